Source: an optimization exercise on an open RTL-to-GDS flow (aim: small area, a short achievable clock period and few clock cycles per item). Production flows keep margins and buffers that such runs may drop. At most, simulation tests tie the RTL to the original design; equivalence was not proved. The runs stand in the order in which they began. Some may have run side by side, so a run need not build on the results above it, and the first need not be the original design. The series may have gaps, and a smaller design here may also do less where the tests do not look. The RTL of runs 4 to 9, 19 to 22, 29 and 30 was laid out without a check of its function.

<file path="design.v">
package lchd_pkg;
    localparam int KEY_W             = 32;
    localparam int COUNT_W           = 16;
    localparam int CAP_W             = 5;
    localparam int TOTAL_W           = 32;
    localparam int MAX_ENTRIES_DFLT  = 16;
    localparam logic [CAP_W-1:0]   CAP_RESET = CAP_W'(16);
    localparam logic [COUNT_W-1:0] COUNT_MAX = '1;
    localparam logic [TOTAL_W-1:0] TOTAL_MAX = '1;
    localparam int RES_BITS = 1 + TOTAL_W;
    localparam int RES_W    = ((RES_BITS + 7) / 8) * 8;
    typedef struct packed {
        logic [KEY_W-1:0]   key;
        logic [COUNT_W-1:0] count;
    } entry_t;
endpackage
module lfu_cache_hit_detector_core #(
    parameter int MAX_ENTRIES = lchd_pkg::MAX_ENTRIES_DFLT
) (
    input  logic                          clk,
    input  logic                          rst_n,
    input  logic                          cfg_we,
    input  logic [lchd_pkg::CAP_W-1:0]    cfg_wdata,
    input  logic                          s_axis_tvalid,
    output logic                          s_axis_tready,
    input  logic [lchd_pkg::KEY_W-1:0]    s_axis_tdata,
    output logic                          m_axis_tvalid,
    input  logic                          m_axis_tready,
    output logic [lchd_pkg::RES_W-1:0]    m_axis_tdata
);
    localparam int IDX_W = (MAX_ENTRIES > 1) ? $clog2(MAX_ENTRIES) : 1;
    localparam int OCC_W = $clog2(MAX_ENTRIES + 1);
    localparam int CH_W  = IDX_W + 2;
    localparam int CMP_W = (OCC_W > lchd_pkg::CAP_W) ? OCC_W : lchd_pkg::CAP_W;
    localparam logic [OCC_W-1:0] OCC_FULL = OCC_W'(MAX_ENTRIES);
    typedef enum logic [8:0] {
        ST_IDLE      = 9'b000000001,
        ST_SEARCH    = 9'b000000010,
        ST_SD_CHECK  = 9'b000000100,
        ST_SD_LEFT   = 9'b000001000,
        ST_SD_RIGHT  = 9'b000010000,
        ST_SD_DECIDE = 9'b000100000,
        ST_UP_STEP   = 9'b001000000,
        ST_UP_WRITE  = 9'b010000000,
        ST_FINISH    = 9'b100000000
    } state_t;
    logic [lchd_pkg::KEY_W+lchd_pkg::COUNT_W-1:0] entry_mem [0:MAX_ENTRIES-1];
    lchd_pkg::entry_t rd_data_reg;
    logic             rd_en;
    logic [IDX_W-1:0] rd_addr;
    logic             wr_en;
    logic [IDX_W-1:0] wr_addr;
    lchd_pkg::entry_t           wr_data;
    state_t             state_reg, state_next;
    logic [OCC_W-1:0]   occ_reg, occ_next;
    logic [lchd_pkg::CAP_W-1:0]   cap_reg, cap_next;
    logic [lchd_pkg::TOTAL_W-1:0] hits_reg, hits_next;
    logic               m_valid_reg, m_valid_next;
    logic [OCC_W-1:0]   idx_reg, idx_next;        
    logic               rdv_reg, rdv_next;        
    logic [IDX_W-1:0]   rdidx_reg, rdidx_next;    
    logic [lchd_pkg::KEY_W-1:0]   key_reg, key_next;
    lchd_pkg::entry_t             cur_reg, cur_next;        
    lchd_pkg::entry_t             child_reg, child_next;    
    logic [IDX_W-1:0]   pos_reg, pos_next;
    logic [IDX_W-1:0]   cpos_reg, cpos_next;
    logic [IDX_W-1:0]   parent_reg, parent_next;
    logic               hit_reg, hit_next;
    logic               m_hit_reg, m_hit_next;
    logic [lchd_pkg::TOTAL_W-1:0] m_total_reg, m_total_next;
    logic [CH_W-1:0]  left_w, right_w, occ_w;
    logic [CMP_W-1:0] occ_c, cap_c;
    logic             room;
    logic             out_free;
    logic             key_match;
    assign left_w  = (CH_W'(pos_reg) << 1) + CH_W'(1);
    assign right_w = left_w + CH_W'(1);
    assign occ_w   = CH_W'(occ_reg);
    assign occ_c = CMP_W'(occ_reg);
    assign cap_c = CMP_W'(cap_reg);
    assign room  = ((occ_c < cap_c) || (occ_reg == '0)) && (occ_reg < OCC_FULL);
    assign out_free  = !m_valid_reg || m_axis_tready;
    assign key_match = rdv_reg && (rd_data_reg.key == key_reg);
    assign s_axis_tready = (state_reg == ST_IDLE);
    assign m_axis_tvalid = m_valid_reg;
    assign m_axis_tdata  = lchd_pkg::RES_W'({m_total_reg, m_hit_reg});
    always_comb
    begin
        state_next   = state_reg;
        occ_next     = occ_reg;
        cap_next     = cfg_we ? cfg_wdata : cap_reg;
        hits_next    = hits_reg;
        m_valid_next = m_valid_reg;
        idx_next     = idx_reg;
        rdv_next     = 1'b0;
        rdidx_next   = rdidx_reg;
        key_next     = key_reg;
        cur_next     = cur_reg;
        child_next   = child_reg;
        pos_next     = pos_reg;
        cpos_next    = cpos_reg;
        parent_next  = parent_reg;
        hit_next     = hit_reg;
        m_hit_next   = m_hit_reg;
        m_total_next = m_total_reg;
        rd_en        = 1'b0;
        rd_addr      = '0;
        wr_en        = 1'b0;
        wr_addr      = '0;
        wr_data      = cur_reg;
        if (m_valid_reg && m_axis_tready)
        begin
            m_valid_next = 1'b0;
        end
        case (state_reg)
            ST_IDLE:
            begin
                if (s_axis_tvalid)
                begin
                    key_next   = s_axis_tdata;
                    idx_next   = '0;
                    state_next = ST_SEARCH;
                end
            end
            ST_SEARCH:
            begin
                if (idx_reg < occ_reg)
                begin
                    rd_en      = 1'b1;
                    rd_addr    = idx_reg[IDX_W-1:0];
                    rdv_next   = 1'b1;
                    rdidx_next = idx_reg[IDX_W-1:0];
                    idx_next   = idx_reg + OCC_W'(1);
                end
                if (key_match)
                begin
                    hit_next      = 1'b1;
                    pos_next      = rdidx_reg;
                    cur_next.key  = key_reg;
                    cur_next.count = (rd_data_reg.count == lchd_pkg::COUNT_MAX) ?
                                     lchd_pkg::COUNT_MAX : rd_data_reg.count + lchd_pkg::COUNT_W'(1);
                    if (hits_reg != lchd_pkg::TOTAL_MAX)
                    begin
                        hits_next = hits_reg + lchd_pkg::TOTAL_W'(1);
                    end
                    rdv_next   = 1'b0;
                    state_next = ST_SD_CHECK;
                end
                else if (!rdv_reg && (idx_reg >= occ_reg)
                         || rdv_reg && (OCC_W'(rdidx_reg) + OCC_W'(1) == occ_reg))
                begin
                    hit_next       = 1'b0;
                    cur_next.key   = key_reg;
                    cur_next.count = '0;
                    rdv_next       = 1'b0;
                    if (room)
                    begin
                        pos_next   = occ_reg[IDX_W-1:0];
                        occ_next   = occ_reg + OCC_W'(1);
                        state_next = ST_UP_STEP;
                    end
                    else
                    begin
                        wr_en      = 1'b1;
                        wr_addr    = '0;
                        wr_data    = {key_reg, {lchd_pkg::COUNT_W{1'b0}}};
                        state_next = ST_FINISH;
                    end
                end
            end
            ST_SD_CHECK:
            begin
                if (left_w >= occ_w)
                begin
                    wr_en      = 1'b1;
                    wr_addr    = pos_reg;
                    state_next = ST_FINISH;
                end
                else
                begin
                    rd_en      = 1'b1;
                    rd_addr    = left_w[IDX_W-1:0];
                    state_next = ST_SD_LEFT;
                end
            end
            ST_SD_LEFT:
            begin
                child_next = rd_data_reg;
                cpos_next  = left_w[IDX_W-1:0];
                if (right_w < occ_w)
                begin
                    rd_en      = 1'b1;
                    rd_addr    = right_w[IDX_W-1:0];
                    state_next = ST_SD_RIGHT;
                end
                else
                begin
                    state_next = ST_SD_DECIDE;
                end
            end
            ST_SD_RIGHT:
            begin
                if (rd_data_reg.count < child_reg.count)
                begin
                    child_next = rd_data_reg;
                    cpos_next  = right_w[IDX_W-1:0];
                end
                state_next = ST_SD_DECIDE;
            end
            ST_SD_DECIDE:
            begin
                wr_en = 1'b1;
                wr_addr = pos_reg;
                if (child_reg.count >= cur_reg.count)
                begin
                    wr_data    = cur_reg;
                    state_next = ST_FINISH;
                end
                else
                begin
                    wr_data    = child_reg;
                    pos_next   = cpos_reg;
                    state_next = ST_SD_CHECK;
                end
            end
            ST_UP_STEP:
            begin
                if (pos_reg == '0)
                begin
                    wr_en      = 1'b1;
                    wr_addr    = '0;
                    state_next = ST_FINISH;
                end
                else
                begin
                    parent_next = (pos_reg - IDX_W'(1)) >> 1;
                    rd_en       = 1'b1;
                    rd_addr     = (pos_reg - IDX_W'(1)) >> 1;
                    state_next  = ST_UP_WRITE;
                end
            end
            ST_UP_WRITE:
            begin
                wr_en      = 1'b1;
                wr_addr    = pos_reg;
                wr_data    = rd_data_reg;
                pos_next   = parent_reg;
                state_next = ST_UP_STEP;
            end
            ST_FINISH:
            begin
                if (out_free)
                begin
                    m_valid_next = 1'b1;
                    m_hit_next   = hit_reg;
                    m_total_next = hits_reg;
                    state_next   = ST_IDLE;
                end
            end
            default:
            begin
                state_next = ST_IDLE;
            end
        endcase
    end
    always_ff @(posedge clk or negedge rst_n)
    begin
        if (!rst_n)
        begin
            state_reg   <= ST_IDLE;
            occ_reg     <= '0;
            cap_reg     <= lchd_pkg::CAP_RESET;
            hits_reg    <= '0;
            m_valid_reg <= 1'b0;
            idx_reg     <= '0;
            rdv_reg     <= 1'b0;
        end
        else
        begin
            state_reg   <= state_next;
            occ_reg     <= occ_next;
            cap_reg     <= cap_next;
            hits_reg    <= hits_next;
            m_valid_reg <= m_valid_next;
            idx_reg     <= idx_next;
            rdv_reg     <= rdv_next;
        end
    end
    always_ff @(posedge clk)
    begin
        rdidx_reg   <= rdidx_next;
        key_reg     <= key_next;
        cur_reg     <= cur_next;
        child_reg   <= child_next;
        pos_reg     <= pos_next;
        cpos_reg    <= cpos_next;
        parent_reg  <= parent_next;
        hit_reg     <= hit_next;
        m_hit_reg   <= m_hit_next;
        m_total_reg <= m_total_next;
    end
    always_ff @(posedge clk)
    begin
        if (wr_en)
        begin
            entry_mem[wr_addr] <= wr_data;
        end
        if (rd_en)
        begin
            rd_data_reg <= entry_mem[rd_addr];
        end
    end
endmodule
</file>
<file path="constraint.sdc">
create_clock -name core_clock -period 5.0 [get_ports {clk}]
set_input_delay 1.0000 -clock core_clock [delete_from_list [all_inputs] [get_ports {clk}]]
set_output_delay 1.0000 -clock core_clock [all_outputs]
set_load 0.01 [all_outputs]
</file>
<file path="config.mk">
export PLATFORM = sky130hd
export DESIGN_NAME = lfu_cache_hit_detector_core
export DESIGN_NICKNAME = lfu_cache_hit_detector_core
export VERILOG_FILES = /design/flow/design.v
export SDC_FILE = /design/flow/constraint.sdc
export NUM_CORES = 4
export LEC_CHECK = 0
export CAP_MARGIN = 20
export CORE_MARGIN = 2
export CORE_UTILIZATION = 40
export SLEW_MARGIN = 20
</file>
<file path="run.sh">
#!/bin/bash
# synth_recipe.tcl (not shown) runs the flow's synth.tcl, then flattens the netlist and writes it again
# the make line also repeats each setting of config.mk as NAME=value (left out here)
make -C /OpenROAD-flow-scripts/flow DESIGN_CONFIG=/design/flow/config.mk WORK_HOME=/design/flow/orfs CLKGATE_MAP_FILE= SYNTH_SCRIPT=/design/flow/synth_recipe.tcl finish
</file>
==> impl_metrics.csv, run 1 <==
group,metric,value,unit
cts,post_cts_buffers,0,
placed_design,post-dp-hpwl,59.2,mm
floorplan,die_height,333,µm
logic_synthesis,syn_inst,2768,
critical_path,cp.required,5.52,ns
logic_synthesis,synth-edff-count,993,
timing,min_period_over_period,0.891,
logic_synthesis,ys_types,69,
drt,routed_wl,106,mm
cells_and_area,regMostFlops,"entry_mem",
critical_path,cp_max_fo,29,
cts,path_clk_slew,0.07,ns
cts,cts_tree,"done",
drt,drtPass1Iterations,7,
cells_and_area,fin_nets,3021,
critical_path,end_kind,"flop",
logic_synthesis,synthAdderAreaFrac,0.0162,
logic_synthesis,synth-xor-area-share,0.0182,
critical_path,crit_path_start_kind,"flop",
global_route,track_usage,0.190,
critical_path,worstSetupPathType,"flop to flop",
placed_design,post_dp_cell_area,46700,µm²
cts,clock_path_buffers,3,
critical_path,rrSetupSlack,0.55,ns
logic_synthesis,yosys_warnings,1,
global_route,grt_pass1_vias,24700,
cells_and_area,nFillCells,9131,
global_route,grt_pass1_wl,159,mm
floorplan,io_pins,84,
cells_and_area,final-seq-area,31300,µm²
critical_path,crit_top_cell,"a221o_1",
logic_synthesis,synth-seq-cells,1051,
cts,ctsResizeCount,0,
drt,vias,24900,
placed_design,io_buffers,76,
logic_synthesis,synth_top_cell_by_area,"edfxtp_1",
cts,cts_sinks,1051,
logic_synthesis,synth_compound_area_frac,0.0848,
floorplan,start_util,0.404,
drt,ant_nets,0,
logic_synthesis,synth_comb_area_leader,"compound AO/OA/AOI/OAI gates",
critical_path,arrival,4.97,ns
logic_synthesis,synth_area_leaders,"edfxtp_1, mux2i_1, dfrtp_1",
cells_and_area,final_common_cell,"edfxtp_1",
timing,fin_ws,0.545,ns
timing,setup_violations,0,
run_status,status,"finished clean",
drt,routedWlPerCell,24.0,µm
cts,cts_buffers,106,
flow_run,cap_violations,0,
worst_hold_path,min_path_type,"flop to flop",
drt,via_per_inst,5.65,
cells_and_area,final_cell_mix,"edfxtp_1, mux2i_1, nand2_1",
timing,period_needed,4.45,ns
logic_synthesis,syn_area_per_cell,15.6,µm²
cts,root_buffer,"clkbuf_16",
critical_path,critPathTopFamily,"compound AO/OA/AOI/OAI gates",
critical_path,critPathSlowestCell,"edfxtp_1",
timing,final.setup.tns,0,ns
logic_synthesis,synth_mux_area_frac,0.0679,
drt,first_iter_violations,2441,
critical_path,worst-path-buf-inv,2,
cts,clock_latency,0.69,ns
timing,fmax,224,MHz
timing,clock_skew,0.0414,ns
logic_synthesis,seq_area_frac_synth,0.723,
timing,grt_setup_unrepaired,"no",
floorplan,die_area,111000,µm²
global_route,grt-ovfl-total,0,
floorplan,core_area,107000,µm²
cells_and_area,multiInputGateArea,11100,µm²
logic_synthesis,synth-simple-area-share,0.0636,
logic_synthesis,synthArstFlopShare,0.0552,
cells_and_area,largest_register_ffs,768,
placed_design,globalplace.congestion,0.888,
timing,finalHoldViolCount,0,
logic_synthesis,syn_area,43300,µm²
cells_and_area,diodes,0,
timing,slew_headroom,0.270,
cts,hold_buffers,0,
logic_synthesis,ys.flop_type,"edfxtp_1",
floorplan,rows,120,
drt,drc,0,
cells_and_area,final_util,0.468,
global_route,grt_max_degree,105,
timing,worst_pin_slew,1.09,ns
critical_path,max_stage_delay,0.73,ns
logic_synthesis,netlist.area_leader.share,0.689,
floorplan,die_w,333,µm
cts,cts.htree.levels,3,
cells_and_area,drive_above_1_share,0.110,
timing,finalMaxSlewViolations,0,
placed_design,dp_slack,0.677,ns
cells_and_area,area_delta_synth_final,15.9,%
critical_path,crit_path_cell_trace,"inv_1 -> ha_1 -> nand2b_1 -> a21oi_1 -> a2111oi_4 -> o21bai_1 -> a221o_1 -> nor2_4 -> buf_4 -> a221o_1",
cells_and_area,design_area,50100,µm²
global_route,antenna_found_initial,0,
[cell families (layout without fill, tap and decap cells)]
| logic type | after synthesis | count (layout) |
|---|---|---|
| AOI/OAI and AO/OA | 493 | 493 |
| adders and majority gates | 56 | 56 |
| DFF | 1051 | 1051 |
| buffers and inverters | 236 | 470 |
| xor gates and xnor gates | 90 | 90 |
| and+or+nand+nor | 548 | 548 |
| muxes | 293 | 293 |
| other | 1 | 7 |
[layout make-up]
class | count | share of cell area
clock buffers | 134 | 0.0566
clock inverters | 59 | 0.0124
inverters | 78 | 0.00584
multi-input cells | 1487 | 0.222
flip-flops and latches | 1051 | 0.624
well taps | 1403 | 0.0350
repair buffers | 199 | 0.0445
[layer usage]
layer  track usage  part of all wire  vias up
li1              -                 -    11100
met1         0.270              0.44    12700
met2         0.302              0.47      960
met3        0.0288             0.067      178
met4        0.0554             0.026        0
met5             0                 0        -
[stage by stage]
step | cells | hold slack (ns)
2_1_floorplan | 2774 | 0.400
3_3_place_gp | 4218 | 0.450
5_1_grt | 4411 | 0.481
3_5_place_dp | 4218 | 0.457
6_report | 4411 | 0.466
4_1_cts | 4411 | 0.472
[worst reg2reg max path, cell delays in order, from the launching register on]
cell and delay, ns:
edfxtp_1 0.73, inv_1 0.22, ha_1 0.34, nand2b_1 0.15
a21oi_1 0.36, a2111oi_4 0.17, o21bai_1 0.22, a221o_1 0.40
nor2_4 0.73, buf_4 0.65, a221o_1 0.31
[Yosys cell counts (5+ instances only)]
master and instances:
buf_6 18, a21o_1 11, nand3_1 26, and4b_1 5, edfxtp_1 993, a222oi_1 25
nor4_1 14, a21oi_1 35, and3_1 19, nand4_1 23, nor2b_1 7, xnor2_1 38
nand2_1 229, a22oi_1 19, a221oi_1 8, and4_1 6, xor2_1 52, nor2_1 74
inv_1 78, mux2i_1 289, a31oi_1 102, ha_1 56, dfrtp_1 56, and2_1 102
a22o_1 51, a221o_1 57, buf_4 18, o21ai_0 58, nand2b_1 7, nand4b_1 7
a211oi_1 101, nor3_1 9, clkbuf_1 77, buf_2 37
[worst paths after layout]
check / from / to / cells after the start
min reg2reg: hit_reg$_SDFFCE_PP1P_ / m_hit_reg$_DFFE_PP_ / 0
max in group asynchronous: rst_n / hits_reg[5]$_DFFE_PN0P_ / 2
max: pos_reg[0]$_DFFE_PP_ / rd_data_reg[6]$_DFFE_PP_ / 10
max reg2reg: pos_reg[0]$_DFFE_PP_ / rd_data_reg[6]$_DFFE_PP_ / 10
min in group asynchronous: rst_n / state_reg[3]$_DFFE_PN0P_ / 2
min: hit_reg$_SDFFCE_PP1P_ / m_hit_reg$_DFFE_PP_ / 0
Testbench counts, summed over its fixed seeds: cycles 196,921, items 12,000.
Power of run 1 is not shown: the default activity estimate is doubtful for this run.
==> run 2, diff against run 1 <==
==> design.v (replaced) <==
package lchd_pkg;
    localparam int KEY_W             = 32;
    localparam int COUNT_W           = 16;
    localparam int CAP_W             = 5;
    localparam int TOTAL_W           = 32;
    localparam int MAX_ENTRIES_DFLT  = 16;
    localparam logic [CAP_W-1:0]   CAP_RESET = CAP_W'(16);
    localparam logic [COUNT_W-1:0] COUNT_MAX = '1;
    localparam logic [TOTAL_W-1:0] TOTAL_MAX = '1;
    localparam int RES_BITS = 1 + TOTAL_W;
    localparam int RES_W    = ((RES_BITS + 7) / 8) * 8;
    typedef struct packed {
        logic [KEY_W-1:0]   key;
        logic [COUNT_W-1:0] count;
    } entry_t;
endpackage
module lfu_cache_hit_detector_core #(
    parameter int MAX_ENTRIES = lchd_pkg::MAX_ENTRIES_DFLT
) (
    input  logic                          clk,
    input  logic                          rst_n,
    input  logic                          cfg_we,
    input  logic [lchd_pkg::CAP_W-1:0]    cfg_wdata,
    input  logic                          s_axis_tvalid,
    output logic                          s_axis_tready,
    input  logic [lchd_pkg::KEY_W-1:0]    s_axis_tdata,
    output logic                          m_axis_tvalid,
    input  logic                          m_axis_tready,
    output logic [lchd_pkg::RES_W-1:0]    m_axis_tdata
);
    localparam int N     = MAX_ENTRIES;
    localparam int KW    = lchd_pkg::KEY_W;
    localparam int CW    = lchd_pkg::COUNT_W;
    localparam int TW    = lchd_pkg::TOTAL_W;
    localparam int CAPW  = lchd_pkg::CAP_W;
    localparam int IDX_W = (N > 1) ? $clog2(N) : 1;
    logic [KW-1:0] key_q [0:N-1];
    logic [CW-1:0] cnt_q [0:N-1];
    logic [N-1:0]  v_q;
    logic [CAPW-1:0] cap_q;
    logic [TW-1:0] hits_q;
    logic          kv_q;
    logic [KW-1:0] k_q;
    logic [N-1:0]  meq_q;
    logic          hv_q, tv_q;
    logic          h_hit_q, t_hit_q;
    logic [TW-1:0] h_tot_q;
    logic upd, s_hs, pop;
    assign upd   = kv_q & ~tv_q;
    assign s_axis_tready = ~(kv_q & tv_q);
    assign s_hs  = s_axis_tvalid & s_axis_tready;
    assign pop   = hv_q & m_axis_tready;
    assign m_axis_tvalid = hv_q;
    assign m_axis_tdata  = lchd_pkg::RES_W'({h_tot_q, h_hit_q});
    logic [N-1:0] m, nsat, eqp, gl, gr, on, last, fh, ins;
    logic [N-1:0] sel_l, sel_r, sel_k, sel_p, hold, inc;
    logic         hit, miss, room;
    logic [IDX_W-1:0] lim;
    always_comb
    begin
        for (int i = 0; i < N; i++)
        begin
            m[i]    = upd & meq_q[i] & v_q[i];
            nsat[i] = ~&cnt_q[i];
            eqp[i]  = (i == 0) ? 1'b0 : (cnt_q[i] == cnt_q[(i-1)/2]);
        end
        for (int i = 0; i < N; i++)
        begin
            gl[i] = (2*i+1 < N) ? (v_q[(2*i+1) % N] & eqp[(2*i+1) % N]) : 1'b0;
            gr[i] = (2*i+2 < N) ? (v_q[(2*i+2) % N] & eqp[(2*i+2) % N] & ~gl[i]) : 1'b0;
        end
        for (int i = 0; i < N; i++)
        begin
            on[i] = m[i] & nsat[i];
            if (i > 0)
            begin
                on[i] = on[i] | (on[(i-1)/2] & (((i % 2) == 1) ? gl[(i-1)/2] : gr[(i-1)/2]));
            end
            last[i] = on[i] & ~gl[i] & ~gr[i];
        end
        for (int i = 0; i < N; i++)
        begin
            fh[i] = ~v_q[i] & ((i == 0) ? 1'b1 : v_q[(i+N-1) % N]);
        end
        for (int i = N-1; i >= 0; i--)
        begin
            ins[i] = fh[i];
            if (2*i+1 < N) ins[i] = ins[i] | ins[(2*i+1) % N];
            if (2*i+2 < N) ins[i] = ins[i] | ins[(2*i+2) % N];
        end
        hit  = |m;
        miss = upd & ~hit;
        if (cap_q == '0)
            lim = '0;
        else if (cap_q > CAPW'(N))
            lim = IDX_W'(N-1);
        else
            lim = IDX_W'(cap_q - CAPW'(1));
        room = ~v_q[lim];
        for (int i = 0; i < N; i++)
        begin
            sel_l[i] = on[i] & gl[i];
            sel_r[i] = on[i] & gr[i];
            sel_k[i] = last[i] | ((i == 0) ? miss : 1'b0);
            sel_p[i] = (i == 0) ? 1'b0 : (miss & room & ins[i]);
            hold[i]  = ~(sel_l[i] | sel_r[i] | sel_k[i] | sel_p[i]);
            inc[i]   = last[i];
        end
    end
    logic [KW-1:0] key_n [0:N-1];
    logic [CW-1:0] cnt_n [0:N-1];
    logic [N-1:0]  v_n;
    always_comb
    begin
        for (int i = 0; i < N; i++)
        begin
            key_n[i] = ({KW{hold[i]}}  & key_q[i])
                     | ({KW{sel_k[i]}} & k_q)
                     | ({KW{sel_p[i]}} & key_q[(i-1)/2])
                     | ({KW{sel_l[i]}} & key_q[(2*i+1) % N])
                     | ({KW{sel_r[i]}} & key_q[(2*i+2) % N]);
            if (inc[i])
                cnt_n[i] = cnt_q[i] + CW'(1);
            else if (i == 0 && miss)
                cnt_n[i] = '0;
            else if (sel_p[i])
                cnt_n[i] = cnt_q[(i-1)/2];
            else
                cnt_n[i] = cnt_q[i];
            v_n[i] = v_q[i] | (miss & room & fh[i]);
        end
    end
    logic [N-1:0] eqx, meq_n;
    logic         eqk;
    always_comb
    begin
        for (int i = 0; i < N; i++)
        begin
            eqx[i] = (s_axis_tdata == key_q[i]);
        end
        eqk = (s_axis_tdata == k_q);
        for (int i = 0; i < N; i++)
        begin
            meq_n[i] = (hold[i]  & eqx[i])
                     | (sel_k[i] & eqk)
                     | (sel_p[i] & eqx[(i-1)/2])
                     | (sel_l[i] & eqx[(2*i+1) % N])
                     | (sel_r[i] & eqx[(2*i+2) % N]);
        end
    end
    always_ff @(posedge clk)
    begin
        for (int i = 0; i < N; i++)
        begin
            key_q[i] <= key_n[i];
            cnt_q[i] <= cnt_n[i];
        end
        if (s_hs)
        begin
            k_q   <= s_axis_tdata;
            meq_q <= meq_n;
        end
    end
    logic [TW-1:0] hits_n;
    assign hits_n = (hit && (hits_q != lchd_pkg::TOTAL_MAX)) ? hits_q + TW'(1) : hits_q;
    logic load_head;
    assign load_head = (upd & (~hv_q | pop)) | (pop & tv_q);
    always_ff @(posedge clk or negedge rst_n)
    begin
        if (!rst_n)
        begin
            v_q    <= '0;
            cap_q  <= lchd_pkg::CAP_RESET;
            hits_q <= '0;
            kv_q   <= 1'b0;
            hv_q   <= 1'b0;
            tv_q   <= 1'b0;
        end
        else
        begin
            v_q    <= v_n;
            if (cfg_we)
                cap_q <= cfg_wdata;
            hits_q <= hits_n;
            kv_q   <= s_hs | (kv_q & ~upd);
            if (load_head)
                hv_q <= 1'b1;
            else if (pop)
                hv_q <= 1'b0;
            if (pop)
                tv_q <= 1'b0;
            else if (upd & hv_q)
                tv_q <= 1'b1;
        end
    end
    always_ff @(posedge clk)
    begin
        if (load_head)
        begin
            h_hit_q <= tv_q ? t_hit_q : hit;
            h_tot_q <= hits_n;
        end
        if (upd & hv_q & ~pop)
        begin
            t_hit_q <= hit;
        end
    end
endmodule
==> run 2 against run 1 <==
  * Still clean on timing, DRC and antenna
  * Via count grew 84%
  * First-iteration DRC count rose by 150%
  * Critical path depth grew 2
  * Synthesized cell count is 110% higher
  * Final area is 18% higher
  * Non-clock buffer count up 58
  * Worst setup slack got worse by 0.045 ns
  * Flip-flop and latch count decreased by 145
  * Fmax decreased by 0.99%
  * Clock skew grew 0.00053 ns
  * Worst hold slack got worse by 0.40 ns
  * Core utilization is 2.4 points lower
==> impl_metrics.csv, run 2 <==
group,metric,value,unit
timing,slew_headroom,0.217,
critical_path,crit_path_cell_trace,"clkinv_1 -> ha_1 -> nor4b_2 -> nor3_1 -> mux2i_1 -> a2111oi_1 -> a221oi_2 -> buf_4 -> and3b_1 -> buf_4 -> a22o_1 -> a21o_1",
floorplan,die_w,371,µm
floorplan,start_util,0.403,
critical_path,cp.required,5.47,ns
drt,vias,45700,
cts,root_buffer,"clkbuf_16",
critical_path,r2r_end,"meq_q[10]$_DFFE_PP_",
logic_synthesis,yosysMostFrequentCell,"xnor2_1",
timing,finalHoldViolCount,0,
cts,clock_latency,0.74,ns
placed_design,io_buffers,76,
critical_path,max_stage_delay,0.69,ns
cells_and_area,reg_top3,"key_q x512, cnt_q x256",
timing,min_period_over_period,0.900,
logic_synthesis,ys.flop_type,"dfxtp_1",
drt,drtPass1Iterations,6,
critical_path,critPathTopFamily,"compound AO/OA/AOI/OAI gates",
worst_hold_path,min_path_type,"primary input to async pin",
logic_synthesis,synth_area_leaders,"dfxtp_1, edfxtp_1, xnor2_1",
timing,grt_setup_unrepaired,"no",
drt,routed_wl,203,mm
cells_and_area,final-seq-area,21800,µm²
cells_and_area,area_delta_synth_final,10.2,%
drt,via_per_inst,6.23,
timing,clock_skew,0.0419,ns
cts,cts_tree,"done",
timing,period_needed,4.50,ns
logic_synthesis,seq_area_frac_synth,0.406,
floorplan,io_pins,84,
timing,setup_violations,0,
cells_and_area,largest_register_ffs,512,
drt,first_iter_violations,5988,
cells_and_area,final_util,0.444,
critical_path,arrival,4.97,ns
cells_and_area,final_common_cell,"xnor2_1",
global_route,antenna_found_initial,3,
global_route,grt_pass1_wl,296,mm
global_route,grt_max_degree,68,
cts,post_cts_buffers,0,
cells_and_area,nFillCells,12800,
logic_synthesis,synth-seq-cells,906,
floorplan,die_height,371,µm
critical_path,end_kind,"flop",
cts,path_clk_slew,0.06,ns
logic_synthesis,netlist.area_leader.share,0.191,
logic_synthesis,yosys_warnings,5,
drt,ant_nets,0,
global_route,grt-ovfl-total,0,
critical_path,crit_path_start_kind,"flop",
critical_path,critPathSlowestCell,"a2111oi_1",
run_status,status,"finished clean",
logic_synthesis,ys_types,91,
cts,cts_buffers,100,
cts,clock_path_buffers,3,
global_route,grt_pass1_vias,42800,
cts,cts.htree.levels,3,
cells_and_area,fin_nets,5540,
cells_and_area,regMostFlops,"key_q",
cells_and_area,drive_above_1_share,0.0805,
critical_path,cp_max_fo,34,
cells_and_area,multiInputGateArea,29500,µm²
logic_synthesis,synthArstFlopShare,0.0618,
logic_synthesis,syn_area_per_cell,9.46,µm²
logic_synthesis,synth-edff-count,338,
logic_synthesis,synth_top_cell_by_area,"dfxtp_1",
timing,finalMaxSlewViolations,0,
critical_path,crit_top_cell,"buf_4",
placed_design,post-dp-hpwl,137,mm
critical_path,rrSetupSlack,0.50,ns
critical_path,r2r-start,"cap_q[0]$_DFFE_PN0P_",
floorplan,core_area,133000,µm²
flow_run,cap_violations,0,
drt,routedWlPerCell,27.6,µm
drt,drc,0,
floorplan,die_area,137000,µm²
floorplan,rows,134,
logic_synthesis,synthTopCellsByCount,"xnor2_1, dfxtp_1, nand2_1, xor2_1, clkbuf_1",
logic_synthesis,syn_inst,5684,
timing,fmax,222,MHz
logic_synthesis,syn_area,53700,µm²
placed_design,globalplace.congestion,0.973,
timing,worst_pin_slew,1.16,ns
critical_path,worstSetupPathType,"flop to flop",
timing,final.setup.tns,0,ns
global_route,track_usage,0.286,
critical_path,worst-path-buf-inv,3,
cts,hold_buffers,0,
cells_and_area,final_cell_mix,"xnor2_1, dfxtp_1, nand2_1",
critical_path,ff2ff_path_depth,12,
cts,cts_sinks,906,
cts,ctsResizeCount,0,
run 2: cell type report:
type                            count  share of cell area
Multi-Input combinational cell   4159               0.498
Sequential cell                   906               0.368
Clock buffer                      135              0.0487
Tap cell                         1768              0.0373
Timing Repair Buffer              257              0.0370
Clock inverter                     53             0.00722
Inverter                           56             0.00355
Antenna cell                        2           0.0000845
run 2: cell families after synthesis:
kind of cell	count (synthesis)	share of synthesized area
adder cells (fa/ha/maj)	19	0.00438
AO/OA/AOI/OAI	1214	0.177
multiplexers	239	0.0454
flip-flops	906	0.406
buffers and inverters	625	0.0487
other	1	0.0000698
AND/OR/NAND/NOR	1643	0.150
XOR/XNOR	1037	0.169
run 2: routing by layer:
| metal | global-route usage | wire, µm | share of wire | up-vias |
|---|---|---|---|---|
| met5 | 0 | 0 | 0 | - |
| met1 | 0.389 | 82200 | 0.41 | 22300 |
| met3 | 0.0591 | 21300 | 0.11 | 577 |
| met2 | 0.423 | 86400 | 0.43 | 2741 |
| met4 | 0.155 | 12700 | 0.063 | 0 |
| li1 | - | - | - | 20100 |
run 2: how the worst max path moves through the flow:
stage	startpoint	endpoint	slack, ns	depth (start not counted)
3_3_place_gp	cap_q[0]$_DFFE_PN0P_	meq_q[9]$_DFFE_PP_	0.51	12
5_1_grt	cap_q[0]$_DFFE_PN0P_	meq_q[7]$_DFFE_PP_	0.30	12
2_1_floorplan	cap_q[0]$_DFFE_PN0P_	cnt_q[2][0]$_DFFE_PP_	1.20	15
4_1_cts	cap_q[0]$_DFFE_PN0P_	cnt_q[10][0]$_DFFE_PP_	0.55	11
3_5_place_dp	cap_q[0]$_DFFE_PN0P_	cnt_q[10][6]$_DFFE_PP_	0.54	11
6_report	cap_q[0]$_DFFE_PN0P_	meq_q[10]$_DFFE_PP_	0.50	12
run 2: metrics by stage:
stage / hold WS (ns) / instance area [µm²] / std cells / worst slack (ns)
after floorplan: 0.447 / 53800 / 5690 / 1.20
after global placement: 0.473 / 55900 / 7146 / 0.506
after detailed placement: 0.473 / 55900 / 7146 / 0.544
after CTS: 0.0403 / 59200 / 7334 / 0.547
after global routing: 0.0363 / 59200 / 7334 / 0.303
final: 0.0671 / 59200 / 7336 / 0.500
Testbench counts for the RTL of run 2, summed over its fixed seeds: cycles 12,016, items 12,000.
Power of run 2 is not shown: the default activity estimate is doubtful for this run.
==> run 3, diff against run 2 <==
--- a/design.v
+++ b/design.v
@@ -38,5 +38,5 @@
     logic [CW-1:0] cnt_q [0:N-1];
     logic [N-1:0]  v_q;
-    logic [CAPW-1:0] cap_q;
+    logic [N-1:0]  lim_q;    
     logic [TW-1:0] hits_q;
     logic          kv_q;
@@ -46,4 +46,15 @@
     logic          h_hit_q, t_hit_q;
     logic [TW-1:0] h_tot_q;
+    function automatic logic [N-1:0] lim_dec(input logic [CAPW-1:0] cap);
+        logic [N-1:0] r;
+        r = '0;
+        if (cap == '0)
+            r[0] = 1'b1;
+        else if (cap > CAPW'(N))
+            r[N-1] = 1'b1;
+        else
+            r[cap - CAPW'(1)] = 1'b1;
+        lim_dec = r;
+    endfunction
     logic upd, s_hs, pop;
     assign upd   = kv_q & ~tv_q;
@@ -53,8 +64,6 @@
     assign m_axis_tvalid = hv_q;
     assign m_axis_tdata  = lchd_pkg::RES_W'({h_tot_q, h_hit_q});
-    logic [N-1:0] m, nsat, eqp, gl, gr, on, last, fh, ins;
-    logic [N-1:0] sel_l, sel_r, sel_k, sel_p, hold, inc;
+    logic [N-1:0] m, mh, nsat, eqp, gl, gr, go, stop, on, last, fh, ins, mins, missch;
     logic         hit, miss, room;
-    logic [IDX_W-1:0] lim;
     always_comb
     begin
@@ -63,19 +72,34 @@
             m[i]    = upd & meq_q[i] & v_q[i];
             nsat[i] = ~&cnt_q[i];
+            mh[i]   = m[i] & nsat[i];
             eqp[i]  = (i == 0) ? 1'b0 : (cnt_q[i] == cnt_q[(i-1)/2]);
         end
         for (int i = 0; i < N; i++)
         begin
-            gl[i] = (2*i+1 < N) ? (v_q[(2*i+1) % N] & eqp[(2*i+1) % N]) : 1'b0;
-            gr[i] = (2*i+2 < N) ? (v_q[(2*i+2) % N] & eqp[(2*i+2) % N] & ~gl[i]) : 1'b0;
-        end
-        for (int i = 0; i < N; i++)
-        begin
-            on[i] = m[i] & nsat[i];
-            if (i > 0)
+            gl[i]   = (2*i+1 < N) ? (v_q[(2*i+1) % N] & eqp[(2*i+1) % N]) : 1'b0;
+            gr[i]   = (2*i+2 < N) ? (v_q[(2*i+2) % N] & eqp[(2*i+2) % N] & ~gl[i]) : 1'b0;
+            stop[i] = ~gl[i] & ~gr[i];
+        end
+        for (int i = 0; i < N; i++)
+        begin
+            go[i] = (i == 0) ? 1'b0 : (((i % 2) == 1) ? gl[(i-1)/2] : gr[(i-1)/2]);
+        end
+        for (int i = 0; i < N; i++)
+        begin
+            on[i] = mh[i];
+            for (int d = 1; d <= IDX_W; d++)
             begin
-                on[i] = on[i] | (on[(i-1)/2] & (((i % 2) == 1) ? gl[(i-1)/2] : gr[(i-1)/2]));
+                if (((i+1) >> d) >= 1)
+                begin
+                    logic r;
+                    r = 1'b1;
+                    for (int e = 0; e < d; e++)
+                    begin
+                        r = r & go[((i+1) >> e) - 1];
+                    end
+                    on[i] = on[i] | (mh[((i+1) >> d) - 1] & r);
+                end
             end
-            last[i] = on[i] & ~gl[i] & ~gr[i];
+            last[i] = on[i] & stop[i];
         end
         for (int i = 0; i < N; i++)
@@ -89,25 +113,18 @@
             if (2*i+2 < N) ins[i] = ins[i] | ins[(2*i+2) % N];
         end
+        room = ~|(v_q & lim_q);
+        for (int i = 0; i < N; i++)
+        begin
+            mins[i] = (i == 0) ? 1'b1 : (room & ins[i]);
+        end
         hit  = |m;
         miss = upd & ~hit;
-        if (cap_q == '0)
-            lim = '0;
-        else if (cap_q > CAPW'(N))
-            lim = IDX_W'(N-1);
-        else
-            lim = IDX_W'(cap_q - CAPW'(1));
-        room = ~v_q[lim];
-        for (int i = 0; i < N; i++)
-        begin
-            sel_l[i] = on[i] & gl[i];
-            sel_r[i] = on[i] & gr[i];
-            sel_k[i] = last[i] | ((i == 0) ? miss : 1'b0);
-            sel_p[i] = (i == 0) ? 1'b0 : (miss & room & ins[i]);
-            hold[i]  = ~(sel_l[i] | sel_r[i] | sel_k[i] | sel_p[i]);
-            inc[i]   = last[i];
-        end
+        missch = {N{miss}} & mins;
     end
     logic [KW-1:0] key_n [0:N-1];
     logic [CW-1:0] cnt_n [0:N-1];
+    logic [KW-1:0] kh [0:N-1];
+    logic [KW-1:0] km [0:N-1];
+    logic [CW-1:0] cm [0:N-1];
     logic [N-1:0]  v_n;
     always_comb
@@ -115,17 +132,9 @@
         for (int i = 0; i < N; i++)
         begin
-            key_n[i] = ({KW{hold[i]}}  & key_q[i])
-                     | ({KW{sel_k[i]}} & k_q)
-                     | ({KW{sel_p[i]}} & key_q[(i-1)/2])
-                     | ({KW{sel_l[i]}} & key_q[(2*i+1) % N])
-                     | ({KW{sel_r[i]}} & key_q[(2*i+2) % N]);
-            if (inc[i])
-                cnt_n[i] = cnt_q[i] + CW'(1);
-            else if (i == 0 && miss)
-                cnt_n[i] = '0;
-            else if (sel_p[i])
-                cnt_n[i] = cnt_q[(i-1)/2];
-            else
-                cnt_n[i] = cnt_q[i];
+            kh[i] = gl[i] ? key_q[(2*i+1) % N] : (gr[i] ? key_q[(2*i+2) % N] : k_q);
+            km[i] = (i == 0) ? k_q : key_q[(i-1)/2];
+            cm[i] = (i == 0) ? '0 : cnt_q[(i-1)/2];
+            key_n[i] = on[i] ? kh[i] : (missch[i] ? km[i] : key_q[i]);
+            cnt_n[i] = last[i] ? cnt_q[i] + CW'(1) : (missch[i] ? cm[i] : cnt_q[i]);
             v_n[i] = v_q[i] | (miss & room & fh[i]);
         end
@@ -142,9 +151,6 @@
         for (int i = 0; i < N; i++)
         begin
-            meq_n[i] = (hold[i]  & eqx[i])
-                     | (sel_k[i] & eqk)
-                     | (sel_p[i] & eqx[(i-1)/2])
-                     | (sel_l[i] & eqx[(2*i+1) % N])
-                     | (sel_r[i] & eqx[(2*i+2) % N]);
+            meq_n[i] = on[i] ? (gl[i] ? eqx[(2*i+1) % N] : (gr[i] ? eqx[(2*i+2) % N] : eqk))
+                     : (missch[i] ? ((i == 0) ? eqk : eqx[(i-1)/2]) : eqx[i]);
         end
     end
@@ -171,5 +177,5 @@
         begin
             v_q    <= '0;
-            cap_q  <= lchd_pkg::CAP_RESET;
+            lim_q  <= lim_dec(lchd_pkg::CAP_RESET);
             hits_q <= '0;
             kv_q   <= 1'b0;
@@ -181,5 +187,5 @@
             v_q    <= v_n;
             if (cfg_we)
-                cap_q <= cfg_wdata;
+                lim_q <= lim_dec(cfg_wdata);
             hits_q <= hits_n;
             kv_q   <= s_hs | (kv_q & ~upd);
--- a/config.mk
+++ b/config.mk
@@ -9,3 +9,4 @@
 export CORE_MARGIN = 2
 export CORE_UTILIZATION = 40
+export SETUP_SLACK_MARGIN = 2.0
 export SLEW_MARGIN = 20
==> run 3 against run 2 <==
  * Still clean on timing, DRC and antenna
  * Clock skew grew 0.0018 ns
  * Worst hold slack improved by 0.31 ns
  * Clock-buffer cell count up 2
  * Final area grew 27%
  * Routed wire length rose by 17%
  * Worst setup slack gained 0.63 ns
  * Core utilization increased by 8.7 points
  * Die area is 6.0% higher
  * Flip-flop and latch count grew 11
  * Synthesized cell count fell by 10%
  * Cell count grew 3.8%
  * Largest cell class unchanged
==> impl_metrics.csv, run 3 <==
group,metric,value,unit
cells_and_area,largest_register_ffs,512,
cts,cts_tree,"done",
critical_path,ff2ff_path_depth,12,
timing,grt_setup_unrepaired,"yes",
cells_and_area,area_delta_synth_final,31.8,%
drt,routed_wl,238,mm
critical_path,r2r_end,"key_q[6][11]$_DFFE_PP_",
critical_path,r2r-start,"cnt_q[0][9]$_SDFFCE_PN0P_",
cells_and_area,final_common_cell,"edfxtp_1",
cells_and_area,nFillCells,11700,
drt,vias,47300,
cts,path_clk_slew,0.06,ns
worst_hold_path,min_path_type,"primary input to async pin",
floorplan,die_w,382,µm
logic_synthesis,synth-simple-area-share,0.124,
critical_path,crit_path_start_kind,"primary input",
logic_synthesis,synthAdderAreaFrac,0.00500,
logic_synthesis,syn_area_per_cell,11.2,µm²
global_route,grt-ovfl-total,0,
cells_and_area,regMostFlops,"key_q",
timing,final.setup.tns,0,ns
drt,via_per_inst,6.21,
critical_path,arrival,4.46,ns
timing,period_needed,3.87,ns
drt,drc,0,
timing,worst_pin_slew,1.13,ns
cells_and_area,final_cell_mix,"edfxtp_1, xor2_1, buf_4",
cells_and_area,fin_nets,5693,
cells_and_area,final-seq-area,27200,µm²
logic_synthesis,seq_area_frac_synth,0.477,
global_route,grt_pass1_vias,43700,
global_route,grt_pass1_wl,315,mm
critical_path,end_kind,"flop",
critical_path,rrSetupSlack,1.67,ns
flow_run,cap_violations,0,
placed_design,globalplace.congestion,0.994,
cells_and_area,multiInputGateArea,31700,µm²
logic_synthesis,synth-seq-cells,917,
logic_synthesis,netlist.area_leader.share,0.448,
logic_synthesis,yosys_warnings,8,
global_route,grt_max_degree,68,
cts,cts_sinks,917,
drt,routedWlPerCell,31.2,µm
logic_synthesis,ys_types,77,
logic_synthesis,syn_area,57000,µm²
timing,clock_skew,0.0438,ns
logic_synthesis,synth_top_cell_by_area,"edfxtp_1",
global_route,antenna_found_initial,5,
drt,first_iter_violations,6839,
global_route,track_usage,0.296,
critical_path,worst-path-buf-inv,2,
cts,root_buffer,"clkbuf_16",
logic_synthesis,synth-edff-count,850,
logic_synthesis,synth-xor-area-share,0.160,
floorplan,core_area,142000,µm²
cts,clock_latency,0.77,ns
logic_synthesis,ys.flop_type,"edfxtp_1",
critical_path,critPathTopFamily,"simple AND/OR/NAND/NOR gates",
logic_synthesis,synth_mux_area_frac,0.137,
drt,drtPass1Iterations,9,
timing,finalMaxSlewViolations,0,
cells_and_area,reg_top3,"key_q x512, cnt_q x256",
floorplan,rows,138,
critical_path,worstSetupPathType,"primary input to flop",
logic_synthesis,synth_compound_area_frac,0.0595,
run_status,status,"finished clean",
drt,ant_nets,0,
cts,cts_buffers,108,
critical_path,max_stage_delay,0.96,ns
placed_design,post-dp-hpwl,133,mm
floorplan,io_pins,84,
timing,min_period_over_period,0.773,
critical_path,critPathSlowestCell,"nor4_1",
logic_synthesis,synthTopCellsByCount,"edfxtp_1, xor2_1, mux2_2, xnor2_1, nand2_1",
floorplan,die_height,382,µm
timing,slew_headroom,0.242,
floorplan,start_util,0.403,
critical_path,cp.required,5.60,ns
cts,clock_path_buffers,3,
logic_synthesis,synthArstFlopShare,0.0731,
critical_path,crit_path_cell_trace,"dlygate4sd2_1 -> buf_4 -> xor2_1 -> nor4_1 -> nand4_1 -> mux2i_1 -> mux2i_1 -> mux2i_1",
timing,setup_violations,0,
timing,fmax,259,MHz
cts,cts.htree.levels,3,
floorplan,die_area,146000,µm²
timing,finalHoldViolCount,0,
logic_synthesis,synth_area_leaders,"edfxtp_1, mux2_2, xor2_1",
placed_design,io_buffers,76,
cells_and_area,drive_above_1_share,0.331,
logic_synthesis,syn_inst,5092,
critical_path,path_depth,8,
critical_path,crit_top_cell,"mux2i_1",
logic_synthesis,yosysMostFrequentCell,"edfxtp_1",
logic_synthesis,synth_comb_area_leader,"XOR/XNOR gates",
critical_path,cp_max_fo,7,
## run 3: cell count changes in the layout (fill, tap and decap cells not counted), moves of 93 or more
cell	delta
a21oi_1	-93
buf_4	+239
nor2b_1	-99
buf_6	+114
a22o_1	-186
xnor2_1	-178
nand2_1	-185
nor2_1	-133
mux2_2	+281
dfxtp_1	-512
xor2_1	+152
a221o_1	-258
edfxtp_1	+512
mux2_4	+243
## run 3: through the flow
step	instance area [µm²]	instances	worst slack, ns	utilization	hold slack (ns)
floorplan	57200	5098	1.92	-	0.446
global placement	59800	6769	0.603	0.423	0.472
detailed placement	59800	6769	0.620	0.423	0.475
CTS	70900	7454	1.81	0.501	0.388
global route	75200	7613	1.35	0.531	0.445
finish	75200	7613	1.13	0.531	0.379
## run 3: what timing repair did
action,in CTS,in global routing
hold buffers,0,0
setup endpoints to repair,1518,1414
setup buffers,382,91
resized for setup,543,574
cloned,102,64
pin swaps,91,98
## run 3: layout make-up
type,instances,area share
tap,1890,0.0315
sequential,917,0.362
clock inverter,64,0.00709
timing repair inverter,1,0.0000666
timing repair buffer,828,0.137
clock buffer,137,0.0384
inverter,41,0.00210
multi-input combinational,3732,0.422
antenna,3,0.0000999
## run 3: per-layer routing
metal  share of wire  global-route usage  vias to the layer above
li1                -                   -                    19600
met1            0.36               0.387                    23300
met2            0.44               0.443                     3449
met3            0.11              0.0595                      974
met4           0.090               0.201                        2
met5        0.000046                   0                        -
## run 3: worst max-delay path by stage
stage | slack [ns] | from | to
finish | 1.13 | s_axis_tdata[4] | meq_q[4]$_DFFE_PP_
global route | 1.35 | s_axis_tdata[30] | meq_q[4]$_DFFE_PP_
CTS | 1.81 | cnt_q[0][12]$_SDFFCE_PN0P_ | cnt_q[14][3]$_DFFE_PP_
detailed placement | 0.62 | cnt_q[1][1]$_DFFE_PP_ | key_q[3][10]$_DFFE_PP_
global placement | 0.60 | cnt_q[1][1]$_DFFE_PP_ | key_q[3][13]$_DFFE_PP_
floorplan | 1.92 | cnt_q[0][0]$_SDFFCE_PN0P_ | cnt_q[14][0]$_DFFE_PP_
## run 3: cell families after synthesis
logic type	count (synthesis)
compound gates	479
xor+xnor	1044
fa+ha+maj	23
buf+inv	501
flops	917
mux	712
other cells	1
simple gates	1415
## run 3: worst reg2reg max path: stages (launching register included)
cell       delay (ns)
edfxtp_1         0.36
buf_4            0.20
xnor2_1          0.20
nand4_1          0.18
or4_4            0.59
o2111ai_4        0.32
buf_6            0.15
buf_6            0.08
a211o_4          0.14
and2_4           0.23
buf_6            0.18
buf_12           0.16
mux2_4           0.31
Testbench counts for the RTL of run 3, summed over its fixed seeds: cycles 12,016, items 12,000.
Power of run 3 is not shown: the default activity estimate is doubtful for this run.
==> run 4, diff against run 3 <==
==> design.v (replaced) <==
package lchd_pkg;
    localparam int KEY_W             = 32;
    localparam int COUNT_W           = 16;
    localparam int CAP_W             = 5;
    localparam int TOTAL_W           = 32;
    localparam int MAX_ENTRIES_DFLT  = 16;
    localparam logic [CAP_W-1:0]   CAP_RESET = CAP_W'(16);
    localparam logic [COUNT_W-1:0] COUNT_MAX = '1;
    localparam logic [TOTAL_W-1:0] TOTAL_MAX = '1;
    localparam int RES_BITS = 1 + TOTAL_W;
    localparam int RES_W    = ((RES_BITS + 7) / 8) * 8;
    typedef struct packed {
        logic [KEY_W-1:0]   key;
        logic [COUNT_W-1:0] count;
    } entry_t;
endpackage
module lfu_cache_hit_detector_core #(
    parameter int MAX_ENTRIES = lchd_pkg::MAX_ENTRIES_DFLT
) (
    input  logic                          clk,
    input  logic                          rst_n,
    input  logic                          cfg_we,
    input  logic [lchd_pkg::CAP_W-1:0]    cfg_wdata,
    input  logic                          s_axis_tvalid,
    output logic                          s_axis_tready,
    input  logic [lchd_pkg::KEY_W-1:0]    s_axis_tdata,
    output logic                          m_axis_tvalid,
    input  logic                          m_axis_tready,
    output logic [lchd_pkg::RES_W-1:0]    m_axis_tdata
);
    localparam int N     = MAX_ENTRIES;
    localparam int KW    = lchd_pkg::KEY_W;
    localparam int CW    = lchd_pkg::COUNT_W;
    localparam int TW    = lchd_pkg::TOTAL_W;
    localparam int CAPW  = lchd_pkg::CAP_W;
    localparam int IDX_W = (N > 1) ? $clog2(N) : 1;
    function automatic logic [N-1:0] lim_dec(input logic [CAPW-1:0] cap);
        logic [N-1:0] r;
        r = '0;
        if (cap == '0)
            r[0] = 1'b1;
        else if (cap > CAPW'(N))
            r[N-1] = 1'b1;
        else
            r[cap - CAPW'(1)] = 1'b1;
        lim_dec = r;
    endfunction
    logic [KW-1:0]    kp_q  [0:N-1];    
    logic [IDX_W-1:0] ptr_q [0:N-1];    
    logic [CW-1:0]    cnt_q [0:N-1];
    logic [N-1:0]  v_q;
    logic [N-1:0]  eq_q;
    logic [N-1:0]  sat_q;               
    logic [N-1:0]  lim_q;
    logic          room_q;              
    logic          kv_q;
    logic [KW-1:0] k_q;
    logic [N-1:0]  meq_q;
    logic          hit_q;               
    logic          rdy_q;
    logic          hv_q, tv_q;
    logic          h_hit_q, t_hit_q;
    logic [TW-1:0] h_tot_q;
    logic upd, s_hs, pop;
    assign upd   = kv_q & ~tv_q;
    assign s_axis_tready = rdy_q;
    assign s_hs  = s_axis_tvalid & rdy_q;
    assign pop   = hv_q & m_axis_tready;
    assign m_axis_tvalid = hv_q;
    assign m_axis_tdata  = lchd_pkg::RES_W'({h_tot_q, h_hit_q});
    logic [N-1:0] mh, gl, gr, go, stop, on, last, fh, ins, mins, missch;
    logic         hit, miss, room;
    always_comb
    begin
        for (int i = 0; i < N; i++)
        begin
            mh[i]   = upd & meq_q[i] & v_q[i] & ~sat_q[i];
        end
        for (int i = 0; i < N; i++)
        begin
            gl[i]   = (2*i+1 < N) ? (v_q[(2*i+1) % N] & eq_q[(2*i+1) % N]) : 1'b0;
            gr[i]   = (2*i+2 < N) ? (v_q[(2*i+2) % N] & eq_q[(2*i+2) % N] & ~gl[i]) : 1'b0;
            stop[i] = ~gl[i] & ~gr[i];
        end
        for (int i = 0; i < N; i++)
        begin
            go[i] = (i == 0) ? 1'b0 : (((i % 2) == 1) ? gl[(i-1)/2] : gr[(i-1)/2]);
        end
        for (int i = 0; i < N; i++)
        begin
            on[i] = mh[i];
            for (int d = 1; d <= IDX_W; d++)
            begin
                if (((i+1) >> d) >= 1)
                begin
                    logic r;
                    r = 1'b1;
                    for (int e = 0; e < d; e++)
                    begin
                        r = r & go[((i+1) >> e) - 1];
                    end
                    on[i] = on[i] | (mh[((i+1) >> d) - 1] & r);
                end
            end
            last[i] = on[i] & stop[i];
        end
        for (int i = 0; i < N; i++)
        begin
            fh[i] = ~v_q[i] & ((i == 0) ? 1'b1 : v_q[(i+N-1) % N]);
        end
        for (int i = N-1; i >= 0; i--)
        begin
            ins[i] = fh[i];
            if (2*i+1 < N) ins[i] = ins[i] | ins[(2*i+1) % N];
            if (2*i+2 < N) ins[i] = ins[i] | ins[(2*i+2) % N];
        end
        room = room_q;
        for (int i = 0; i < N; i++)
        begin
            mins[i] = (i == 0) ? 1'b1 : (room & ins[i]);
        end
        hit    = hit_q;
        miss   = upd & ~hit;
        missch = {N{miss}} & mins;
    end
    logic [CW-1:0]    inc [0:N-1];
    logic [N-1:0]     d1, z, wsel, wr;
    logic [IDX_W-1:0] ptr_n [0:N-1];
    logic [CW-1:0]    cnt_n [0:N-1];
    logic [IDX_W-1:0] hp, fidx, newp;
    logic [N-1:0]     v_n, eq_n, lim_n, sat_n;
    logic             room_n;
    always_comb
    begin
        hp   = '0;
        fidx = '0;
        for (int i = 0; i < N; i++)
        begin
            inc[i] = cnt_q[i] + CW'(1);
            z[i]   = (cnt_q[i] == '0);
            d1[i]  = (i == 0) ? 1'b0 : (cnt_q[i] == inc[(i-1)/2]);
            hp     = hp | ({IDX_W{mh[i]}} & ptr_q[i]);
            fidx   = fidx | ({IDX_W{fh[i]}} & IDX_W'(i));
        end
        newp = room ? fidx : ptr_q[0];
        for (int i = 0; i < N; i++)
        begin
            ptr_n[i] = on[i] ? (gl[i] ? ptr_q[(2*i+1) % N] : (gr[i] ? ptr_q[(2*i+2) % N] : hp))
                     : (missch[i] ? ((i == 0) ? newp : ptr_q[(i-1)/2]) : ptr_q[i]);
            cnt_n[i] = last[i] ? inc[i] : (missch[i] ? ((i == 0) ? CW'(0) : cnt_q[(i-1)/2]) : cnt_q[i]);
            v_n[i]   = v_q[i] | (miss & room & fh[i]);
            sat_n[i] = last[i] ? (cnt_q[i] == (lchd_pkg::COUNT_MAX - CW'(1)))
                     : (missch[i] ? ((i == 0) ? 1'b0 : sat_q[(i-1)/2]) : sat_q[i]);
            wsel[i]  = room ? fh[i] : (ptr_q[0] == IDX_W'(i));
            wr[i]    = miss & wsel[i];
        end
        lim_n  = cfg_we ? lim_dec(cfg_wdata) : lim_q;
        room_n = ~|(v_n & lim_n);
        eq_n[0] = 1'b0;
        for (int i = 1; i < N; i++)
        begin
            if (last[i])
                eq_n[i] = 1'b0;
            else if (last[(i-1)/2])
                eq_n[i] = d1[i];
            else if (missch[i])
                eq_n[i] = (i <= 2) ? z[0] : eq_q[(i-1)/2];
            else if (miss & mins[(i-1)/2])
                eq_n[i] = (i <= 2) ? z[i] : (eq_q[i] & eq_q[(i-1)/2]);
            else
                eq_n[i] = eq_q[i];
        end
    end
    logic [N-1:0] eqx, eqh, meq_n;
    logic         eqk, hit_n;
    always_comb
    begin
        for (int i = 0; i < N; i++)
        begin
            eqx[i] = (s_axis_tdata == kp_q[i]);
        end
        eqk = (s_axis_tdata == k_q);
        hit_n = miss & eqk;
        for (int i = 0; i < N; i++)
        begin
            eqh[i] = eqx[ptr_q[i]];
            hit_n  = hit_n | (eqx[i] & v_q[i] & ~wr[i]);
        end
        for (int i = 0; i < N; i++)
        begin
            meq_n[i] = on[i] ? (gl[i] ? eqh[(2*i+1) % N] : (gr[i] ? eqh[(2*i+2) % N] : eqk))
                     : (missch[i] ? ((i == 0) ? eqk : eqh[(i-1)/2]) : eqh[i]);
        end
    end
    logic [TW-1:0] tot_inc;
    logic          add, load_head, kv_n, tv_n;
    assign tot_inc   = h_tot_q + TW'(1);
    assign add       = (tv_q ? t_hit_q : hit) & (h_tot_q != lchd_pkg::TOTAL_MAX);
    assign load_head = (upd & (~hv_q | pop)) | (pop & tv_q);
    assign kv_n      = s_hs | (kv_q & ~upd);
    assign tv_n      = pop ? 1'b0 : ((upd & hv_q) | tv_q);
    always_ff @(posedge clk)
    begin
        for (int i = 0; i < N; i++)
        begin
            if (wr[i])
                kp_q[i] <= k_q;
            ptr_q[i] <= ptr_n[i];
            cnt_q[i] <= cnt_n[i];
        end
        eq_q  <= eq_n;
        sat_q <= sat_n;
        if (s_hs)
        begin
            k_q   <= s_axis_tdata;
            meq_q <= meq_n;
            hit_q <= hit_n;
        end
        if (load_head)
        begin
            h_hit_q <= tv_q ? t_hit_q : hit;
        end
        if (upd & hv_q & ~pop)
        begin
            t_hit_q <= hit;
        end
    end
    always_ff @(posedge clk or negedge rst_n)
    begin
        if (!rst_n)
        begin
            v_q     <= '0;
            lim_q   <= lim_dec(lchd_pkg::CAP_RESET);
            room_q  <= 1'b1;
            h_tot_q <= '0;
            kv_q    <= 1'b0;
            hv_q    <= 1'b0;
            tv_q    <= 1'b0;
            rdy_q   <= 1'b1;
        end
        else
        begin
            v_q <= v_n;
            lim_q  <= lim_n;
            room_q <= room_n;
            if (load_head & add)
                h_tot_q <= tot_inc;
            kv_q  <= kv_n;
            tv_q  <= tv_n;
            rdy_q <= ~(kv_n & tv_n);
            if (load_head)
                hv_q <= 1'b1;
            else if (pop)
                hv_q <= 1'b0;
        end
    end
endmodule
--- a/config.mk
+++ b/config.mk
@@ -9,4 +9,3 @@
 export CORE_MARGIN = 2
 export CORE_UTILIZATION = 40
-export SETUP_SLACK_MARGIN = 2.0
 export SLEW_MARGIN = 20
==> run 4 against run 3 <==
  * Still clean on timing, DRC and antenna
  * Register-to-register slack worse by 0.81 ns
  * Flip-flop and latch count increased by 66
  * Synthesized cell count fell by 9.5%
  * Fmax is 7.6% lower
  * Final area fell by 20%
  * Critical endpoint is now meq_q[2]$_DFFE_PP_
  * Via count down 20%
==> impl_metrics.csv, run 4 <==
group,metric,value,unit
run_status,status,"finished clean",
global_route,antenna_found_initial,4,
cells_and_area,final_util,0.452,
drt,first_iter_violations,4708,
logic_synthesis,synthTopCellsByCount,"edfxtp_1, xor2_1, nand2_1, o21ai_0, nor2_1",
drt,routed_wl,174,mm
timing,fmax,239,MHz
timing,finalMaxSlewViolations,0,
timing,final.setup.tns,0,ns
placed_design,io_buffers,76,
logic_synthesis,synth-seq-cells,983,
cells_and_area,diodes,0,
timing,clock_skew,0.0783,ns
cts,path_clk_slew,0.06,ns
flow_run,cap_violations,0,
placed_design,globalplace.congestion,0.957,
timing,slew_headroom,0.180,
cells_and_area,final_common_cell,"edfxtp_1",
logic_synthesis,syn_area_per_cell,11.6,µm²
global_route,grt_pass1_wl,254,mm
cts,clock_latency,0.78,ns
placed_design,post_dp_cell_area,56800,µm²
cts,ctsResizeCount,0,
critical_path,end_kind,"flop",
cts,cts_sinks,983,
drt,vias,38000,
critical_path,crit_path_cell_trace,"clkdlybuf4s50_1 -> xor2_1 -> nor4_1 -> nand4_1 -> nor2_2 -> buf_4 -> mux4_1 -> o32ai_1 -> nor2_1 -> o22ai_1 -> a211oi_1",
cts,cts_tree,"done",
drt,ant_nets,0,
logic_synthesis,syn_inst,4608,
floorplan,die_w,370,µm
drt,via_per_inst,5.80,
cells_and_area,final_cell_mix,"edfxtp_1, xor2_1, nand2_1",
logic_synthesis,syn_area,53500,µm²
logic_synthesis,ys_types,88,
critical_path,worstSetupPathType,"primary input to flop",
logic_synthesis,netlist.area_leader.share,0.504,
cts,hold_buffers,0,
logic_synthesis,synth_area_leaders,"edfxtp_1, xor2_1, xnor2_1",
cts,post_cts_buffers,0,
drt,drc,0,
global_route,grt_max_degree,45,
placed_design,post-dp-hpwl,118,mm
cts,cts_buffers,107,
cells_and_area,regMostFlops,"kp_q",
logic_synthesis,seq_area_frac_synth,0.542,
floorplan,die_area,137000,µm²
critical_path,critPathSlowestCell,"clkdlybuf4s50_1",
floorplan,core_area,133000,µm²
critical_path,cp.required,5.60,ns
timing,period_needed,4.18,ns
cells_and_area,area_delta_synth_final,12.5,%
logic_synthesis,ys.flop_type,"edfxtp_1",
floorplan,die_height,370,µm
cts,root_buffer,"clkbuf_16",
timing,finalHoldViolCount,0,
cts,clock_path_buffers,3,
timing,setup_violations,0,
floorplan,start_util,0.402,
cells_and_area,fin_nets,4776,
cells_and_area,drive_above_1_share,0.0985,
global_route,track_usage,0.252,
cts,cts.htree.levels,3,
global_route,grt_pass1_vias,36600,
critical_path,crit_path_start_kind,"primary input",
drt,drtPass1Iterations,7,
timing,grt_setup_unrepaired,"no",
logic_synthesis,yosys_warnings,7,
critical_path,arrival,4.78,ns
critical_path,cp_max_fo,9,
timing,min_period_over_period,0.837,
cells_and_area,design_area,60200,µm²
logic_synthesis,synth_top_cell_by_area,"edfxtp_1",
floorplan,io_pins,84,
drt,routedWlPerCell,26.6,µm
logic_synthesis,synthArstFlopShare,0.0702,
cells_and_area,largest_register_ffs,512,
global_route,grt-ovfl-total,0,
timing,worst_pin_slew,1.20,ns
cells_and_area,nFillCells,12200,
cells_and_area,reg_top3,"kp_q x512, cnt_q x256, ptr_q x64",
critical_path,max_stage_delay,0.77,ns
logic_synthesis,yosysMostFrequentCell,"edfxtp_1",
logic_synthesis,synth-edff-count,899,
floorplan,rows,134,
worst_hold_path,min_path_type,"primary input to async pin",
run 4: cell count changes after synthesis, sizes merged, moves of 35 or more:
| cell | delta |
|---|---|
| a211oi | -63 |
| o22ai | +35 |
| mux4 | +54 |
| xnor2 | -183 |
| edfxtp | +49 |
| nand3 | -116 |
| nor3b | +53 |
| xor2 | +182 |
| clkbuf | -140 |
| o21ai | +198 |
| mux2 | -540 |
| a21o | -92 |
| mux2i | -119 |
| nand2 | +77 |
run 4: worst paths after layout:
kind / cells past startpoint / slack (ns) / endpoint / startpoint
min in group core_clock: 1 / 0.51 / h_tot_q[10]$_DFFE_PN0P_ / h_tot_q[10]$_DFFE_PN0P_
min reg2reg: 1 / 0.51 / h_tot_q[10]$_DFFE_PN0P_ / h_tot_q[10]$_DFFE_PN0P_
max in group asynchronous: 2 / 3.79 / rdy_q$_DFF_PN1_ / rst_n
max: 11 / 0.82 / meq_q[2]$_DFFE_PP_ / s_axis_tdata[11]
min: 1 / 0.24 / v_q[9]$_DFF_PN0_ / rst_n
max reg2reg: 8 / 0.86 / sat_q[12]$_DFFE_PP_ / tv_q$_DFF_PN0_
run 4: cell type report:
class	instances	area [µm²]	area share
clock inverters	56	498	0.00827
inverters	69	259	0.00430
repair buffers	271	2540	0.0422
flip-flops and latches	983	29000	0.482
clock buffers	144	2940	0.0488
well taps	1768	2210	0.0367
multi-input cells	3261	22700	0.378
run 4: kinds of logic after synthesis:
family,synth area share
multiplexers,0.0347
buffers and inverters,0.0365
XOR/XNOR,0.171
AO/OA/AOI/OAI,0.0657
adder cells (fa/ha/maj),0.00959
AND/OR/NAND/NOR,0.140
other,0.0000701
flip-flops,0.542
run 4: worst max-delay path, delay by kind of cell:
family,cells,cell delay (ns)
mux,1,0.25
compound gates,3,0.44
simple gates,4,1.68
buf+inv,2,1.08
xor+xnor,1,0.31
run 4: layer usage:
layer | vias to the layer above | track usage | wire length, µm
li1 | 16900 | - | -
met1 | 18900 | 0.338 | 71400
met2 | 1811 | 0.409 | 82000
met3 | 391 | 0.0401 | 13500
met4 | 4 | 0.0986 | 7400
met5 | - | 0 | 27
run 4: metrics by stage:
step / hold slack [ns] / worst slack (ns) / instances
3_3_place_gp: 0.493 / 0.0997 / 6350
3_5_place_dp: 0.494 / 0.105 / 6351
4_1_cts: 0.223 / 0.927 / 6551
6_report: 0.242 / 0.817 / 6552
5_1_grt: 0.248 / 0.653 / 6552
2_1_floorplan: 0.486 / 0.766 / 4614
Power of run 4 is not shown: the default activity estimate is doubtful for this run.
==> run 5, diff against run 4 <==
--- a/config.mk
+++ b/config.mk
@@ -9,3 +9,4 @@
 export CORE_MARGIN = 2
 export CORE_UTILIZATION = 40
+export SETUP_SLACK_MARGIN = 1.5
 export SLEW_MARGIN = 20
==> run 5 against run 4 <==
  * Fmax up 18%
  * First-iteration DRC count up 1.4%
  * Critical endpoint is now meq_q[10]$_DFFE_PP_
  * Worst setup slack better by 0.65 ns
==> impl_metrics.csv, run 5 <==
group,metric,value,unit
timing,worst_pin_slew,1.11,ns
logic_synthesis,synth_top_cell_by_area,"edfxtp_1",
placed_design,globalplace.congestion,0.981,
floorplan,die_area,137000,µm²
logic_synthesis,ys_types,88,
logic_synthesis,synthTopCellsByCount,"edfxtp_1, xor2_1, nand2_1, o21ai_0, nor2_1",
timing,fmax,283,MHz
timing,slew_headroom,0.258,
critical_path,cp.required,5.61,ns
cells_and_area,area_delta_synth_final,17.2,%
logic_synthesis,ys.flop_type,"edfxtp_1",
global_route,grt_pass1_wl,253,mm
cts,root_buffer,"clkbuf_16",
cts,cts_sinks,983,
global_route,grt_pass1_vias,36800,
global_route,grt_max_degree,70,
timing,period_needed,3.53,ns
timing,clock_skew,0.0591,ns
global_route,grt-ovfl-total,0,
floorplan,io_pins,84,
global_route,track_usage,0.248,
cts,path_clk_slew,0.06,ns
critical_path,cp_max_fo,15,
critical_path,r2r-start,"tv_q$_DFF_PN0_",
logic_synthesis,syn_inst,4608,
logic_synthesis,synth_area_leaders,"edfxtp_1, xor2_1, xnor2_1",
drt,routedWlPerCell,26.3,µm
critical_path,critical_path.startpoint,"s_axis_tdata[2]",
cells_and_area,fin_nets,4951,
cells_and_area,final_cell_mix,"edfxtp_1, xor2_1, nand2_1",
critical_path,worstSetupPathType,"primary input to flop",
floorplan,core_area,133000,µm²
timing,min_period_over_period,0.707,
cells_and_area,largest_register_ffs,512,
logic_synthesis,yosysMostFrequentCell,"edfxtp_1",
drt,via_per_inst,5.83,
drt,ant_nets,0,
worst_hold_path,min_path_type,"primary input to async pin",
cells_and_area,nFillCells,12000,
cells_and_area,diodes,0,
logic_synthesis,netlist.area_leader.share,0.504,
timing,setup_violations,0,
timing,finalMaxSlewViolations,0,
logic_synthesis,syn_area_per_cell,11.6,µm²
cells_and_area,reg_top3,"kp_q x512, cnt_q x256, ptr_q x64",
drt,vias,39200,
cts,clock_latency,0.76,ns
logic_synthesis,synth-edff-count,899,
timing,final.setup.tns,0,ns
flow_run,cap_violations,0,
floorplan,die_height,370,µm
critical_path,arrival,4.14,ns
drt,drtPass1Iterations,6,
drt,routed_wl,177,mm
cts,cts.htree.levels,3,
placed_design,io_buffers,76,
logic_synthesis,yosys_warnings,7,
run_status,status,"finished clean",
placed_design,post-dp-hpwl,116,mm
timing,finalHoldViolCount,0,
cells_and_area,regMostFlops,"kp_q",
critical_path,end_kind,"flop",
drt,drc,0,
floorplan,start_util,0.402,
floorplan,rows,134,
logic_synthesis,synth-seq-cells,983,
critical_path,crit_path_start_kind,"primary input",
cts,cts_buffers,108,
cts,hold_buffers,0,
logic_synthesis,seq_area_frac_synth,0.542,
cts,cts_tree,"done",
logic_synthesis,syn_area,53500,µm²
logic_synthesis,synthArstFlopShare,0.0702,
cts,clock_path_buffers,3,
floorplan,die_w,370,µm
global_route,antenna_found_initial,1,
cells_and_area,final_common_cell,"edfxtp_1",
drt,first_iter_violations,4773,
timing,grt_setup_unrepaired,"yes",
cells_and_area,drive_above_1_share,0.143,
[run 5: cell types whose count changed in the layout (fill, tap and decap cells not counted), moves of 11 or more]
cell,previous run,this run
nor4_2,0,46
clkinv_1,13,24
buf_4,171,277
clkdlybuf4s50_1,75,56
nor2_4,2,13
nor4_1,182,136
dlymetal6s2s_1,0,11
buf_6,0,18
buf_12,24,63
[run 5: kinds of logic after synthesis]
| kind of cell | share of synthesized area |
|---|---|
| buf+inv | 0.0365 |
| simple gates | 0.140 |
| flops | 0.542 |
| compound gates | 0.0657 |
| xor+xnor | 0.171 |
| mux | 0.0347 |
| other cells | 0.0000701 |
| fa+ha+maj | 0.00959 |
[run 5: per-stage QoR]
| stage | setup WS (ns) | hold slack, ns | cells | utilization | area (µm²) |
|---|---|---|---|---|---|
| floorplan | 1.11 | 0.486 | 4614 | - | 53500 |
| detailed placement | 0.160 | 0.494 | 6342 | 0.426 | 56800 |
| finish | 1.47 | 0.279 | 6723 | 0.471 | 62700 |
| global route | 1.38 | 0.307 | 6723 | 0.471 | 62700 |
| CTS | 1.48 | 0.416 | 6554 | 0.455 | 60600 |
| global placement | 0.233 | 0.480 | 6342 | 0.426 | 56800 |
[run 5: final timing paths]
check | slack, ns | endpoint | depth (start not counted)
worst max-delay path | 1.47 | meq_q[10]$_DFFE_PP_ | 14
worst min-delay path | 0.28 | h_tot_q[12]$_DFFE_PN0P_ | 1
worst max register to register | 1.57 | hit_q$_DFFE_PP_ | 8
worst min register to register | 0.50 | h_tot_q[10]$_DFFE_PN0P_ | 1
max in group asynchronous | 4.12 | v_q[0]$_DFF_PN0_ | 1
min in group core_clock | 0.50 | h_tot_q[10]$_DFFE_PN0P_ | 1
[run 5: worst max-delay path: stages]
cell and delay [ns]:
clkdlybuf4s50_1 0.45, buf_12 0.18, buf_12 0.15, xor2_1 0.15, nor4_1 0.22, nand4_1 0.40, nor2_4 0.26, buf_6 0.18
mux2i_1 0.08, a22o_1 0.24, nor4_4 0.40, buf_4 0.19, nand2_1 0.05, a31oi_1 0.17
[run 5: area by class of cell]
| cell class | instances | area [µm²] | area share |
|---|---|---|---|
| clock inverter | 60 | 591 | 0.00941 |
| sequential | 983 | 29000 | 0.463 |
| timing repair buffer | 445 | 4530 | 0.0723 |
| tap | 1768 | 2210 | 0.0353 |
| inverter | 69 | 259 | 0.00413 |
| clock buffer | 137 | 2870 | 0.0458 |
| multi-input combinational | 3261 | 23200 | 0.370 |
[run 5: timing repair]
item | in CTS | in global routing
cloned | 0 | 10
gates resized for setup | 53 | 96
pin swaps | 16 | 41
setup endpoints to repair | 284 | 227
setup buffers | 15 | 156
[run 5: routing by layer]
layer | vias to the layer above | wire [µm] | global-route usage
met4 | 0 | 7000 | 0.0907
met3 | 424 | 14800 | 0.0366
li1 | 17300 | - | -
met1 | 19500 | 72500 | 0.343
met5 | - | 0 | 0
met2 | 2001 | 82800 | 0.396
Power of run 5 is not shown: the default activity estimate is doubtful for this run.
==> run 6, diff against run 5 <==
--- a/config.mk
+++ b/config.mk
@@ -9,4 +9,4 @@
 export CORE_MARGIN = 2
 export CORE_UTILIZATION = 40
-export SETUP_SLACK_MARGIN = 1.5
+export SETUP_SLACK_MARGIN = 2.0
 export SLEW_MARGIN = 20
==> run 6 against run 5 <==
  * Die area stayed put
  * Synthesized cell count stayed put
  * Critical path type unchanged
  * Worst hold slack worse by 0.017 ns
  * Fmax is 7.5% higher
  * Critical endpoint is now meq_q[2]$_DFFE_PP_
  * Sequential share of layout area is 2.1 points lower
  * Still clean
  * Register-to-register slack better by 0.29 ns
  * Final area is 4.7% higher
  * Global-route usage is 2.2 points higher
  * Synthesized area stayed put
  * Routed wire length is 7.5% higher
  * Via count is 3.0% higher
==> impl_metrics.csv, run 6 <==
group,metric,value,unit
placed_design,io_buffers,76,
cells_and_area,design_area,65700,µm²
logic_synthesis,yosysMostFrequentCell,"edfxtp_1",
critical_path,end_kind,"flop",
timing,setup_violations,0,
logic_synthesis,ys_types,88,
critical_path,r2r-start,"k_q[27]$_DFFE_PP_",
critical_path,critical_path.startpoint,"s_axis_tdata[0]",
critical_path,max_stage_delay,0.39,ns
timing,min_period_over_period,0.657,
drt,first_iter_violations,5502,
global_route,grt_pass1_wl,271,mm
global_route,grt_pass1_vias,38100,
logic_synthesis,synthTopCellsByCount,"edfxtp_1, xor2_1, nand2_1, o21ai_0, nor2_1",
logic_synthesis,synthArstFlopShare,0.0702,
critical_path,worstSetupPathType,"primary input to flop",
cts,hold_buffers,0,
critical_path,cp.required,5.54,ns
timing,period_needed,3.29,ns
logic_synthesis,synth_area_leaders,"edfxtp_1, xor2_1, xnor2_1",
critical_path,crit_path_cell_trace,"buf_2 -> bufbuf_16 -> xor2_1 -> nor4_2 -> nand4_1 -> nor2_4 -> buf_6 -> buf_6 -> mux4_1 -> mux2i_1 -> mux2i_1 -> buf_4 -> o22ai_2 -> a211oi_2",
logic_synthesis,seq_area_frac_synth,0.542,
cts,path_clk_slew,0.06,ns
logic_synthesis,synth-edff-count,899,
placed_design,post-dp-hpwl,119,mm
floorplan,core_area,133000,µm²
timing,clock_skew,0.103,ns
critical_path,arrival,3.82,ns
logic_synthesis,syn_area,53500,µm²
cts,cts_sinks,983,
critical_path,r2r_end,"meq_q[3]$_DFFE_PP_",
cts,cts.htree.levels,3,
critical_path,ff2ff_path_depth,10,
global_route,grt-ovfl-total,0,
drt,vias,40400,
cells_and_area,final_cell_mix,"edfxtp_1, xor2_1, nand2_1",
drt,ant_nets,0,
cells_and_area,final_common_cell,"edfxtp_1",
logic_synthesis,syn_area_per_cell,11.6,µm²
critical_path,crit_path_start_kind,"primary input",
critical_path,rrSetupSlack,1.86,ns
timing,slew_headroom,0.221,
cells_and_area,stdcell_count,6852,
timing,grt_setup_unrepaired,"yes",
drt,routed_wl,190,mm
cells_and_area,fin_nets,5077,
floorplan,rows,134,
placed_design,post_dp_cell_area,56900,µm²
cells_and_area,drive_above_1_share,0.203,
cts,cts_buffers,108,
logic_synthesis,ys.flop_type,"edfxtp_1",
drt,via_per_inst,5.89,
global_route,track_usage,0.271,
timing,final.setup.tns,0,ns
logic_synthesis,syn_inst,4608,
placed_design,globalplace.congestion,0.963,
critical_path,cp_max_fo,5,
timing,worst_pin_slew,1.16,ns
placed_design,placedCellCount,6345,
drt,drtPass1Iterations,6,
cts,clock_path_buffers,3,
floorplan,io_pins,84,
timing,fmax,304,MHz
floorplan,start_util,0.402,
cts,root_buffer,"clkbuf_16",
critical_path,critPathTopFamily,"simple AND/OR/NAND/NOR gates",
logic_synthesis,synth-seq-cells,983,
cells_and_area,area_delta_synth_final,22.7,%
timing,finalMaxSlewViolations,0,
floorplan,die_height,370,µm
logic_synthesis,netlist.area_leader.share,0.504,
cells_and_area,reg_top3,"kp_q x512, cnt_q x256, ptr_q x64",
cells_and_area,largest_register_ffs,512,
floorplan,die_w,370,µm
logic_synthesis,synth_top_cell_by_area,"edfxtp_1",
floorplan,die_area,137000,µm²
cells_and_area,nFillCells,11800,
cts,cts_tree,"done",
logic_synthesis,yosys_warnings,7,
timing,finalHoldViolCount,0,
drt,routedWlPerCell,27.8,µm
cells_and_area,regMostFlops,"kp_q",
critical_path,worst-path-buf-inv,5,
global_route,antenna_found_initial,8,
flow_run,cap_violations,0,
global_route,grt_max_degree,45,
critical_path,critPathSlowestCell,"nor4_2",
worst_hold_path,min_path_type,"primary input to async pin",
run_status,status,"finished clean",
drt,drc,0,
cts,clock_latency,0.79,ns
## run 6: changes by cell type in the layout (fill, tap and decap cells not counted), moves of 15 or more
cell,change
buf_4,+66
xor2_1,-43
xor2_2,+41
buf_6,+34
nor4_1,-20
buf_16,+15
clkdlybuf4s50_1,-15
## run 6: cell type report
type | count | area, µm² | area share
sequential | 983 | 29000 | 0.442
multi-input combinational | 3264 | 24400 | 0.372
timing repair buffer | 568 | 6160 | 0.0939
clock buffer | 145 | 2920 | 0.0445
tap | 1768 | 2210 | 0.0337
clock inverter | 54 | 669 | 0.0102
inverter | 69 | 264 | 0.00402
antenna | 1 | 2.50 | 0.0000381
## run 6: timing repair
item | CTS | global route
setup buffers | 198 | 73
pin swaps | 112 | 53
gates resized for setup | 441 | 129
cloned | 31 | 5
endpoints found under the setup margin | 918 | 473
## run 6: logic make-up (layout without fill, tap and decap cells)
| logic type | after synthesis | count (layout) | share of synthesized area |
|---|---|---|---|
| AND/OR/NAND/NOR | 1483 | 1484 | 0.140 |
| XOR/XNOR | 1043 | 1043 | 0.171 |
| flip-flops | 983 | 983 | 0.542 |
| AO/OA/AOI/OAI | 580 | 582 | 0.0657 |
| buffers and inverters | 370 | 836 | 0.0365 |
| multiplexers | 107 | 107 | 0.0347 |
| adder cells (fa/ha/maj) | 41 | 41 | 0.00959 |
| other | 1 | 8 | 0.0000701 |
## run 6: worst max-delay path by stage
stage	slack (ns)	depth (start not counted)	to
floorplan	1.77	4	kp_q[5][0]$_DFFE_PP_
global placement	-0.18	13	meq_q[1]$_DFFE_PP_
detailed placement	0.16	10	meq_q[2]$_DFFE_PP_
CTS	1.74	4	kp_q[15][20]$_DFFE_PP_
global route	1.65	15	meq_q[6]$_DFFE_PP_
finish	1.71	14	meq_q[2]$_DFFE_PP_
## run 6: per-stage QoR
stage | hold WS (ns) | util | setup WS [ns]
after global routing | 0.299 | 0.493 | 1.65
after floorplan | 0.486 | - | 1.77
after CTS | 0.244 | 0.483 | 1.74
after global placement | 0.478 | 0.427 | -0.183
after detailed placement | 0.491 | 0.427 | 0.156
final | 0.262 | 0.493 | 1.71
## run 6: metal layers
| metal | part of all wire | GRT usage | up-vias |
|---|---|---|---|
| li1 | - | - | 17500 |
| met1 | 0.40 | 0.374 | 20100 |
| met2 | 0.44 | 0.414 | 2309 |
| met3 | 0.10 | 0.0556 | 494 |
| met4 | 0.052 | 0.114 | 12 |
| met5 | 0.00038 | 0 | - |
Power of run 6 is not shown: the default activity estimate is doubtful for this run.
==> run 7, diff against run 6 <==
==> flow/run.sh (new file) <==
#!/bin/bash
# Standard ORFS flow, with plain buffers on the ports instead of the
# default pick (a delay buffer).
set -e
export BUFFER_PORTS_ARGS="-buffer_cell sky130_fd_sc_hd__buf_4"
bash standard.sh > standard.log 2>&1
==> standard.sh (new file) <==
#!/bin/bash
# synth_recipe.tcl (not shown) runs the flow's synth.tcl, then flattens the netlist and writes it again
# the make line also repeats each setting of config.mk as NAME=value (left out here)
make -C /OpenROAD-flow-scripts/flow DESIGN_CONFIG=/design/flow/config.mk WORK_HOME=/design/flow/orfs CLKGATE_MAP_FILE= SYNTH_SCRIPT=/design/flow/synth_recipe.tcl "${@:-finish}"
--- a/config.mk
+++ b/config.mk
@@ -9,4 +9,4 @@
 export CORE_MARGIN = 2
 export CORE_UTILIZATION = 40
-export SETUP_SLACK_MARGIN = 2.0
+export SETUP_SLACK_MARGIN = 1.5
 export SLEW_MARGIN = 20
removed: run.sh
==> run 7 against run 6 <==
  * Synthesized area did not move
  * Largest cell class unchanged
  * Clock-buffer cell count decreased by 1
  * Non-clock buffer count fell by 357
  * Fmax fell by 7.9%
  * Critical path depth is 3 lower
  * Critical path type unchanged
  * Worst setup slack got worse by 0.28 ns
  * Die area is the same
==> impl_metrics.csv, run 7 <==
group,metric,value,unit
run_status,status,"finished clean",
cts,root_buffer,"clkbuf_16",
cts,path_clk_slew,0.07,ns
critical_path,end_kind,"flop",
logic_synthesis,synthArstFlopShare,0.0702,
cells_and_area,fin_nets,4716,
critical_path,rrSetupSlack,1.56,ns
timing,period_needed,3.57,ns
timing,grt_setup_unrepaired,"yes",
timing,final.setup.tns,0,ns
logic_synthesis,synth-seq-cells,983,
global_route,grt_max_degree,70,
critical_path,crit_path_start_kind,"primary input",
logic_synthesis,yosysMostFrequentCell,"edfxtp_1",
timing,setup_violations,0,
timing,min_period_over_period,0.713,
timing,slew_headroom,0.224,
critical_path,r2r-start,"tv_q$_DFF_PN0_",
cells_and_area,stdcell_count,6493,
cells_and_area,reg_top3,"kp_q x512, cnt_q x256, ptr_q x64",
drt,drc,0,
logic_synthesis,synth-edff-count,899,
timing,finalHoldViolCount,0,
floorplan,io_pins,84,
cells_and_area,regMostFlops,"kp_q",
drt,ant_nets,0,
drt,routed_wl,172,mm
floorplan,core_area,133000,µm²
cells_and_area,final_cell_mix,"edfxtp_1, xor2_1, nand2_1",
timing,worst_pin_slew,1.16,ns
logic_synthesis,synth_area_leaders,"edfxtp_1, xor2_1, xnor2_1",
critical_path,worstSetupPathType,"primary input to flop",
global_route,grt-ovfl-total,0,
floorplan,rows,134,
critical_path,arrival,4.12,ns
logic_synthesis,syn_inst,4608,
global_route,grt_pass1_vias,36500,
critical_path,cp_max_fo,18,
global_route,antenna_found_initial,4,
cts,clock_latency,0.78,ns
floorplan,die_w,370,µm
worst_hold_path,min_path_type,"primary input to async pin",
logic_synthesis,ys_types,88,
timing,fmax,280,MHz
timing,finalMaxSlewViolations,0,
drt,drtPass1Iterations,5,
placed_design,placedCellCount,6290,
cts,cts_buffers,106,
drt,routedWlPerCell,26.6,µm
critical_path,ff2ff_path_depth,11,
cts,cts.htree.levels,3,
timing,clock_skew,0.0715,ns
logic_synthesis,synthTopCellsByCount,"edfxtp_1, xor2_1, nand2_1, o21ai_0, nor2_1",
logic_synthesis,synth_top_cell_by_area,"edfxtp_1",
drt,first_iter_violations,4540,
drt,via_per_inst,5.84,
global_route,track_usage,0.249,
placed_design,globalplace.congestion,0.940,
cells_and_area,final_util,0.450,
floorplan,start_util,0.402,
flow_run,cap_violations,0,
cells_and_area,final_common_cell,"edfxtp_1",
floorplan,die_height,370,µm
cells_and_area,drive_above_1_share,0.111,
logic_synthesis,yosys_warnings,7,
logic_synthesis,syn_area,53500,µm²
cts,cts_sinks,983,
placed_design,post-dp-hpwl,117,mm
global_route,grt_pass1_wl,252,mm
cts,clock_path_buffers,3,
placed_design,io_buffers,76,
logic_synthesis,netlist.area_leader.share,0.504,
floorplan,die_area,137000,µm²
cells_and_area,area_delta_synth_final,12.1,%
cts,cts_tree,"done",
drt,vias,37900,
critical_path,cp.required,5.55,ns
critical_path,r2r_end,"cnt_q[15][5]$_DFFE_PP_",
logic_synthesis,ys.flop_type,"edfxtp_1",
logic_synthesis,seq_area_frac_synth,0.542,
cells_and_area,largest_register_ffs,512,
logic_synthesis,syn_area_per_cell,11.6,µm²
run 7: what timing repair did:
action                                  CTS  global route
setup buffers                             0             1
endpoints found under the setup margin  110           172
gates cloned                              1             0
gates resized for setup                  18            46
hold buffers                              0             0
pin swaps                                 3             6
run 7: cell families (layout without fill, tap and decap cells):
logic type	count (synthesis)	count (layout)	synth area share
and+or+nand+nor	1483	1483	0.140
xor gates and xnor gates	1043	1043	0.171
DFF	983	983	0.542
AOI/OAI and AO/OA	580	581	0.0657
buffers and inverters	370	479	0.0365
muxes	107	107	0.0347
adders and majority gates	41	41	0.00959
other	1	8	0.0000701
run 7: how the worst max path moves through the flow:
stage / startpoint / end / cells past startpoint
floorplan: tv_q$_DFF_PN0_ / kp_q[4][0]$_DFFE_PP_ / 4
global placement: s_axis_tdata[24] / meq_q[4]$_DFFE_PP_ / 13
detailed placement: s_axis_tdata[19] / meq_q[4]$_DFFE_PP_ / 13
CTS: s_axis_tdata[21] / meq_q[4]$_DFFE_PP_ / 13
global route: tv_q$_DFF_PN0_ / cnt_q[15][5]$_DFFE_PP_ / 11
finish: s_axis_tdata[4] / meq_q[5]$_DFFE_PP_ / 11
run 7: layout make-up:
cell class                      count  area, µm²
Fill cell                       12300      73200
Sequential cell                   983      29000
Multi-Input combinational cell   3262      23000
Clock buffer                      144       2980
Tap cell                         1768       2210
Timing Repair Buffer              211       1770
Clock inverter                     55        754
Inverter                           69        263
Antenna cell                        1       2.50
run 7: metrics by stage:
| stage | hold slack [ns] | cell area, µm² | worst slack [ns] |
|---|---|---|---|
| 4_1_cts | 0.411 | 59700 | 1.50 |
| 5_1_grt | 0.162 | 60000 | 1.42 |
| 6_report | 0.167 | 60000 | 1.43 |
| 2_1_floorplan | 0.486 | 53500 | 1.11 |
| 3_5_place_dp | 0.471 | 55900 | 0.644 |
| 3_3_place_gp | 0.460 | 55800 | 0.598 |
run 7: metal layers:
layer	share of wire	wire, µm	vias to the layer above	GRT usage
met2	0.47	80500	1922	0.401
met5	0.00021	36	-	0
met4	0.039	6710	4	0.0878
li1	-	-	16800	-
met3	0.085	14700	393	0.0405
met1	0.41	70500	18800	0.339
run 7: critical path, cell delays in order:
cell,delay (ns)
buf_4,0.39
xor2_1,0.13
nor4_1,0.54
nand4_1,0.46
nor2_2,0.38
buf_12,0.18
mux4_2,0.23
mux2i_1,0.06
a211o_1,0.34
o211a_1,0.22
nor3_1,0.16
Power of run 7 is not shown: the default activity estimate is doubtful for this run.
==> run 8, diff against run 7 <==
--- a/design.v
+++ b/design.v
@@ -35,14 +35,11 @@
     localparam int CAPW  = lchd_pkg::CAP_W;
     localparam int IDX_W = (N > 1) ? $clog2(N) : 1;
-    function automatic logic [N-1:0] lim_dec(input logic [CAPW-1:0] cap);
-        logic [N-1:0] r;
-        r = '0;
+    function automatic logic [IDX_W-1:0] lim_idx(input logic [CAPW-1:0] cap);
         if (cap == '0)
-            r[0] = 1'b1;
+            lim_idx = '0;
         else if (cap > CAPW'(N))
-            r[N-1] = 1'b1;
+            lim_idx = IDX_W'(N-1);
         else
-            r[cap - CAPW'(1)] = 1'b1;
-        lim_dec = r;
+            lim_idx = IDX_W'(cap - CAPW'(1));
     endfunction
     logic [KW-1:0]    kp_q  [0:N-1];    
@@ -52,6 +49,8 @@
     logic [N-1:0]  eq_q;
     logic [N-1:0]  sat_q;               
-    logic [N-1:0]  lim_q;
+    logic [CAPW-1:0] cap_q;
     logic          room_q;              
+    logic          av_q;
+    logic [KW-1:0] a_q;
     logic          kv_q;
     logic [KW-1:0] k_q;
@@ -62,6 +61,7 @@
     logic          h_hit_q, t_hit_q;
     logic [TW-1:0] h_tot_q;
-    logic upd, s_hs, pop;
+    logic upd, mv, s_hs, pop;
     assign upd   = kv_q & ~tv_q;
+    assign mv    = av_q & (~kv_q | ~tv_q);
     assign s_axis_tready = rdy_q;
     assign s_hs  = s_axis_tvalid & rdy_q;
@@ -129,5 +129,6 @@
     logic [CW-1:0]    cnt_n [0:N-1];
     logic [IDX_W-1:0] hp, fidx, newp;
-    logic [N-1:0]     v_n, eq_n, lim_n, sat_n;
+    logic [N-1:0]     v_n, eq_n, sat_n;
+    logic [CAPW-1:0]  cap_n;
     logic             room_n;
     always_comb
@@ -155,6 +156,6 @@
             wr[i]    = miss & wsel[i];
         end
-        lim_n  = cfg_we ? lim_dec(cfg_wdata) : lim_q;
-        room_n = ~|(v_n & lim_n);
+        cap_n  = cfg_we ? cfg_wdata : cap_q;
+        room_n = ~v_n[lim_idx(cap_n)];
         eq_n[0] = 1'b0;
         for (int i = 1; i < N; i++)
@@ -173,18 +174,21 @@
     end
     logic [N-1:0] eqx, eqh, meq_n;
-    logic         eqk, hit_n;
+    logic         eqk, hit_n, hn_keep, hn_miss;
     always_comb
     begin
         for (int i = 0; i < N; i++)
         begin
-            eqx[i] = (s_axis_tdata == kp_q[i]);
-        end
-        eqk = (s_axis_tdata == k_q);
-        hit_n = miss & eqk;
-        for (int i = 0; i < N; i++)
-        begin
-            eqh[i] = eqx[ptr_q[i]];
-            hit_n  = hit_n | (eqx[i] & v_q[i] & ~wr[i]);
-        end
+            eqx[i] = (a_q == kp_q[i]);
+        end
+        eqk = (a_q == k_q);
+        hn_keep = 1'b0;
+        hn_miss = eqk;
+        for (int i = 0; i < N; i++)
+        begin
+            eqh[i]  = eqx[ptr_q[i]];
+            hn_keep = hn_keep | (eqx[i] & v_q[i]);
+            hn_miss = hn_miss | (eqx[i] & v_q[i] & ~wsel[i]);
+        end
+        hit_n = miss ? hn_miss : hn_keep;
         for (int i = 0; i < N; i++)
         begin
@@ -194,9 +198,10 @@
     end
     logic [TW-1:0] tot_inc;
-    logic          add, load_head, kv_n, tv_n;
+    logic          add, load_head, av_n, kv_n, tv_n;
     assign tot_inc   = h_tot_q + TW'(1);
     assign add       = (tv_q ? t_hit_q : hit) & (h_tot_q != lchd_pkg::TOTAL_MAX);
     assign load_head = (upd & (~hv_q | pop)) | (pop & tv_q);
-    assign kv_n      = s_hs | (kv_q & ~upd);
+    assign av_n      = s_hs | (av_q & ~mv);
+    assign kv_n      = mv | (kv_q & ~upd);
     assign tv_n      = pop ? 1'b0 : ((upd & hv_q) | tv_q);
     always_ff @(posedge clk)
@@ -213,5 +218,9 @@
         if (s_hs)
         begin
-            k_q   <= s_axis_tdata;
+            a_q   <= s_axis_tdata;
+        end
+        if (mv)
+        begin
+            k_q   <= a_q;
             meq_q <= meq_n;
             hit_q <= hit_n;
@@ -231,7 +240,8 @@
         begin
             v_q     <= '0;
-            lim_q   <= lim_dec(lchd_pkg::CAP_RESET);
+            cap_q   <= lchd_pkg::CAP_RESET;
             room_q  <= 1'b1;
             h_tot_q <= '0;
+            av_q    <= 1'b0;
             kv_q    <= 1'b0;
             hv_q    <= 1'b0;
@@ -242,11 +252,12 @@
         begin
             v_q <= v_n;
-            lim_q  <= lim_n;
+            cap_q  <= cap_n;
             room_q <= room_n;
             if (load_head & add)
                 h_tot_q <= tot_inc;
+            av_q  <= av_n;
             kv_q  <= kv_n;
             tv_q  <= tv_n;
-            rdy_q <= ~(kv_n & tv_n);
+            rdy_q <= ~(av_n & kv_n & tv_n);
             if (load_head)
                 hv_q <= 1'b1;
==> run.sh (new file) <==
#!/bin/bash
# synth_recipe.tcl (not shown) runs the flow's synth.tcl, then flattens the netlist and writes it again
# the make line also repeats each setting of config.mk as NAME=value (left out here)
make -C /OpenROAD-flow-scripts/flow DESIGN_CONFIG=/design/flow/config.mk WORK_HOME=/design/flow/orfs CLKGATE_MAP_FILE= SYNTH_SCRIPT=/design/flow/synth_recipe.tcl finish
--- a/config.mk
+++ b/config.mk
@@ -9,4 +9,4 @@
 export CORE_MARGIN = 2
 export CORE_UTILIZATION = 40
-export SETUP_SLACK_MARGIN = 1.5
+export SETUP_SLACK_MARGIN = 2.0
 export SLEW_MARGIN = 20
removed: flow/run.sh
removed: standard.sh
==> run 8 against run 7 <==
  * Still clean on timing, DRC and antenna
  * Global-route usage is 1.3 points higher
  * Cell count is 5.7% higher
  * Worst setup slack better by 0.11 ns
  * Critical path depth stayed put
  * Clock-buffer cell count is 5 lower
  * Non-clock buffer count is 285 higher
  * Routed wire length is 7.4% higher
  * Flip-flop and latch count is 22 higher
  * Critical endpoint is now meq_q[2]$_DFFE_PP_
==> impl_metrics.csv, run 8 <==
group,metric,value,unit
cells_and_area,regMostFlops,"kp_q",
logic_synthesis,synthTopCellsByCount,"edfxtp_1, xnor2_1, nand2_1, xor2_1, nor2_1",
logic_synthesis,synth_area_leaders,"edfxtp_1, xnor2_1, xor2_1",
logic_synthesis,ys_types,92,
floorplan,die_height,372,µm
cts,path_clk_slew,0.07,ns
logic_synthesis,synthArstFlopShare,0.0587,
critical_path,crit_top_cell,"buf_4",
floorplan,core_area,134000,µm²
logic_synthesis,syn_area_per_cell,11.5,µm²
cts,cts_sinks,1005,
critical_path,worstSetupPathType,"flop to flop",
floorplan,start_util,0.404,
timing,period_needed,3.45,ns
cells_and_area,fin_nets,5083,
critical_path,cp_max_fo,7,
critical_path,arrival,4.00,ns
critical_path,critPathTopFamily,"simple AND/OR/NAND/NOR gates",
cts,clock_path_buffers,3,
logic_synthesis,netlist.area_leader.share,0.517,
cells_and_area,final_cell_mix,"edfxtp_1, xnor2_1, nand2_1",
cells_and_area,final_common_cell,"edfxtp_1",
logic_synthesis,yosysMostFrequentCell,"edfxtp_1",
logic_synthesis,seq_area_frac_synth,0.550,
run_status,status,"finished clean",
global_route,grt_max_degree,60,
timing,slew_headroom,0.249,
global_route,track_usage,0.261,
global_route,antenna_found_initial,7,
timing,fmax,290,MHz
critical_path,critPathSlowestCell,"mux4_2",
drt,via_per_inst,5.93,
timing,fin_ws,1.55,ns
critical_path,rrSetupSlack,1.55,ns
cells_and_area,area_delta_synth_final,19.7,%
logic_synthesis,ys.flop_type,"edfxtp_1",
logic_synthesis,synth_top_cell_by_area,"edfxtp_1",
timing,grt_setup_unrepaired,"yes",
cts,clock_latency,0.77,ns
cells_and_area,largest_register_ffs,512,
timing,finalMaxSlewViolations,0,
drt,routed_wl,185,mm
cts,cts_buffers,107,
drt,vias,40700,
cells_and_area,reg_top3,"kp_q x512, cnt_q x256, ptr_q x64",
drt,drtPass1Iterations,6,
floorplan,rows,134,
critical_path,end_kind,"flop",
placed_design,dp_slack,0.699,ns
global_route,grt-ovfl-total,0,
timing,clock_skew,0.0680,ns
timing,final.setup.tns,0,ns
placed_design,globalplace.congestion,0.977,
flow_run,cap_violations,0,
timing,min_period_over_period,0.690,
critical_path,worst-path-buf-inv,3,
placed_design,post-dp-hpwl,122,mm
logic_synthesis,synth-edff-count,931,
cts,cts_tree,"done",
drt,first_iter_violations,5548,
critical_path,crit_path_cell_trace,"buf_4 -> buf_4 -> xor2_1 -> nor4_2 -> nand4_1 -> buf_6 -> or2_4 -> mux4_2 -> a211oi_4 -> mux2i_1 -> a221oi_2",
critical_path,max_stage_delay,0.52,ns
logic_synthesis,syn_inst,4693,
drt,drc,0,
timing,worst_pin_slew,1.13,ns
floorplan,die_w,372,µm
worst_hold_path,min_path_type,"primary input to async pin",
cts,root_buffer,"clkbuf_16",
drt,routedWlPerCell,27.0,µm
cts,cts.htree.levels,3,
floorplan,io_pins,84,
global_route,grt_pass1_vias,38000,
timing,whs,0.420,ns
drt,ant_nets,0,
logic_synthesis,yosys_warnings,7,
cells_and_area,drive_above_1_share,0.186,
timing,finalHoldViolCount,0,
logic_synthesis,syn_area,54100,µm²
timing,setup_violations,0,
placed_design,io_buffers,76,
global_route,grt_pass1_wl,266,mm
critical_path,cp.required,5.55,ns
logic_synthesis,synth-seq-cells,1005,
critical_path,crit_path_start_kind,"flop",
floorplan,die_area,138000,µm²
## run 8: per-stage QoR
step,util,cells,cell area (µm²)
after floorplan,-,4699,54100
after detailed placement,0.424,6388,56800
after global routing,0.484,6861,64800
final,0.484,6863,64800
after global placement,0.424,6388,56800
after CTS,0.470,6745,62900
## run 8: cell families after synthesis
logic type	synth area share
flip-flops	0.550
XOR/XNOR	0.169
multiplexers	0.0206
buffers and inverters	0.0345
other	0.0000693
AND/OR/NAND/NOR	0.144
AO/OA/AOI/OAI	0.0737
adder cells (fa/ha/maj)	0.00874
## run 8: per-layer routing
metal  GRT usage  vias up  routed length (µm)
li1            -    17700                   -
met1       0.375    20200               76700
met2       0.396     2436               82200
met3      0.0480      410               19400
met4      0.0910        2                6810
met5           0        -                  13
## run 8: path summary, 6_finish.rpt
check                             startpoint                       to  depth (start not counted)
max in group asynchronous              rst_n         v_q[2]$_DFF_PN0_                          2
max reg2reg                a_q[18]$_DFFE_PP_       meq_q[2]$_DFFE_PP_                         11
max                        a_q[18]$_DFFE_PP_       meq_q[2]$_DFFE_PP_                         11
min in group core_clock    k_q[29]$_DFFE_PP_    kp_q[3][29]$_DFFE_PP_                          0
min reg2reg                k_q[29]$_DFFE_PP_    kp_q[3][29]$_DFFE_PP_                          0
min                                    rst_n  h_tot_q[13]$_DFFE_PN0P_                          2
## run 8: area by class of cell
type / count / area, µm²
Antenna cell: 2 / 5.00
Clock buffer: 139 / 2850
Clock inverter: 59 / 549
Fill cell: 11900 / 69000
Inverter: 54 / 206
Multi-Input combinational cell: 3340 / 24600
Sequential cell: 1005 / 29700
Tap cell: 1768 / 2210
Timing Repair Buffer: 496 / 4650
## run 8: repair_timing
item,in CTS,in global routing
setup buffers,151,111
gates cloned,8,4
endpoints found under the setup margin,666,436
resized for setup,263,170
hold buffers,0,0
pin swaps,91,94
## run 8: worst register-to-register path, stage by stage, from the launching register on
cell	delay (ns)
edfxtp_1	0.35
buf_4	0.19
buf_4	0.20
xor2_1	0.18
nor4_2	0.31
nand4_1	0.16
buf_6	0.16
or2_4	0.29
mux4_2	0.52
a211oi_4	0.44
mux2i_1	0.18
a221oi_2	0.24
Power of run 8 is not shown: the default activity estimate is doubtful for this run.
==> run 9, diff against run 8 <==
--- a/config.mk
+++ b/config.mk
@@ -9,4 +9,4 @@
 export CORE_MARGIN = 2
 export CORE_UTILIZATION = 40
-export SETUP_SLACK_MARGIN = 2.0
+export SETUP_SLACK_MARGIN = 1.5
 export SLEW_MARGIN = 20
==> run 9 against run 8 <==
  * Flip-flop and latch count stayed put
  * Worst hold slack better by 0.0093 ns
  * Synthesized area stayed put
  * Worst setup slack worse by 0.052 ns
  * Critical endpoint is now kp_q[13][25]$_DFFE_PP_
  * Critical path type unchanged
  * Non-clock buffer count is 172 lower
  * Routed wire length is 2.5% lower
  * Synthesized cell count stayed put
  * Clock skew is 0.0020 ns lower
  * Global-route usage is 0.56 points lower
  * Die area stayed put
==> impl_metrics.csv, run 9 <==
group,metric,value,unit
critical_path,critPathTopFamily,"simple AND/OR/NAND/NOR gates",
critical_path,crit_path_cell_trace,"nand2b_1 -> nor2_1 -> nand2_1 -> or2_2 -> nand2_2",
critical_path,crit_path_start_kind,"flop",
cells_and_area,regMostFlops,"kp_q",
logic_synthesis,ys.flop_type,"edfxtp_1",
cts,cts.htree.levels,3,
drt,routedWlPerCell,27.0,µm
placed_design,io_buffers,76,
global_route,grt_max_degree,60,
timing,clock_skew,0.0660,ns
drt,vias,39400,
critical_path,arrival,3.85,ns
drt,drtPass1Iterations,6,
logic_synthesis,netlist.area_leader.share,0.517,
drt,first_iter_violations,4874,
logic_synthesis,synth_area_leaders,"edfxtp_1, xnor2_1, xor2_1",
floorplan,io_pins,84,
floorplan,die_height,372,µm
worst_hold_path,min_path_type,"primary input to async pin",
logic_synthesis,yosysMostFrequentCell,"edfxtp_1",
logic_synthesis,synth-edff-count,931,
timing,setup_violations,0,
floorplan,die_area,138000,µm²
logic_synthesis,synth-seq-cells,1005,
logic_synthesis,syn_area_per_cell,11.5,µm²
floorplan,rows,134,
floorplan,start_util,0.404,
critical_path,cp_max_fo,32,
cells_and_area,nFillCells,12400,
critical_path,rrSetupSlack,1.50,ns
global_route,track_usage,0.256,
critical_path,r2r_end,"kp_q[13][25]$_DFFE_PP_",
timing,min_period_over_period,0.701,
timing,grt_setup_unrepaired,"yes",
logic_synthesis,yosys_warnings,7,
cells_and_area,fin_nets,4903,
global_route,grt_pass1_wl,259,mm
timing,finalMaxSlewViolations,0,
critical_path,end_kind,"flop",
drt,routed_wl,181,mm
cts,cts_sinks,1005,
cells_and_area,area_delta_synth_final,14.5,%
global_route,antenna_found_initial,5,
cts,root_buffer,"clkbuf_16",
timing,worst_pin_slew,1.12,ns
cts,cts_tree,"done",
timing,slew_headroom,0.253,
critical_path,worst-path-buf-inv,0,
critical_path,max_stage_delay,0.78,ns
drt,via_per_inst,5.89,
logic_synthesis,syn_area,54100,µm²
timing,final.setup.tns,0,ns
logic_synthesis,synthTopCellsByCount,"edfxtp_1, xnor2_1, nand2_1, xor2_1, nor2_1",
cells_and_area,reg_top3,"kp_q x512, cnt_q x256, ptr_q x64",
drt,drc,0,
timing,fmax,285,MHz
floorplan,core_area,134000,µm²
cts,path_clk_slew,0.06,ns
timing,period_needed,3.50,ns
cells_and_area,drive_above_1_share,0.127,
cells_and_area,final_cell_mix,"edfxtp_1, xnor2_1, nand2_1",
cts,cts_buffers,109,
cells_and_area,largest_register_ffs,512,
placed_design,post-dp-hpwl,122,mm
global_route,grt-ovfl-total,0,
critical_path,r2r-start,"tv_q$_DFF_PN0_",
logic_synthesis,ys_types,92,
run_status,status,"finished clean",
placed_design,globalplace.congestion,0.973,
logic_synthesis,synth_top_cell_by_area,"edfxtp_1",
timing,finalHoldViolCount,0,
cts,clock_path_buffers,3,
critical_path,worstSetupPathType,"flop to flop",
critical_path,cp.required,5.35,ns
flow_run,cap_violations,0,
critical_path,critPathSlowestCell,"nand2_2",
logic_synthesis,seq_area_frac_synth,0.550,
cts,hold_buffers,0,
logic_synthesis,syn_inst,4693,
cts,clock_latency,0.77,ns
global_route,grt_pass1_vias,37000,
logic_synthesis,synthArstFlopShare,0.0587,
cells_and_area,final_common_cell,"edfxtp_1",
drt,ant_nets,0,
floorplan,die_w,372,µm
critical_path,ff2ff_path_depth,5,
[run 9: cell counts after synthesis]
No cell type changed its count.
[run 9: worst max path at each step]
stage,startpoint,end,slack [ns],depth (start not counted)
6_report,tv_q$_DFF_PN0_,kp_q[13][25]$_DFFE_PP_,1.50,5
5_1_grt,tv_q$_DFF_PN0_,cnt_q[12][0]$_DFFE_PP_,1.46,9
4_1_cts,a_q[29]$_DFFE_PP_,meq_q[2]$_DFFE_PP_,1.50,13
3_5_place_dp,a_q[11]$_DFFE_PP_,meq_q[2]$_DFFE_PP_,0.61,9
3_3_place_gp,a_q[11]$_DFFE_PP_,meq_q[6]$_DFFE_PP_,0.71,9
2_1_floorplan,kv_q$_DFF_PN0_,hit_q$_DFFE_PP_,1.55,2
[run 9: logic make-up after synthesis]
family	Yosys count	synth area share
DFF	1005	0.550
adders and majority gates	38	0.00874
and+or+nand+nor	1533	0.144
other	1	0.0000693
buffers and inverters	364	0.0345
muxes	71	0.0206
xor gates and xnor gates	1036	0.169
AOI/OAI and AO/OA	645	0.0737
[run 9: cell type report]
class	instances	area [µm²]	share of cell area
tap	1768	2210	0.0357
clock buffer	134	2940	0.0474
timing repair buffer	324	2900	0.0468
multi-input combinational	3330	23200	0.375
sequential	1005	29700	0.480
antenna	2	5.00	0.0000808
clock inverter	72	708	0.0114
inverter	54	203	0.00327
[run 9: metrics by stage]
step           cell area [µm²]  utilization  hold WS, ns  std cells  setup slack (ns)
2_1_floorplan            54100            -        0.421       4699              1.55
3_3_place_gp             56700        0.424        0.438       6380             0.706
3_5_place_dp             56700        0.424        0.443       6380             0.607
4_1_cts                  61100        0.457        0.415       6639              1.50
5_1_grt                  61900        0.463        0.485       6687              1.46
6_report                 62000        0.463        0.429       6689              1.50
[run 9: routing by layer]
metal  GRT usage  part of all wire  vias up
li1            -                 -    17300
met1       0.370              0.43    19700
met2       0.390              0.45     2052
met3      0.0418             0.093      300
met4      0.0842             0.030        0
met5           0                 0        -
[run 9: repair_timing]
action	4_1_cts	5_1_grt
setup buffers	53	43
endpoints found under the setup margin	109	236
resized for setup	63	85
pin swaps	16	39
cloned	0	1
Power of run 9 is not shown: the default activity estimate is doubtful for this run.
==> run 10, diff against run 9 <==
--- a/design.v
+++ b/design.v
@@ -43,4 +43,9 @@
             lim_idx = IDX_W'(cap - CAPW'(1));
     endfunction
+    localparam logic [CW-1:0] CNT_ZERO = CW'(1);
+    localparam logic [CW-1:0] CNT_LAST = CW'(2);
+    function automatic logic [CW-1:0] lfsr_next(input logic [CW-1:0] c);
+        lfsr_next = (c >> 1) ^ (c[0] ? 16'hB400 : 16'h0000);
+    endfunction
     logic [KW-1:0]    kp_q  [0:N-1];    
     logic [IDX_W-1:0] ptr_q [0:N-1];    
@@ -53,4 +58,6 @@
     logic          av_q;
     logic [KW-1:0] a_q;
+    logic [N-1:0]  e_q;                 
+    logic          ek_q;                
     logic          kv_q;
     logic [KW-1:0] k_q;
@@ -138,7 +145,8 @@
         for (int i = 0; i < N; i++)
         begin
-            inc[i] = cnt_q[i] + CW'(1);
-            z[i]   = (cnt_q[i] == '0);
-            d1[i]  = (i == 0) ? 1'b0 : (cnt_q[i] == inc[(i-1)/2]);
+            inc[i] = lfsr_next(cnt_q[i]);
+            z[i]   = (cnt_q[i] == CNT_ZERO) & ~sat_q[i];
+            d1[i]  = (i == 0) ? 1'b0 : ((cnt_q[i] == inc[(i-1)/2])
+                                       & (sat_q[i] == (cnt_q[(i-1)/2] == CNT_LAST)));
             hp     = hp | ({IDX_W{mh[i]}} & ptr_q[i]);
             fidx   = fidx | ({IDX_W{fh[i]}} & IDX_W'(i));
@@ -149,7 +157,7 @@
             ptr_n[i] = on[i] ? (gl[i] ? ptr_q[(2*i+1) % N] : (gr[i] ? ptr_q[(2*i+2) % N] : hp))
                      : (missch[i] ? ((i == 0) ? newp : ptr_q[(i-1)/2]) : ptr_q[i]);
-            cnt_n[i] = last[i] ? inc[i] : (missch[i] ? ((i == 0) ? CW'(0) : cnt_q[(i-1)/2]) : cnt_q[i]);
+            cnt_n[i] = last[i] ? inc[i] : (missch[i] ? ((i == 0) ? CNT_ZERO : cnt_q[(i-1)/2]) : cnt_q[i]);
             v_n[i]   = v_q[i] | (miss & room & fh[i]);
-            sat_n[i] = last[i] ? (cnt_q[i] == (lchd_pkg::COUNT_MAX - CW'(1)))
+            sat_n[i] = last[i] ? (cnt_q[i] == CNT_LAST)
                      : (missch[i] ? ((i == 0) ? 1'b0 : sat_q[(i-1)/2]) : sat_q[i]);
             wsel[i]  = room ? fh[i] : (ptr_q[0] == IDX_W'(i));
@@ -173,13 +181,26 @@
         end
     end
+    logic [N-1:0] c0, e_n;
+    logic         ck0, ca0, ek_n;
+    always_comb
+    begin
+        for (int i = 0; i < N; i++)
+        begin
+            c0[i]  = (s_axis_tdata == kp_q[i]);
+        end
+        ck0 = (s_axis_tdata == k_q);
+        ca0 = (s_axis_tdata == a_q);
+        for (int i = 0; i < N; i++)
+        begin
+            e_n[i] = wr[i] ? ck0 : c0[i];
+        end
+        ek_n = mv ? ca0 : ck0;
+    end
     logic [N-1:0] eqx, eqh, meq_n;
     logic         eqk, hit_n, hn_keep, hn_miss;
     always_comb
     begin
-        for (int i = 0; i < N; i++)
-        begin
-            eqx[i] = (a_q == kp_q[i]);
-        end
-        eqk = (a_q == k_q);
+        eqx = e_q;
+        eqk = ek_q;
         hn_keep = 1'b0;
         hn_miss = eqk;
@@ -219,4 +240,6 @@
         begin
             a_q   <= s_axis_tdata;
+            e_q   <= e_n;
+            ek_q  <= ek_n;
         end
         if (mv)
==> run 10 against run 9 <==
  * Worst hold slack got worse by 0.012 ns
  * Critical path depth increased by 2
  * Cell count decreased by 14%
  * Register-to-register slack about the same
  * Worst setup slack improved by 0.0061 ns
  * First-iteration DRC count decreased by 16%
  * Clock skew decreased by 0.0046 ns
  * Non-clock buffer count decreased by 101
  * Flip-flop and latch count increased by 17
  * Critical endpoint is now ptr_q[3][0]$_DFFE_PP_
  * Largest cell class unchanged
==> impl_metrics.csv, run 10 <==
group,metric,value,unit
cells_and_area,largest_register_ffs,512,
timing,slew_headroom,0.190,
timing,min_period_over_period,0.700,
global_route,grt_pass1_wl,234,mm
worst_hold_path,min_path_type,"primary input to async pin",
drt,vias,33700,
cts,root_buffer,"clkbuf_16",
floorplan,die_w,365,µm
logic_synthesis,syn_area,52000,µm²
drt,via_per_inst,5.85,
cells_and_area,reg_top3,"kp_q x512, cnt_q x256, ptr_q x64",
cts,cts_sinks,1022,
cts,cts_tree,"done",
placed_design,post-dp-hpwl,107,mm
global_route,grt_pass1_vias,32600,
logic_synthesis,synthTopCellsByCount,"edfxtp_1, xnor2_1, nand2_1, clkbuf_1, mux2_2",
placed_design,io_buffers,76,
cells_and_area,drive_above_1_share,0.168,
logic_synthesis,ys_types,95,
cells_and_area,area_delta_synth_final,12.8,%
cells_and_area,final_common_cell,"edfxtp_1",
logic_synthesis,synth-seq-cells,1022,
global_route,track_usage,0.241,
drt,wl_met3,13.6,mm
timing,fin_ws,1.50,ns
timing,grt_setup_unrepaired,"yes",
drt,routed_wl,162,mm
floorplan,core_area,129000,µm²
timing,setup_violations,0,
floorplan,die_height,365,µm
floorplan,die_area,133000,µm²
logic_synthesis,yosysMostFrequentCell,"edfxtp_1",
logic_synthesis,synth_area_leaders,"edfxtp_1, xnor2_1, mux2_2",
logic_synthesis,synthArstFlopShare,0.0577,
flow_run,cap_violations,0,
floorplan,io_pins,84,
cts,post_cts_buffers,0,
timing,fmax,286,MHz
critical_path,cp-endpoint,"ptr_q[3][0]$_DFFE_PP_",
critical_path,critical_path.startpoint,"kv_q$_DFF_PN0_",
drt,wl_met1,69.8,mm
timing,worst_pin_slew,1.21,ns
timing,finalHoldViolCount,0,
logic_synthesis,ys.flop_type,"edfxtp_1",
cts,clock_path_buffers,3,
drt,drc,0,
logic_synthesis,netlist.area_leader.share,0.547,
drt,first_iter_violations,4073,
timing,whs,0.417,ns
drt,ant_nets,0,
cells_and_area,stdcell_count,5756,
cts,cts.htree.levels,3,
placed_design,globalplace.congestion,0.941,
logic_synthesis,yosys_warnings,7,
critical_path,arrival,4.04,ns
cts,path_clk_slew,0.06,ns
cts,clock_latency,0.77,ns
placed_design,dp_slack,0.865,ns
cells_and_area,final_cell_mix,"edfxtp_1, xnor2_1, nand2_1",
drt,drtPass1Iterations,7,
critical_path,crit_path_start_kind,"flop",
timing,period_needed,3.50,ns
logic_synthesis,seq_area_frac_synth,0.582,
logic_synthesis,synth_top_cell_by_area,"edfxtp_1",
drt,routedWlPerCell,28.1,µm
critical_path,cp.required,5.55,ns
critical_path,cp_max_fo,12,
logic_synthesis,synth-edff-count,948,
critical_path,r2r-start,"kv_q$_DFF_PN0_",
global_route,grt-ovfl-total,0,
cells_and_area,regMostFlops,"kp_q",
logic_synthesis,syn_inst,3888,
critical_path,ff2ff_path_depth,7,
floorplan,start_util,0.402,
timing,final.setup.tns,0,ns
timing,clock_skew,0.0614,ns
timing,finalMaxSlewViolations,0,
cts,hold_buffers,0,
cts,cts_buffers,110,
critical_path,r2r_end,"ptr_q[3][0]$_DFFE_PP_",
global_route,antenna_found_initial,3,
placed_design,placedCellCount,5545,
floorplan,rows,132,
run_status,status,"finished clean",
critical_path,end_kind,"flop",
global_route,grt_max_degree,60,
drt,top_layer,"met5",
critical_path,rrSetupSlack,1.50,ns
logic_synthesis,syn_area_per_cell,13.4,µm²
cells_and_area,fin_nets,3959,
drt,wl_met2,73.9,mm
critical_path,worstSetupPathType,"flop to flop",
## run 10: cell count changes after synthesis, sizes merged, moves of 72 or more
cell	previous run	this run
nand2	480	252
nor2	276	66
o21ai	258	69
nand3	160	88
xor2	364	184
mux2	14	238
a21oi	156	46
## run 10: cells by family after synthesis
family                     count (synthesis)  synth area share
muxes                                    379            0.0979
AOI/OAI and AO/OA                        290            0.0410
adders and majority gates                  2          0.000481
buffers and inverters                    360            0.0280
DFF                                     1022             0.582
and+or+nand+nor                          930            0.0986
xor gates and xnor gates                 904             0.152
other                                      1         0.0000721
## run 10: how the worst min path moves through the flow
stage | start | end | slack (ns) | depth (start not counted)
global route | a_q[2]$_DFFE_PP_ | k_q[2]$_DFFE_PP_ | 0.48 | 0
floorplan | a_q[0]$_DFFE_PP_ | k_q[0]$_DFFE_PP_ | 0.45 | 0
global placement | a_q[26]$_DFFE_PP_ | k_q[26]$_DFFE_PP_ | 0.45 | 0
CTS | rst_n | h_tot_q[29]$_DFFE_PN0P_ | 0.42 | 2
detailed placement | a_q[2]$_DFFE_PP_ | k_q[2]$_DFFE_PP_ | 0.46 | 0
finish | rst_n | h_tot_q[29]$_DFFE_PN0P_ | 0.42 | 2
## run 10: critical path, cell delays in order, from the launching register on
cell and delay (ns):
dfrtp_1 0.46, buf_4 0.27, nor4bb_1 0.76, nand3_1 0.31, o2111ai_1 0.20, or4_1 0.61
inv_2 0.39, o221ai_1 0.29
## run 10: through the flow
stage,instance area [µm²],utilization
after floorplan,52000,-
after global placement,54900,0.425
after detailed placement,54900,0.425
after CTS,58600,0.453
after global routing,58700,0.454
final,58700,0.454
## run 10: area by class of cell
type                    count  area [µm²]
clock buffers             132        2950
fillers                 11400       70600
multi-input cells        2512       20500
repair buffers            223        1850
inverters                  46         173
clock inverters            77         756
diodes                      2        5.00
well taps                1742        2180
flip-flops and latches   1022       30200
## run 10: what timing repair did
action	CTS	global route
cloned	0	0
pin swaps	0	1
setup endpoints to repair	38	88
resized for setup	3	5
## run 10: metal layers
layer,GRT usage,vias to the layer above
met5,0.00363,-
met4,0.0698,4
met3,0.0401,262
met2,0.376,1576
met1,0.347,17300
li1,-,14500
Testbench counts for the RTL of run 10, summed over its fixed seeds: cycles 12,024, items 12,000.
Power of run 10 is not shown: the default activity estimate is doubtful for this run.
==> run 11, diff against run 10 <==
==> flow/run.sh (new file) <==
#!/bin/bash
# Standard ORFS flow, with plain buffers on the ports instead of the
# default pick (a delay buffer).
set -e
export BUFFER_PORTS_ARGS="-buffer_cell sky130_fd_sc_hd__buf_4"
bash standard.sh > standard.log 2>&1
==> standard.sh (new file) <==
#!/bin/bash
# synth_recipe.tcl (not shown) runs the flow's synth.tcl, then flattens the netlist and writes it again
# the make line also repeats each setting of config.mk as NAME=value (left out here)
make -C /OpenROAD-flow-scripts/flow DESIGN_CONFIG=/design/flow/config.mk WORK_HOME=/design/flow/orfs CLKGATE_MAP_FILE= SYNTH_SCRIPT=/design/flow/synth_recipe.tcl "${@:-finish}"
removed: run.sh
==> run 11 against run 10 <==
  * First-iteration DRC count grew 4.8%
  * Flip-flop and latch count is the same
  * Global-route usage increased by 0.40 points
  * Highest routed layer is now met4
  * Synthesized area stayed put
  * Critical path depth grew 1
  * Sequential share of layout area rose by 0.55 points
  * Final area shrank 1.1%
  * Clock-buffer cell count rose by 18
  * Worst hold slack got worse by 0.045 ns
  * Core utilization fell by 0.48 points
  * Cell count is 0.92% lower
==> impl_metrics.csv, run 11 <==
group,metric,value,unit
placed_design,globalplace.congestion,0.962,
logic_synthesis,seq_area_frac_synth,0.582,
cells_and_area,stdcell_count,5703,
global_route,antenna_found_initial,7,
logic_synthesis,ys_types,95,
timing,fmax,298,MHz
cells_and_area,drive_above_1_share,0.172,
floorplan,die_height,365,µm
cells_and_area,area_delta_synth_final,11.7,%
critical_path,end_kind,"flop",
timing,finalHoldViolCount,0,
cells_and_area,largest_register_ffs,512,
timing,final.setup.tns,0,ns
cts,post_cts_buffers,0,
global_route,grt_max_degree,60,
logic_synthesis,synth-edff-count,948,
floorplan,die_area,133000,µm²
timing,slew_headroom,0.225,
placed_design,placedCellCount,5497,
logic_synthesis,synth_area_leaders,"edfxtp_1, xnor2_1, mux2_2",
cts,clock_path_buffers,3,
global_route,grt.busiest_layer,"met2",
logic_synthesis,synth-seq-cells,1022,
global_route,use_met3,0.0489,
cts,cts_tree,"done",
logic_synthesis,syn_inst,3888,
worst_hold_path,min_path_type,"primary input to async pin",
drt,drtPass1Iterations,6,
flow_run,cap_violations,0,
cells_and_area,final_common_cell,"edfxtp_1",
cts,root_buffer,"clkbuf_16",
cells_and_area,reg_top3,"kp_q x512, cnt_q x256, ptr_q x64",
timing,min_period_over_period,0.672,
cts,cts.htree.levels,3,
logic_synthesis,syn_area_per_cell,13.4,µm²
cells_and_area,final_cell_mix,"edfxtp_1, xnor2_1, nand2_1",
floorplan,core_area,129000,µm²
critical_path,worstSetupPathType,"flop to flop",
logic_synthesis,yosys_warnings,7,
critical_path,cp.required,5.41,ns
placed_design,io_buffers,76,
timing,period_needed,3.36,ns
logic_synthesis,ys.flop_type,"edfxtp_1",
placed_design,post-dp-hpwl,106,mm
timing,clock_skew,0.0507,ns
drt,routedWlPerCell,28.8,µm
drt,first_iter_violations,4268,
drt,routed_wl,164,mm
logic_synthesis,synthTopCellsByCount,"edfxtp_1, xnor2_1, nand2_1, clkbuf_1, mux2_2",
global_route,use_met2,0.379,
critical_path,crit_path_start_kind,"flop",
logic_synthesis,synth_top_cell_by_area,"edfxtp_1",
timing,finalMaxSlewViolations,0,
cts,cts_sinks,1022,
cts,hold_buffers,0,
logic_synthesis,syn_area,52000,µm²
logic_synthesis,yosysMostFrequentCell,"edfxtp_1",
drt,drc,0,
cells_and_area,regMostFlops,"kp_q",
logic_synthesis,netlist.area_leader.share,0.547,
floorplan,start_util,0.402,
run_status,status,"finished clean",
floorplan,die_w,365,µm
cts,cts_buffers,110,
floorplan,rows,132,
critical_path,cp_max_fo,24,
global_route,grt_pass1_wl,236,mm
critical_path,arrival,3.77,ns
global_route,grt_use_met1,0.348,
drt,ant_nets,0,
global_route,grt_pass1_vias,32600,
global_route,grt-ovfl-total,0,
drt,vias,33600,
cells_and_area,fin_nets,3914,
timing,grt_setup_unrepaired,"no",
timing,worst_pin_slew,1.16,ns
drt,via_per_inst,5.89,
logic_synthesis,synthArstFlopShare,0.0577,
timing,setup_violations,0,
cts,clock_latency,0.77,ns
cts,path_clk_slew,0.06,ns
floorplan,io_pins,84,
global_route,track_usage,0.245,
==> run 11: cell counts after synthesis <==
Identical to the previous run, type by type.
==> run 11: metrics by stage <==
stage          worst slack (ns)  utilization  hold WS, ns  instance area [µm²]
6_report                   1.64        0.449        0.372                58100
4_1_cts                    1.52        0.448        0.333                58000
2_1_floorplan              1.54            -        0.447                52000
3_5_place_dp               1.17        0.421        0.454                54400
5_1_grt                    1.52        0.449        0.408                58100
3_3_place_gp               1.30        0.420        0.451                54400
==> run 11: final timing paths <==
path                                         from                      to  slack, ns  depth (start not counted)
worst max register to register     tv_q$_DFF_PN0_  cnt_q[11][3]$_DFFE_PP_       1.64                          8
max in group asynchronous                   rst_n          tv_q$_DFF_PN0_       4.05                          1
min in group core_clock         a_q[24]$_DFFE_PP_       k_q[24]$_DFFE_PP_       0.43                          0
worst min register to register  a_q[24]$_DFFE_PP_       k_q[24]$_DFFE_PP_       0.43                          0
worst min-delay path                        rst_n  h_tot_q[5]$_DFFE_PN0P_       0.37                          1
worst max-delay path               tv_q$_DFF_PN0_  cnt_q[11][3]$_DFFE_PP_       1.64                          8
==> run 11: layer usage <==
layer,part of all wire,up-vias
li1,-,14400
met1,0.42,17200
met2,0.45,1690
met3,0.095,300
met4,0.030,0
met5,0,-
==> run 11: critical path, stage by stage (launching register included) <==
cell and delay [ns]:
dfrtp_2 0.59, and4bb_2 0.49, nand4_2 0.22, a21oi_1 0.29
nor2_1 0.26, o21ai_2 0.21, buf_4 0.32, nand2b_1 0.30
buf_4 0.31
==> run 11: what timing repair did <==
action | 4_1_cts | 5_1_grt
endpoints found under the hold margin | 0 | 0
setup endpoints to repair | 160 | 161
gates resized for setup | 8 | 1
==> run 11: final cells by class <==
| type | count | area (µm²) |
|---|---|---|
| well taps | 1742 | 2180 |
| repair buffers | 178 | 1440 |
| inverters | 46 | 173 |
| clock buffers | 150 | 2950 |
| clock inverters | 52 | 569 |
| fillers | 11600 | 71300 |
| multi-input cells | 2512 | 20500 |
| diodes | 1 | 2.50 |
| flip-flops and latches | 1022 | 30300 |
==> run 11: kinds of logic (layout without fill, tap and decap cells) <==
group	Yosys count	in the layout	share of synthesized area
flops	1022	1022	0.582
simple gates	930	930	0.0986
xor+xnor	904	904	0.152
mux	379	379	0.0979
buf+inv	360	426	0.0280
compound gates	290	290	0.0410
fa+ha+maj	2	2	0.000481
other cells	1	8	0.0000721
Power of run 11 is not shown: the default activity estimate is doubtful for this run.
==> run 12, diff against run 11 <==
--- a/design.v
+++ b/design.v
@@ -62,13 +62,15 @@
     logic          kv_q;
     logic [KW-1:0] k_q;
-    logic [N-1:0]  meq_q;
+    logic [N-1:0]  meq_q;               
     logic          hit_q;               
+    logic          miss_q;              
     logic          rdy_q;
-    logic          hv_q, tv_q;
-    logic          h_hit_q, t_hit_q;
+    logic          hv_q, q1v_q, q2v_q;
+    logic          h_hit_q, q1_hit_q, q2_hit_q;
     logic [TW-1:0] h_tot_q;
-    logic upd, mv, s_hs, pop;
-    assign upd   = kv_q & ~tv_q;
-    assign mv    = av_q & (~kv_q | ~tv_q);
+    logic upd, mv, s_hs, pop, full_n;
+    assign upd   = kv_q;
+    assign full_n = ~pop & (q2v_q | (q1v_q & kv_q));
+    assign mv    = av_q & ~full_n;
     assign s_axis_tready = rdy_q;
     assign s_hs  = s_axis_tvalid & rdy_q;
@@ -82,5 +84,5 @@
         for (int i = 0; i < N; i++)
         begin
-            mh[i]   = upd & meq_q[i] & v_q[i] & ~sat_q[i];
+            mh[i]   = meq_q[i] & ~sat_q[i];
         end
         for (int i = 0; i < N; i++)
@@ -128,5 +130,5 @@
         end
         hit    = hit_q;
-        miss   = upd & ~hit;
+        miss   = miss_q;
         missch = {N{miss}} & mins;
     end
@@ -219,11 +221,33 @@
     end
     logic [TW-1:0] tot_inc;
-    logic          add, load_head, av_n, kv_n, tv_n;
+    logic          add, load_head, h_hit_n, q1_hit_n, q2_hit_n;
+    logic          av_n, kv_n, hv_n, q1v_n, q2v_n;
+    always_comb
+    begin
+        if (pop)
+        begin
+            hv_n     = q1v_q | upd;
+            q1v_n    = q2v_q | (q1v_q & upd);
+            q2v_n    = q2v_q & upd;
+            h_hit_n  = q1v_q ? q1_hit_q : hit_q;
+            q1_hit_n = q2v_q ? q2_hit_q : hit_q;
+            q2_hit_n = hit_q;
+            load_head = q1v_q | upd;
+        end
+        else
+        begin
+            hv_n     = hv_q | upd;
+            q1v_n    = q1v_q | (hv_q & upd);
+            q2v_n    = q2v_q | (q1v_q & upd);
+            h_hit_n  = hit_q;
+            q1_hit_n = q1v_q ? q1_hit_q : hit_q;
+            q2_hit_n = q2v_q ? q2_hit_q : hit_q;
+            load_head = ~hv_q & upd;
+        end
+    end
     assign tot_inc   = h_tot_q + TW'(1);
-    assign add       = (tv_q ? t_hit_q : hit) & (h_tot_q != lchd_pkg::TOTAL_MAX);
-    assign load_head = (upd & (~hv_q | pop)) | (pop & tv_q);
+    assign add       = h_hit_n & (h_tot_q != lchd_pkg::TOTAL_MAX);
     assign av_n      = s_hs | (av_q & ~mv);
-    assign kv_n      = mv | (kv_q & ~upd);
-    assign tv_n      = pop ? 1'b0 : ((upd & hv_q) | tv_q);
+    assign kv_n      = mv;
     always_ff @(posedge clk)
     begin
@@ -240,21 +264,16 @@
         begin
             a_q   <= s_axis_tdata;
-            e_q   <= e_n;
             ek_q  <= ek_n;
         end
+        e_q <= s_hs ? e_n : ((wr & {N{ek_q}}) | (e_q & ~wr));
         if (mv)
         begin
             k_q   <= a_q;
-            meq_q <= meq_n;
             hit_q <= hit_n;
         end
         if (load_head)
-        begin
-            h_hit_q <= tv_q ? t_hit_q : hit;
-        end
-        if (upd & hv_q & ~pop)
-        begin
-            t_hit_q <= hit;
-        end
+            h_hit_q <= h_hit_n;
+        q1_hit_q <= q1_hit_n;
+        q2_hit_q <= q2_hit_n;
     end
     always_ff @(posedge clk or negedge rst_n)
@@ -269,5 +288,8 @@
             kv_q    <= 1'b0;
             hv_q    <= 1'b0;
-            tv_q    <= 1'b0;
+            q1v_q   <= 1'b0;
+            q2v_q   <= 1'b0;
+            meq_q   <= '0;
+            miss_q  <= 1'b0;
             rdy_q   <= 1'b1;
         end
@@ -281,10 +303,10 @@
             av_q  <= av_n;
             kv_q  <= kv_n;
-            tv_q  <= tv_n;
-            rdy_q <= ~(av_n & kv_n & tv_n);
-            if (load_head)
-                hv_q <= 1'b1;
-            else if (pop)
-                hv_q <= 1'b0;
+            hv_q  <= hv_n;
+            q1v_q <= q1v_n;
+            q2v_q <= q2v_n;
+            meq_q  <= mv ? (meq_n & v_n) : '0;
+            miss_q <= mv & ~hit_n;
+            rdy_q <= ~av_n | ~(q2v_n | (q1v_n & kv_n));
         end
     end
==> run 12 against run 11 <==
  * Still clean
  * Worst setup slack lost 0.014 ns
  * Worst hold slack worse by 0.075 ns
  * Via count increased by 4.6%
  * Critical endpoint is now meq_q[15]$_DFF_PN0_
  * Largest cell class unchanged
  * Highest routed layer is now met5
==> impl_metrics.csv, run 12 <==
group,metric,value,unit
worst_hold_path,min_path_type,"primary input to async pin",
floorplan,start_util,0.403,
timing,worst_pin_slew,1.15,ns
timing,setup_violations,0,
placed_design,globalplace.congestion,0.962,
timing,final.setup.tns,0,ns
timing,slew_headroom,0.231,
timing,clock_skew,0.0400,ns
logic_synthesis,syn_area_per_cell,12.6,µm²
timing,grt_setup_unrepaired,"yes",
drt,routedWlPerCell,27.8,µm
placed_design,placedCellCount,5734,
cells_and_area,area_delta_synth_final,10.8,%
cts,clock_latency,0.74,ns
floorplan,die_area,133000,µm²
timing,finalHoldViolCount,0,
flow_run,cap_violations,0,
cells_and_area,largest_register_ffs,512,
global_route,grt_use_met1,0.357,
placed_design,io_buffers,76,
drt,routed_wl,165,mm
cells_and_area,stdcell_count,5935,
global_route,antenna_found_initial,7,
critical_path,rrSetupSlack,1.62,ns
cts,cts_sinks,1025,
critical_path,cp.required,5.55,ns
floorplan,core_area,129000,µm²
logic_synthesis,ys_types,93,
critical_path,ff2ff_path_depth,7,
cts,cts_buffers,108,
global_route,grt_pass1_vias,33000,
logic_synthesis,yosysMostFrequentCell,"edfxtp_1",
timing,finalMaxSlewViolations,0,
cells_and_area,fin_nets,4146,
logic_synthesis,synthArstFlopShare,0.0751,
cells_and_area,reg_top3,"kp_q x512, cnt_q x256, ptr_q x64",
floorplan,io_pins,84,
cts,cts_tree,"done",
drt,drtPass1Iterations,6,
logic_synthesis,netlist.area_leader.share,0.536,
drt,ant_nets,0,
drt,first_iter_violations,4756,
critical_path,r2r-start,"v_q[3]$_DFF_PN0_",
drt,vias,35200,
cells_and_area,final_common_cell,"edfxtp_1",
floorplan,rows,132,
global_route,grt.busiest_layer,"met2",
global_route,grt-ovfl-total,0,
timing,fmax,296,MHz
cts,cts.htree.levels,3,
run_status,status,"finished clean",
timing,min_period_over_period,0.675,
cells_and_area,drive_above_1_share,0.136,
placed_design,dp_slack,1.11,ns
cts,path_clk_slew,0.06,ns
floorplan,die_w,365,µm
drt,drc,0,
logic_synthesis,syn_inst,4142,
logic_synthesis,synth-edff-count,931,
critical_path,crit_path_start_kind,"flop",
logic_synthesis,yosys_warnings,7,
cts,clock_path_buffers,3,
logic_synthesis,seq_area_frac_synth,0.579,
critical_path,cp-endpoint,"meq_q[15]$_DFF_PN0_",
logic_synthesis,ys.flop_type,"edfxtp_1",
cells_and_area,final_cell_mix,"edfxtp_1, xor2_1, xnor2_1",
critical_path,arrival,3.93,ns
logic_synthesis,synth-seq-cells,1025,
global_route,use_met2,0.364,
logic_synthesis,synth_area_leaders,"edfxtp_1, xor2_1, xnor2_1",
cts,root_buffer,"clkbuf_16",
logic_synthesis,synth_top_cell_by_area,"edfxtp_1",
critical_path,critical_path.startpoint,"v_q[3]$_DFF_PN0_",
cts,post_cts_buffers,0,
critical_path,end_kind,"flop",
timing,fin_ws,1.62,ns
critical_path,r2r_end,"meq_q[15]$_DFF_PN0_",
global_route,grt_pass1_wl,236,mm
floorplan,die_height,365,µm
logic_synthesis,synthTopCellsByCount,"edfxtp_1, xor2_1, xnor2_1, nand2_1, clkbuf_1",
timing,whs,0.297,ns
critical_path,cp_max_fo,22,
global_route,track_usage,0.243,
global_route,grt_max_degree,45,
placed_design,post-dp-hpwl,101,mm
drt,via_per_inst,5.92,
global_route,use_met3,0.0416,
cells_and_area,diodes,0,
critical_path,worstSetupPathType,"flop to flop",
cells_and_area,regMostFlops,"kp_q",
logic_synthesis,syn_area,52200,µm²
timing,period_needed,3.38,ns
## run 12: cell count changes in the layout (fill, tap and decap cells not counted), moves of 21 or more
cell / change
nor4_1: +66
nor2_1: +74
xor2_1: +310
inv_1: +46
nand2_1: +120
a21oi_1: +83
xnor2_1: -311
nand3b_1: +33
mux2i_1: -25
o21ai_0: +21
nand3_1: -33
nand4_1: -50
mux2_2: -62
mux2_1: -35
## run 12: how the worst min path moves through the flow
stage,endpoint,slack (ns),start,cells past startpoint
floorplan,k_q[0]$_DFFE_PP_,0.45,a_q[0]$_DFFE_PP_,0
detailed placement,k_q[0]$_DFFE_PP_,0.45,a_q[0]$_DFFE_PP_,0
global placement,k_q[11]$_DFFE_PP_,0.45,a_q[11]$_DFFE_PP_,0
finish,h_tot_q[30]$_DFFE_PN0P_,0.30,rst_n,1
CTS,meq_q[7]$_DFF_PN0_,0.28,rst_n,1
global route,h_tot_q[27]$_DFFE_PN0P_,0.32,rst_n,1
## run 12: final cells by class
cell class / count / area (µm²)
Clock buffer: 150 / 3000
Tap cell: 1742 / 2180
Multi-Input combinational cell: 2715 / 20400
Timing Repair Buffer: 161 / 1220
Clock inverter: 51 / 453
Inverter: 91 / 342
Sequential cell: 1025 / 30200
Fill cell: 11800 / 71600
## run 12: kinds of logic after synthesis
group	count (synthesis)	share of synthesized area
AND/OR/NAND/NOR	1129	0.113
flip-flops	1025	0.579
XOR/XNOR	903	0.152
AO/OA/AOI/OAI	421	0.0545
buffers and inverters	408	0.0318
multiplexers	253	0.0699
adder cells (fa/ha/maj)	2	0.000479
other	1	0.0000718
## run 12: per-layer routing
layer,part of all wire,up-vias
met5,0.000073,-
met4,0.030,2
met3,0.091,346
met2,0.44,1825
met1,0.43,17900
li1,-,15100
## run 12: metrics by stage
step / utilization / instance area, µm²
3_3_place_gp: 0.420 / 54300
2_1_floorplan: - / 52200
5_1_grt: 0.447 / 57900
6_report: 0.447 / 57900
4_1_cts: 0.447 / 57800
3_5_place_dp: 0.420 / 54400
## run 12: critical path, stage by stage (launching register included)
cell and delay [ns]:
dfrtp_1 0.56, and2_1 0.43, o21ai_0 0.25, a21oi_1 0.53, o21bai_1 0.31, and2_1 0.27, buf_4 0.24, a2111oi_0 0.60
## run 12: what timing repair did
action	CTS	global route
cloned	0	0
setup endpoints to repair	92	126
resized for setup	4	7
hold buffers	0	0
pin swaps	0	0
Testbench counts for the RTL of run 12, summed over its fixed seeds: cycles 12,024, items 12,000.
Power of run 12 is not shown: the default activity estimate is doubtful for this run.
==> run 13, diff against run 12 <==
--- a/config.mk
+++ b/config.mk
@@ -9,4 +9,4 @@
 export CORE_MARGIN = 2
 export CORE_UTILIZATION = 40
-export SETUP_SLACK_MARGIN = 1.5
+export SETUP_SLACK_MARGIN = 2.0
 export SLEW_MARGIN = 20
==> run 13 against run 12 <==
  * Still clean on timing, DRC and antenna
  * Routed wire length shrank 0.70%
  * Synthesized area is the same
  * Register-to-register slack gained 0.39 ns
  * Sequential share of layout area shrank 0.17 points
  * Clock-buffer cell count shrank 2
  * Non-clock buffer count grew 20
  * Global-route usage shrank 0.081 points
  * Die area is the same
  * First-iteration DRC count shrank 5.6%
  * Highest routed layer unchanged
==> impl_metrics.csv, run 13 <==
group,metric,value,unit
run_status,status,"finished clean",
critical_path,rrSetupSlack,2.01,ns
critical_path,r2r-start,"ptr_q[0][2]$_DFFE_PP_",
timing,setup_violations,0,
cts,clock_path_buffers,3,
floorplan,start_util,0.403,
logic_synthesis,synthArstFlopShare,0.0751,
timing,finalHoldViolCount,0,
cells_and_area,reg_top3,"kp_q x512, cnt_q x256, ptr_q x64",
logic_synthesis,synth-seq-cells,1025,
worst_hold_path,min_path_type,"primary input to async pin",
logic_synthesis,synthTopCellsByCount,"edfxtp_1, xor2_1, xnor2_1, nand2_1, clkbuf_1",
logic_synthesis,synth_area_leaders,"edfxtp_1, xor2_1, xnor2_1",
logic_synthesis,yosys_warnings,7,
cts,cts_buffers,106,
cts,path_clk_slew,0.06,ns
cells_and_area,final_common_cell,"edfxtp_1",
logic_synthesis,netlist.area_leader.share,0.536,
cells_and_area,fin_nets,4166,
floorplan,core_area,129000,µm²
logic_synthesis,ys_types,93,
logic_synthesis,synth-edff-count,931,
timing,min_period_over_period,0.597,
cts,clock_latency,0.75,ns
global_route,antenna_found_initial,5,
cells_and_area,drive_above_1_share,0.143,
critical_path,arrival,3.45,ns
global_route,grt_max_degree,43,
global_route,track_usage,0.242,
drt,via_per_inst,5.91,
logic_synthesis,seq_area_frac_synth,0.579,
timing,clock_skew,0.0379,ns
floorplan,rows,132,
drt,ant_nets,0,
cells_and_area,area_delta_synth_final,11.2,%
cts,cts_tree,"done",
logic_synthesis,yosysMostFrequentCell,"edfxtp_1",
timing,fmax,335,MHz
timing,grt_setup_unrepaired,"no",
logic_synthesis,syn_area_per_cell,12.6,µm²
critical_path,crit_path_start_kind,"flop",
cts,cts_sinks,1025,
critical_path,worstSetupPathType,"flop to flop",
timing,worst_pin_slew,1.10,ns
floorplan,io_pins,84,
drt,drtPass1Iterations,9,
timing,final.setup.tns,0,ns
floorplan,die_w,365,µm
floorplan,die_area,133000,µm²
cells_and_area,final_cell_mix,"edfxtp_1, xor2_1, xnor2_1",
cts,cts.htree.levels,3,
cts,hold_buffers,0,
critical_path,end_kind,"flop",
critical_path,ff2ff_path_depth,6,
drt,routed_wl,164,mm
timing,slew_headroom,0.264,
timing,period_needed,2.99,ns
drt,first_iter_violations,4492,
global_route,grt_pass1_vias,33500,
drt,routedWlPerCell,27.5,µm
placed_design,post-dp-hpwl,102,mm
drt,drc,0,
critical_path,cp_max_fo,10,
logic_synthesis,syn_inst,4142,
placed_design,io_buffers,76,
floorplan,die_height,365,µm
logic_synthesis,synth_top_cell_by_area,"edfxtp_1",
drt,vias,35200,
cells_and_area,regMostFlops,"kp_q",
cells_and_area,largest_register_ffs,512,
critical_path,cp.required,5.46,ns
timing,finalMaxSlewViolations,0,
cts,root_buffer,"clkbuf_16",
flow_run,cap_violations,0,
placed_design,globalplace.congestion,0.957,
global_route,grt-ovfl-total,0,
global_route,grt_pass1_wl,236,mm
critical_path,r2r_end,"hit_q$_DFFE_PP_",
logic_synthesis,syn_area,52200,µm²
logic_synthesis,ys.flop_type,"edfxtp_1",
[run 13: cell counts after synthesis]
No cell type changed its count.
[run 13: layer usage]
| layer | vias up | GRT usage | wire length (µm) |
|---|---|---|---|
| met5 | - | 0 | 21 |
| met4 | 4 | 0.0800 | 5100 |
| met3 | 344 | 0.0422 | 15000 |
| met2 | 1837 | 0.371 | 73900 |
| met1 | 17800 | 0.348 | 69600 |
| li1 | 15200 | - | - |
[run 13: how the worst max path moves through the flow]
stage	start	end	slack [ns]	cells after the start
after floorplan	cfg_we	room_q$_DFF_PN1_	1.89	9
after global placement	cfg_we	room_q$_DFF_PN1_	1.37	9
after detailed placement	cfg_we	room_q$_DFF_PN1_	1.43	9
after CTS	sat_q[1]$_DFFE_PP_	cnt_q[15][11]$_DFFE_PP_	2.00	7
after global routing	sat_q[0]$_SDFFCE_PN0P_	cnt_q[13][8]$_DFFE_PP_	2.00	6
final	ptr_q[0][2]$_DFFE_PP_	hit_q$_DFFE_PP_	2.01	6
[run 13: repair_timing]
item                                    CTS  global route
pin swaps                                 0             2
endpoints found under the setup margin  320           195
setup buffers                             0            24
gates resized for setup                  22            12
gates cloned                              1             1
[run 13: kinds of logic (layout without fill, tap and decap cells)]
family	Yosys count	count (layout)	share of synthesized area
other	1	8	0.0000718
flip-flops	1025	1025	0.579
multiplexers	253	253	0.0699
XOR/XNOR	903	903	0.152
buffers and inverters	408	463	0.0318
adder cells (fa/ha/maj)	2	2	0.000479
AND/OR/NAND/NOR	1129	1131	0.113
AO/OA/AOI/OAI	421	421	0.0545
[run 13: final cells by class]
cell class | count | area [µm²]
flip-flops and latches | 1025 | 30200
multi-input cells | 2717 | 20600
inverters | 91 | 352
fillers | 11800 | 71400
diodes | 1 | 2.50
repair buffers | 181 | 1360
well taps | 1742 | 2180
clock inverters | 43 | 467
clock buffers | 148 | 2900
[run 13: critical path, cell delays in order, from the launching register on]
cell       delay (ns)
edfxtp_1         0.72
nor3b_4          0.44
o2111ai_1        0.22
a2111oi_2        0.40
nand4_1          0.14
or4_4            0.55
a21o_1           0.26
[run 13: per-stage QoR]
stage	area [µm²]	hold slack, ns	cells	utilization	setup WS, ns
finish	58000	0.244	5948	0.448	2.01
global placement	54300	0.449	5730	0.420	1.37
detailed placement	54300	0.455	5730	0.420	1.43
CTS	57800	0.225	5922	0.446	2.00
floorplan	52300	0.447	4148	-	1.89
global route	58000	0.268	5947	0.448	2.00
Power of run 13 is not shown: the default activity estimate is doubtful for this run.
==> run 14, diff against run 13 <==
--- a/config.mk
+++ b/config.mk
@@ -9,4 +9,4 @@
 export CORE_MARGIN = 2
 export CORE_UTILIZATION = 40
-export SETUP_SLACK_MARGIN = 2.0
+export SETUP_SLACK_MARGIN = 3.2
 export SLEW_MARGIN = 20
==> run 14 against run 13 <==
  * Still clean
  * Critical path depth is 4 higher
  * Clock-buffer cell count grew 4
  * Sequential share of layout area shrank 10 points
  * Clock skew is 0.032 ns higher
  * Cell count rose by 15%
  * Synthesized cell count did not move
  * Via count increased by 17%
  * First-iteration DRC count rose by 22%
  * Fmax rose by 18%
  * Global-route usage is 3.9 points higher
  * Synthesized area is the same
  * Critical endpoint is now ptr_q[6][3]$_DFFE_PP_
  * Highest routed layer is now met4
==> impl_metrics.csv, run 14 <==
group,metric,value,unit
logic_synthesis,yosysMostFrequentCell,"edfxtp_1",
placed_design,io_buffers,76,
placed_design,globalplace.congestion,0.974,
cells_and_area,nFillCells,10100,
global_route,grt_pass1_vias,39500,
drt,routedWlPerCell,28.7,µm
critical_path,crit_path_cell_trace,"nand2b_4 -> buf_6 -> buf_12 -> buf_12 -> o2111ai_4 -> nor4_4 -> buf_6 -> inv_4 -> a222oi_1 -> a21oi_1",
drt,via_per_inst,6.03,
flow_run,cap_violations,0,
critical_path,worstSetupPathType,"flop to flop",
floorplan,die_area,133000,µm²
cells_and_area,final_cell_mix,"edfxtp_1, xor2_1, buf_4",
logic_synthesis,seq_area_frac_synth,0.579,
cts,root_buffer,"clkbuf_16",
drt,drtPass1Iterations,12,
cells_and_area,area_delta_synth_final,39.5,%
timing,min_period_over_period,0.504,
cts,hold_buffers,0,
timing,fmax,396,MHz
timing,period_needed,2.52,ns
global_route,grt_pass1_wl,273,mm
timing,finalMaxSlewViolations,0,
drt,vias,41100,
logic_synthesis,synthTopCellsByCount,"edfxtp_1, xor2_1, xnor2_1, nand2_1, clkbuf_1",
global_route,grt_max_degree,51,
floorplan,start_util,0.403,
cts,path_clk_slew,0.06,ns
worst_hold_path,min_path_type,"primary input to async pin",
floorplan,core_area,129000,µm²
cells_and_area,fin_nets,5013,
drt,drc,0,
global_route,track_usage,0.281,
cts,cts_buffers,112,
drt,routed_wl,195,mm
placed_design,post-dp-hpwl,100,mm
cts,clock_latency,0.76,ns
drt,first_iter_violations,5495,
logic_synthesis,syn_area_per_cell,12.6,µm²
floorplan,die_w,365,µm
critical_path,max_stage_delay,0.42,ns
timing,slew_headroom,0.481,
floorplan,rows,132,
critical_path,cp_max_fo,4,
critical_path,arrival,2.95,ns
logic_synthesis,syn_area,52200,µm²
logic_synthesis,netlist.area_leader.share,0.536,
cts,cts_tree,"done",
global_route,antenna_found_initial,7,
global_route,grt-ovfl-total,0,
timing,grt_setup_unrepaired,"yes",
critical_path,critPathSlowestCell,"edfxtp_1",
drt,ant_nets,0,
logic_synthesis,synth-edff-count,931,
run_status,status,"finished clean",
cells_and_area,final_common_cell,"edfxtp_1",
cells_and_area,drive_above_1_share,0.404,
floorplan,die_height,365,µm
critical_path,cp.required,5.43,ns
timing,final.setup.tns,0,ns
logic_synthesis,synth_area_leaders,"edfxtp_1, xor2_1, xnor2_1",
timing,finalHoldViolCount,0,
logic_synthesis,synthArstFlopShare,0.0751,
logic_synthesis,synth-seq-cells,1025,
logic_synthesis,synth_top_cell_by_area,"edfxtp_1",
cells_and_area,reg_top3,"kp_q x512, cnt_q x256, ptr_q x64",
timing,worst_pin_slew,0.779,ns
logic_synthesis,ys_types,93,
timing,clock_skew,0.0696,ns
logic_synthesis,yosys_warnings,7,
floorplan,io_pins,84,
cts,cts.htree.levels,3,
logic_synthesis,ys.flop_type,"edfxtp_1",
critical_path,crit_path_start_kind,"flop",
critical_path,end_kind,"flop",
cts,clock_path_buffers,3,
timing,setup_violations,0,
cells_and_area,largest_register_ffs,512,
logic_synthesis,syn_inst,4142,
cells_and_area,regMostFlops,"kp_q",
cts,cts_sinks,1025,
## run 14: cell counts after synthesis
Identical to the previous run, type by type.
## run 14: cell families after synthesis
kind of cell	count (synthesis)	share of synthesized area
other	1	0.0000718
AOI/OAI and AO/OA	421	0.0545
DFF	1025	0.579
muxes	253	0.0699
and+or+nand+nor	1129	0.113
buffers and inverters	408	0.0318
xor gates and xnor gates	903	0.152
adders and majority gates	2	0.000479
## run 14: metrics by stage
stage | setup WS [ns] | instance area [µm²] | utilization | std cells | hold WS [ns]
3_3_place_gp | 1.35 | 55500 | 0.428 | 5704 | 0.451
4_1_cts | 2.47 | 69500 | 0.537 | 6644 | 0.287
2_1_floorplan | 1.89 | 54800 | - | 4148 | 0.447
3_5_place_dp | 1.42 | 55500 | 0.428 | 5704 | 0.455
6_report | 2.48 | 72800 | 0.562 | 6812 | 0.317
5_1_grt | 2.46 | 72800 | 0.562 | 6810 | 0.324
## run 14: what timing repair did
| item | CTS | global route |
|---|---|---|
| setup endpoints to repair | 1383 | 1316 |
| gates cloned | 110 | 8 |
| setup buffers | 618 | 157 |
| pin swaps | 182 | 210 |
| resized for setup | 821 | 465 |
## run 14: path summary, 6_finish.rpt
kind                                        startpoint                      end  slack, ns  depth (start not counted)
worst max-delay path            sat_q[0]$_SDFFCE_PN0P_    ptr_q[6][3]$_DFFE_PP_       2.48                         10
worst min-delay path                             rst_n  h_tot_q[16]$_DFFE_PN0P_       0.32                          1
worst max register to register  sat_q[0]$_SDFFCE_PN0P_    ptr_q[6][3]$_DFFE_PP_       2.48                         10
worst min register to register       a_q[28]$_DFFE_PP_        k_q[28]$_DFFE_PP_       0.47                          0
max in group asynchronous                        rst_n      meq_q[13]$_DFF_PN0_       3.58                          2
min in group core_clock              a_q[28]$_DFFE_PP_        k_q[28]$_DFFE_PP_       0.47                          0
## run 14: critical path, delay by kind of cell, from the launching register on
family | cells | cell delay (ns)
AO/OA/AOI/OAI | 3 | 0.63
buffers and inverters | 5 | 0.54
flip-flops | 1 | 0.42
AND/OR/NAND/NOR | 2 | 0.61
## run 14: metal layers
layer / routed length (µm) / part of all wire / track usage
met2: 88600 / 0.45 / 0.442
met5: 0 / 0 / 0
met4: 11300 / 0.058 / 0.120
met3: 21100 / 0.11 / 0.0613
met1: 74300 / 0.38 / 0.374
## run 14: layout make-up
cell class | count | area, µm² | share of cell area
multi-input combinational | 2776 | 25300 | 0.347
timing repair inverter | 18 | 143 | 0.00196
timing repair buffer | 945 | 10800 | 0.148
tap | 1742 | 2180 | 0.0299
inverter | 91 | 447 | 0.00613
antenna | 3 | 7.51 | 0.000103
clock inverter | 60 | 624 | 0.00857
clock buffer | 152 | 3090 | 0.0424
sequential | 1025 | 30300 | 0.416
Power of run 14 is not shown: the default activity estimate is doubtful for this run.
==> run 15, diff against run 14 <==
--- a/config.mk
+++ b/config.mk
@@ -9,4 +9,4 @@
 export CORE_MARGIN = 2
 export CORE_UTILIZATION = 40
-export SETUP_SLACK_MARGIN = 3.2
+export SETUP_SLACK_MARGIN = 2.8
 export SLEW_MARGIN = 20
==> run 15 against run 14 <==
  * Still clean
  * Clock skew is 0.017 ns lower
  * Synthesized area stayed put
  * Die area is the same
  * Clock-buffer cell count fell by 14
  * Critical endpoint is now ptr_q[1][2]$_DFFE_PP_
  * Highest routed layer is now met5
==> impl_metrics.csv, run 15 <==
group,metric,value,unit
run_status,status,"finished clean",
global_route,antenna_found_initial,8,
floorplan,die_w,365,µm
drt,drtPass1Iterations,8,
critical_path,crit_path_cell_trace,"nand3b_1 -> nand4_1 -> nor4_4 -> buf_4 -> inv_1 -> a222oi_1 -> a21oi_1",
cells_and_area,drive_above_1_share,0.297,
cells_and_area,multiInputGateArea,22700,µm²
floorplan,die_height,365,µm
drt,ant_nets,0,
timing,slew_headroom,0.259,
critical_path,rrSetupSlack,2.40,ns
cts,cts_buffers,109,
flow_run,cap_violations,0,
cells_and_area,final_cell_mix,"edfxtp_1, xor2_1, buf_4",
placed_design,post-dp-hpwl,102,mm
logic_synthesis,synthArstFlopShare,0.0751,
logic_synthesis,syn_inst,4142,
floorplan,core_area,129000,µm²
timing,final.setup.tns,0,ns
critical_path,crit_path_start_kind,"flop",
timing,worst_pin_slew,1.11,ns
floorplan,die_area,133000,µm²
logic_synthesis,ys_types,93,
cts,path_clk_slew,0.06,ns
timing,finalMaxSlewViolations,0,
timing,period_needed,2.60,ns
placed_design,placedCellCount,5713,
cells_and_area,final-seq-area,30300,µm²
logic_synthesis,syn_area_per_cell,12.6,µm²
cts,clock_path_buffers,3,
drt,via_per_inst,6.02,
timing,grt_setup_unrepaired,"yes",
floorplan,rows,132,
logic_synthesis,netlist.area_leader.share,0.536,
floorplan,io_pins,84,
floorplan,start_util,0.403,
logic_synthesis,seq_area_frac_synth,0.579,
critical_path,max_stage_delay,0.48,ns
timing,setup_violations,0,
logic_synthesis,synth-seq-cells,1025,
timing,fmax,385,MHz
cells_and_area,regMostFlops,"kp_q",
timing,min_period_over_period,0.520,
cells_and_area,final_common_cell,"edfxtp_1",
drt,first_iter_violations,5371,
worst_hold_path,min_path_type,"primary input to async pin",
critical_path,end_kind,"flop",
logic_synthesis,synthTopCellsByCount,"edfxtp_1, xor2_1, xnor2_1, nand2_1, clkbuf_1",
global_route,track_usage,0.261,
critical_path,worstSetupPathType,"flop to flop",
cts,clock_latency,0.75,ns
drt,routed_wl,183,mm
critical_path,arrival,3.07,ns
cells_and_area,largest_register_ffs,512,
cells_and_area,reg_top3,"kp_q x512, cnt_q x256, ptr_q x64",
logic_synthesis,synth_top_cell_by_area,"edfxtp_1",
cells_and_area,stdcell_count,6495,
cts,root_buffer,"clkbuf_16",
placed_design,globalplace.congestion,0.960,
cts,cts_sinks,1025,
global_route,grt_pass1_vias,35900,
placed_design,io_buffers,76,
cells_and_area,nFillCells,11100,
logic_synthesis,yosys_warnings,7,
logic_synthesis,synth_area_leaders,"edfxtp_1, xor2_1, xnor2_1",
timing,finalHoldViolCount,0,
cts,cts_tree,"done",
logic_synthesis,synth-edff-count,931,
cts,hold_buffers,0,
logic_synthesis,syn_area,52200,µm²
global_route,grt_pass1_wl,254,mm
timing,clock_skew,0.0526,ns
logic_synthesis,ys.flop_type,"edfxtp_1",
drt,routedWlPerCell,28.2,µm
drt,vias,39100,
drt,drc,0,
cells_and_area,area_delta_synth_final,26.1,%
logic_synthesis,yosysMostFrequentCell,"edfxtp_1",
critical_path,cp_max_fo,3,
critical_path,cp.required,5.47,ns
global_route,grt_max_degree,45,
global_route,grt-ovfl-total,0,
critical_path,critPathSlowestCell,"edfxtp_1",
cells_and_area,fin_nets,4696,
cts,cts.htree.levels,3,
## run 15: cell counts after synthesis
Identical to the previous run, type by type.
## run 15: final cells by class
class / count / share of cell area
Sequential cell: 1025 / 0.460
Timing Repair Buffer: 662 / 0.0990
Multi-Input combinational cell: 2751 / 0.345
Antenna cell: 4 / 0.000152
Inverter: 91 / 0.00616
Timing Repair inverter: 12 / 0.00137
Clock inverter: 70 / 0.0106
Clock buffer: 138 / 0.0447
Tap cell: 1742 / 0.0331
## run 15: cells by family after synthesis
| kind of cell | Yosys count | synth area share |
|---|---|---|
| DFF | 1025 | 0.579 |
| muxes | 253 | 0.0699 |
| buffers and inverters | 408 | 0.0318 |
| other | 1 | 0.0000718 |
| xor gates and xnor gates | 903 | 0.152 |
| adders and majority gates | 2 | 0.000479 |
| AOI/OAI and AO/OA | 421 | 0.0545 |
| and+or+nand+nor | 1129 | 0.113 |
## run 15: stage by stage
step	area, µm²	hold WS [ns]	setup slack (ns)	utilization
after floorplan	53300	0.447	1.89	-
after global placement	54500	0.450	1.39	0.421
after detailed placement	54500	0.454	1.42	0.421
after CTS	62200	0.215	2.56	0.480
after global routing	65800	0.258	2.42	0.508
final	65800	0.240	2.40	0.509
## run 15: routing by layer
metal	vias to the layer above	wire length [µm]	global-route usage
met5	-	27	0
li1	16300	-	-
met2	2594	81300	0.392
met3	511	20000	0.0517
met4	4	7490	0.101
met1	19600	74300	0.373
## run 15: timing repair
item,CTS,global route
setup buffers,293,214
pin swaps,59,118
cloned,30,33
endpoints found under the hold margin,0,0
gates resized for setup,299,375
endpoints found under the setup margin,1268,803
## run 15: final timing paths
kind,endpoint,from,cells after the start
max reg2reg,ptr_q[1][2]$_DFFE_PP_,sat_q[11]$_DFFE_PP_,7
min reg2reg,k_q[4]$_DFFE_PP_,a_q[4]$_DFFE_PP_,0
max in group asynchronous,v_q[7]$_DFF_PN0_,rst_n,2
min,h_tot_q[16]$_DFFE_PN0P_,rst_n,1
max,ptr_q[1][2]$_DFFE_PP_,sat_q[11]$_DFFE_PP_,7
min in group core_clock,k_q[4]$_DFFE_PP_,a_q[4]$_DFFE_PP_,0
## run 15: critical path: cells and delay by family (launching register included)
kind            cells  cell delay (ns)
simple gates        3             0.93
compound gates      2             0.56
buf+inv             2             0.36
flops               1             0.48
Power of run 15 is not shown: the default activity estimate is doubtful for this run.
==> run 16, diff against run 15 <==
--- a/config.mk
+++ b/config.mk
@@ -9,4 +9,4 @@
 export CORE_MARGIN = 2
 export CORE_UTILIZATION = 40
-export SETUP_SLACK_MARGIN = 2.8
+export SETUP_SLACK_MARGIN = 2.4
 export SLEW_MARGIN = 20
==> run 16 against run 15 <==
  * Critical path type unchanged
  * Synthesized cell count did not move
  * Via count fell by 7.8%
  * Final area fell by 9.4%
  * Cell count fell by 6.5%
  * Core utilization fell by 4.8 points
  * Fmax fell by 3.2%
  * Non-clock buffer count fell by 371
  * First-iteration DRC count fell by 21%
  * Clock skew rose by 0.017 ns
  * Routed wire length fell by 7.1%
  * Die area did not move
==> impl_metrics.csv, run 16 <==
group,metric,value,unit
critical_path,cp_max_fo,9,
drt,routedWlPerCell,28.0,µm
placed_design,placedCellCount,5733,
floorplan,die_area,133000,µm²
timing,whs,0.345,ns
logic_synthesis,yosys_warnings,7,
floorplan,die_height,365,µm
logic_synthesis,ys_types,93,
global_route,grt-ovfl-total,0,
logic_synthesis,seq_area_frac_synth,0.579,
critical_path,end_kind,"flop",
logic_synthesis,netlist.area_leader.share,0.536,
cells_and_area,final_common_cell,"edfxtp_1",
placed_design,globalplace.congestion,0.972,
timing,period_needed,2.69,ns
global_route,antenna_found_initial,8,
timing,clock_skew,0.0696,ns
critical_path,crit_path_cell_trace,"nor2b_1 -> buf_4 -> nor4_1 -> a21o_1 -> mux2i_1 -> a21oi_1 -> o221a_2",
cts,cts_sinks,1025,
critical_path,cp.required,5.61,ns
cts,cts.htree.levels,3,
cells_and_area,reg_top3,"kp_q x512, cnt_q x256, ptr_q x64",
cts,clock_latency,0.78,ns
logic_synthesis,syn_area,52200,µm²
timing,setup_violations,0,
global_route,grt_max_degree,57,
critical_path,crit_path_start_kind,"flop",
cells_and_area,area_delta_synth_final,14.3,%
cts,root_buffer,"clkbuf_16",
timing,grt_setup_unrepaired,"yes",
timing,finalHoldViolCount,0,
logic_synthesis,synth_area_leaders,"edfxtp_1, xor2_1, xnor2_1",
logic_synthesis,syn_inst,4142,
logic_synthesis,synthTopCellsByCount,"edfxtp_1, xor2_1, xnor2_1, nand2_1, clkbuf_1",
global_route,grt_pass1_wl,245,mm
cells_and_area,largest_register_ffs,512,
drt,ant_nets,0,
timing,finalMaxSlewViolations,0,
drt,first_iter_violations,4260,
cts,cts_tree,"done",
cells_and_area,fin_nets,4285,
cells_and_area,nFillCells,11700,
global_route,grt_pass1_vias,34300,
logic_synthesis,synth-seq-cells,1025,
cts,path_clk_slew,0.07,ns
cells_and_area,stdcell_count,6072,
drt,routed_wl,170,mm
logic_synthesis,synthArstFlopShare,0.0751,
drt,drtPass1Iterations,8,
cts,cts_buffers,110,
worst_hold_path,min_path_type,"primary input to async pin",
logic_synthesis,syn_area_per_cell,12.6,µm²
drt,via_per_inst,5.94,
floorplan,rows,132,
critical_path,critPathSlowestCell,"dfrtp_1",
logic_synthesis,ys.flop_type,"edfxtp_1",
floorplan,start_util,0.403,
cts,hold_buffers,0,
timing,fmax,372,MHz
drt,vias,36000,
floorplan,core_area,129000,µm²
logic_synthesis,synth_top_cell_by_area,"edfxtp_1",
timing,slew_headroom,0.283,
cells_and_area,regMostFlops,"kp_q",
flow_run,cap_violations,0,
timing,min_period_over_period,0.537,
critical_path,arrival,3.29,ns
critical_path,worstSetupPathType,"flop to flop",
timing,final.setup.tns,0,ns
placed_design,post-dp-hpwl,105,mm
cells_and_area,diodes,0,
cts,clock_path_buffers,3,
cells_and_area,final_cell_mix,"edfxtp_1, xor2_1, xnor2_1",
logic_synthesis,synth-edff-count,931,
critical_path,max_stage_delay,0.72,ns
run_status,status,"finished clean",
floorplan,io_pins,84,
placed_design,io_buffers,76,
cells_and_area,drive_above_1_share,0.179,
global_route,track_usage,0.252,
floorplan,die_w,365,µm
logic_synthesis,yosysMostFrequentCell,"edfxtp_1",
timing,worst_pin_slew,1.08,ns
drt,drc,0,
==> run 16: cell families after synthesis <==
group,after synthesis,share of synthesized area
adders and majority gates,2,0.000479
other,1,0.0000718
AOI/OAI and AO/OA,421,0.0545
muxes,253,0.0699
buffers and inverters,408,0.0318
and+or+nand+nor,1129,0.113
DFF,1025,0.579
xor gates and xnor gates,903,0.152
==> run 16: path summary, 6_finish.rpt <==
| kind | startpoint | endpoint | slack (ns) | cells past startpoint |
|---|---|---|---|---|
| min in group core_clock | a_q[14]$_DFFE_PP_ | k_q[14]$_DFFE_PP_ | 0.47 | 0 |
| worst min register to register | a_q[14]$_DFFE_PP_ | k_q[14]$_DFFE_PP_ | 0.47 | 0 |
| max in group asynchronous | rst_n | v_q[2]$_DFF_PN0_ | 3.68 | 2 |
| worst min-delay path | rst_n | q1v_q$_DFF_PN0_ | 0.34 | 1 |
| worst max register to register | v_q[7]$_DFF_PN0_ | eq_q[1]$_SDFFE_PP0P_ | 2.31 | 7 |
| worst max-delay path | v_q[7]$_DFF_PN0_ | eq_q[1]$_SDFFE_PP0P_ | 2.31 | 7 |
==> run 16: final cells by class <==
type | count | area [µm²] | share of cell area
Clock buffer | 148 | 2970 | 0.0497
Clock inverter | 53 | 564 | 0.00946
Inverter | 91 | 357 | 0.00598
Multi-Input combinational cell | 2721 | 20900 | 0.350
Sequential cell | 1025 | 30200 | 0.507
Tap cell | 1742 | 2180 | 0.0365
Timing Repair Buffer | 291 | 2440 | 0.0409
Timing Repair inverter | 1 | 7.51 | 0.000126
==> run 16: metrics by stage <==
step | cell area [µm²] | utilization | setup slack, ns
after detailed placement | 54400 | 0.420 | 1.41
after global routing | 59700 | 0.461 | 2.18
after CTS | 59100 | 0.456 | 2.37
final | 59700 | 0.461 | 2.31
after floorplan | 52300 | - | 1.89
after global placement | 54400 | 0.420 | 1.36
==> run 16: routing by layer <==
layer / vias to the layer above / global-route usage / routed length [µm]
met5: - / 0 / 44
met2: 1985 / 0.379 / 74900
met1: 18300 / 0.367 / 72200
li1: 15400 / - / -
met4: 6 / 0.0783 / 5700
met3: 375 / 0.0494 / 17200
==> run 16: worst max-delay path: cells and delay by family (launching register included) <==
| family | cells | cell delay (ns) |
|---|---|---|
| AO/OA/AOI/OAI | 3 | 0.81 |
| flip-flops | 1 | 0.72 |
| AND/OR/NAND/NOR | 2 | 0.58 |
| multiplexers | 1 | 0.23 |
| buffers and inverters | 1 | 0.21 |
==> run 16: repair_timing <==
action                                  in CTS  in global routing
endpoints found under the setup margin     783                441
setup buffers                               80                 51
pin swaps                                    9                 15
cloned                                       7                  0
resized for setup                           71                 40
Power of run 16 is not shown: the default activity estimate is doubtful for this run.
==> run 17, diff against run 16 <==
--- a/config.mk
+++ b/config.mk
@@ -9,4 +9,6 @@
 export CORE_MARGIN = 2
 export CORE_UTILIZATION = 40
+export CTS_CLUSTER_DIAMETER = 80
+export CTS_CLUSTER_SIZE = 20
 export SETUP_SLACK_MARGIN = 2.4
 export SLEW_MARGIN = 20
==> run 17 against run 16 <==
  * Still clean on timing, DRC and antenna
  * Synthesized area unchanged
  * Fmax up 2.9%
  * Die area unchanged
  * Clock-buffer cell count down 53
  * Sequential share of layout area up 1.5 points
  * Synthesized cell count unchanged
  * Largest cell class unchanged
==> impl_metrics.csv, run 17 <==
group,metric,value,unit
logic_synthesis,yosysMostFrequentCell,"edfxtp_1",
timing,period_needed,2.61,ns
cells_and_area,regMostFlops,"kp_q",
cells_and_area,final_common_cell,"edfxtp_1",
timing,slew_headroom,0.276,
timing,fmax,383,MHz
critical_path,cp.required,5.55,ns
global_route,track_usage,0.249,
worst_hold_path,min_path_type,"primary input to async pin",
cells_and_area,reg_top3,"kp_q x512, cnt_q x256, ptr_q x64",
drt,routed_wl,169,mm
critical_path,arrival,3.16,ns
critical_path,worstSetupPathType,"primary input to flop",
timing,clock_skew,0.0461,ns
drt,ant_nets,0,
global_route,grt_max_degree,57,
floorplan,core_area,129000,µm²
global_route,antenna_found_initial,7,
logic_synthesis,synth_area_leaders,"edfxtp_1, xor2_1, xnor2_1",
cts,cts.htree.levels,2,
timing,worst_pin_slew,1.08,ns
drt,first_iter_violations,4416,
global_route,grt-ovfl-total,0,
placed_design,io_buffers,76,
timing,grt_setup_unrepaired,"yes",
critical_path,crit_path_cell_trace,"buf_4 -> xnor2_1 -> nand4_1 -> nor4_1 -> and3_1 -> a21oi_1 -> o22ai_1",
logic_synthesis,netlist.area_leader.share,0.536,
placed_design,globalplace.congestion,0.972,
critical_path,cp_max_fo,19,
cts,path_clk_slew,0.09,ns
cells_and_area,area_delta_synth_final,11.0,%
drt,vias,35400,
placed_design,post-dp-hpwl,105,mm
floorplan,rows,132,
cells_and_area,drive_above_1_share,0.163,
timing,setup_violations,0,
logic_synthesis,synth-edff-count,931,
drt,via_per_inst,5.93,
timing,finalMaxSlewViolations,0,
critical_path,max_stage_delay,0.92,ns
logic_synthesis,syn_area_per_cell,12.6,µm²
timing,final.setup.tns,0,ns
floorplan,die_w,365,µm
logic_synthesis,syn_area,52200,µm²
logic_synthesis,synth_top_cell_by_area,"edfxtp_1",
floorplan,io_pins,84,
logic_synthesis,synthArstFlopShare,0.0751,
logic_synthesis,yosys_warnings,7,
logic_synthesis,synth-seq-cells,1025,
drt,drc,0,
timing,finalHoldViolCount,0,
drt,routedWlPerCell,28.3,µm
cts,root_buffer,"clkbuf_16",
cells_and_area,diodes,0,
critical_path,critPathSlowestCell,"nor4_1",
logic_synthesis,ys_types,93,
logic_synthesis,seq_area_frac_synth,0.579,
cells_and_area,largest_register_ffs,512,
logic_synthesis,synthTopCellsByCount,"edfxtp_1, xor2_1, xnor2_1, nand2_1, clkbuf_1",
flow_run,cap_violations,0,
floorplan,die_area,133000,µm²
global_route,grt_pass1_vias,33600,
cts,cts_sinks,1025,
floorplan,start_util,0.403,
cells_and_area,final_cell_mix,"edfxtp_1, xor2_1, xnor2_1",
global_route,grt_pass1_wl,243,mm
cts,clock_path_buffers,3,
floorplan,die_height,365,µm
cells_and_area,fin_nets,4232,
logic_synthesis,syn_inst,4142,
cts,cts_buffers,61,
critical_path,end_kind,"flop",
critical_path,crit_path_start_kind,"primary input",
run_status,status,"finished clean",
logic_synthesis,ys.flop_type,"edfxtp_1",
cts,cts_tree,"done",
cts,hold_buffers,0,
cts,clock_latency,0.75,ns
drt,drtPass1Iterations,6,
timing,min_period_over_period,0.522,
==> run 17: layout make-up <==
| cell class | count | area, µm² |
|---|---|---|
| fill | 11800 | 71600 |
| multi-input combinational | 2721 | 20900 |
| timing repair buffer | 287 | 2370 |
| tap | 1742 | 2180 |
| timing repair inverter | 1 | 7.51 |
| clock buffer | 95 | 1690 |
| sequential | 1025 | 30200 |
| clock inverter | 11 | 181 |
| inverter | 91 | 354 |
==> run 17: per-layer routing <==
layer,share of wire,global-route usage,up-vias
met4,0.030,0.0696,2
li1,-,-,15300
met5,0.000077,0,-
met1,0.43,0.366,18000
met3,0.095,0.0456,315
met2,0.44,0.375,1850
==> run 17: critical path, delay by kind of cell <==
family                 cells  cell delay [ns]
AND/OR/NAND/NOR            3             1.31
AO/OA/AOI/OAI              2             0.19
XOR/XNOR                   1             0.18
buffers and inverters      1             0.44
==> run 17: per-stage QoR <==
stage / hold WS, ns / cell area [µm²] / worst slack (ns) / utilization / cells
after floorplan: 0.447 / 52300 / 1.89 / - / 4148
after global placement: 0.449 / 54400 / 1.36 / 0.420 / 5733
after detailed placement: 0.458 / 54400 / 1.41 / 0.420 / 5733
after CTS: 0.328 / 57500 / 2.38 / 0.444 / 5940
after global routing: 0.370 / 57900 / 2.35 / 0.447 / 5973
final: 0.327 / 57900 / 2.39 / 0.447 / 5973
==> run 17: repair_timing <==
action	in CTS	in global routing
pin swaps	11	14
setup buffers	94	33
setup endpoints to repair	781	531
gates resized for setup	67	44
cloned	7	0
==> run 17: final timing paths <==
path,cells past startpoint,from,end,slack (ns)
worst max-delay path,7,s_axis_tdata[17],flop,2.39
worst min-delay path,1,rst_n,q1v_q$_DFF_PN0_,0.33
worst max register to register,7,meq_q[14]$_DFF_PN0_,ptr_q[1][2]$_DFFE_PP_,2.43
worst min register to register,0,a_q[12]$_DFFE_PP_,k_q[12]$_DFFE_PP_,0.45
max in group asynchronous,2,rst_n,v_q[8]$_DFF_PN0_,3.69
min in group core_clock,0,a_q[12]$_DFFE_PP_,k_q[12]$_DFFE_PP_,0.45
==> run 17: logic make-up after synthesis <==
group                      count (synthesis)  synth area share
and+or+nand+nor                         1129             0.113
DFF                                     1025             0.579
xor gates and xnor gates                 903             0.152
AOI/OAI and AO/OA                        421            0.0545
buffers and inverters                    408            0.0318
muxes                                    253            0.0699
adders and majority gates                  2          0.000479
other                                      1         0.0000718
Power of run 17 is not shown: the default activity estimate is doubtful for this run.
==> run 18, diff against run 17 <==
--- a/config.mk
+++ b/config.mk
@@ -8,7 +8,5 @@
 export CAP_MARGIN = 20
 export CORE_MARGIN = 2
-export CORE_UTILIZATION = 40
-export CTS_CLUSTER_DIAMETER = 80
-export CTS_CLUSTER_SIZE = 20
+export CORE_UTILIZATION = 55
 export SETUP_SLACK_MARGIN = 2.4
 export SLEW_MARGIN = 20
==> run 18 against run 17 <==
  * Clock-buffer cell count rose by 45
  * Worst hold slack got worse by 0.029 ns
  * Die area shrank 27%
  * Register-to-register slack got worse by 0.099 ns
  * Routed wire length down 2.5%
  * Final area rose by 1.0%
  * First-iteration DRC count is 3.8% lower
  * Synthesized cell count did not move
  * Flip-flop and latch count unchanged
  * Fmax is 2.3% lower
  * Core utilization is 18 points higher
  * Critical path type is now flop to flop
  * Largest cell class unchanged
==> impl_metrics.csv, run 18 <==
group,metric,value,unit
cts,cts.htree.levels,3,
run_status,status,"finished clean",
floorplan,core_area,93700,µm²
critical_path,arrival,3.08,ns
global_route,use_met3,0.0579,
placed_design,post_dp_cell_area,53700,µm²
placed_design,io_buffers,76,
cts,clock_latency,0.72,ns
critical_path,cp.required,5.41,ns
timing,grt_setup_unrepaired,"yes",
cts,hold_buffers,0,
logic_synthesis,syn_area_per_cell,12.6,µm²
drt,vias,35500,
timing,final.setup.tns,0,ns
logic_synthesis,syn_inst,4142,
floorplan,die_height,312,µm
cts,clock_path_buffers,3,
timing,period_needed,2.67,ns
timing,finalMaxSlewViolations,0,
flow_run,cap_violations,0,
cells_and_area,reg_top3,"kp_q x512, cnt_q x256, ptr_q x64",
logic_synthesis,netlist.area_leader.share,0.536,
logic_synthesis,synthArstFlopShare,0.0751,
global_route,use_met2,0.556,
global_route,track_usage,0.333,
logic_synthesis,synthTopCellsByCount,"edfxtp_1, xor2_1, xnor2_1, nand2_1, clkbuf_1",
drt,drtPass1Iterations,8,
placed_design,post-dp-hpwl,102,mm
floorplan,start_util,0.557,
cells_and_area,design_area,58500,µm²
logic_synthesis,synth-seq-cells,1025,
logic_synthesis,synth_top_cell_by_area,"edfxtp_1",
global_route,antenna_found_initial,3,
placed_design,globalplace.congestion,0.957,
global_route,grt_pass1_vias,34700,
global_route,grt_max_degree,45,
drt,routed_wl,165,mm
critical_path,end_kind,"flop",
global_route,grt_use_met1,0.431,
logic_synthesis,ys_types,93,
timing,slew_headroom,0.248,
global_route,grt-ovfl-total,0,
cells_and_area,regMostFlops,"kp_q",
cts,cts_buffers,107,
drt,routedWlPerCell,29.7,µm
logic_synthesis,seq_area_frac_synth,0.579,
critical_path,crit_path_start_kind,"flop",
floorplan,rows,112,
floorplan,die_w,312,µm
global_route,grt.busiest_layer,"met2",
logic_synthesis,synth-edff-count,931,
critical_path,cp_max_fo,16,
drt,drc,0,
cts,root_buffer,"clkbuf_16",
floorplan,io_pins,84,
cts,cts_tree,"done",
cts,cts_sinks,1025,
logic_synthesis,yosys_warnings,7,
cells_and_area,fin_nets,4237,
cells_and_area,largest_register_ffs,512,
timing,finalHoldViolCount,0,
cells_and_area,final_common_cell,"edfxtp_1",
logic_synthesis,yosysMostFrequentCell,"edfxtp_1",
worst_hold_path,min_path_type,"primary input to async pin",
timing,clock_skew,0.0401,ns
logic_synthesis,syn_area,52200,µm²
cells_and_area,final_cell_mix,"edfxtp_1, xor2_1, xnor2_1",
critical_path,worstSetupPathType,"flop to flop",
cells_and_area,nFillCells,7224,
global_route,grt_pass1_wl,238,mm
timing,setup_violations,0,
cts,path_clk_slew,0.06,ns
floorplan,die_area,97400,µm²
logic_synthesis,synth_area_leaders,"edfxtp_1, xor2_1, xnor2_1",
drt,first_iter_violations,4247,
logic_synthesis,ys.flop_type,"edfxtp_1",
timing,min_period_over_period,0.534,
timing,fmax,375,MHz
drt,ant_nets,0,
drt,via_per_inst,6.41,
cells_and_area,area_delta_synth_final,12.1,%
timing,worst_pin_slew,1.13,ns
cells_and_area,drive_above_1_share,0.170,
cells_and_area,final_util,0.624,
## run 18: cells by family (layout without fill, tap and decap cells)
group | after synthesis | after routing | synth area share
muxes | 253 | 253 | 0.0699
DFF | 1025 | 1025 | 0.579
AOI/OAI and AO/OA | 421 | 422 | 0.0545
other | 1 | 8 | 0.0000718
buffers and inverters | 408 | 538 | 0.0318
adders and majority gates | 2 | 2 | 0.000479
xor gates and xnor gates | 903 | 903 | 0.152
and+or+nand+nor | 1129 | 1134 | 0.113
## run 18: per-layer routing
metal	vias up	part of all wire
met4	0	0.047
met1	17800	0.38
met3	475	0.086
met2	1914	0.48
met5	-	0
li1	15300	-
## run 18: path summary, 6_finish.rpt
| kind | from | end | slack, ns | cells after the start |
|---|---|---|---|---|
| max reg2reg | room_q$_DFF_PN1_ | cnt_q[3][12]$_DFFE_PP_ | 2.33 | 6 |
| max in group asynchronous | rst_n | v_q[1]$_DFF_PN0_ | 3.58 | 2 |
| min | rst_n | cap_q[2]$_DFF_PN0_ | 0.30 | 1 |
| min in group core_clock | a_q[7]$_DFFE_PP_ | k_q[7]$_DFFE_PP_ | 0.47 | 0 |
| min reg2reg | a_q[7]$_DFFE_PP_ | k_q[7]$_DFFE_PP_ | 0.47 | 0 |
| max | room_q$_DFF_PN1_ | cnt_q[3][12]$_DFFE_PP_ | 2.33 | 6 |
## run 18: critical path: stages, from the launching register on
cell and delay, ns:
dfstp_4 0.72, buf_4 0.22, nand2_1 0.45, a21oi_2 0.52
nor2_1 0.15, clkinvlp_4 0.13, buf_12 0.15
## run 18: through the flow
| step | hold WS [ns] | std cells | setup WS (ns) |
|---|---|---|---|
| detailed placement | 0.455 | 5235 | 1.23 |
| finish | 0.298 | 5539 | 2.33 |
| global route | 0.312 | 5538 | 2.29 |
| global placement | 0.450 | 5235 | 1.27 |
| CTS | 0.287 | 5494 | 2.24 |
| floorplan | 0.447 | 4148 | 1.89 |
## run 18: layout make-up
class | instances | area [µm²] | share of cell area
diodes | 1 | 2.50 | 0.0000428
clock buffers | 140 | 2900 | 0.0496
clock inverters | 60 | 547 | 0.00934
inverters | 91 | 364 | 0.00622
multi-input cells | 2721 | 20900 | 0.357
flip-flops and latches | 1025 | 30200 | 0.517
well taps | 1254 | 1570 | 0.0268
repair buffers | 243 | 2000 | 0.0342
repair inverters | 4 | 27.5 | 0.000470
## run 18: timing repair
action                     4_1_cts  5_1_grt
setup endpoints to repair      819      398
setup buffers                   51       42
pin swaps                       10        9
resized for setup               73       36
hold endpoints to repair         0        0
gates cloned                     8        2
Power of run 18 is not shown: the default activity estimate is doubtful for this run.
==> run 19, diff against run 18 <==
--- a/design.v
+++ b/design.v
@@ -88,6 +88,6 @@
         for (int i = 0; i < N; i++)
         begin
-            gl[i]   = (2*i+1 < N) ? (v_q[(2*i+1) % N] & eq_q[(2*i+1) % N]) : 1'b0;
-            gr[i]   = (2*i+2 < N) ? (v_q[(2*i+2) % N] & eq_q[(2*i+2) % N] & ~gl[i]) : 1'b0;
+            gl[i]   = (2*i+1 < N) ? eq_q[(2*i+1) % N] : 1'b0;
+            gr[i]   = (2*i+2 < N) ? (eq_q[(2*i+2) % N] & ~gl[i]) : 1'b0;
             stop[i] = ~gl[i] & ~gr[i];
         end
@@ -167,5 +167,5 @@
         end
         cap_n  = cfg_we ? cfg_wdata : cap_q;
-        room_n = ~v_n[lim_idx(cap_n)];
+        room_n = cfg_we ? ~v_n[lim_idx(cfg_wdata)] : ~v_n[lim_idx(cap_q)];
         eq_n[0] = 1'b0;
         for (int i = 1; i < N; i++)
@@ -174,9 +174,9 @@
                 eq_n[i] = 1'b0;
             else if (last[(i-1)/2])
-                eq_n[i] = d1[i];
+                eq_n[i] = d1[i] & v_q[i];
             else if (missch[i])
                 eq_n[i] = (i <= 2) ? z[0] : eq_q[(i-1)/2];
             else if (miss & mins[(i-1)/2])
-                eq_n[i] = (i <= 2) ? z[i] : (eq_q[i] & eq_q[(i-1)/2]);
+                eq_n[i] = (i <= 2) ? (z[i] & v_q[i]) : (eq_q[i] & eq_q[(i-1)/2]);
             else
                 eq_n[i] = eq_q[i];
@@ -259,5 +259,4 @@
             cnt_q[i] <= cnt_n[i];
         end
-        eq_q  <= eq_n;
         sat_q <= sat_n;
         if (s_hs)
@@ -282,4 +281,5 @@
         begin
             v_q     <= '0;
+            eq_q    <= '0;
             cap_q   <= lchd_pkg::CAP_RESET;
             room_q  <= 1'b1;
@@ -297,4 +297,5 @@
         begin
             v_q <= v_n;
+            eq_q <= eq_n;
             cap_q  <= cap_n;
             room_q <= room_n;
--- a/config.mk
+++ b/config.mk
@@ -9,4 +9,6 @@
 export CORE_MARGIN = 2
 export CORE_UTILIZATION = 55
+export CTS_CLUSTER_DIAMETER = 80
+export CTS_CLUSTER_SIZE = 20
 export SETUP_SLACK_MARGIN = 2.4
 export SLEW_MARGIN = 20
==> run 19 against run 18 <==
  * Final area shrank 2.6%
  * Sequential share of layout area up 1.5 points
  * Still clean on timing, DRC and antenna
  * Synthesized area rose by 0.64%
  * Flip-flop and latch count unchanged
  * Worst setup slack lost 0.0087 ns
  * Clock-buffer cell count decreased by 55
  * Highest routed layer is now met5
==> impl_metrics.csv, run 19 <==
group,metric,value,unit
cells_and_area,final_common_cell,"edfxtp_1",
cts,clock_latency,0.74,ns
logic_synthesis,synth-seq-cells,1025,
floorplan,io_pins,84,
timing,min_period_over_period,0.536,
timing,slew_headroom,0.406,
flow_run,cap_violations,0,
drt,routed_wl,166,mm
cells_and_area,diodes,0,
placed_design,io_buffers,76,
floorplan,die_w,313,µm
global_route,grt-ovfl-total,0,
logic_synthesis,synth-xor-area-share,0.151,
timing,grt_setup_unrepaired,"yes",
timing,setup_violations,0,
cts,cts.htree.levels,2,
cells_and_area,drive_above_1_share,0.127,
logic_synthesis,netlist.area_leader.share,0.532,
cells_and_area,area_delta_synth_final,8.48,%
drt,drtPass1Iterations,8,
drt,via_per_inst,6.37,
global_route,antenna_found_initial,2,
cells_and_area,largest_register_ffs,512,
logic_synthesis,synth-simple-area-share,0.131,
cts,hold_buffers,0,
floorplan,die_area,98000,µm²
logic_synthesis,ys.flop_type,"edfxtp_1",
logic_synthesis,ys_types,91,
logic_synthesis,synth_compound_area_frac,0.0536,
logic_synthesis,synth_comb_area_leader,"XOR/XNOR gates",
logic_synthesis,synthTopCellsByCount,"edfxtp_1, nand2_1, xnor2_1, xor2_1, clkbuf_1",
drt,routedWlPerCell,29.4,µm
logic_synthesis,seq_area_frac_synth,0.577,
global_route,grt_pass1_vias,34400,
timing,final.setup.tns,0,ns
logic_synthesis,synth_mux_area_frac,0.0543,
logic_synthesis,syn_area_per_cell,12.1,µm²
critical_path,end_kind,"flop",
cells_and_area,fin_nets,4372,
critical_path,worstSetupPathType,"flop to flop",
timing,fmax,373,MHz
timing,worst_pin_slew,0.890,ns
cts,cts_tree,"done",
logic_synthesis,synth_area_leaders,"edfxtp_1, xnor2_1, xor2_1",
floorplan,core_area,94900,µm²
cts,path_clk_slew,0.08,ns
critical_path,cp_max_fo,32,
cts,clock_path_buffers,3,
global_route,track_usage,0.336,
timing,period_needed,2.68,ns
placed_design,post-dp-hpwl,104,mm
worst_hold_path,min_path_type,"primary input to async pin",
timing,clock_skew,0.0620,ns
logic_synthesis,synth_top_cell_by_area,"edfxtp_1",
cts,cts_sinks,1025,
drt,vias,35800,
critical_path,arrival,3.33,ns
cells_and_area,reg_top3,"kp_q x512, cnt_q x256, ptr_q x64",
logic_synthesis,synthAdderAreaFrac,0.00138,
floorplan,start_util,0.554,
critical_path,cp.required,5.66,ns
cells_and_area,final_cell_mix,"edfxtp_1, nand2_1, xnor2_1",
timing,finalMaxSlewViolations,0,
global_route,grt_max_degree,52,
floorplan,die_height,313,µm
logic_synthesis,yosys_warnings,7,
drt,ant_nets,0,
drt,first_iter_violations,4442,
cts,cts_buffers,60,
logic_synthesis,yosysMostFrequentCell,"edfxtp_1",
logic_synthesis,syn_area,52500,µm²
logic_synthesis,synth-edff-count,931,
placed_design,globalplace.congestion,0.993,
critical_path,crit_path_start_kind,"flop",
drt,drc,0,
logic_synthesis,synthArstFlopShare,0.0898,
global_route,grt_pass1_wl,241,mm
cts,root_buffer,"clkbuf_16",
cells_and_area,regMostFlops,"kp_q",
run_status,status,"finished clean",
timing,finalHoldViolCount,0,
logic_synthesis,syn_inst,4348,
floorplan,rows,113,
## run 19: changes by cell type after synthesis, moves of 11 or more
| cell | before | now |
|---|---|---|
| xnor2_1 | 409 | 476 |
| dfrtp_1 | 74 | 89 |
| mux2_2 | 141 | 61 |
| dfxtp_1 | 17 | 2 |
| o2111ai_1 | 19 | 6 |
| nand4_1 | 138 | 165 |
| xor2_1 | 494 | 432 |
| clkbuf_1 | 225 | 252 |
| a21oi_1 | 120 | 142 |
| mux2_1 | 0 | 21 |
| nand2_1 | 376 | 558 |
| inv_1 | 90 | 76 |
| o21ai_0 | 79 | 110 |
| nand3b_1 | 51 | 62 |
## run 19: final cells by class
class	count	area [µm²]
timing repair inverter	1	7.51
sequential	1025	30300
clock inverter	14	203
multi-input combinational	2915	21000
tap	1265	1580
clock buffer	85	1650
inverter	78	309
timing repair buffer	246	1940
fill	7603	37900
## run 19: cells by family after synthesis
family,after synthesis
multiplexers,184
other,1
AND/OR/NAND/NOR,1362
adder cells (fa/ha/maj),6
buffers and inverters,415
flip-flops,1025
XOR/XNOR,908
AO/OA/AOI/OAI,447
## run 19: critical path, cell delays in order, from the launching register on
cell and delay, ns:
dfstp_4 0.81, and2_1 0.17, buf_4 0.38, a21o_1 0.24
nor2_1 0.06, a2111oi_0 0.40, a21oi_1 0.10, a311oi_1 0.34
nor3_2 0.08
## run 19: worst paths after layout
kind                                       start                       to  slack, ns  cells past startpoint
worst min-delay path                       rst_n  h_tot_q[16]$_DFFE_PN0P_       0.38                      1
max in group asynchronous                  rst_n         v_q[8]$_DFF_PN0_       3.48                      2
min in group core_clock           av_q$_DFF_PN0_          rdy_q$_DFF_PN1_       0.46                      1
worst min register to register    av_q$_DFF_PN0_          rdy_q$_DFF_PN1_       0.46                      1
worst max register to register  room_q$_DFF_PN1_         room_q$_DFF_PN1_       2.32                      8
worst max-delay path            room_q$_DFF_PN1_         room_q$_DFF_PN1_       2.32                      8
## run 19: what timing repair did
action / in CTS / in global routing
pin swaps: 2 / 2
cloned: 2 / 0
setup buffers: 50 / 22
endpoints found under the setup margin: 865 / 529
resized for setup: 58 / 43
## run 19: layer usage
layer | share of wire | global-route usage | wire length [µm] | vias up
met5 | 0.00023 | 0 | 38 | -
met1 | 0.40 | 0.455 | 66000 | 18000
met2 | 0.48 | 0.555 | 79600 | 1764
li1 | - | - | - | 15600
met4 | 0.042 | 0.123 | 7010 | 4
met3 | 0.079 | 0.0496 | 13100 | 404
## run 19: through the flow
stage	cells	utilization	setup slack (ns)	hold WS (ns)	cell area, µm²
after floorplan	4354	-	2.13	0.415	52700
after global placement	5456	0.571	1.44	0.438	54200
after detailed placement	5456	0.571	1.31	0.456	54200
after CTS	5607	0.597	2.39	0.361	56700
after global routing	5629	0.601	2.21	0.403	57000
final	5629	0.601	2.32	0.384	57000
Power of run 19 is not shown: the default activity estimate is doubtful for this run.
==> run 20, diff against run 19 <==
--- a/config.mk
+++ b/config.mk
@@ -9,6 +9,6 @@
 export CORE_MARGIN = 2
 export CORE_UTILIZATION = 55
-export CTS_CLUSTER_DIAMETER = 80
-export CTS_CLUSTER_SIZE = 20
+export CTS_CLUSTER_DIAMETER = 100
+export CTS_CLUSTER_SIZE = 24
 export SETUP_SLACK_MARGIN = 2.4
 export SLEW_MARGIN = 20
==> run 20 against run 19 <==
  * Largest cell class unchanged
  * First-iteration DRC count rose by 5.4%
  * Still clean
  * Critical path type unchanged
  * Worst hold slack gained 0.0082 ns
  * Synthesized area unchanged
==> impl_metrics.csv, run 20 <==
group,metric,value,unit
logic_synthesis,synthArstFlopShare,0.0898,
critical_path,cp.required,5.64,ns
cts,cts_buffers,50,
floorplan,die_area,98000,µm²
global_route,use_met3,0.0500,
drt,drtPass1Iterations,8,
critical_path,crit_path_cell_trace,"and2_1 -> buf_4 -> a21o_1 -> mux2_4 -> nor2_2 -> a2111oi_1 -> a311o_1 -> nor3_2",
global_route,track_usage,0.336,
timing,min_period_over_period,0.530,
run_status,status,"finished clean",
global_route,use_met2,0.554,
cells_and_area,final_cell_mix,"edfxtp_1, nand2_1, xnor2_1",
logic_synthesis,yosysMostFrequentCell,"edfxtp_1",
floorplan,rows,113,
cts,path_clk_slew,0.10,ns
logic_synthesis,synth_area_leaders,"edfxtp_1, xnor2_1, xor2_1",
critical_path,critPathSlowestCell,"dfstp_4",
timing,final.setup.tns,0,ns
cts,cts.htree.levels,2,
critical_path,critPathTopFamily,"compound AO/OA/AOI/OAI gates",
drt,routedWlPerCell,29.5,µm
logic_synthesis,ys.flop_type,"edfxtp_1",
cts,root_buffer,"clkbuf_16",
floorplan,die_w,313,µm
floorplan,io_pins,84,
logic_synthesis,synthTopCellsByCount,"edfxtp_1, nand2_1, xnor2_1, xor2_1, clkbuf_1",
critical_path,worst-path-buf-inv,1,
logic_synthesis,synth-edff-count,931,
critical_path,arrival,3.29,ns
drt,ant_nets,0,
timing,slew_headroom,0.406,
floorplan,die_height,313,µm
critical_path,max_stage_delay,0.81,ns
critical_path,end_kind,"flop",
critical_path,worstSetupPathType,"flop to flop",
global_route,antenna_found_initial,1,
cts,cts_tree,"done",
drt,routed_wl,166,mm
critical_path,crit_path_start_kind,"flop",
cells_and_area,area_delta_synth_final,7.80,%
timing,setup_violations,0,
worst_hold_path,min_path_type,"primary input to async pin",
global_route,grt_pass1_vias,34500,
global_route,grt_use_met1,0.453,
cts,cts_sinks,1025,
drt,first_iter_violations,4683,
cts,hold_buffers,0,
logic_synthesis,syn_area_per_cell,12.1,µm²
critical_path,cp_max_fo,32,
cts,clock_latency,0.72,ns
cells_and_area,reg_top3,"kp_q x512, cnt_q x256, ptr_q x64",
placed_design,post-dp-hpwl,104,mm
flow_run,cap_violations,0,
timing,fmax,378,MHz
global_route,grt_pass1_wl,241,mm
timing,period_needed,2.65,ns
placed_design,globalplace.congestion,0.993,
timing,finalMaxSlewViolations,0,
cells_and_area,drive_above_1_share,0.124,
timing,clock_skew,0.0444,ns
logic_synthesis,syn_inst,4348,
placed_design,io_buffers,76,
logic_synthesis,synth_top_cell_by_area,"edfxtp_1",
cells_and_area,regMostFlops,"kp_q",
logic_synthesis,netlist.area_leader.share,0.532,
drt,drc,0,
cells_and_area,fin_nets,4362,
logic_synthesis,syn_area,52500,µm²
cells_and_area,final_common_cell,"edfxtp_1",
global_route,grt-ovfl-total,0,
logic_synthesis,yosys_warnings,7,
timing,worst_pin_slew,0.890,ns
global_route,grt_max_degree,52,
floorplan,start_util,0.554,
cells_and_area,largest_register_ffs,512,
drt,vias,35700,
cts,clock_path_buffers,3,
floorplan,core_area,94900,µm²
global_route,grt.busiest_layer,"met2",
timing,finalHoldViolCount,0,
logic_synthesis,ys_types,91,
timing,grt_setup_unrepaired,"yes",
drt,via_per_inst,6.36,
logic_synthesis,seq_area_frac_synth,0.577,
logic_synthesis,synth-seq-cells,1025,
[run 20: cell counts after synthesis]
No cell type changed its count.
[run 20: cell families after synthesis]
| family | Yosys count | share of synthesized area |
|---|---|---|
| adder cells (fa/ha/maj) | 6 | 0.00138 |
| XOR/XNOR | 908 | 0.151 |
| buffers and inverters | 415 | 0.0317 |
| AND/OR/NAND/NOR | 1362 | 0.131 |
| flip-flops | 1025 | 0.577 |
| multiplexers | 184 | 0.0543 |
| other | 1 | 0.0000714 |
| AO/OA/AOI/OAI | 447 | 0.0536 |
[run 20: worst paths after layout]
| path | startpoint | to | slack (ns) | depth (start not counted) |
|---|---|---|---|---|
| worst max-delay path | room_q$_DFF_PN1_ | room_q$_DFF_PN1_ | 2.35 | 8 |
| worst min-delay path | rst_n | h_tot_q[16]$_DFFE_PN0P_ | 0.39 | 1 |
| worst max register to register | room_q$_DFF_PN1_ | room_q$_DFF_PN1_ | 2.35 | 8 |
| worst min register to register | a_q[20]$_DFFE_PP_ | k_q[20]$_DFFE_PP_ | 0.48 | 0 |
| max in group asynchronous | rst_n | v_q[8]$_DFF_PN0_ | 3.47 | 2 |
| min in group core_clock | a_q[20]$_DFFE_PP_ | k_q[20]$_DFFE_PP_ | 0.48 | 0 |
[run 20: area by class of cell]
class / instances / area (µm²)
Fill cell: 7659 / 38200
Clock buffer: 71 / 1370
Multi-Input combinational cell: 2915 / 21000
Antenna cell: 2 / 5.00
Timing Repair Buffer: 246 / 1910
Timing Repair inverter: 1 / 7.51
Tap cell: 1265 / 1580
Clock inverter: 12 / 155
Inverter: 78 / 309
Sequential cell: 1025 / 30300
[run 20: per-stage QoR]
stage,hold WS (ns),std cells,worst slack (ns),util,area (µm²)
finish,0.393,5615,2.35,0.597,56600
global route,0.431,5613,2.22,0.597,56600
detailed placement,0.456,5456,1.31,0.571,54200
global placement,0.438,5456,1.44,0.571,54200
CTS,0.376,5589,2.40,0.594,56300
floorplan,0.415,4354,2.13,-,52700
[run 20: what timing repair did]
| action | CTS | global route |
|---|---|---|
| pin swaps | 2 | 1 |
| cloned | 2 | 0 |
| setup endpoints to repair | 823 | 521 |
| setup buffers | 48 | 24 |
| gates resized for setup | 59 | 40 |
[run 20: layer usage]
layer,vias to the layer above,part of all wire
met3,413,0.078
met2,1746,0.48
li1,15600,-
met4,0,0.044
met1,17900,0.40
met5,-,0
Power of run 20 is not shown: the default activity estimate is doubtful for this run.
==> run 21, diff against run 20 <==
--- a/config.mk
+++ b/config.mk
@@ -11,4 +11,4 @@
 export CTS_CLUSTER_DIAMETER = 100
 export CTS_CLUSTER_SIZE = 24
-export SETUP_SLACK_MARGIN = 2.4
+export SETUP_SLACK_MARGIN = 2.6
 export SLEW_MARGIN = 20
==> run 21 against run 20 <==
  * Synthesized area did not move
  * Clock skew up 0.0084 ns
  * Non-clock buffer count grew 100
  * First-iteration DRC count up 2.8%
==> impl_metrics.csv, run 21 <==
group,metric,value,unit
cells_and_area,drive_above_1_share,0.160,
floorplan,core_area,94900,µm²
timing,final.setup.tns,0,ns
floorplan,die_area,98000,µm²
drt,routedWlPerCell,29.7,µm
critical_path,worst-path-buf-inv,1,
timing,fmax,404,MHz
logic_synthesis,seq_area_frac_synth,0.577,
global_route,grt-ovfl-total,0,
placed_design,post-dp-hpwl,105,mm
logic_synthesis,synthArstFlopShare,0.0898,
critical_path,arrival,2.93,ns
critical_path,critPathSlowestCell,"edfxtp_1",
floorplan,start_util,0.554,
global_route,track_usage,0.341,
drt,first_iter_violations,4813,
timing,whs,0.399,ns
worst_hold_path,min_path_type,"primary input to async pin",
logic_synthesis,syn_area_per_cell,12.1,µm²
cells_and_area,stdcell_count,5733,
timing,clock_skew,0.0528,ns
placed_design,post_dp_cell_area,54300,µm²
timing,min_period_over_period,0.495,
cts,path_clk_slew,0.10,ns
drt,via_per_inst,6.40,
floorplan,rows,113,
logic_synthesis,yosysMostFrequentCell,"edfxtp_1",
placed_design,io_buffers,76,
critical_path,crit_path_cell_trace,"buf_4 -> nand2b_4 -> nor4_4 -> o21ai_0 -> or4_4 -> nor4_4 -> o221ai_2",
cells_and_area,design_area,58300,µm²
run_status,status,"finished clean",
logic_synthesis,synth_top_cell_by_area,"edfxtp_1",
global_route,grt_pass1_wl,244,mm
logic_synthesis,synth_area_leaders,"edfxtp_1, xnor2_1, xor2_1",
critical_path,worstSetupPathType,"flop to flop",
logic_synthesis,syn_area,52500,µm²
placed_design,placedCellCount,5453,
placed_design,globalplace.congestion,0.955,
global_route,antenna_found_initial,9,
cells_and_area,final_cell_mix,"edfxtp_1, nand2_1, xnor2_1",
timing,grt_setup_unrepaired,"yes",
timing,finalHoldViolCount,0,
global_route,use_met3,0.0515,
floorplan,die_w,313,µm
cts,cts_buffers,50,
global_route,grt.busiest_layer,"met2",
cts,clock_path_buffers,3,
cts,cts.htree.levels,2,
timing,worst_pin_slew,0.907,ns
critical_path,crit_path_start_kind,"flop",
critical_path,crit_top_cell,"nor4_4",
drt,routed_wl,170,mm
logic_synthesis,ys_types,91,
cells_and_area,final_common_cell,"edfxtp_1",
logic_synthesis,ys.flop_type,"edfxtp_1",
drt,drtPass1Iterations,7,
critical_path,max_stage_delay,0.55,ns
logic_synthesis,syn_inst,4348,
logic_synthesis,netlist.area_leader.share,0.532,
timing,period_needed,2.47,ns
cells_and_area,area_delta_synth_final,10.9,%
cts,root_buffer,"clkbuf_16",
cts,cts_sinks,1025,
flow_run,cap_violations,0,
drt,ant_nets,0,
floorplan,io_pins,84,
cells_and_area,largest_register_ffs,512,
timing,slew_headroom,0.395,
cells_and_area,final-seq-area,30300,µm²
cells_and_area,diodes,0,
logic_synthesis,synth-edff-count,931,
critical_path,rrSetupSlack,2.53,ns
global_route,grt_pass1_vias,34600,
drt,vias,36700,
critical_path,critPathTopFamily,"simple AND/OR/NAND/NOR gates",
critical_path,end_kind,"flop",
timing,finalMaxSlewViolations,0,
global_route,use_met2,0.549,
cells_and_area,multiInputGateArea,21500,µm²
timing,setup_violations,0,
cells_and_area,nFillCells,7516,
critical_path,cp_max_fo,7,
cells_and_area,fin_nets,4471,
floorplan,die_height,313,µm
drt,drc,0,
logic_synthesis,synth-seq-cells,1025,
logic_synthesis,synthTopCellsByCount,"edfxtp_1, nand2_1, xnor2_1, xor2_1, clkbuf_1",
cells_and_area,reg_top3,"kp_q x512, cnt_q x256, ptr_q x64",
logic_synthesis,yosys_warnings,7,
cells_and_area,regMostFlops,"kp_q",
cts,hold_buffers,0,
cts,cts_tree,"done",
global_route,grt_max_degree,52,
critical_path,cp.required,5.46,ns
cts,clock_latency,0.74,ns
global_route,grt_use_met1,0.466,
==> run 21: layout make-up <==
class / instances / share of cell area
Clock buffer: 88 / 0.0257
Clock inverter: 6 / 0.00189
Inverter: 78 / 0.00563
Multi-Input combinational cell: 2920 / 0.369
Sequential cell: 1025 / 0.520
Tap cell: 1265 / 0.0272
Timing Repair Buffer: 346 / 0.0496
Timing Repair inverter: 5 / 0.000644
==> run 21: cells by family after synthesis <==
group           synth area share
flops                      0.577
buf+inv                   0.0317
mux                       0.0543
xor+xnor                   0.151
simple gates               0.131
compound gates            0.0536
other cells            0.0000714
fa+ha+maj                0.00138
==> run 21: repair_timing <==
action	CTS	global route
gates resized for setup	132	84
pin swaps	6	23
setup endpoints to repair	1126	577
setup buffers	96	76
cloned	8	6
hold endpoints to repair	0	0
==> run 21: through the flow <==
step                 util  worst slack (ns)
finish              0.614              2.53
global route        0.614              2.47
CTS                 0.603              2.45
detailed placement  0.572              1.27
global placement    0.572              1.38
floorplan               -              2.13
==> run 21: final timing paths <==
path | cells after the start | end | startpoint
setup / recovery | 7 | hit_q$_DFFE_PP_ | ptr_q[0][0]$_DFFE_PP_
hold / removal | 1 | eq_q[12]$_DFFE_PN0P_ | rst_n
setup reg to reg | 7 | hit_q$_DFFE_PP_ | ptr_q[0][0]$_DFFE_PP_
hold reg to reg | 0 | k_q[2]$_DFFE_PP_ | a_q[2]$_DFFE_PP_
max in group asynchronous | 2 | hv_q$_DFF_PN0_ | rst_n
min in group core_clock | 0 | k_q[2]$_DFFE_PP_ | a_q[2]$_DFFE_PP_
==> run 21: worst register-to-register path: cells and delay by family (launching register included) <==
family	cells	cell delay (ns)
AND/OR/NAND/NOR	4	1.19
flip-flops	1	0.55
AO/OA/AOI/OAI	2	0.30
buffers and inverters	1	0.20
==> run 21: metal layers <==
layer / wire length [µm] / vias to the layer above
met3: 15200 / 513
met5: 95 / -
met2: 79500 / 2035
met4: 8860 / 10
li1: - / 15800
met1: 66800 / 18300
Power of run 21 is not shown: the default activity estimate is doubtful for this run.
==> run 22, diff against run 21 <==
--- a/config.mk
+++ b/config.mk
@@ -6,4 +6,5 @@
 export NUM_CORES = 4
 export LEC_CHECK = 0
+export ABC_AREA = 1
 export CAP_MARGIN = 20
 export CORE_MARGIN = 2
@@ -11,4 +12,4 @@
 export CTS_CLUSTER_DIAMETER = 100
 export CTS_CLUSTER_SIZE = 24
-export SETUP_SLACK_MARGIN = 2.6
+export SETUP_SLACK_MARGIN = 2.4
 export SLEW_MARGIN = 20
==> run 22 against run 21 <==
  * Sequential share of layout area is 0.37 points higher
  * Flip-flop and latch count unchanged
  * Core utilization fell by 2.4 points
  * Fmax fell by 6.1%
  * Clock skew grew 0.011 ns
  * Clock-buffer cell count fell by 2
  * Global-route usage is essentially flat
  * Worst hold slack better by 0.058 ns
  * Cell count increased by 23%
  * Worst setup slack got worse by 0.16 ns
  * Die area increased by 3.0%
  * Synthesized area up 3.1%
  * Highest routed layer unchanged
==> impl_metrics.csv, run 22 <==
group,metric,value,unit
timing,finalHoldViolCount,0,
cells_and_area,stdcell_count,7079,
drt,via_per_inst,5.98,
logic_synthesis,synthArstFlopShare,0.0898,
run_status,status,"finished clean",
floorplan,rows,115,
timing,whs,0.457,ns
cts,cts.htree.levels,2,
logic_synthesis,synthTopCellsByCount,"nand2_1, edfxtp_1, inv_1, o21ai_0, xnor2_1",
timing,clock_skew,0.0643,ns
timing,period_needed,2.64,ns
cells_and_area,nFillCells,8594,
cts,path_clk_slew,0.11,ns
drt,ant_nets,0,
logic_synthesis,synth_area_leaders,"edfxtp_1, nand2_1, xnor2_1",
logic_synthesis,syn_area_per_cell,9.41,µm²
critical_path,cp_max_fo,11,
critical_path,arrival,3.05,ns
logic_synthesis,syn_area,54100,µm²
global_route,grt_use_met1,0.459,
drt,drc,0,
logic_synthesis,synth_top_cell_by_area,"edfxtp_1",
cts,clock_latency,0.72,ns
timing,fmax,379,MHz
logic_synthesis,ys.flop_type,"edfxtp_1",
cells_and_area,final_common_cell,"nand2_1",
global_route,grt_pass1_vias,39600,
logic_synthesis,yosys_warnings,7,
global_route,antenna_found_initial,5,
logic_synthesis,yosysMostFrequentCell,"nand2_1",
floorplan,io_pins,84,
timing,slew_headroom,0.287,
timing,finalMaxSlewViolations,0,
drt,first_iter_violations,5368,
cells_and_area,reg_top3,"kp_q x512, cnt_q x256, ptr_q x64",
drt,vias,42400,
critical_path,cp.required,5.41,ns
cts,cts_buffers,50,
logic_synthesis,syn_inst,5756,
logic_synthesis,ys_types,51,
global_route,use_met2,0.544,
cells_and_area,largest_register_ffs,512,
cells_and_area,final_cell_mix,"nand2_1, edfxtp_1, o21ai_0",
critical_path,crit_path_start_kind,"flop",
critical_path,end_kind,"flop",
drt,routedWlPerCell,24.8,µm
timing,grt_setup_unrepaired,"yes",
floorplan,die_height,318,µm
timing,final.setup.tns,0,ns
timing,worst_pin_slew,1.07,ns
cells_and_area,fin_nets,5792,
cts,cts_tree,"done",
global_route,grt_pass1_wl,258,mm
global_route,grt-ovfl-total,0,
cts,root_buffer,"clkbuf_16",
logic_synthesis,synth-edff-count,931,
cts,clock_path_buffers,3,
floorplan,start_util,0.552,
placed_design,post-dp-hpwl,123,mm
drt,drtPass1Iterations,6,
timing,setup_violations,0,
logic_synthesis,seq_area_frac_synth,0.560,
flow_run,cap_violations,0,
logic_synthesis,netlist.area_leader.share,0.516,
cells_and_area,final_util,0.590,
cells_and_area,area_delta_synth_final,6.80,%
drt,routed_wl,175,mm
placed_design,globalplace.congestion,1.03,
timing,min_period_over_period,0.527,
cells_and_area,regMostFlops,"kp_q",
cells_and_area,drive_above_1_share,0.0755,
cts,cts_sinks,1025,
floorplan,die_area,101000,µm²
floorplan,core_area,98000,µm²
placed_design,io_buffers,76,
global_route,grt.busiest_layer,"met2",
global_route,track_usage,0.341,
global_route,grt_max_degree,65,
global_route,use_met3,0.0406,
critical_path,worstSetupPathType,"flop to flop",
worst_hold_path,min_path_type,"primary input to async pin",
floorplan,die_w,318,µm
placed_design,placedCellCount,6927,
logic_synthesis,synth-seq-cells,1025,
==> run 22: cell count changes after synthesis, moves of 66 or more <==
cell      change
mux4_2       -72
buf_2        +66
nand3_1     +324
nor4_1      -151
nor3_1       +78
xnor2_1      -83
nor2_1      +265
clkbuf_1    -173
xor2_1      -234
inv_1       +406
or2_2       +103
o21ai_0     +367
nand2_1     +844
==> run 22: metrics by stage <==
| step | setup WS, ns | cell area (µm²) |
|---|---|---|
| 2_1_floorplan | 2.50 | 54200 |
| 3_3_place_gp | 1.74 | 55500 |
| 3_5_place_dp | 1.68 | 55500 |
| 4_1_cts | 2.35 | 57300 |
| 5_1_grt | 2.32 | 57800 |
| 6_report | 2.36 | 57800 |
==> run 22: area by class of cell <==
| class | instances | area (µm²) | area share |
|---|---|---|---|
| Timing Repair Buffer | 149 | 1170 | 0.0203 |
| Clock inverter | 8 | 131 | 0.00227 |
| Multi-Input combinational cell | 4016 | 21200 | 0.367 |
| Sequential cell | 1025 | 30300 | 0.524 |
| Tap cell | 1287 | 1610 | 0.0279 |
| Timing Repair inverter | 3 | 22.5 | 0.000390 |
| Clock buffer | 86 | 1400 | 0.0242 |
| Inverter | 502 | 1960 | 0.0338 |
| Antenna cell | 3 | 7.51 | 0.000130 |
==> run 22: worst paths after layout <==
path / start / endpoint / slack [ns] / cells past startpoint
min: rst_n / eq_q[5]$_DFFE_PN0P_ / 0.46 / 1
max reg2reg: sat_q[15]$_DFFE_PP_ / ptr_q[6][1]$_DFFE_PP_ / 2.36 / 10
min reg2reg: a_q[18]$_DFFE_PP_ / k_q[18]$_DFFE_PP_ / 0.48 / 0
max: sat_q[15]$_DFFE_PP_ / ptr_q[6][1]$_DFFE_PP_ / 2.36 / 10
min in group core_clock: a_q[18]$_DFFE_PP_ / k_q[18]$_DFFE_PP_ / 0.48 / 0
max in group asynchronous: rst_n / v_q[8]$_DFF_PN0_ / 3.46 / 2
==> run 22: critical path: stages, from the launching register on <==
cell	delay [ns]
edfxtp_1	0.37
inv_1	0.04
nand2_1	0.23
inv_1	0.17
nand2_1	0.16
o21ai_0	0.10
nor3_1	0.37
nand3_2	0.34
buf_4	0.33
a21oi_1	0.14
o21ai_0	0.09
==> run 22: per-layer routing <==
| metal | vias up | wire [µm] |
|---|---|---|
| li1 | 19400 | - |
| met1 | 20300 | 70500 |
| met2 | 2200 | 80400 |
| met3 | 469 | 13400 |
| met4 | 4 | 11100 |
| met5 | - | 29 |
==> run 22: kinds of logic after synthesis <==
group	Yosys count	synth area share
AOI/OAI and AO/OA	824	0.0834
xor gates and xnor gates	591	0.0956
adders and majority gates	3	0.000693
buffers and inverters	725	0.0549
DFF	1025	0.560
other	1	0.0000693
and+or+nand+nor	2587	0.206
==> run 22: timing repair <==
action | CTS | global route
resized for setup | 51 | 56
pin swaps | 6 | 3
cloned | 4 | 3
hold buffers | 0 | 0
setup buffers | 8 | 40
endpoints found under the setup margin | 648 | 551
Power of run 22 is not shown: the default activity estimate is doubtful for this run.
==> run 23, diff against run 22 <==
--- a/design.v
+++ b/design.v
@@ -167,5 +167,6 @@
         end
         cap_n  = cfg_we ? cfg_wdata : cap_q;
-        room_n = cfg_we ? ~v_n[lim_idx(cfg_wdata)] : ~v_n[lim_idx(cap_q)];
+        room_n = cfg_we ? ~(v_q[lim_idx(cfg_wdata)] | (miss & room & fh[lim_idx(cfg_wdata)]))
+                        : (room & ~(miss & fh[lim_idx(cap_q)]));
         eq_n[0] = 1'b0;
         for (int i = 1; i < N; i++)
--- a/config.mk
+++ b/config.mk
@@ -6,5 +6,4 @@
 export NUM_CORES = 4
 export LEC_CHECK = 0
-export ABC_AREA = 1
 export CAP_MARGIN = 20
 export CORE_MARGIN = 2
@@ -12,4 +11,4 @@
 export CTS_CLUSTER_DIAMETER = 100
 export CTS_CLUSTER_SIZE = 24
-export SETUP_SLACK_MARGIN = 2.4
+export SETUP_SLACK_MARGIN = 2.8
 export SLEW_MARGIN = 20
==> run 23 against run 22 <==
  * Synthesized area fell by 3.5%
  * Critical path type unchanged
  * Worst setup slack improved by 0.21 ns
  * Global-route usage rose by 1.1 points
  * Via count fell by 10%
  * Still clean on timing, DRC and antenna
  * Flip-flop and latch count did not move
  * Sequential share of layout area fell by 2.6 points
==> impl_metrics.csv, run 23 <==
group,metric,value,unit
critical_path,worst-path-buf-inv,1,
cts,hold_buffers,0,
cells_and_area,reg_top3,"kp_q x512, cnt_q x256, ptr_q x64",
critical_path,r2r-start,"ptr_q[0][0]$_DFFE_PP_",
timing,finalMaxSlewViolations,0,
cts,clock_latency,0.71,ns
placed_design,globalplace.congestion,0.951,
placed_design,post_dp_cell_area,53900,µm²
cells_and_area,regMostFlops,"kp_q",
cells_and_area,final_cell_mix,"edfxtp_1, nand2_1, xnor2_1",
cts,root_buffer,"clkbuf_16",
global_route,grt_pass1_vias,36000,
critical_path,max_stage_delay,0.63,ns
logic_synthesis,seq_area_frac_synth,0.580,
critical_path,arrival,3.03,ns
timing,grt_setup_unrepaired,"yes",
critical_path,critPathSlowestCell,"mux4_2",
logic_synthesis,syn_inst,4413,
drt,drtPass1Iterations,6,
critical_path,critPathTopFamily,"multiplexers",
cells_and_area,fin_nets,4699,
drt,routedWlPerCell,29.6,µm
critical_path,worstSetupPathType,"flop to flop",
drt,first_iter_violations,4828,
timing,period_needed,2.42,ns
global_route,track_usage,0.353,
cells_and_area,drive_above_1_share,0.216,
drt,via_per_inst,6.38,
floorplan,die_w,312,µm
critical_path,end_kind,"flop",
cts,cts_buffers,51,
cts,cts_tree,"done",
cells_and_area,design_area,60900,µm²
critical_path,crit_path_start_kind,"flop",
global_route,grt_max_degree,59,
global_route,grt_pass1_wl,250,mm
timing,worst_pin_slew,0.843,ns
logic_synthesis,yosys_warnings,7,
timing,clock_skew,0.0395,ns
timing,final.setup.tns,0,ns
timing,min_period_over_period,0.484,
critical_path,rrSetupSlack,2.58,ns
logic_synthesis,syn_area_per_cell,11.8,µm²
logic_synthesis,yosysMostFrequentCell,"edfxtp_1",
critical_path,cp_max_fo,6,
floorplan,core_area,94600,µm²
cells_and_area,final_common_cell,"edfxtp_1",
logic_synthesis,syn_area,52200,µm²
timing,slew_headroom,0.438,
floorplan,rows,113,
cells_and_area,nFillCells,7249,
global_route,grt-ovfl-total,0,
critical_path,ff2ff_path_depth,7,
drt,vias,37900,
logic_synthesis,synth_area_leaders,"edfxtp_1, xnor2_1, xor2_1",
cells_and_area,area_delta_synth_final,16.6,%
drt,ant_nets,0,
cts,path_clk_slew,0.10,ns
run_status,status,"finished clean",
drt,routed_wl,176,mm
critical_path,cp.required,5.61,ns
logic_synthesis,synthArstFlopShare,0.0898,
logic_synthesis,netlist.area_leader.share,0.535,
logic_synthesis,ys_types,89,
critical_path,crit_path_cell_trace,"buf_6 -> mux4_2 -> mux4_2 -> mux2i_1 -> nor2_1 -> a21oi_1 -> nor2_1",
cells_and_area,largest_register_ffs,512,
logic_synthesis,synthTopCellsByCount,"edfxtp_1, nand2_1, xnor2_1, xor2_1, clkbuf_1",
placed_design,io_buffers,76,
floorplan,start_util,0.552,
cts,clock_path_buffers,3,
floorplan,die_height,312,µm
critical_path,r2r_end,"meq_q[1]$_DFF_PN0_",
timing,setup_violations,0,
logic_synthesis,synth_top_cell_by_area,"edfxtp_1",
worst_hold_path,min_path_type,"primary input to async pin",
global_route,antenna_found_initial,6,
cts,cts_sinks,1025,
logic_synthesis,ys.flop_type,"edfxtp_1",
cts,cts.htree.levels,2,
floorplan,die_area,97400,µm²
floorplan,io_pins,84,
timing,fmax,413,MHz
flow_run,cap_violations,0,
placed_design,post-dp-hpwl,107,mm
logic_synthesis,synth-seq-cells,1025,
logic_synthesis,synth-edff-count,931,
drt,drc,0,
timing,finalHoldViolCount,0,
run 23: timing repair:
item	in CTS	in global routing
gates cloned	26	10
resized for setup	295	211
setup endpoints to repair	1292	876
pin swaps	51	82
setup buffers	220	121
hold endpoints to repair	0	0
run 23: cells by family (layout without fill, tap and decap cells):
logic type,after synthesis,in the layout,share of synthesized area
AND/OR/NAND/NOR,1482,1486,0.136
flip-flops,1025,1025,0.580
XOR/XNOR,903,903,0.151
AO/OA/AOI/OAI,467,474,0.0570
buffers and inverters,400,653,0.0304
multiplexers,130,130,0.0440
adder cells (fa/ha/maj),5,5,0.00110
other,1,9,0.0000718
run 23: how the worst max path moves through the flow:
stage / slack (ns) / to / depth (start not counted) / startpoint
floorplan: 2.16 / room_q$_DFF_PN1_ / 10 / cfg_wdata[0]
global placement: 1.64 / flop / 7 / ptr_q[0][2]$_DFFE_PP_
detailed placement: 1.55 / flop / 7 / ptr_q[0][2]$_DFFE_PP_
CTS: 2.59 / s_axis_tready / 1 / rdy_q$_DFF_PN1_
global route: 2.56 / meq_q[11]$_DFF_PN0_ / 7 / flop
finish: 2.58 / meq_q[1]$_DFF_PN0_ / 7 / ptr_q[0][0]$_DFFE_PP_
run 23: stage by stage:
stage	std cells	setup WS [ns]	hold slack, ns	utilization
2_1_floorplan	4419	2.16	0.447	-
3_3_place_gp	5488	1.64	0.452	0.570
3_5_place_dp	5489	1.55	0.454	0.570
4_1_cts	5817	2.59	0.371	0.621
5_1_grt	5949	2.56	0.447	0.644
6_report	5950	2.58	0.371	0.644
run 23: routing by layer:
metal / vias up / part of all wire / track usage
met3: 544 / 0.088 / 0.0486
li1: 16300 / - / -
met5: - / 0.000045 / 0
met2: 2208 / 0.48 / 0.582
met4: 2 / 0.056 / 0.155
met1: 18900 / 0.38 / 0.470
run 23: worst register-to-register path, cell delays in order, from the launching register on:
cell,delay [ns]
edfxtp_1,0.57
buf_6,0.20
mux4_2,0.49
mux4_2,0.63
mux2i_1,0.18
nor2_1,0.05
a21oi_1,0.14
nor2_1,0.06
run 23: final cells by class:
class | instances | area [µm²] | area share
diodes | 2 | 5.00 | 0.0000822
clock buffers | 69 | 1340 | 0.0221
clock inverters | 13 | 139 | 0.00228
inverters | 62 | 333 | 0.00547
multi-input cells | 3005 | 22200 | 0.364
flip-flops and latches | 1025 | 30300 | 0.498
well taps | 1265 | 1580 | 0.0260
repair buffers | 495 | 4850 | 0.0796
repair inverters | 14 | 105 | 0.00173
Testbench counts for the RTL of run 23, summed over its fixed seeds: cycles 12,024, items 12,000.
Power of run 23 is not shown: the default activity estimate is doubtful for this run.
==> run 24, diff against run 23 <==
--- a/config.mk
+++ b/config.mk
@@ -11,4 +11,4 @@
 export CTS_CLUSTER_DIAMETER = 100
 export CTS_CLUSTER_SIZE = 24
-export SETUP_SLACK_MARGIN = 2.8
+export SETUP_SLACK_MARGIN = 2.6
 export SLEW_MARGIN = 20
==> run 24 against run 23 <==
  * Still clean
  * Core utilization down 3.0 points
  * Via count down 3.8%
  * First-iteration DRC count down 1.6%
  * Synthesized cell count unchanged
  * Non-clock buffer count down 146
  * Flip-flop and latch count unchanged
  * Final area down 4.7%
  * Worst setup slack worse by 0.044 ns
  * Sequential share of layout area up 2.4 points
  * Clock skew up 0.012 ns
  * Synthesized area unchanged
  * Critical path type unchanged
  * Critical endpoint is now eq_q[3]$_DFFE_PN0P_
==> impl_metrics.csv, run 24 <==
group,metric,value,unit
critical_path,max_stage_delay,0.68,ns
floorplan,die_w,312,µm
cells_and_area,final_common_cell,"edfxtp_1",
timing,finalMaxSlewViolations,0,
floorplan,start_util,0.552,
timing,min_period_over_period,0.493,
timing,setup_violations,0,
cells_and_area,final_cell_mix,"edfxtp_1, nand2_1, xnor2_1",
timing,final.setup.tns,0,ns
drt,first_iter_violations,4750,
timing,slew_headroom,0.426,
cts,cts_sinks,1025,
logic_synthesis,syn_area_per_cell,11.8,µm²
run_status,status,"finished clean",
cells_and_area,largest_register_ffs,512,
cells_and_area,nFillCells,7630,
global_route,grt_pass1_vias,34900,
floorplan,io_pins,84,
drt,routedWlPerCell,29.1,µm
logic_synthesis,syn_area,52200,µm²
timing,worst_pin_slew,0.859,ns
logic_synthesis,synthArstFlopShare,0.0898,
flow_run,cap_violations,0,
global_route,grt.busiest_layer,"met2",
timing,period_needed,2.47,ns
cells_and_area,fin_nets,4532,
cells_and_area,final-seq-area,30300,µm²
drt,vias,36500,
global_route,grt_max_degree,38,
placed_design,dp_slack,1.45,ns
global_route,grt-ovfl-total,0,
logic_synthesis,synth_top_cell_by_area,"edfxtp_1",
critical_path,crit_path_start_kind,"flop",
placed_design,post-dp-hpwl,106,mm
drt,routed_wl,169,mm
logic_synthesis,yosys_warnings,7,
drt,drtPass1Iterations,6,
drt,drc,0,
timing,fin_ws,2.53,ns
cells_and_area,final_util,0.614,
logic_synthesis,ys_types,89,
critical_path,crit_path_cell_trace,"xor2_1 -> nor4_1 -> nand3_1 -> nor4_1 -> nand3_1 -> a21oi_1",
critical_path,arrival,3.07,ns
cells_and_area,drive_above_1_share,0.155,
floorplan,core_area,94600,µm²
timing,clock_skew,0.0511,ns
cts,cts.htree.levels,2,
drt,ant_nets,0,
placed_design,globalplace.congestion,0.976,
critical_path,cp_max_fo,7,
logic_synthesis,yosysMostFrequentCell,"edfxtp_1",
logic_synthesis,synth-edff-count,931,
critical_path,cp.required,5.61,ns
cells_and_area,multiInputGateArea,21200,µm²
cells_and_area,diodes,0,
logic_synthesis,synthTopCellsByCount,"edfxtp_1, nand2_1, xnor2_1, xor2_1, clkbuf_1",
floorplan,rows,113,
global_route,track_usage,0.342,
timing,fmax,406,MHz
cts,path_clk_slew,0.10,ns
floorplan,die_height,312,µm
worst_hold_path,min_path_type,"primary input to async pin",
cts,hold_buffers,0,
cells_and_area,reg_top3,"kp_q x512, cnt_q x256, ptr_q x64",
cts,cts_tree,"done",
global_route,use_met2,0.561,
logic_synthesis,netlist.area_leader.share,0.535,
global_route,antenna_found_initial,2,
timing,grt_setup_unrepaired,"yes",
cells_and_area,area_delta_synth_final,11.1,%
logic_synthesis,seq_area_frac_synth,0.580,
global_route,grt_use_met1,0.452,
cts,cts_buffers,50,
cts,clock_path_buffers,3,
logic_synthesis,ys.flop_type,"edfxtp_1",
critical_path,critPathSlowestCell,"edfxtp_1",
cts,root_buffer,"clkbuf_16",
global_route,use_met3,0.0463,
cts,clock_latency,0.72,ns
logic_synthesis,synth-seq-cells,1025,
floorplan,die_area,97400,µm²
placed_design,io_buffers,76,
drt,via_per_inst,6.30,
timing,finalHoldViolCount,0,
critical_path,worstSetupPathType,"flop to flop",
logic_synthesis,synth_area_leaders,"edfxtp_1, xnor2_1, xor2_1",
global_route,grt_pass1_wl,243,mm
cells_and_area,regMostFlops,"kp_q",
critical_path,end_kind,"flop",
logic_synthesis,syn_inst,4413,
timing,whs,0.238,ns
run 24: changes by cell type in the layout (fill, tap and decap cells not counted), sizes merged:
| cell | previous run | this run |
|---|---|---|
| diode | 2 | 0 |
| a21oi | 141 | 137 |
| inv | 43 | 51 |
| clkbuf | 75 | 88 |
| and4 | 5 | 4 |
| or3 | 7 | 5 |
| a21o | 24 | 23 |
| clkinv | 12 | 9 |
| o21ai | 118 | 116 |
| clkinvlp | 33 | 14 |
| buf | 489 | 346 |
run 24: logic make-up after synthesis:
group / count (synthesis) / synth area share
other: 1 / 0.0000718
multiplexers: 130 / 0.0440
AO/OA/AOI/OAI: 467 / 0.0570
adder cells (fa/ha/maj): 5 / 0.00110
buffers and inverters: 400 / 0.0304
flip-flops: 1025 / 0.580
XOR/XNOR: 903 / 0.151
AND/OR/NAND/NOR: 1482 / 0.136
run 24: per-stage QoR:
| step | cell area, µm² | instances |
|---|---|---|
| 6_report | 58000 | 5794 |
| 4_1_cts | 56900 | 5719 |
| 3_5_place_dp | 53900 | 5509 |
| 2_1_floorplan | 52700 | 4419 |
| 3_3_place_gp | 53900 | 5508 |
| 5_1_grt | 58000 | 5794 |
run 24: worst max-delay path: cells and delay by family (launching register included):
kind / cells / cell delay (ns)
compound gates: 1 / 0.19
xor+xnor: 1 / 0.25
flops: 1 / 0.68
simple gates: 4 / 1.27
run 24: layer usage:
layer,routed length (µm),share of wire,up-vias
met1,65800,0.39,18300
met4,9650,0.057,0
li1,-,-,15900
met2,80400,0.48,1788
met3,12900,0.076,489
met5,0,0,-
run 24: cell type report:
type,count,share of cell area
timing repair buffer,349,0.0522
inverter,62,0.00476
clock inverter,9,0.00259
multi-input combinational,2995,0.366
tap,1265,0.0273
clock buffer,85,0.0245
sequential,1025,0.522
timing repair inverter,4,0.000474
run 24: path summary, 6_finish.rpt:
path	from	end	slack (ns)	cells after the start
min reg2reg	a_q[3]$_DFFE_PP_	k_q[3]$_DFFE_PP_	0.48	0
min in group core_clock	a_q[3]$_DFFE_PP_	k_q[3]$_DFFE_PP_	0.48	0
max reg2reg	cnt_q[1][9]$_DFFE_PP_	eq_q[3]$_DFFE_PN0P_	2.53	6
max in group asynchronous	rst_n	v_q[14]$_DFF_PN0_	3.81	2
min	rst_n	h_tot_q[27]$_DFFE_PN0P_	0.24	1
max	cnt_q[1][9]$_DFFE_PP_	eq_q[3]$_DFFE_PN0P_	2.53	6
run 24: what timing repair did:
action	in CTS	in global routing
setup buffers	112	72
resized for setup	116	113
endpoints found under the setup margin	1097	592
gates cloned	4	3
pin swaps	11	21
Power of run 24 is not shown: the default activity estimate is doubtful for this run.
==> run 25, diff against run 24 <==
--- a/config.mk
+++ b/config.mk
@@ -8,5 +8,5 @@
 export CAP_MARGIN = 20
 export CORE_MARGIN = 2
-export CORE_UTILIZATION = 55
+export CORE_UTILIZATION = 75
 export CTS_CLUSTER_DIAMETER = 100
 export CTS_CLUSTER_SIZE = 24
==> run 25 against run 24 <==
  * Still clean
  * Synthesized area is the same
  * Synthesized cell count unchanged
  * Die area down 26%
  * Critical path depth increased by 1
  * Final area fell by 1.2%
  * Routed wire length decreased by 1.8%
  * Non-clock buffer count fell by 15
  * Worst hold slack better by 0.24 ns
  * Global-route usage up 12 points
  * Clock skew up 0.020 ns
  * Largest cell class unchanged
==> impl_metrics.csv, run 25 <==
group,metric,value,unit
global_route,grt_max_degree,72,
drt,drc,0,
floorplan,io_pins,84,
critical_path,worst-path-buf-inv,1,
drt,drtPass1Iterations,12,
logic_synthesis,seq_area_frac_synth,0.580,
logic_synthesis,synthArstFlopShare,0.0898,
timing,grt_setup_unrepaired,"yes",
logic_synthesis,ys_types,89,
timing,clock_skew,0.0713,ns
logic_synthesis,netlist.area_leader.share,0.535,
logic_synthesis,syn_inst,4413,
critical_path,critPathTopFamily,"simple AND/OR/NAND/NOR gates",
cts,cts_tree,"done",
placed_design,post-dp-hpwl,100,mm
floorplan,rows,96,
cells_and_area,regMostFlops,"kp_q",
timing,setup_violations,0,
cts,clock_path_buffers,3,
logic_synthesis,synth_area_leaders,"edfxtp_1, xnor2_1, xor2_1",
cts,clock_latency,0.69,ns
cells_and_area,final_util,0.835,
cts,cts.htree.levels,2,
critical_path,critPathSlowestCell,"nor4_1",
logic_synthesis,synth-edff-count,931,
critical_path,crit_path_cell_trace,"buf_4 -> xnor2_1 -> nand4_1 -> nor4_1 -> and3_1 -> a21oi_2 -> o22ai_1",
logic_synthesis,synth_top_cell_by_area,"edfxtp_1",
cells_and_area,largest_register_ffs,512,
drt,first_iter_violations,6600,
cells_and_area,final_cell_mix,"edfxtp_1, nand2_1, xnor2_1",
timing,min_period_over_period,0.506,
logic_synthesis,synth-seq-cells,1025,
critical_path,end_kind,"flop",
critical_path,rrSetupSlack,2.52,ns
global_route,track_usage,0.458,
timing,finalMaxSlewViolations,0,
drt,vias,39000,
logic_synthesis,synthTopCellsByCount,"edfxtp_1, nand2_1, xnor2_1, xor2_1, clkbuf_1",
cells_and_area,nFillCells,3658,
drt,ant_nets,0,
critical_path,max_stage_delay,0.61,ns
timing,final.setup.tns,0,ns
placed_design,io_buffers,76,
timing,finalHoldViolCount,0,
critical_path,worstSetupPathType,"primary input to flop",
timing,whs,0.478,ns
global_route,antenna_found_initial,4,
critical_path,ff2ff_path_depth,6,
critical_path,arrival,3.03,ns
logic_synthesis,syn_area,52200,µm²
cells_and_area,drive_above_1_share,0.152,
cells_and_area,fin_nets,4517,
global_route,grt_pass1_vias,37800,
cells_and_area,reg_top3,"kp_q x512, cnt_q x256, ptr_q x64",
timing,period_needed,2.53,ns
cells_and_area,area_delta_synth_final,9.82,%
placed_design,globalplace.congestion,1.01,
cts,cts_sinks,1025,
timing,slew_headroom,0.320,
cells_and_area,multiInputGateArea,21200,µm²
cts,root_buffer,"clkbuf_16",
cts,hold_buffers,0,
worst_hold_path,min_path_type,"flop to flop",
run_status,status,"finished clean",
timing,fmax,395,MHz
critical_path,cp.required,5.50,ns
cells_and_area,final-seq-area,30300,µm²
logic_synthesis,yosys_warnings,7,
global_route,grt_pass1_wl,239,mm
timing,worst_pin_slew,1.02,ns
global_route,grt-ovfl-total,0,
floorplan,die_w,268,µm
worst_hold_path,worstHoldStart,"a_q[15]$_DFFE_PP_",
logic_synthesis,yosysMostFrequentCell,"edfxtp_1",
floorplan,start_util,0.760,
flow_run,cap_violations,0,
logic_synthesis,ys.flop_type,"edfxtp_1",
cts,cts_buffers,49,
critical_path,r2r-start,"v_q[5]$_DFF_PN0_",
cells_and_area,final_common_cell,"edfxtp_1",
floorplan,die_height,268,µm
drt,via_per_inst,7.17,
cts,path_clk_slew,0.10,ns
critical_path,cp_max_fo,19,
worst_hold_path,hold_depth,0,
worst_hold_path,whs_endpoint,"k_q[15]$_DFFE_PP_",
drt,routedWlPerCell,30.5,µm
floorplan,core_area,68700,µm²
critical_path,crit_path_start_kind,"primary input",
logic_synthesis,syn_area_per_cell,11.8,µm²
drt,routed_wl,166,mm
floorplan,die_area,71800,µm²
==> run 25: cell count changes in the layout (fill, tap and decap cells not counted), moves of 4 or more <==
cell and delta:
o21ai_0 -4, clkbuf_1 -8, nand2_1 +4, buf_4 -11, buf_6 -7, nand2_2 -4
nor2b_2 +6, nor2b_1 -5
==> run 25: layout make-up <==
cell class | instances | area share
diodes | 2 | 0.0000873
repair inverters | 4 | 0.000524
clock inverters | 5 | 0.00177
clock buffers | 74 | 0.0234
well taps | 931 | 0.0203
repair buffers | 334 | 0.0500
inverters | 62 | 0.00508
multi-input cells | 2996 | 0.370
flip-flops and latches | 1025 | 0.529
==> run 25: timing repair <==
action,CTS,global route
resized for setup,126,97
setup endpoints to repair,1174,664
setup buffers,105,69
cloned,5,4
pin swaps,11,15
==> run 25: cells by family (layout without fill, tap and decap cells) <==
logic type	count (synthesis)	count (layout)	synth area share
muxes	130	130	0.0440
buffers and inverters	400	479	0.0304
adders and majority gates	5	5	0.00110
AOI/OAI and AO/OA	467	468	0.0570
other	1	9	0.0000718
xor gates and xnor gates	903	903	0.151
and+or+nand+nor	1482	1483	0.136
DFF	1025	1025	0.580
==> run 25: stage by stage <==
stage / setup slack, ns / cells / area (µm²)
2_1_floorplan: 2.16 / 4419 / 52700
5_1_grt: 2.50 / 5431 / 57300
4_1_cts: 2.54 / 5358 / 56400
3_5_place_dp: 1.42 / 5169 / 53400
3_3_place_gp: 1.59 / 5169 / 53400
6_report: 2.47 / 5433 / 57300
==> run 25: routing by layer <==
metal,wire length (µm),track usage,vias to the layer above
li1,-,-,15900
met1,52200,0.561,18500
met5,8,0,-
met3,23300,0.113,1043
met2,75100,0.716,3580
met4,15200,0.332,2
==> run 25: worst max path at each step <==
| stage | start | endpoint | cells past startpoint |
|---|---|---|---|
| floorplan | cfg_wdata[0] | room_q$_DFF_PN1_ | 10 |
| global placement | sat_q[0]$_SDFFCE_PN0P_ | cnt_q[7][6]$_DFFE_PP_ | 6 |
| detailed placement | sat_q[0]$_SDFFCE_PN0P_ | cnt_q[7][2]$_DFFE_PP_ | 6 |
| CTS | eq_q[1]$_DFFE_PN0P_ | ptr_q[14][1]$_DFFE_PP_ | 7 |
| global route | sat_q[5]$_DFFE_PP_ | ptr_q[5][2]$_DFFE_PP_ | 7 |
| finish | s_axis_tdata[26] | flop | 7 |
Power of run 25 is not shown: the default activity estimate is doubtful for this run.
==> run 26, diff against run 25 <==
--- a/config.mk
+++ b/config.mk
@@ -8,7 +8,8 @@
 export CAP_MARGIN = 20
 export CORE_MARGIN = 2
-export CORE_UTILIZATION = 75
+export CORE_UTILIZATION = 65
 export CTS_CLUSTER_DIAMETER = 100
 export CTS_CLUSTER_SIZE = 24
 export SETUP_SLACK_MARGIN = 2.6
 export SLEW_MARGIN = 20
+export TNS_END_PERCENT = 10
==> run 26 against run 25 <==
  * Still clean
  * Sequential share of layout area up 0.69 points
  * Final area fell by 1.3%
  * Fmax shrank 2.6%
  * Register-to-register slack got worse by 0.11 ns
  * Worst setup slack worse by 0.066 ns
  * Largest cell class unchanged
  * Highest routed layer unchanged
==> impl_metrics.csv, run 26 <==
group,metric,value,unit
run_status,status,"finished clean",
floorplan,die_area,82600,µm²
floorplan,start_util,0.659,
placed_design,post-dp-hpwl,98.7,mm
floorplan,rows,103,
logic_synthesis,ys_types,89,
cells_and_area,final_common_cell,"edfxtp_1",
critical_path,end_kind,"flop",
timing,setup_violations,0,
logic_synthesis,synth-simple-area-share,0.136,
floorplan,die_w,287,µm
logic_synthesis,synth-seq-cells,1025,
logic_synthesis,syn_area_per_cell,11.8,µm²
logic_synthesis,synth_area_leaders,"edfxtp_1, xnor2_1, xor2_1",
drt,vias,36700,
timing,slew_headroom,0.377,
global_route,grt-ovfl-total,0,
critical_path,arrival,3.15,ns
logic_synthesis,synthTopCellsByCount,"edfxtp_1, nand2_1, xnor2_1, xor2_1, clkbuf_1",
logic_synthesis,synthAdderAreaFrac,0.00110,
logic_synthesis,syn_area,52200,µm²
cells_and_area,drive_above_1_share,0.128,
critical_path,cp-endpoint,"meq_q[2]$_DFF_PN0_",
global_route,antenna_found_initial,3,
timing,clock_skew,0.0274,ns
cts,cts_buffers,48,
drt,routedWlPerCell,28.4,µm
logic_synthesis,yosysMostFrequentCell,"edfxtp_1",
drt,ant_nets,0,
drt,via_per_inst,6.68,
logic_synthesis,synth_compound_area_frac,0.0570,
timing,grt_setup_unrepaired,"yes",
cells_and_area,nFillCells,5528,
timing,worst_pin_slew,0.934,ns
cts,hold_buffers,0,
logic_synthesis,seq_area_frac_synth,0.580,
critical_path,worstSetupPathType,"flop to flop",
drt,drtPass1Iterations,7,
cts,clock_path_buffers,3,
global_route,track_usage,0.375,
cells_and_area,final-seq-area,30300,µm²
timing,fmax,385,MHz
logic_synthesis,synth_comb_area_leader,"XOR/XNOR gates",
critical_path,crit_path_start_kind,"flop",
cells_and_area,area_delta_synth_final,8.39,%
timing,period_needed,2.59,ns
global_route,grt_pass1_wl,227,mm
cells_and_area,reg_top3,"kp_q x512, cnt_q x256, ptr_q x64",
logic_synthesis,ys.flop_type,"edfxtp_1",
logic_synthesis,synthArstFlopShare,0.0898,
global_route,grt_pass1_vias,34600,
placed_design,io_buffers,76,
cts,cts_sinks,1025,
logic_synthesis,yosys_warnings,7,
drt,routed_wl,156,mm
worst_hold_path,hold_depth,0,
placed_design,globalplace.congestion,1.00,
cts,cts.htree.levels,2,
cells_and_area,diodes,0,
logic_synthesis,synth-edff-count,931,
critical_path,ff2ff_path_depth,6,
critical_path,cp.required,5.55,ns
drt,drc,0,
logic_synthesis,synth_mux_area_frac,0.0440,
cts,clock_latency,0.66,ns
floorplan,io_pins,84,
logic_synthesis,netlist.area_leader.share,0.535,
global_route,grt_max_degree,68,
cells_and_area,multiInputGateArea,20900,µm²
cts,root_buffer,"clkbuf_16",
critical_path,r2r_end,"meq_q[2]$_DFF_PN0_",
timing,min_period_over_period,0.519,
critical_path,rrSetupSlack,2.41,ns
timing,finalMaxSlewViolations,0,
logic_synthesis,synth_top_cell_by_area,"edfxtp_1",
worst_hold_path,min_path_type,"flop to flop",
cells_and_area,largest_register_ffs,512,
timing,finalHoldViolCount,0,
floorplan,core_area,79300,µm²
flow_run,cap_violations,0,
cells_and_area,final_cell_mix,"edfxtp_1, nand2_1, xnor2_1",
floorplan,die_height,287,µm
drt,first_iter_violations,5105,
cts,path_clk_slew,0.10,ns
logic_synthesis,syn_inst,4413,
cells_and_area,fin_nets,4457,
critical_path,cp_max_fo,17,
logic_synthesis,synth-xor-area-share,0.151,
timing,final.setup.tns,0,ns
cts,cts_tree,"done",
cells_and_area,regMostFlops,"kp_q",
[run 26: how the worst min path moves through the flow]
stage / startpoint / to / slack [ns]
2_1_floorplan: a_q[0]$_DFFE_PP_ / k_q[0]$_DFFE_PP_ / 0.45
3_3_place_gp: k_q[29]$_DFFE_PP_ / kp_q[1][29]$_DFFE_PP_ / 0.43
3_5_place_dp: k_q[29]$_DFFE_PP_ / kp_q[1][29]$_DFFE_PP_ / 0.44
4_1_cts: k_q[29]$_DFFE_PP_ / kp_q[1][29]$_DFFE_PP_ / 0.45
5_1_grt: k_q[29]$_DFFE_PP_ / kp_q[1][29]$_DFFE_PP_ / 0.47
6_report: k_q[29]$_DFFE_PP_ / kp_q[1][29]$_DFFE_PP_ / 0.45
[run 26: kinds of logic after synthesis]
| family | after synthesis |
|---|---|
| simple gates | 1482 |
| other cells | 1 |
| flops | 1025 |
| compound gates | 467 |
| mux | 130 |
| fa+ha+maj | 5 |
| buf+inv | 400 |
| xor+xnor | 903 |
[run 26: cell type report]
| type | instances | area share |
|---|---|---|
| clock inverters | 3 | 0.00104 |
| flip-flops and latches | 1025 | 0.536 |
| well taps | 1050 | 0.0232 |
| repair buffers | 280 | 0.0420 |
| repair inverters | 1 | 0.0000884 |
| multi-input cells | 2994 | 0.369 |
| inverters | 62 | 0.00475 |
| clock buffers | 86 | 0.0238 |
[run 26: routing by layer]
metal / vias to the layer above / track usage / share of wire
met3: 559 / 0.0583 / 0.10
met5: - / 0 / 0.000083
met1: 18000 / 0.499 / 0.37
met2: 2380 / 0.605 / 0.47
met4: 2 / 0.187 / 0.060
li1: 15800 / - / -
[run 26: critical path, stage by stage, from the launching register on]
cell and delay [ns]:
edfxtp_1 0.75, mux4_2 0.59, mux4_2 0.56, nand2b_1 0.21, o211ai_1 0.10, o21ai_1 0.10
o2111a_1 0.16
[run 26: what timing repair did]
| action | in CTS | in global routing |
|---|---|---|
| setup buffers | 23 | 97 |
| endpoints found under the setup margin | 1091 | 896 |
| pin swaps | 1 | 11 |
| gates resized for setup | 67 | 109 |
| cloned | 0 | 3 |
[run 26: through the flow]
stage	utilization	cells	hold slack [ns]	cell area [µm²]	setup slack, ns
floorplan	-	4419	0.447	52300	2.16
global route	0.714	5501	0.470	56600	2.36
CTS	0.698	5401	0.453	55300	2.34
global placement	0.675	5289	0.430	53500	1.42
detailed placement	0.675	5289	0.436	53500	1.29
finish	0.714	5501	0.454	56600	2.41
Power of run 26 is not shown: the default activity estimate is doubtful for this run.
==> run 27, diff against run 26 <==
--- a/config.mk
+++ b/config.mk
@@ -11,5 +11,4 @@
 export CTS_CLUSTER_DIAMETER = 100
 export CTS_CLUSTER_SIZE = 24
-export SETUP_SLACK_MARGIN = 2.6
+export SETUP_SLACK_MARGIN = 2.75
 export SLEW_MARGIN = 20
-export TNS_END_PERCENT = 10
==> run 27 against run 26 <==
  * Still clean on timing, DRC and antenna
  * Cell count up 3.9%
  * Via count up 4.4%
  * Core utilization up 3.9 points
  * Sequential share of layout area down 2.7 points
  * Worst setup slack better by 0.25 ns
  * Final area up 5.5%
  * Highest routed layer unchanged
==> impl_metrics.csv, run 27 <==
group,metric,value,unit
global_route,grt-ovfl-total,0,
drt,drc,0,
timing,finalMaxSlewViolations,0,
flow_run,cap_violations,0,
placed_design,io_buffers,76,
global_route,grt_pass1_vias,36600,
global_route,grt_use_met1,0.522,
floorplan,rows,103,
global_route,grt.busiest_layer,"met2",
drt,first_iter_violations,5357,
timing,grt_setup_unrepaired,"yes",
cells_and_area,largest_register_ffs,512,
timing,min_period_over_period,0.468,
critical_path,max_stage_delay,0.59,ns
logic_synthesis,syn_area_per_cell,11.8,µm²
drt,routed_wl,168,mm
global_route,use_met3,0.0647,
cells_and_area,final_common_cell,"edfxtp_1",
logic_synthesis,yosys_warnings,7,
critical_path,crit_top_cell,"mux4_2",
floorplan,die_w,287,µm
logic_synthesis,synth_top_cell_by_area,"edfxtp_1",
logic_synthesis,yosysMostFrequentCell,"edfxtp_1",
drt,drtPass1Iterations,9,
logic_synthesis,synth-seq-cells,1025,
global_route,antenna_found_initial,4,
logic_synthesis,ys.flop_type,"edfxtp_1",
floorplan,start_util,0.659,
logic_synthesis,synthTopCellsByCount,"edfxtp_1, nand2_1, xnor2_1, xor2_1, clkbuf_1",
cells_and_area,nFillCells,5254,
critical_path,crit_path_cell_trace,"buf_12 -> mux4_2 -> mux4_2 -> or3_1 -> o211ai_1 -> a21oi_1",
timing,clock_skew,0.0240,ns
floorplan,core_area,79300,µm²
logic_synthesis,syn_area,52200,µm²
timing,finalHoldViolCount,0,
cts,clock_latency,0.67,ns
cells_and_area,final_cell_mix,"edfxtp_1, nand2_1, xnor2_1",
placed_design,placedCellCount,5284,
placed_design,post-dp-hpwl,103,mm
drt,routedWlPerCell,29.4,µm
floorplan,io_pins,84,
cells_and_area,reg_top3,"kp_q x512, cnt_q x256, ptr_q x64",
cells_and_area,final-seq-area,30300,µm²
critical_path,worst-path-buf-inv,1,
logic_synthesis,synth_area_leaders,"edfxtp_1, xnor2_1, xor2_1",
timing,final.setup.tns,0,ns
cells_and_area,multiInputGateArea,21800,µm²
cells_and_area,stdcell_count,5714,
timing,fmax,427,MHz
cts,clock_path_buffers,3,
cts,path_clk_slew,0.10,ns
timing,slew_headroom,0.456,
logic_synthesis,netlist.area_leader.share,0.535,
drt,ant_nets,0,
global_route,grt_pass1_wl,241,mm
drt,via_per_inst,6.71,
drt,vias,38300,
cts,cts.htree.levels,2,
logic_synthesis,synthArstFlopShare,0.0898,
critical_path,cp.required,5.55,ns
cells_and_area,fin_nets,4668,
global_route,grt_max_degree,71,
cts,cts_sinks,1025,
timing,worst_pin_slew,0.816,ns
cts,cts_buffers,49,
logic_synthesis,ys_types,89,
critical_path,worstSetupPathType,"flop to flop",
critical_path,critPathTopFamily,"multiplexers",
critical_path,critPathSlowestCell,"mux4_2",
critical_path,cp_max_fo,6,
run_status,status,"finished clean",
logic_synthesis,seq_area_frac_synth,0.580,
timing,period_needed,2.34,ns
global_route,use_met2,0.642,
cts,root_buffer,"clkbuf_16",
timing,setup_violations,0,
critical_path,arrival,2.89,ns
critical_path,crit_path_start_kind,"flop",
cts,cts_tree,"done",
logic_synthesis,synth-edff-count,931,
floorplan,die_area,82600,µm²
global_route,track_usage,0.401,
cells_and_area,regMostFlops,"kp_q",
logic_synthesis,syn_inst,4413,
critical_path,end_kind,"flop",
worst_hold_path,min_path_type,"primary input to async pin",
cells_and_area,area_delta_synth_final,14.3,%
cells_and_area,drive_above_1_share,0.195,
floorplan,die_height,287,µm
placed_design,globalplace.congestion,0.965,
-- run 27: cell counts after synthesis --
Identical to the previous run, type by type.
-- run 27: worst paths after layout --
path / start / endpoint / slack [ns] / cells past startpoint
max reg2reg: flop / meq_q[11]$_DFF_PN0_ / 2.66 / 6
max in group asynchronous: rst_n / rdy_q$_DFF_PN1_ / 3.77 / 2
min: rst_n / h_tot_q[7]$_DFFE_PN0P_ / 0.34 / 1
max: flop / meq_q[11]$_DFF_PN0_ / 2.66 / 6
min reg2reg: a_q[10]$_DFFE_PP_ / k_q[10]$_DFFE_PP_ / 0.47 / 0
min in group core_clock: a_q[10]$_DFFE_PP_ / k_q[10]$_DFFE_PP_ / 0.47 / 0
-- run 27: cell families after synthesis --
family,after synthesis,synth area share
simple gates,1482,0.136
flops,1025,0.580
xor+xnor,903,0.151
compound gates,467,0.0570
buf+inv,400,0.0304
mux,130,0.0440
fa+ha+maj,5,0.00110
other cells,1,0.0000718
-- run 27: layout make-up --
type,instances,area share
Timing Repair Buffer,467,0.0739
Multi-Input combinational cell,3004,0.364
Inverter,62,0.00524
Clock buffer,86,0.0230
Clock inverter,5,0.00130
Sequential cell,1025,0.508
Timing Repair inverter,14,0.00176
Tap cell,1050,0.0220
Antenna cell,1,0.0000419
-- run 27: per-stage QoR --
stage	worst slack [ns]	util	area (µm²)	hold WS [ns]
after detailed placement	1.56	0.677	53700	0.455
after global routing	2.59	0.753	59700	0.405
after global placement	1.61	0.677	53700	0.449
after floorplan	2.16	-	53100	0.447
after CTS	2.63	0.734	58200	0.468
final	2.66	0.753	59700	0.340
-- run 27: per-layer routing --
layer / vias to the layer above / wire (µm)
met5: - / 27
met4: 6 / 12100
met3: 654 / 17900
met2: 2614 / 78700
met1: 18800 / 59200
li1: 16200 / -
-- run 27: worst reg2reg max path, delay by kind of cell, from the launching register on --
kind / cells / cell delay [ns]
muxes: 2 / 1.07
DFF: 1 / 0.46
and+or+nand+nor: 1 / 0.34
buffers and inverters: 1 / 0.18
AOI/OAI and AO/OA: 2 / 0.16
-- run 27: timing repair --
item                                     CTS  global route
hold buffers                               0             0
setup buffers                            215            95
endpoints found under the setup margin  1272           945
pin swaps                                 35            49
resized for setup                        201           153
cloned                                    21             7
Power of run 27 is not shown: the default activity estimate is doubtful for this run.
==> run 28, diff against run 27 <==
--- a/config.mk
+++ b/config.mk
@@ -11,4 +11,4 @@
 export CTS_CLUSTER_DIAMETER = 100
 export CTS_CLUSTER_SIZE = 24
-export SETUP_SLACK_MARGIN = 2.75
+export SETUP_SLACK_MARGIN = 2.6
 export SLEW_MARGIN = 20
==> run 28 against run 27 <==
  * Die area is the same
  * Synthesized cell count stayed put
  * Core utilization is 2.8 points lower
  * Via count shrank 1.8%
  * Fmax decreased by 3.1%
  * Final area is 3.7% lower
  * Sequential share of layout area rose by 1.9 points
  * Register-to-register slack worse by 0.08 ns
  * Worst setup slack got worse by 0.076 ns
  * Non-clock buffer count fell by 125
  * Flip-flop and latch count stayed put
  * Worst hold slack gained 0.048 ns
==> impl_metrics.csv, run 28 <==
group,metric,value,unit
run_status,status,"finished clean",
cells_and_area,drive_above_1_share,0.152,
placed_design,globalplace.congestion,1.02,
global_route,antenna_found_initial,3,
floorplan,io_pins,84,
cells_and_area,fin_nets,4526,
critical_path,critPathSlowestCell,"edfxtp_1",
cells_and_area,multiInputGateArea,21100,µm²
cts,cts.htree.levels,2,
logic_synthesis,synth-seq-cells,1025,
logic_synthesis,yosys_warnings,7,
global_route,grt_max_degree,54,
cells_and_area,final_cell_mix,"edfxtp_1, nand2_1, xnor2_1",
floorplan,rows,103,
placed_design,post-dp-hpwl,101,mm
global_route,track_usage,0.392,
timing,slew_headroom,0.353,
global_route,grt_pass1_vias,35600,
drt,vias,37700,
cts,clock_latency,0.67,ns
logic_synthesis,synth_top_cell_by_area,"edfxtp_1",
drt,first_iter_violations,5074,
cts,root_buffer,"clkbuf_16",
critical_path,max_stage_delay,0.68,ns
cts,cts_buffers,49,
timing,clock_skew,0.0307,ns
drt,via_per_inst,6.76,
placed_design,io_buffers,76,
flow_run,cap_violations,0,
timing,fmax,414,MHz
critical_path,crit_path_cell_trace,"nor4_1 -> nand4_1 -> nor3b_2 -> buf_4 -> xnor2_1 -> nand3_1 -> a21boi_1",
logic_synthesis,seq_area_frac_synth,0.580,
cells_and_area,nFillCells,5579,
global_route,grt-ovfl-total,0,
cells_and_area,final-seq-area,30300,µm²
cts,hold_buffers,0,
critical_path,end_kind,"flop",
cells_and_area,reg_top3,"kp_q x512, cnt_q x256, ptr_q x64",
logic_synthesis,syn_area,52200,µm²
global_route,grt_pass1_wl,236,mm
critical_path,cp.required,5.60,ns
critical_path,critical_path.startpoint,"cnt_q[1][4]$_DFFE_PP_",
cts,clock_path_buffers,3,
timing,period_needed,2.42,ns
critical_path,crit_path_start_kind,"flop",
critical_path,cp_max_fo,7,
timing,grt_setup_unrepaired,"yes",
critical_path,worst-path-buf-inv,1,
drt,drc,0,
cts,path_clk_slew,0.10,ns
timing,final.setup.tns,0,ns
floorplan,die_area,82600,µm²
logic_synthesis,syn_area_per_cell,11.8,µm²
critical_path,worstSetupPathType,"flop to flop",
drt,routed_wl,164,mm
floorplan,die_height,287,µm
timing,finalMaxSlewViolations,0,
floorplan,die_w,287,µm
cells_and_area,largest_register_ffs,512,
logic_synthesis,syn_inst,4413,
critical_path,arrival,3.02,ns
logic_synthesis,yosysMostFrequentCell,"edfxtp_1",
cells_and_area,area_delta_synth_final,10.1,%
logic_synthesis,synthTopCellsByCount,"edfxtp_1, nand2_1, xnor2_1, xor2_1, clkbuf_1",
cells_and_area,regMostFlops,"kp_q",
floorplan,core_area,79300,µm²
logic_synthesis,ys_types,89,
timing,finalHoldViolCount,0,
cts,cts_sinks,1025,
timing,min_period_over_period,0.483,
critical_path,r2r-start,"cnt_q[1][4]$_DFFE_PP_",
logic_synthesis,synth-edff-count,931,
drt,routedWlPerCell,29.5,µm
cells_and_area,final_common_cell,"edfxtp_1",
critical_path,critPathTopFamily,"simple AND/OR/NAND/NOR gates",
timing,setup_violations,0,
logic_synthesis,synth_area_leaders,"edfxtp_1, xnor2_1, xor2_1",
drt,drtPass1Iterations,6,
logic_synthesis,netlist.area_leader.share,0.535,
timing,worst_pin_slew,0.968,ns
floorplan,start_util,0.659,
logic_synthesis,ys.flop_type,"edfxtp_1",
logic_synthesis,synthArstFlopShare,0.0898,
worst_hold_path,min_path_type,"primary input to async pin",
drt,ant_nets,0,
cts,cts_tree,"done",
[run 28: cell counts after synthesis]
No cell type changed its count.
[run 28: final timing paths]
| check | to | depth (start not counted) | slack (ns) |
|---|---|---|---|
| worst max register to register | eq_q[4]$_DFFE_PN0P_ | 7 | 2.58 |
| worst max-delay path | eq_q[4]$_DFFE_PN0P_ | 7 | 2.58 |
| min in group core_clock | k_q[23]$_DFFE_PP_ | 0 | 0.47 |
| worst min register to register | k_q[23]$_DFFE_PP_ | 0 | 0.47 |
| worst min-delay path | h_tot_q[9]$_DFFE_PN0P_ | 1 | 0.39 |
| max in group asynchronous | v_q[12]$_DFF_PN0_ | 2 | 3.68 |
[run 28: worst register-to-register path: stages, from the launching register on]
cell	delay, ns
edfxtp_1	0.68
nor4_1	0.41
nand4_1	0.21
nor3b_2	0.45
buf_4	0.23
xnor2_1	0.12
nand3_1	0.11
a21boi_1	0.16
[run 28: metrics by stage]
step	hold slack [ns]	worst slack, ns	util	std cells	instance area [µm²]
global route	0.423	2.54	0.725	5569	57500
floorplan	0.447	2.16	-	4419	52700
finish	0.388	2.58	0.725	5573	57500
global placement	0.450	1.57	0.676	5287	53600
CTS	0.388	2.54	0.713	5483	56500
detailed placement	0.456	1.49	0.676	5287	53600
[run 28: repair_timing]
item	CTS	global route
pin swaps	10	20
gates cloned	4	6
setup buffers	103	80
endpoints found under the setup margin	1149	643
gates resized for setup	131	78
[run 28: kinds of logic (layout without fill, tap and decap cells)]
| group | Yosys count | in the layout | synth area share |
|---|---|---|---|
| buf+inv | 400 | 498 | 0.0304 |
| other cells | 1 | 11 | 0.0000718 |
| compound gates | 467 | 468 | 0.0570 |
| mux | 130 | 130 | 0.0440 |
| fa+ha+maj | 5 | 5 | 0.00110 |
| simple gates | 1482 | 1483 | 0.136 |
| flops | 1025 | 1025 | 0.580 |
| xor+xnor | 903 | 903 | 0.151 |
[run 28: final cells by class]
type,count,area share
timing repair buffer,342,0.0506
sequential,1025,0.528
clock inverter,5,0.00178
antenna,4,0.000174
clock buffer,84,0.0236
tap,1050,0.0229
inverter,62,0.00490
timing repair inverter,5,0.000609
multi-input combinational,2996,0.368
[run 28: layer usage]
layer	part of all wire	global-route usage	wire length, µm
met1	0.36	0.515	59000
met2	0.47	0.630	76900
met3	0.11	0.0614	17700
met4	0.065	0.214	10700
met5	0.000085	0	14
Power of run 28 is not shown: the default activity estimate is doubtful for this run.
==> run 29, diff against run 28 <==
--- a/design.v
+++ b/design.v
@@ -84,5 +84,5 @@
         for (int i = 0; i < N; i++)
         begin
-            mh[i]   = meq_q[i] & ~sat_q[i];
+            mh[i]   = meq_q[i];
         end
         for (int i = 0; i < N; i++)
@@ -308,5 +308,5 @@
             q1v_q <= q1v_n;
             q2v_q <= q2v_n;
-            meq_q  <= mv ? (meq_n & v_n) : '0;
+            meq_q  <= mv ? (meq_n & v_n & ~sat_n) : '0;
             miss_q <= mv & ~hit_n;
             rdy_q <= ~av_n | ~(q2v_n | (q1v_n & kv_n));
==> run 29 against run 28 <==
  * Routed wire length decreased by 0.36%
  * Critical path type unchanged
  * Critical path depth is 4 higher
  * Worst hold slack gained 0.060 ns
  * Flip-flop and latch count stayed put
  * Global-route usage shrank 0.40 points
  * Sequential share of layout area fell by 1.2 points
  * Core utilization increased by 0.50 points
  * Register-to-register slack got worse by 0.12 ns
  * Fmax shrank 4.8%
  * First-iteration DRC count is 0.24% lower
==> impl_metrics.csv, run 29 <==
group,metric,value,unit
run_status,status,"finished clean",
cells_and_area,diodes,0,
critical_path,arrival,2.96,ns
logic_synthesis,seq_area_frac_synth,0.576,
drt,routed_wl,164,mm
global_route,track_usage,0.388,
placed_design,globalplace.congestion,0.981,
timing,final.setup.tns,0,ns
logic_synthesis,syn_area,52300,µm²
floorplan,core_area,80200,µm²
drt,routedWlPerCell,30.3,µm
logic_synthesis,ys_types,89,
drt,first_iter_violations,5062,
logic_synthesis,yosysMostFrequentCell,"edfxtp_1",
logic_synthesis,netlist.area_leader.share,0.525,
floorplan,die_w,288,µm
cells_and_area,fin_nets,4351,
cells_and_area,final_common_cell,"edfxtp_1",
global_route,antenna_found_initial,3,
cts,cts_tree,"done",
timing,clock_skew,0.0412,ns
critical_path,rrSetupSlack,2.46,ns
logic_synthesis,synthArstFlopShare,0.0898,
cells_and_area,regMostFlops,"kp_q",
placed_design,post-dp-hpwl,100,mm
timing,worst_pin_slew,0.916,ns
logic_synthesis,syn_inst,4143,
critical_path,cp.required,5.42,ns
cells_and_area,reg_top3,"kp_q x512, cnt_q x256, ptr_q x64",
logic_synthesis,syn_area_per_cell,12.6,µm²
cts,path_clk_slew,0.10,ns
timing,setup_violations,0,
cts,root_buffer,"clkbuf_16",
global_route,grt_pass1_vias,35600,
floorplan,die_height,288,µm
cts,hold_buffers,0,
cts,cts_sinks,1025,
timing,period_needed,2.54,ns
drt,vias,37100,
critical_path,ff2ff_path_depth,11,
logic_synthesis,ys.flop_type,"edfxtp_1",
cts,clock_latency,0.68,ns
drt,ant_nets,0,
timing,min_period_over_period,0.508,
critical_path,r2r_end,"cnt_q[12][0]$_DFFE_PP_",
timing,finalMaxSlewViolations,0,
timing,fmax,394,MHz
timing,whs,0.448,ns
cells_and_area,area_delta_synth_final,11.9,%
critical_path,worstSetupPathType,"flop to flop",
floorplan,rows,104,
cells_and_area,nFillCells,5274,
cells_and_area,final_cell_mix,"edfxtp_1, xnor2_1, nand2_1",
drt,via_per_inst,6.87,
drt,drc,0,
logic_synthesis,synth_area_leaders,"edfxtp_1, xnor2_1, xor2_1",
logic_synthesis,synthTopCellsByCount,"edfxtp_1, xnor2_1, nand2_1, xor2_1, clkbuf_1",
cts,cts.htree.levels,2,
placed_design,io_buffers,76,
logic_synthesis,synth-seq-cells,1025,
floorplan,io_pins,84,
critical_path,end_kind,"flop",
global_route,grt_max_degree,66,
critical_path,crit_path_start_kind,"flop",
timing,grt_setup_unrepaired,"yes",
critical_path,r2r-start,"meq_q[0]$_DFF_PN0_",
critical_path,cp_max_fo,6,
logic_synthesis,yosys_warnings,7,
cells_and_area,largest_register_ffs,512,
flow_run,cap_violations,0,
drt,drtPass1Iterations,9,
global_route,grt-ovfl-total,0,
cells_and_area,drive_above_1_share,0.212,
floorplan,die_area,82800,µm²
worst_hold_path,min_path_type,"primary input to async pin",
timing,finalHoldViolCount,0,
logic_synthesis,synth-edff-count,915,
cts,clock_path_buffers,3,
logic_synthesis,synth_top_cell_by_area,"edfxtp_1",
floorplan,start_util,0.653,
timing,slew_headroom,0.389,
cts,cts_buffers,49,
global_route,grt_pass1_wl,235,mm
==> run 29: cell count changes after synthesis, sizes merged, moves of 16 or more <==
cell | previous run | this run
a21oi | 137 | 114
buf | 77 | 105
clkbuf | 261 | 226
dfxtp | 2 | 18
edfxtp | 931 | 915
mux2 | 25 | 153
mux2i | 28 | 56
nand2 | 763 | 421
nand3 | 43 | 65
nor2 | 126 | 107
o21ai | 116 | 90
xnor2 | 530 | 547
==> run 29: logic make-up (layout without fill, tap and decap cells) <==
group,Yosys count,count (layout),synth area share
AOI/OAI and AO/OA,386,393,0.0494
muxes,289,289,0.0781
buffers and inverters,388,560,0.0309
xor gates and xnor gates,909,909,0.152
and+or+nand+nor,1139,1144,0.112
adders and majority gates,6,7,0.00129
DFF,1025,1025,0.576
other,1,7,0.0000717
==> run 29: routing by layer <==
| layer | global-route usage | share of wire | vias up |
|---|---|---|---|
| met2 | 0.633 | 0.47 | 2632 |
| met1 | 0.505 | 0.35 | 18400 |
| li1 | - | - | 15400 |
| met3 | 0.0655 | 0.11 | 648 |
| met4 | 0.195 | 0.064 | 2 |
| met5 | 0 | 0.000067 | - |
==> run 29: worst max-delay path, cell delays in order, from the launching register on <==
cell and delay, ns:
dfrtp_2 0.45, buf_12 0.14, and2b_2 0.22, a21oi_4 0.18, buf_6 0.13, buf_6 0.08
o21ba_4 0.19, nor2_4 0.06, a21oi_4 0.23, buf_6 0.17, buf_12 0.14, mux2_4 0.30
==> run 29: worst max path at each step <==
stage                                     start  slack (ns)  cells past startpoint                 endpoint
after CTS                 ptr_q[0][3]$_DFFE_PP_        2.33                      8                     flop
after detailed placement     meq_q[0]$_DFF_PN0_        1.37                      6    cnt_q[6][1]$_DFFE_PP_
final                        meq_q[0]$_DFF_PN0_        2.46                     11   cnt_q[12][0]$_DFFE_PP_
after global routing         meq_q[0]$_DFF_PN0_        2.44                     11   cnt_q[12][7]$_DFFE_PP_
after global placement      eq_q[1]$_DFFE_PN0P_        1.56                      5  cnt_q[11][11]$_DFFE_PP_
after floorplan                    cfg_wdata[0]        2.25                     10         room_q$_DFF_PN1_
==> run 29: cell type report <==
type | instances | area, µm² | area share
multi-input combinational | 2749 | 21600 | 0.370
sequential | 1025 | 30200 | 0.515
tap | 1060 | 1330 | 0.0227
inverter | 57 | 263 | 0.00449
clock inverter | 7 | 106 | 0.00182
timing repair inverter | 6 | 45.0 | 0.000769
clock buffer | 72 | 1310 | 0.0224
timing repair buffer | 418 | 3680 | 0.0629
==> run 29: timing repair <==
action | in CTS | in global routing
gates cloned | 16 | 11
hold endpoints to repair | 0 | 0
setup endpoints to repair | 1168 | 596
pin swaps | 22 | 33
resized for setup | 156 | 111
setup buffers | 164 | 91
==> run 29: per-stage QoR <==
stage                util  worst slack, ns  cells  cell area, µm²
floorplan               -             2.25   4149           52700
global placement    0.668             1.56   5033           53600
detailed placement  0.668             1.37   5033           53600
CTS                 0.713             2.33   5292           57200
global route        0.730             2.44   5394           58500
finish              0.730             2.46   5394           58500
Power of run 29 is not shown: the default activity estimate is doubtful for this run.
==> run 30, diff against run 29 <==
--- a/config.mk
+++ b/config.mk
@@ -11,4 +11,4 @@
 export CTS_CLUSTER_DIAMETER = 100
 export CTS_CLUSTER_SIZE = 24
-export SETUP_SLACK_MARGIN = 2.6
+export SETUP_SLACK_MARGIN = 2.75
 export SLEW_MARGIN = 20
==> run 30 against run 29 <==
  * Critical endpoint is now meq_q[6]$_DFF_PN0_
  * Worst hold slack worse by 0.13 ns
  * Fmax hardly changed
  * Routed wire length is 1.5% higher
  * Flip-flop and latch count stayed put
  * Global-route usage is 0.45 points higher
  * Die area stayed put
  * Critical path depth is 3 lower
==> impl_metrics.csv, run 30 <==
group,metric,value,unit
cells_and_area,regMostFlops,"kp_q",
cts,hold_buffers,0,
global_route,grt_pass1_vias,36100,
timing,clock_skew,0.0665,ns
floorplan,rows,104,
floorplan,die_area,82800,µm²
drt,routedWlPerCell,30.7,µm
timing,worst_pin_slew,0.750,ns
critical_path,crit_top_cell,"mux4_2",
logic_synthesis,yosys_warnings,7,
cells_and_area,nFillCells,5210,
flow_run,cap_violations,0,
cts,cts_tree,"done",
logic_synthesis,ys.flop_type,"edfxtp_1",
drt,drc,0,
critical_path,path_depth,8,
placed_design,post_dp_cell_area,53600,µm²
global_route,grt-ovfl-total,0,
timing,min_period_over_period,0.508,
logic_synthesis,synthTopCellsByCount,"edfxtp_1, xnor2_1, nand2_1, xor2_1, clkbuf_1",
cells_and_area,largest_register_ffs,512,
logic_synthesis,syn_area,52300,µm²
timing,setup_violations,0,
logic_synthesis,synth_top_cell_by_area,"edfxtp_1",
critical_path,cp.required,5.52,ns
cts,clock_latency,0.70,ns
drt,ant_nets,0,
cells_and_area,design_area,59300,µm²
cells_and_area,area_delta_synth_final,13.3,%
floorplan,io_pins,84,
placed_design,globalplace.congestion,0.973,
cells_and_area,reg_top3,"kp_q x512, cnt_q x256, ptr_q x64",
logic_synthesis,synthArstFlopShare,0.0898,
timing,grt_setup_unrepaired,"yes",
global_route,antenna_found_initial,3,
critical_path,crit_path_start_kind,"flop",
timing,final.setup.tns,0,ns
logic_synthesis,synth-seq-cells,1025,
cts,path_clk_slew,0.10,ns
timing,fmax,394,MHz
timing,finalHoldViolCount,0,
critical_path,arrival,3.06,ns
critical_path,end_kind,"flop",
critical_path,crit_path_cell_trace,"buf_12 -> mux4_2 -> mux4_2 -> mux2_4 -> mux2i_1 -> nand2_1 -> o21ai_2 -> nor4b_2",
cts,cts_buffers,50,
timing,slew_headroom,0.498,
cells_and_area,final_common_cell,"edfxtp_1",
drt,routed_wl,166,mm
placed_design,post-dp-hpwl,100,mm
floorplan,die_height,288,µm
cts,cts_sinks,1025,
critical_path,critPathSlowestCell,"mux4_2",
logic_synthesis,seq_area_frac_synth,0.576,
logic_synthesis,syn_area_per_cell,12.6,µm²
global_route,grt_pass1_wl,237,mm
drt,vias,37100,
placed_design,io_buffers,76,
logic_synthesis,ys_types,89,
logic_synthesis,synth-edff-count,915,
timing,whs,0.313,ns
timing,finalMaxSlewViolations,0,
cells_and_area,drive_above_1_share,0.229,
drt,drtPass1Iterations,9,
floorplan,core_area,80200,µm²
logic_synthesis,synth_area_leaders,"edfxtp_1, xnor2_1, xor2_1",
cells_and_area,final_cell_mix,"edfxtp_1, xnor2_1, nand2_1",
drt,via_per_inst,6.86,
timing,period_needed,2.54,ns
cells_and_area,fin_nets,4368,
critical_path,max_stage_delay,0.53,ns
cts,clock_path_buffers,3,
global_route,track_usage,0.392,
critical_path,cp_max_fo,6,
worst_hold_path,min_path_type,"primary input to async pin",
logic_synthesis,netlist.area_leader.share,0.525,
cts,cts.htree.levels,2,
drt,first_iter_violations,5221,
critical_path,worst-path-buf-inv,1,
floorplan,die_w,288,µm
global_route,grt_max_degree,46,
critical_path,worstSetupPathType,"flop to flop",
floorplan,start_util,0.653,
critical_path,ff2ff_path_depth,8,
logic_synthesis,yosysMostFrequentCell,"edfxtp_1",
cts,root_buffer,"clkbuf_16",
run_status,status,"finished clean",
critical_path,critPathTopFamily,"multiplexers",
logic_synthesis,syn_inst,4143,
==> run 30: final timing paths <==
check                                       start                       to  slack (ns)
worst max-delay path                         flop       meq_q[6]$_DFF_PN0_        2.46
worst min-delay path                        rst_n  h_tot_q[22]$_DFFE_PN0P_        0.31
worst max register to register               flop       meq_q[6]$_DFF_PN0_        2.46
worst min register to register  a_q[22]$_DFFE_PP_        k_q[22]$_DFFE_PP_        0.47
max in group asynchronous                   rst_n        v_q[15]$_DFF_PN0_        3.67
min in group core_clock         a_q[22]$_DFFE_PP_        k_q[22]$_DFFE_PP_        0.47
==> run 30: what timing repair did <==
action                                   CTS  global route
gates resized for setup                  216           193
cloned                                    23             5
pin swaps                                 43            45
setup buffers                            221            64
endpoints found under the setup margin  1254           835
==> run 30: layout make-up <==
type	instances	area, µm²	area share
tap	1060	1330	0.0224
timing repair inverter	12	90.1	0.00152
multi-input combinational	2744	21900	0.370
clock inverter	10	143	0.00241
clock buffer	70	1330	0.0224
sequential	1025	30200	0.509
antenna	1	2.50	0.0000422
inverter	57	287	0.00483
timing repair buffer	433	4000	0.0675
==> run 30: cell families (layout without fill, tap and decap cells) <==
| group | Yosys count | after routing | synth area share |
|---|---|---|---|
| fa+ha+maj | 6 | 6 | 0.00129 |
| compound gates | 386 | 391 | 0.0494 |
| buf+inv | 388 | 582 | 0.0309 |
| mux | 289 | 289 | 0.0781 |
| simple gates | 1139 | 1142 | 0.112 |
| xor+xnor | 909 | 909 | 0.152 |
| other cells | 1 | 8 | 0.0000717 |
| flops | 1025 | 1025 | 0.576 |
==> run 30: per-stage QoR <==
| stage | util | setup WS, ns | instances |
|---|---|---|---|
| after global routing | 0.740 | 2.38 | 5411 |
| after CTS | 0.723 | 2.54 | 5342 |
| after detailed placement | 0.668 | 1.57 | 5018 |
| after floorplan | - | 2.25 | 4149 |
| final | 0.740 | 2.46 | 5412 |
| after global placement | 0.668 | 1.55 | 5018 |
==> run 30: per-layer routing <==
metal,vias to the layer above,wire length [µm],share of wire,GRT usage
met5,-,34,0.00020,0
met4,4,10600,0.064,0.212
met3,650,18000,0.11,0.0681
met2,2620,79300,0.48,0.639
met1,18400,58100,0.35,0.503
li1,15400,-,-,-
Power of run 30 is not shown: the default activity estimate is doubtful for this run.

-- static timing again, ports no longer ideal --
The results above use ideal ports. As a check the final layouts listed here were re-extracted and re-timed, cells and wires unchanged. Step 1 sets driving cells, clkbuf_16 on the clock port and buf_2 on the other inputs (assumed; they add their load-dependent delay and slew). Step 2 moves the port delays by t, midway between the first and last clock arrival at a register: inputs arrive t later, outputs are due t later. That takes back most of the time a late clock gives input paths. a / b / c = no drivers / after step 1 / after step 2; a / b = the first two.
run | shift t [ns] | slack for setup (ns) | slew at the worst register clock pin (ns)
run 1 | 0.741 | 0.545 / 0.545 / 0.545 | 0.07 / 0.07
run 2 | 0.806 | 0.500 / 0.500 / 0.444 | 0.07 / 0.07
run 3 | 0.827 | 1.134 / 1.193 / 0.366 | 0.07 / 0.07
run 4 | 0.810 | 0.817 / 0.857 / 0.058 | 0.07 / 0.07
run 5 | 0.816 | 1.467 / 1.528 / 0.712 | 0.07 / 0.07
run 6 | 0.815 | 1.714 / 1.769 / 0.954 | 0.07 / 0.07
run 7 | 0.821 | 1.434 / 1.490 / 0.669 | 0.07 / 0.07
run 8 | 0.811 | 1.548 / 1.548 / 1.344 | 0.07 / 0.07
run 9 | 0.815 | 1.496 / 1.496 / 1.028 | 0.07 / 0.07
run 10 | 0.806 | 1.502 / 1.502 / 0.920 | 0.07 / 0.07
run 11 | 0.811 | 1.639 / 1.639 / 1.402 | 0.07 / 0.07
run 12 | 0.806 | 1.625 / 1.625 / 1.071 | 0.07 / 0.07
run 13 | 0.793 | 2.013 / 2.013 / 1.408 | 0.06 / 0.06
run 14 | 0.790 | 2.478 / 2.474 / 1.755 | 0.07 / 0.07
run 15 | 0.792 | 2.401 / 2.401 / 1.698 | 0.07 / 0.07
run 16 | 0.811 | 2.315 / 2.315 / 1.525 | 0.07 / 0.07
run 17 | 0.789 | 2.392 / 2.420 / 1.639 | 0.10 / 0.10
run 18 | 0.774 | 2.331 / 2.331 / 1.616 | 0.07 / 0.07
run 19 | 0.783 | 2.322 / 2.322 / 1.758 | 0.09 / 0.09
run 20 | 0.779 | 2.352 / 2.352 / 1.758 | 0.10 / 0.10
run 21 | 0.782 | 2.526 / 2.526 / 1.875 | 0.11 / 0.11
run 22 | 0.766 | 2.364 / 2.364 / 1.816 | 0.11 / 0.11
run 23 | 0.769 | 2.578 / 2.560 / 2.002 | 0.11 / 0.11
run 24 | 0.768 | 2.535 / 2.535 / 1.926 | 0.11 / 0.11
run 25 | 0.729 | 2.471 / 2.502 / 1.773 | 0.12 / 0.12
run 26 | 0.724 | 2.405 / 2.405 / 1.781 | 0.11 / 0.11
run 27 | 0.731 | 2.659 / 2.602 / 2.051 | 0.11 / 0.11
run 28 | 0.728 | 2.583 / 2.583 / 1.961 | 0.11 / 0.11
run 29 | 0.732 | 2.460 / 2.460 / 1.903 | 0.10 / 0.10
run 30 | 0.736 | 2.459 / 2.459 / 2.019 | 0.10 / 0.10
After both steps setup and hold are still met in every run listed. For run 16, which loses most, drivers alone change the setup slack by 0.000 ns; drivers and shift together by -0.790 ns.
